Source: an optimization exercise on an open RTL-to-GDS flow (aim: small area). Production flows keep margins and buffers that such runs may drop.
Function was checked by simulation only, so behaviour that the tests miss may differ from the original.
Order is by start time. A run may have started before the one above it ended, and the first run may already hold edits.
Not every run is shown, and edits may drop behaviour that the tests do not exercise.
No activity file was given, so power comes from the tool's default toggle rates.

==> flow/design.v <==
package lane_table_pkg;
    function automatic [3*8-1:0] lane_offset_table(input integer lane);
        case (lane)
            0: lane_offset_table = {8'd0,   8'd0,   8'd0};
            1: lane_offset_table = {8'd0,   8'd0,   8'd0};
            2: lane_offset_table = {8'd0,   8'd0,   8'd0};
            3: lane_offset_table = {8'd0,   8'd0,   8'd0};
            4: lane_offset_table = {8'd0,   8'd0,   8'd0};
            5: lane_offset_table = {8'd0,   8'd0,   8'd0};
            6: lane_offset_table = {8'd0,   8'd0,   8'd0};
            7: lane_offset_table = {8'd0,   8'd0,   8'd0};
            8: lane_offset_table = {8'd0,   8'd255, 8'd0};
            9: lane_offset_table = {8'd0,   8'd129, 8'd65};
            10: lane_offset_table = {8'd0,   8'd224, 8'd240};
            11: lane_offset_table = {8'd0,   8'd216, 8'd236};
            12: lane_offset_table = {8'd0,   8'd157, 8'd250};
            13: lane_offset_table = {8'd0,   8'd132, 8'd242};
            14: lane_offset_table = {8'd0,   8'd184, 8'd247};
            15: lane_offset_table = {8'd0,   8'd254, 8'd240};
            16: lane_offset_table = {8'd0,   8'd115, 8'd242};
            17: lane_offset_table = {8'd0,   8'd209, 8'd164};
            18: lane_offset_table = {8'd0,   8'd255, 8'd248};
            19: lane_offset_table = {8'd0,   8'd246, 8'd58};
            20: lane_offset_table = {8'd0,   8'd253, 8'd215};
            21: lane_offset_table = {8'd0,   8'd252, 8'd209};
            22: lane_offset_table = {8'd0,   8'd146, 8'd249};
            23: lane_offset_table = {8'd0,   8'd231, 8'd250};
            24: lane_offset_table = {8'd254, 8'd200, 8'd0};
            25: lane_offset_table = {8'd0,   8'd85,  8'd235};
            26: lane_offset_table = {8'd0,   8'd229, 8'd69};
            27: lane_offset_table = {8'd0,   8'd203, 8'd254};
            28: lane_offset_table = {8'd0,   8'd131, 8'd251};
            29: lane_offset_table = {8'd0,   8'd115, 8'd254};
            30: lane_offset_table = {8'd0,   8'd253, 8'd255};
            31: lane_offset_table = {8'd0,   8'd248, 8'd254};
            32: lane_offset_table = {8'd0,   8'd255, 8'd243};
            33: lane_offset_table = {8'd0,   8'd239, 8'd253};
            34: lane_offset_table = {8'd0,   8'd248, 8'd215};
            35: lane_offset_table = {8'd0,   8'd252, 8'd164};
            default: lane_offset_table = '0;
        endcase
    endfunction
    function automatic [8-1:0] lane_address(
        input logic [8-1:0]   base,
        input logic [3*8-1:0] offset,
        input logic [1:0]       phase
    );
        logic [8-1:0] sel;
        logic [8-1:0] sum;
        case (phase)
            2'd1:    sel = offset[7:0];
            2'd2:    sel = offset[15:8];
            2'd3:    sel = offset[23:16];
            default: sel = '0;
        endcase
        sum = base + sel;
        lane_address = sum;
    endfunction
endpackage
`timescale 1ns/1ps
module frame_counters (
    input  logic                       clk,
    input  logic                       reset_n,
    input  logic [4:0]                 ctrl,
    input  logic [3:0]                 step,
    output logic [8-1:0]         rd_base,
    output logic [8-1:0]         wr_base,
    output logic [10-1:0]        rd_frame_addr,
    output logic [10-1:0]        wr_frame_addr
);
    function automatic [8-1:0] next_base(input [8-1:0] cur);
        next_base = cur + 8'd37;
    endfunction
    function automatic [10-1:0] next_frame(input [10-1:0] cur);
        if (cur == 10'd767)
            next_frame = '0;
        else
            next_frame = cur + 1'b1;
    endfunction
    always_ff @(posedge clk or negedge reset_n)
    begin
        if (!reset_n)
            rd_base <= '0;
        else if (!ctrl[4])
            rd_base <= '0;
        else if (step[3])
            rd_base <= next_base(rd_base);
    end
    always_ff @(posedge clk or negedge reset_n)
    begin
        if (!reset_n)
            wr_base <= '0;
        else if (!ctrl[4])
            wr_base <= '0;
        else if (step[2])
            wr_base <= next_base(wr_base);
    end
    always_ff @(posedge clk or negedge reset_n)
    begin
        if (!reset_n)
            rd_frame_addr <= '0;
        else if (step[1])
            rd_frame_addr <= next_frame(rd_frame_addr);
    end
    always_ff @(posedge clk or negedge reset_n)
    begin
        if (!reset_n)
            wr_frame_addr <= '0;
        else if (step[0])
            wr_frame_addr <= next_frame(wr_frame_addr);
    end
endmodule
`timescale 1ns/1ps
module rd_lane_bank (
    input  logic                            clk,
    input  logic                            reset_n,
    input  logic [4:0]                      ctrl,
    input  logic [8-1:0]              base,
    output logic [36*8-1:0]   lane_addr
);
    logic                 active;
    logic [8-1:0]   base_q;
    logic [1:0]           phase_q;
    assign active = ctrl[4] && (ctrl[3:2] != 2'd0);
    always_ff @(posedge clk or negedge reset_n)
    begin
        if (!reset_n) begin
            base_q  <= '0;
            phase_q <= '0;
        end else if (active) begin
            base_q  <= base;
            phase_q <= ctrl[3:2];
        end
    end
    genvar i;
    generate
        for (i = 0; i < 36; i++)
        begin : g_lane
            assign lane_addr[i*8 +: 8] =
                lane_table_pkg::lane_address(base_q, lane_table_pkg::lane_offset_table(i), phase_q);
        end
    endgenerate
endmodule
`timescale 1ns/1ps
module wr_lane_bank (
    input  logic                            clk,
    input  logic                            reset_n,
    input  logic [4:0]                      ctrl,
    input  logic [8-1:0]              base,
    input  logic [36-1:0]           sync,
    output logic [36*8-1:0]   lane_addr,
    output logic [36-1:0]           lane_strobe
);
    logic                 active;
    logic [8-1:0]   base_q;
    logic [1:0]           phase_q;
    assign active = ctrl[4] && (ctrl[1:0] != 2'd0);
    always_ff @(posedge clk or negedge reset_n)
    begin
        if (!reset_n) begin
            base_q  <= '0;
            phase_q <= '0;
        end else if (active) begin
            base_q  <= base;
            phase_q <= ctrl[1:0];
        end
    end
    genvar i;
    generate
        for (i = 0; i < 36; i++)
        begin : g_lane
            assign lane_addr[i*8 +: 8] =
                lane_table_pkg::lane_address(base_q, lane_table_pkg::lane_offset_table(i), phase_q);
        end
    endgenerate
    always_ff @(posedge clk or negedge reset_n)
    begin
        if (!reset_n)
            lane_strobe <= '0;
        else if (active)
            lane_strobe <= sync;
        else
            lane_strobe <= '0;
    end
endmodule
`timescale 1ns/1ps
module addr_gen_top (
    input  logic                          clk,
    input  logic                          reset_n,
    input  logic [4:0]                    ctrl,
    input  logic [3:0]                    step,
    input  logic [36-1:0]         sync_in,
    output logic [36*8-1:0] rd_lane_addr,
    output logic [36*8-1:0] wr_lane_addr,
    output logic [36-1:0]         wr_lane_strobe,
    output logic [10-1:0]           rd_frame_addr,
    output logic [10-1:0]           wr_frame_addr
);
    logic [8-1:0] rd_base;
    logic [8-1:0] wr_base;
    frame_counters u_counters (
        .clk           (clk),
        .reset_n       (reset_n),
        .ctrl          (ctrl),
        .step          (step),
        .rd_base       (rd_base),
        .wr_base       (wr_base),
        .rd_frame_addr (rd_frame_addr),
        .wr_frame_addr (wr_frame_addr)
    );
    rd_lane_bank u_rd_bank (
        .clk       (clk),
        .reset_n   (reset_n),
        .ctrl      (ctrl),
        .base      (rd_base),
        .lane_addr (rd_lane_addr)
    );
    wr_lane_bank u_wr_bank (
        .clk         (clk),
        .reset_n     (reset_n),
        .ctrl        (ctrl),
        .base        (wr_base),
        .sync        (sync_in),
        .lane_addr   (wr_lane_addr),
        .lane_strobe (wr_lane_strobe)
    );
endmodule
==> flow/run.sh <==
#!/bin/bash
# synth_recipe.tcl (not shown) runs the flow's synth.tcl, then flattens the netlist and writes it again
# the make line also repeats each setting of config.mk as NAME=value (left out here)
make -C /OpenROAD-flow-scripts/flow DESIGN_CONFIG=/design/flow/config.mk WORK_HOME=/design/flow/orfs CLKGATE_MAP_FILE= SYNTH_SCRIPT=/design/flow/synth_recipe.tcl finish
==> flow/config.mk <==
export PLATFORM = sky130hd
export DESIGN_NAME = addr_gen_top
export DESIGN_NICKNAME = addr_gen_top
export VERILOG_FILES = /design/flow/design.v
export SDC_FILE = /design/flow/constraint.sdc
export NUM_CORES = 4
export LEC_CHECK = 0
export CAP_MARGIN = 20
export CORE_MARGIN = 2
export CORE_UTILIZATION = 40
export SLEW_MARGIN = 20
==> flow/constraint.sdc <==
create_clock -name core_clock -period 5.0 [get_ports {clk}]
set_input_delay 1.0000 -clock core_clock [delete_from_list [all_inputs] [get_ports {clk}]]
set_output_delay 1.0000 -clock core_clock [all_outputs]
set_load 0.01 [all_outputs]
==> out/results.txt, run 1 <==
Starting DRT DRC Count: 1451
CTS tree: done
final slew viol count: 0
pre-CTS WS: 0.318 ns
startpoint types: register
# fillers: 3130
hpwl dp: 54400 um
TNS Setup: 0 ns
Core Util, Final: 0.590
area delta synth->final: 46.2%
xor/xnor cell area share of the yosys netlist: 0.245
H-tree depth: 3
Routed Antenna Nets: 0
Sink Count: 92
initial core utilization: 0.404
Post-synth top cells: xnor2_1, buf_4, a21oi_1
Distinct cells, synth: 73
max_slew headroom: 0.409
Placement Cell Area: 19800 um2
Main synth FF type: dfrtp_1
CP Data Arrival Time: 3.91 ns
#FFs+latches synth: 92
routed via count: 15124
DRT Wirelength: 67400 um
initial antenna violation count: 1
Synth top area share: 0.166
Post-Place Cells: 2683
clock latency on the worst-skew pair: 0.33 ns
DRC: 0
Finished Cell Area: 20200 um2
Async S/R FF share, synth: 1.00
fmax: 204 MHz
PD cells: 413 nW/um2
Placer Congestion: 0.995
Critical Path RT: 4.00 ns
share of cells above drive strength 1: 0.0853
mux contribution to synthesized area: 0.0164
final setup margin: 0.0868 ns
sum of buffers and inverters on the critical path: 3
Hold Vio Cnt, Final: 0
worst slew pin tran: 0.882 ns
Clock Tree Buf Depth: 2
die area: 36100 um2
Max stage delay on crit path: 0.61 ns
# rows: 68
Hold Path Class: reg2reg
largest family of logic cells by synthesized area: XOR/XNOR gates
first-pass GRT wire length: 97000 um
vias in the first global route: 14608
clock root cell: clkbuf_16
crit-path max FO: 7
Synthesis Warnings: 3
critical path class: reg2out
reg2reg setup slack: 3.36 ns
sequential area share after synthesis: 0.166
Initial DRT Pass Iterations: 8
final cell count without fillers: 2707
routed length per instance: 24.9 um
most common cell in the netlist: xnor2_1
post-synthesis compound-gate area fraction: 0.207
MaxCap Viol Count: 0
leakage: 8.18 nW
Simple-Gate Fraction of Synth Area: 0.139
core area: 34300 um2
most frequent CP cell: o22ai_1
post-synthesis adder-cell area fraction: 0.0607
Die Span Y: 190 um
grt ovf: 0
NumNets Final: 2356
Worst Setup End Kind: output port
number of enable flip-flop cells after synthesis: 0
port bufs: 678
Hold Worst Slack: 0.524 ns
status: timing/DRC/antenna clean
Worst VDD drop: 0.289 mV
Die W: 190 um
final setup vio count: 0
crit-path leading delay family: compound AO/OA/AOI/OAI gates
Layout Skew: 0.0101 ns
CP Cell Sequence: inv_1 > ha_2 > clkinvlp_4 > ha_1 > a21o_1 > a31oi_1 > o22ai_1 > a21oi_1 > o22ai_1 > xnor2_1 > clkdlybuf4s50_1
Avg Cell Area, Syn: 7.72 um2
Syn Inst Count: 1793
Cell Area, Synth: 13800 um2
num ports: 679
Final min period: 4.91 ns
Global Route Usage Sum: 0.356
top cell type by total area after synthesis: dfrtp_1
CTS buffer count: 9
detail-routed via count per cell: 5.59
clock slew at reported path FFs: 0.07 ns
synth top area cells: dfrtp_1, xnor2_1, buf_4
pin count of the biggest net entering global routing: 70
Critical-path top delay cell: clkdlybuf4s50_1
fin crit share: 0.983
post-layout power: 8.35 mW
[power by group]
part,internal (mW),switching [mW]
clock network,0.352,0.285
registers,0.825,0.160
logic,3.37,3.36
[worst paths after layout]
check	depth (start not counted)	end	start
setup / recovery	11	wr_lane_addr[231]	u_wr_bank.phase_q[0]
hold / removal	1	u_counters.rd_frame_addr[6]	u_counters.rd_frame_addr[6]
setup reg to reg	3	u_wr_bank.base_q[3]	u_wr_bank.base_q[3]
hold reg to reg	1	u_counters.rd_frame_addr[6]	u_counters.rd_frame_addr[6]
max in group asynchronous	2	u_rd_bank.base_q[2]	reset_n
min in group asynchronous	1	u_wr_bank.lane_strobe[24]	reset_n
[kinds of logic after synthesis]
family                     Yosys count
buffers and inverters              382
AOI/OAI and AO/OA                  466
DFF                                 92
and+or+nand+nor                    392
adders and majority gates           63
muxes                               21
xor gates and xnor gates           377
[cells in the final DEF (no fill, tap or decap), drive strengths merged, types with 12 or more instances in the layout]
cell type,synthesis,final
a21o,26,26
a21oi,141,141
a31oi,37,37
and2,74,74
buf,272,108
clkdlybuf4s50,0,677
dfrtp,92,92
ha,56,56
inv,35,34
mux2,14,14
nand2,123,123
nand2b,12,12
nand3,33,33
nor2,73,73
nor2b,18,18
nor3,22,22
o21a,12,12
o21ai,121,121
o21bai,12,12
o22ai,25,25
o31ai,12,12
xnor2,263,263
xor2,114,114
[flip-flops by register name, indices dropped and copies added, names as in the netlist, 8 cells and up]
| name | cells |
|---|---|
| u_counters.rd_base | 8 |
| u_wr_bank.base_q | 8 |
| u_rd_bank.base_q | 8 |
| u_counters.wr_base | 8 |
| u_counters.rd_frame_addr | 10 |
| u_wr_bank.lane_strobe | 36 |
| u_counters.wr_frame_addr | 10 |
[worst register-to-register path, cell delays in order, from the launching register on]
cell and delay (ns):
dfrtp_2 0.80, buf_4 0.36, inv_2 0.20, o21ai_0 0.19
[what timing repair did]
action / in CTS / in global routing
setup buffers: 0 / 7
hold endpoints to repair: 0 / 0
pin swaps: 1 / 1
resized for setup: 4 / 20
hold buffers: 0 / 0
endpoints found under the setup margin: 3 / 45
[layer usage]
layer / global-route usage / up-vias / part of all wire / routed length (um)
li1: - / 6781 / - / -
met1: 0.432 / 7296 / 0.38 / 25700
met2: 0.616 / 891 / 0.49 / 32800
met3: 0.0463 / 156 / 0.075 / 5040
met4: 0.183 / 0 / 0.057 / 3850
met5: 0 / - / 0 / 0
[layout make-up]
type                       count  area [um2]  area share
tap                          455         569      0.0281
sequential                    92        2310       0.114
clock buffer                  11         243      0.0120
antenna                        1        2.50    0.000124
clock inverter                 5        36.3     0.00179
timing repair buffer         785        7590       0.375
multi-input combinational   1319        9330       0.461
inverter                      39         159     0.00785
==> inputs of run 2 (changes only) <==
==> flow/flow/run.sh (new file) <==
#!/bin/bash
# Standard ORFS layout, but with the smallest buffer on the I/O ports.
set -o pipefail
export BUFFER_PORTS_ARGS="-buffer_cell sky130_fd_sc_hd__buf_1"
bash standard.sh > standard.log 2>&1
==> flow/standard.sh (new file) <==
#!/bin/bash
# synth_recipe.tcl (not shown) runs the flow's synth.tcl, then flattens the netlist and writes it again
# the make line also repeats each setting of config.mk as NAME=value (left out here)
make -C /OpenROAD-flow-scripts/flow DESIGN_CONFIG=/design/flow/config.mk WORK_HOME=/design/flow/orfs CLKGATE_MAP_FILE= SYNTH_SCRIPT=/design/flow/synth_recipe.tcl "${@:-finish}"
removed: flow/run.sh
==> run 2 against run 1 <==
  * Global-route usage decreased by 1.8 points
  * Setup slack better by 0.18 ns
  * Largest power group unchanged
  * Final cell count is 1.2% lower
  * Maximum frequency increased by 3.9%
  * Total power shrank 22%
  * Highest routed layer unchanged
  * Clock power grew 5.2%
  * Combinational power decreased by 28%
  * Register-to-register slack lost 0.17 ns
==> out/results.txt, run 2 <==
cts hold-fix bufs: 0
clock root cell: clkbuf_16
Critical-path top delay cell: ha_1
#FFs+latches synth: 92
fin crit share: 0.946
Sequential Power Share: 0.153
Avg Cell Area, Syn: 7.72 um2
Die W: 190 um
switching part of the total: 0.568
top cell type by total area after synthesis: dfrtp_1
status: timing/DRC/antenna clean
Worst VDD drop: 0.256 mV
# fillers: 3633
post-synthesis adder-cell area fraction: 0.0607
mux contribution to synthesized area: 0.0164
Hold Path Class: reg2reg
RSZ-0062 raised after global routing: no
sum of buffers and inverters on the critical path: 3
Core Util, Final: 0.459
switching power: 3.69 mW
Cell Area, Synth: 13800 um2
RR Endpoint: u_wr_bank.base_q[6]
Main synth FF type: dfrtp_1
DRC: 0
xor/xnor cell area share of the yosys netlist: 0.245
max FFs per register: 36
Starting DRT DRC Count: 1309
Max stage delay on crit path: 0.59 ns
Sink Count: 92
critical path class: reg2out
R2R depth: 3
grt ovf: 0
Hold Vio Cnt, Final: 0
Hold EP: u_counters.wr_frame_addr[0]
share of cells above drive strength 1: 0.0644
most common cell in the netlist: xnor2_1
Syn Inst Count: 1793
final slew viol count: 0
Critical Path Source: u_rd_bank.phase_q[0]
Post-synth top cells: xnor2_1, buf_4, a21oi_1
clock network power share: 0.103
sequential area share after synthesis: 0.166
largest family of logic cells by synthesized area: XOR/XNOR gates
worst slew pin tran: 0.938 ns
num ports: 679
die area: 36100 um2
CTS buffer count: 9
CTS tree: done
TNS Setup: 0 ns
hold path depth: 1
first-pass GRT wire length: 91800 um
leakage: 6.32 nW
Internal: 2.81 mW
Die Span Y: 190 um
Worst Setup End Kind: output port
area delta synth->final: 13.6%
port bufs: 678
n_diodes: 0
pin count of the biggest net entering global routing: 55
initial antenna violation count: 0
Async S/R FF share, synth: 1.00
synth top area cells: dfrtp_1, xnor2_1, buf_4
Hold Path Origin: u_counters.wr_frame_addr[0]
fmax: 211 MHz
hpwl dp: 50600 um
crit-path max FO: 11
detail-routed via count per cell: 5.60
Reg with most FFs: u_wr_bank.lane_strobe
# rows: 68
most common cell after layout, fill and taps aside: buf_1
PD cells: 413 nW/um2
Routed Antenna Nets: 0
top flop regs: u_wr_bank.lane_strobe: 36 flops, u_counters.rd_frame_addr: 10 flops, u_counters.wr_frame_addr: 10 flops
clock slew at reported path FFs: 0.06 ns
final setup vio count: 0
Distinct cells, synth: 73
commonest non-fill, non-tap cells in the layout: buf_1, xnor2_1, a21oi_1
Post-CTS Setup Bufs: 0
Initial DRT Pass Iterations: 6
H-tree depth: 3
Simple-Gate Fraction of Synth Area: 0.139
Placer Congestion: 1.01
Synthesis Warnings: 3
startpoint types: register
max_slew headroom: 0.374
CP Cell Sequence: inv_1 > ha_1 > inv_1 > ha_1 > a21o_1 > a31oi_1 > o22ai_1 > a21oi_1 > o22ai_1 > xnor2_1 > buf_1
initial core utilization: 0.404
reg2reg setup slack: 3.19 ns
post-synthesis compound-gate area fraction: 0.207
DRT Wirelength: 64100 um
number of enable flip-flop cells after synthesis: 0
Clock Tree Buf Depth: 2
crit-path leading delay family: compound AO/OA/AOI/OAI gates
CP Data Arrival Time: 3.73 ns
NumNets Final: 2325
core area: 34300 um2
Global Route Usage Sum: 0.338
Comb pwr share: 0.744
routed via count: 14976
clock latency on the worst-skew pair: 0.34 ns
vias in the first global route: 13790
routed length per instance: 24.0 um
Synth top area share: 0.166
Layout Skew: 0.00614 ns
Final min period: 4.73 ns
reg-to-reg startpoint: u_wr_bank.base_q[6]
Critical Path RT: 4.00 ns
MaxCap Viol Count: 0
[run 2: cell count changes in the layout (fill, tap and decap cells not counted), moves of 6 or more]
cell | before | now
ha_2 | 8 | 2
clkdlybuf4s50_1 | 677 | 0
buf_4 | 107 | 75
buf_1 | 0 | 677
ha_1 | 48 | 54
[run 2: area by class of cell]
type,count,area [um2],area share
sequential,92,2310,0.147
clock buffer,11,233,0.0148
tap,455,569,0.0362
timing repair buffer,754,3130,0.199
clock inverter,5,60.1,0.00382
inverter,39,151,0.00963
multi-input combinational,1319,9270,0.590
[run 2: logic make-up (layout without fill, tap and decap cells)]
family,after synthesis,in the layout
compound gates,466,466
xor+xnor,377,377
fa+ha+maj,63,63
buf+inv,382,809
flops,92,92
mux,21,21
simple gates,392,392
[run 2: power groups by stage]
stage	clock network (mW)	registers (mW)	logic [mW]
after floorplan	0	0.983	3.29
final	0.670	0.997	4.84
after detailed placement	0	1.01	4.77
after global routing	0.726	1.01	5.14
after global placement	0	1.00	4.78
after CTS	0.694	0.994	4.78
[run 2: timing repair]
item	CTS	global route
endpoints found under the hold margin	0	0
endpoints found under the setup margin	0	4
resized for setup	0	1
[run 2: per-stage QoR]
step | power [mW] | hold WS [ns] | worst slack [ns] | cell area [um2] | cells
4_1_cts | 6.47 | 0.533 | 0.170 | 15700 | 2675
3_3_place_gp | 5.78 | 0.510 | 0.705 | 15400 | 2659
5_1_grt | 6.87 | 0.551 | 0.00356 | 15700 | 2675
6_report | 6.50 | 0.527 | 0.270 | 15700 | 2675
2_1_floorplan | 4.28 | 0.492 | 1.04 | 13800 | 1793
3_5_place_dp | 5.77 | 0.524 | 0.565 | 15400 | 2659
[run 2: worst max-delay path by stage]
| stage | cells after the start | endpoint | slack (ns) |
|---|---|---|---|
| finish | 11 | rd_lane_addr[231] | 0.27 |
| CTS | 11 | wr_lane_addr[230] | 0.17 |
| global placement | 11 | wr_lane_addr[230] | 0.71 |
| floorplan | 10 | rd_lane_addr[278] | 1.04 |
| global route | 12 | rd_lane_addr[166] | 0.004 |
| detailed placement | 11 | wr_lane_addr[230] | 0.56 |
[run 2: per-layer routing]
| metal | routed length (um) | up-vias | global-route usage |
|---|---|---|---|
| met4 | 3390 | 0 | 0.167 |
| met2 | 30400 | 850 | 0.560 |
| met1 | 26000 | 7265 | 0.435 |
| li1 | - | 6723 | - |
| met3 | 4310 | 138 | 0.0395 |
| met5 | 0 | - | 0 |
==> inputs of run 3 (changes only) <==
--- a/flow/design.v
+++ b/flow/design.v
@@ -60,2 +60,599 @@
 `timescale 1ns/1ps
+module lane_addr_logic (
+    input  logic [7:0]    base,
+    input  logic [1:0]    phase,
+    output logic [287:0]  lane_addr
+);
+    logic f1, f2, f3;
+    assign f1 = (phase == 2'd1);
+    assign f2 = (phase == 2'd2);
+    assign f3 = (phase == 2'd3);
+    assign lane_addr[7:0] = base;
+    assign lane_addr[15:8] = base;
+    assign lane_addr[23:16] = base;
+    assign lane_addr[31:24] = base;
+    assign lane_addr[39:32] = base;
+    assign lane_addr[47:40] = base;
+    assign lane_addr[55:48] = base;
+    assign lane_addr[63:56] = base;
+    logic [7:0] s8_2; logic [8:0] c8_2;
+    assign c8_2[0] = 1'b0;
+    assign s8_2[0] = ~(base[0] ^ c8_2[0]); assign c8_2[1] = base[0] | c8_2[0];
+    assign s8_2[1] = ~(base[1] ^ c8_2[1]); assign c8_2[2] = base[1] | c8_2[1];
+    assign s8_2[2] = ~(base[2] ^ c8_2[2]); assign c8_2[3] = base[2] | c8_2[2];
+    assign s8_2[3] = ~(base[3] ^ c8_2[3]); assign c8_2[4] = base[3] | c8_2[3];
+    assign s8_2[4] = ~(base[4] ^ c8_2[4]); assign c8_2[5] = base[4] | c8_2[4];
+    assign s8_2[5] = ~(base[5] ^ c8_2[5]); assign c8_2[6] = base[5] | c8_2[5];
+    assign s8_2[6] = ~(base[6] ^ c8_2[6]); assign c8_2[7] = base[6] | c8_2[6];
+    assign s8_2[7] = ~(base[7] ^ c8_2[7]); assign c8_2[8] = base[7] | c8_2[7];
+    assign lane_addr[71:64] = base ^ (({8{f2}} & (s8_2 ^ base)));
+    logic [7:0] s9_1; logic [8:0] c9_1;
+    assign c9_1[0] = 1'b0;
+    assign s9_1[0] = ~(base[0] ^ c9_1[0]); assign c9_1[1] = base[0] | c9_1[0];
+    assign s9_1[1] = base[1] ^ c9_1[1]; assign c9_1[2] = base[1] & c9_1[1];
+    assign s9_1[2] = base[2] ^ c9_1[2]; assign c9_1[3] = base[2] & c9_1[2];
+    assign s9_1[3] = base[3] ^ c9_1[3]; assign c9_1[4] = base[3] & c9_1[3];
+    assign s9_1[4] = base[4] ^ c9_1[4]; assign c9_1[5] = base[4] & c9_1[4];
+    assign s9_1[5] = base[5] ^ c9_1[5]; assign c9_1[6] = base[5] & c9_1[5];
+    assign s9_1[6] = ~(base[6] ^ c9_1[6]); assign c9_1[7] = base[6] | c9_1[6];
+    assign s9_1[7] = base[7] ^ c9_1[7]; assign c9_1[8] = base[7] & c9_1[7];
+    logic [7:0] s9_2; logic [8:0] c9_2;
+    assign c9_2[0] = 1'b0;
+    assign s9_2[0] = ~(base[0] ^ c9_2[0]); assign c9_2[1] = base[0] | c9_2[0];
+    assign s9_2[1] = base[1] ^ c9_2[1]; assign c9_2[2] = base[1] & c9_2[1];
+    assign s9_2[2] = base[2] ^ c9_2[2]; assign c9_2[3] = base[2] & c9_2[2];
+    assign s9_2[3] = base[3] ^ c9_2[3]; assign c9_2[4] = base[3] & c9_2[3];
+    assign s9_2[4] = base[4] ^ c9_2[4]; assign c9_2[5] = base[4] & c9_2[4];
+    assign s9_2[5] = base[5] ^ c9_2[5]; assign c9_2[6] = base[5] & c9_2[5];
+    assign s9_2[6] = base[6] ^ c9_2[6]; assign c9_2[7] = base[6] & c9_2[6];
+    assign s9_2[7] = ~(base[7] ^ c9_2[7]); assign c9_2[8] = base[7] | c9_2[7];
+    assign lane_addr[79:72] = base ^ (({8{f1}} & (s9_1 ^ base)) | ({8{f2}} & (s9_2 ^ base)));
+    logic [7:0] s10_1; logic [8:0] c10_1;
+    assign c10_1[0] = 1'b0;
+    assign s10_1[0] = base[0] ^ c10_1[0]; assign c10_1[1] = base[0] & c10_1[0];
+    assign s10_1[1] = base[1] ^ c10_1[1]; assign c10_1[2] = base[1] & c10_1[1];
+    assign s10_1[2] = base[2] ^ c10_1[2]; assign c10_1[3] = base[2] & c10_1[2];
+    assign s10_1[3] = base[3] ^ c10_1[3]; assign c10_1[4] = base[3] & c10_1[3];
+    assign s10_1[4] = ~(base[4] ^ c10_1[4]); assign c10_1[5] = base[4] | c10_1[4];
+    assign s10_1[5] = ~(base[5] ^ c10_1[5]); assign c10_1[6] = base[5] | c10_1[5];
+    assign s10_1[6] = ~(base[6] ^ c10_1[6]); assign c10_1[7] = base[6] | c10_1[6];
+    assign s10_1[7] = ~(base[7] ^ c10_1[7]); assign c10_1[8] = base[7] | c10_1[7];
+    logic [7:0] s10_2; logic [8:0] c10_2;
+    assign c10_2[0] = 1'b0;
+    assign s10_2[0] = base[0] ^ c10_2[0]; assign c10_2[1] = base[0] & c10_2[0];
+    assign s10_2[1] = base[1] ^ c10_2[1]; assign c10_2[2] = base[1] & c10_2[1];
+    assign s10_2[2] = base[2] ^ c10_2[2]; assign c10_2[3] = base[2] & c10_2[2];
+    assign s10_2[3] = base[3] ^ c10_2[3]; assign c10_2[4] = base[3] & c10_2[3];
+    assign s10_2[4] = base[4] ^ c10_2[4]; assign c10_2[5] = base[4] & c10_2[4];
+    assign s10_2[5] = ~(base[5] ^ c10_2[5]); assign c10_2[6] = base[5] | c10_2[5];
+    assign s10_2[6] = ~(base[6] ^ c10_2[6]); assign c10_2[7] = base[6] | c10_2[6];
+    assign s10_2[7] = ~(base[7] ^ c10_2[7]); assign c10_2[8] = base[7] | c10_2[7];
+    assign lane_addr[87:80] = base ^ (({8{f1}} & (s10_1 ^ base)) | ({8{f2}} & (s10_2 ^ base)));
+    logic [7:0] s11_1; logic [8:0] c11_1;
+    assign c11_1[0] = 1'b0;
+    assign s11_1[0] = base[0] ^ c11_1[0]; assign c11_1[1] = base[0] & c11_1[0];
+    assign s11_1[1] = base[1] ^ c11_1[1]; assign c11_1[2] = base[1] & c11_1[1];
+    assign s11_1[2] = ~(base[2] ^ c11_1[2]); assign c11_1[3] = base[2] | c11_1[2];
+    assign s11_1[3] = ~(base[3] ^ c11_1[3]); assign c11_1[4] = base[3] | c11_1[3];
+    assign s11_1[4] = base[4] ^ c11_1[4]; assign c11_1[5] = base[4] & c11_1[4];
+    assign s11_1[5] = ~(base[5] ^ c11_1[5]); assign c11_1[6] = base[5] | c11_1[5];
+    assign s11_1[6] = ~(base[6] ^ c11_1[6]); assign c11_1[7] = base[6] | c11_1[6];
+    assign s11_1[7] = ~(base[7] ^ c11_1[7]); assign c11_1[8] = base[7] | c11_1[7];
+    logic [7:0] s11_2; logic [8:0] c11_2;
+    assign c11_2[0] = 1'b0;
+    assign s11_2[0] = base[0] ^ c11_2[0]; assign c11_2[1] = base[0] & c11_2[0];
+    assign s11_2[1] = base[1] ^ c11_2[1]; assign c11_2[2] = base[1] & c11_2[1];
+    assign s11_2[2] = base[2] ^ c11_2[2]; assign c11_2[3] = base[2] & c11_2[2];
+    assign s11_2[3] = ~(base[3] ^ c11_2[3]); assign c11_2[4] = base[3] | c11_2[3];
+    assign s11_2[4] = ~(base[4] ^ c11_2[4]); assign c11_2[5] = base[4] | c11_2[4];
+    assign s11_2[5] = base[5] ^ c11_2[5]; assign c11_2[6] = base[5] & c11_2[5];
+    assign s11_2[6] = ~(base[6] ^ c11_2[6]); assign c11_2[7] = base[6] | c11_2[6];
+    assign s11_2[7] = ~(base[7] ^ c11_2[7]); assign c11_2[8] = base[7] | c11_2[7];
+    assign lane_addr[95:88] = base ^ (({8{f1}} & (s11_1 ^ base)) | ({8{f2}} & (s11_2 ^ base)));
+    logic [7:0] s12_1; logic [8:0] c12_1;
+    assign c12_1[0] = 1'b0;
+    assign s12_1[0] = base[0] ^ c12_1[0]; assign c12_1[1] = base[0] & c12_1[0];
+    assign s12_1[1] = ~(base[1] ^ c12_1[1]); assign c12_1[2] = base[1] | c12_1[1];
+    assign s12_1[2] = base[2] ^ c12_1[2]; assign c12_1[3] = base[2] & c12_1[2];
+    assign s12_1[3] = ~(base[3] ^ c12_1[3]); assign c12_1[4] = base[3] | c12_1[3];
+    assign s12_1[4] = ~(base[4] ^ c12_1[4]); assign c12_1[5] = base[4] | c12_1[4];
+    assign s12_1[5] = ~(base[5] ^ c12_1[5]); assign c12_1[6] = base[5] | c12_1[5];
+    assign s12_1[6] = ~(base[6] ^ c12_1[6]); assign c12_1[7] = base[6] | c12_1[6];
+    assign s12_1[7] = ~(base[7] ^ c12_1[7]); assign c12_1[8] = base[7] | c12_1[7];
+    logic [7:0] s12_2; logic [8:0] c12_2;
+    assign c12_2[0] = 1'b0;
+    assign s12_2[0] = ~(base[0] ^ c12_2[0]); assign c12_2[1] = base[0] | c12_2[0];
+    assign s12_2[1] = base[1] ^ c12_2[1]; assign c12_2[2] = base[1] & c12_2[1];
+    assign s12_2[2] = ~(base[2] ^ c12_2[2]); assign c12_2[3] = base[2] | c12_2[2];
+    assign s12_2[3] = ~(base[3] ^ c12_2[3]); assign c12_2[4] = base[3] | c12_2[3];
+    assign s12_2[4] = ~(base[4] ^ c12_2[4]); assign c12_2[5] = base[4] | c12_2[4];
+    assign s12_2[5] = base[5] ^ c12_2[5]; assign c12_2[6] = base[5] & c12_2[5];
+    assign s12_2[6] = base[6] ^ c12_2[6]; assign c12_2[7] = base[6] & c12_2[6];
+    assign s12_2[7] = ~(base[7] ^ c12_2[7]); assign c12_2[8] = base[7] | c12_2[7];
+    assign lane_addr[103:96] = base ^ (({8{f1}} & (s12_1 ^ base)) | ({8{f2}} & (s12_2 ^ base)));
+    logic [7:0] s13_1; logic [8:0] c13_1;
+    assign c13_1[0] = 1'b0;
+    assign s13_1[0] = base[0] ^ c13_1[0]; assign c13_1[1] = base[0] & c13_1[0];
+    assign s13_1[1] = ~(base[1] ^ c13_1[1]); assign c13_1[2] = base[1] | c13_1[1];
+    assign s13_1[2] = base[2] ^ c13_1[2]; assign c13_1[3] = base[2] & c13_1[2];
+    assign s13_1[3] = base[3] ^ c13_1[3]; assign c13_1[4] = base[3] & c13_1[3];
+    assign s13_1[4] = ~(base[4] ^ c13_1[4]); assign c13_1[5] = base[4] | c13_1[4];
+    assign s13_1[5] = ~(base[5] ^ c13_1[5]); assign c13_1[6] = base[5] | c13_1[5];
+    assign s13_1[6] = ~(base[6] ^ c13_1[6]); assign c13_1[7] = base[6] | c13_1[6];
+    assign s13_1[7] = ~(base[7] ^ c13_1[7]); assign c13_1[8] = base[7] | c13_1[7];
+    logic [7:0] s13_2; logic [8:0] c13_2;
+    assign c13_2[0] = 1'b0;
+    assign s13_2[0] = base[0] ^ c13_2[0]; assign c13_2[1] = base[0] & c13_2[0];
+    assign s13_2[1] = base[1] ^ c13_2[1]; assign c13_2[2] = base[1] & c13_2[1];
+    assign s13_2[2] = ~(base[2] ^ c13_2[2]); assign c13_2[3] = base[2] | c13_2[2];
+    assign s13_2[3] = base[3] ^ c13_2[3]; assign c13_2[4] = base[3] & c13_2[3];
+    assign s13_2[4] = base[4] ^ c13_2[4]; assign c13_2[5] = base[4] & c13_2[4];
+    assign s13_2[5] = base[5] ^ c13_2[5]; assign c13_2[6] = base[5] & c13_2[5];
+    assign s13_2[6] = base[6] ^ c13_2[6]; assign c13_2[7] = base[6] & c13_2[6];
+    assign s13_2[7] = ~(base[7] ^ c13_2[7]); assign c13_2[8] = base[7] | c13_2[7];
+    assign lane_addr[111:104] = base ^ (({8{f1}} & (s13_1 ^ base)) | ({8{f2}} & (s13_2 ^ base)));
+    logic [7:0] s14_1; logic [8:0] c14_1;
+    assign c14_1[0] = 1'b0;
+    assign s14_1[0] = ~(base[0] ^ c14_1[0]); assign c14_1[1] = base[0] | c14_1[0];
+    assign s14_1[1] = ~(base[1] ^ c14_1[1]); assign c14_1[2] = base[1] | c14_1[1];
+    assign s14_1[2] = ~(base[2] ^ c14_1[2]); assign c14_1[3] = base[2] | c14_1[2];
+    assign s14_1[3] = base[3] ^ c14_1[3]; assign c14_1[4] = base[3] & c14_1[3];
+    assign s14_1[4] = ~(base[4] ^ c14_1[4]); assign c14_1[5] = base[4] | c14_1[4];
+    assign s14_1[5] = ~(base[5] ^ c14_1[5]); assign c14_1[6] = base[5] | c14_1[5];
+    assign s14_1[6] = ~(base[6] ^ c14_1[6]); assign c14_1[7] = base[6] | c14_1[6];
+    assign s14_1[7] = ~(base[7] ^ c14_1[7]); assign c14_1[8] = base[7] | c14_1[7];
+    logic [7:0] s14_2; logic [8:0] c14_2;
+    assign c14_2[0] = 1'b0;
+    assign s14_2[0] = base[0] ^ c14_2[0]; assign c14_2[1] = base[0] & c14_2[0];
+    assign s14_2[1] = base[1] ^ c14_2[1]; assign c14_2[2] = base[1] & c14_2[1];
+    assign s14_2[2] = base[2] ^ c14_2[2]; assign c14_2[3] = base[2] & c14_2[2];
+    assign s14_2[3] = ~(base[3] ^ c14_2[3]); assign c14_2[4] = base[3] | c14_2[3];
+    assign s14_2[4] = ~(base[4] ^ c14_2[4]); assign c14_2[5] = base[4] | c14_2[4];
+    assign s14_2[5] = ~(base[5] ^ c14_2[5]); assign c14_2[6] = base[5] | c14_2[5];
+    assign s14_2[6] = base[6] ^ c14_2[6]; assign c14_2[7] = base[6] & c14_2[6];
+    assign s14_2[7] = ~(base[7] ^ c14_2[7]); assign c14_2[8] = base[7] | c14_2[7];
+    assign lane_addr[119:112] = base ^ (({8{f1}} & (s14_1 ^ base)) | ({8{f2}} & (s14_2 ^ base)));
+    logic [7:0] s15_1; logic [8:0] c15_1;
+    assign c15_1[0] = 1'b0;
+    assign s15_1[0] = base[0] ^ c15_1[0]; assign c15_1[1] = base[0] & c15_1[0];
+    assign s15_1[1] = base[1] ^ c15_1[1]; assign c15_1[2] = base[1] & c15_1[1];
+    assign s15_1[2] = base[2] ^ c15_1[2]; assign c15_1[3] = base[2] & c15_1[2];
+    assign s15_1[3] = base[3] ^ c15_1[3]; assign c15_1[4] = base[3] & c15_1[3];
+    assign s15_1[4] = ~(base[4] ^ c15_1[4]); assign c15_1[5] = base[4] | c15_1[4];
+    assign s15_1[5] = ~(base[5] ^ c15_1[5]); assign c15_1[6] = base[5] | c15_1[5];
+    assign s15_1[6] = ~(base[6] ^ c15_1[6]); assign c15_1[7] = base[6] | c15_1[6];
+    assign s15_1[7] = ~(base[7] ^ c15_1[7]); assign c15_1[8] = base[7] | c15_1[7];
+    logic [7:0] s15_2; logic [8:0] c15_2;
+    assign c15_2[0] = 1'b0;
+    assign s15_2[0] = base[0] ^ c15_2[0]; assign c15_2[1] = base[0] & c15_2[0];
+    assign s15_2[1] = ~(base[1] ^ c15_2[1]); assign c15_2[2] = base[1] | c15_2[1];
+    assign s15_2[2] = ~(base[2] ^ c15_2[2]); assign c15_2[3] = base[2] | c15_2[2];
+    assign s15_2[3] = ~(base[3] ^ c15_2[3]); assign c15_2[4] = base[3] | c15_2[3];
+    assign s15_2[4] = ~(base[4] ^ c15_2[4]); assign c15_2[5] = base[4] | c15_2[4];
+    assign s15_2[5] = ~(base[5] ^ c15_2[5]); assign c15_2[6] = base[5] | c15_2[5];
+    assign s15_2[6] = ~(base[6] ^ c15_2[6]); assign c15_2[7] = base[6] | c15_2[6];
+    assign s15_2[7] = ~(base[7] ^ c15_2[7]); assign c15_2[8] = base[7] | c15_2[7];
+    assign lane_addr[127:120] = base ^ (({8{f1}} & (s15_1 ^ base)) | ({8{f2}} & (s15_2 ^ base)));
+    logic [7:0] s16_1; logic [8:0] c16_1;
+    assign c16_1[0] = 1'b0;
+    assign s16_1[0] = base[0] ^ c16_1[0]; assign c16_1[1] = base[0] & c16_1[0];
+    assign s16_1[1] = ~(base[1] ^ c16_1[1]); assign c16_1[2] = base[1] | c16_1[1];
+    assign s16_1[2] = base[2] ^ c16_1[2]; assign c16_1[3] = base[2] & c16_1[2];
+    assign s16_1[3] = base[3] ^ c16_1[3]; assign c16_1[4] = base[3] & c16_1[3];
+    assign s16_1[4] = ~(base[4] ^ c16_1[4]); assign c16_1[5] = base[4] | c16_1[4];
+    assign s16_1[5] = ~(base[5] ^ c16_1[5]); assign c16_1[6] = base[5] | c16_1[5];
+    assign s16_1[6] = ~(base[6] ^ c16_1[6]); assign c16_1[7] = base[6] | c16_1[6];
+    assign s16_1[7] = ~(base[7] ^ c16_1[7]); assign c16_1[8] = base[7] | c16_1[7];
+    logic [7:0] s16_2; logic [8:0] c16_2;
+    assign c16_2[0] = 1'b0;
+    assign s16_2[0] = ~(base[0] ^ c16_2[0]); assign c16_2[1] = base[0] | c16_2[0];
+    assign s16_2[1] = ~(base[1] ^ c16_2[1]); assign c16_2[2] = base[1] | c16_2[1];
+    assign s16_2[2] = base[2] ^ c16_2[2]; assign c16_2[3] = base[2] & c16_2[2];
+    assign s16_2[3] = base[3] ^ c16_2[3]; assign c16_2[4] = base[3] & c16_2[3];
+    assign s16_2[4] = ~(base[4] ^ c16_2[4]); assign c16_2[5] = base[4] | c16_2[4];
+    assign s16_2[5] = ~(base[5] ^ c16_2[5]); assign c16_2[6] = base[5] | c16_2[5];
+    assign s16_2[6] = ~(base[6] ^ c16_2[6]); assign c16_2[7] = base[6] | c16_2[6];
+    assign s16_2[7] = base[7] ^ c16_2[7]; assign c16_2[8] = base[7] & c16_2[7];
+    assign lane_addr[135:128] = base ^ (({8{f1}} & (s16_1 ^ base)) | ({8{f2}} & (s16_2 ^ base)));
+    logic [7:0] s17_1; logic [8:0] c17_1;
+    assign c17_1[0] = 1'b0;
+    assign s17_1[0] = base[0] ^ c17_1[0]; assign c17_1[1] = base[0] & c17_1[0];
+    assign s17_1[1] = base[1] ^ c17_1[1]; assign c17_1[2] = base[1] & c17_1[1];
+    assign s17_1[2] = ~(base[2] ^ c17_1[2]); assign c17_1[3] = base[2] | c17_1[2];
+    assign s17_1[3] = base[3] ^ c17_1[3]; assign c17_1[4] = base[3] & c17_1[3];
+    assign s17_1[4] = base[4] ^ c17_1[4]; assign c17_1[5] = base[4] & c17_1[4];
+    assign s17_1[5] = ~(base[5] ^ c17_1[5]); assign c17_1[6] = base[5] | c17_1[5];
+    assign s17_1[6] = base[6] ^ c17_1[6]; assign c17_1[7] = base[6] & c17_1[6];
+    assign s17_1[7] = ~(base[7] ^ c17_1[7]); assign c17_1[8] = base[7] | c17_1[7];
+    logic [7:0] s17_2; logic [8:0] c17_2;
+    assign c17_2[0] = 1'b0;
+    assign s17_2[0] = ~(base[0] ^ c17_2[0]); assign c17_2[1] = base[0] | c17_2[0];
+    assign s17_2[1] = base[1] ^ c17_2[1]; assign c17_2[2] = base[1] & c17_2[1];
+    assign s17_2[2] = base[2] ^ c17_2[2]; assign c17_2[3] = base[2] & c17_2[2];
+    assign s17_2[3] = base[3] ^ c17_2[3]; assign c17_2[4] = base[3] & c17_2[3];
+    assign s17_2[4] = ~(base[4] ^ c17_2[4]); assign c17_2[5] = base[4] | c17_2[4];
+    assign s17_2[5] = base[5] ^ c17_2[5]; assign c17_2[6] = base[5] & c17_2[5];
+    assign s17_2[6] = ~(base[6] ^ c17_2[6]); assign c17_2[7] = base[6] | c17_2[6];
+    assign s17_2[7] = ~(base[7] ^ c17_2[7]); assign c17_2[8] = base[7] | c17_2[7];
+    assign lane_addr[143:136] = base ^ (({8{f1}} & (s17_1 ^ base)) | ({8{f2}} & (s17_2 ^ base)));
+    logic [7:0] s18_1; logic [8:0] c18_1;
+    assign c18_1[0] = 1'b0;
+    assign s18_1[0] = base[0] ^ c18_1[0]; assign c18_1[1] = base[0] & c18_1[0];
+    assign s18_1[1] = base[1] ^ c18_1[1]; assign c18_1[2] = base[1] & c18_1[1];
+    assign s18_1[2] = base[2] ^ c18_1[2]; assign c18_1[3] = base[2] & c18_1[2];
+    assign s18_1[3] = ~(base[3] ^ c18_1[3]); assign c18_1[4] = base[3] | c18_1[3];
+    assign s18_1[4] = ~(base[4] ^ c18_1[4]); assign c18_1[5] = base[4] | c18_1[4];
+    assign s18_1[5] = ~(base[5] ^ c18_1[5]); assign c18_1[6] = base[5] | c18_1[5];
+    assign s18_1[6] = ~(base[6] ^ c18_1[6]); assign c18_1[7] = base[6] | c18_1[6];
+    assign s18_1[7] = ~(base[7] ^ c18_1[7]); assign c18_1[8] = base[7] | c18_1[7];
+    logic [7:0] s18_2; logic [8:0] c18_2;
+    assign c18_2[0] = 1'b0;
+    assign s18_2[0] = ~(base[0] ^ c18_2[0]); assign c18_2[1] = base[0] | c18_2[0];
+    assign s18_2[1] = ~(base[1] ^ c18_2[1]); assign c18_2[2] = base[1] | c18_2[1];
+    assign s18_2[2] = ~(base[2] ^ c18_2[2]); assign c18_2[3] = base[2] | c18_2[2];
+    assign s18_2[3] = ~(base[3] ^ c18_2[3]); assign c18_2[4] = base[3] | c18_2[3];
+    assign s18_2[4] = ~(base[4] ^ c18_2[4]); assign c18_2[5] = base[4] | c18_2[4];
+    assign s18_2[5] = ~(base[5] ^ c18_2[5]); assign c18_2[6] = base[5] | c18_2[5];
+    assign s18_2[6] = ~(base[6] ^ c18_2[6]); assign c18_2[7] = base[6] | c18_2[6];
+    assign s18_2[7] = ~(base[7] ^ c18_2[7]); assign c18_2[8] = base[7] | c18_2[7];
+    assign lane_addr[151:144] = base ^ (({8{f1}} & (s18_1 ^ base)) | ({8{f2}} & (s18_2 ^ base)));
+    logic [7:0] s19_1; logic [8:0] c19_1;
+    assign c19_1[0] = 1'b0;
+    assign s19_1[0] = base[0] ^ c19_1[0]; assign c19_1[1] = base[0] & c19_1[0];
+    assign s19_1[1] = ~(base[1] ^ c19_1[1]); assign c19_1[2] = base[1] | c19_1[1];
+    assign s19_1[2] = base[2] ^ c19_1[2]; assign c19_1[3] = base[2] & c19_1[2];
+    assign s19_1[3] = ~(base[3] ^ c19_1[3]); assign c19_1[4] = base[3] | c19_1[3];
+    assign s19_1[4] = ~(base[4] ^ c19_1[4]); assign c19_1[5] = base[4] | c19_1[4];
+    assign s19_1[5] = ~(base[5] ^ c19_1[5]); assign c19_1[6] = base[5] | c19_1[5];
+    assign s19_1[6] = base[6] ^ c19_1[6]; assign c19_1[7] = base[6] & c19_1[6];
+    assign s19_1[7] = base[7] ^ c19_1[7]; assign c19_1[8] = base[7] & c19_1[7];
+    logic [7:0] s19_2; logic [8:0] c19_2;
+    assign c19_2[0] = 1'b0;
+    assign s19_2[0] = base[0] ^ c19_2[0]; assign c19_2[1] = base[0] & c19_2[0];
+    assign s19_2[1] = ~(base[1] ^ c19_2[1]); assign c19_2[2] = base[1] | c19_2[1];
+    assign s19_2[2] = ~(base[2] ^ c19_2[2]); assign c19_2[3] = base[2] | c19_2[2];
+    assign s19_2[3] = base[3] ^ c19_2[3]; assign c19_2[4] = base[3] & c19_2[3];
+    assign s19_2[4] = ~(base[4] ^ c19_2[4]); assign c19_2[5] = base[4] | c19_2[4];
+    assign s19_2[5] = ~(base[5] ^ c19_2[5]); assign c19_2[6] = base[5] | c19_2[5];
+    assign s19_2[6] = ~(base[6] ^ c19_2[6]); assign c19_2[7] = base[6] | c19_2[6];
+    assign s19_2[7] = ~(base[7] ^ c19_2[7]); assign c19_2[8] = base[7] | c19_2[7];
+    assign lane_addr[159:152] = base ^ (({8{f1}} & (s19_1 ^ base)) | ({8{f2}} & (s19_2 ^ base)));
+    logic [7:0] s20_1; logic [8:0] c20_1;
+    assign c20_1[0] = 1'b0;
+    assign s20_1[0] = ~(base[0] ^ c20_1[0]); assign c20_1[1] = base[0] | c20_1[0];
+    assign s20_1[1] = ~(base[1] ^ c20_1[1]); assign c20_1[2] = base[1] | c20_1[1];
+    assign s20_1[2] = ~(base[2] ^ c20_1[2]); assign c20_1[3] = base[2] | c20_1[2];
+    assign s20_1[3] = base[3] ^ c20_1[3]; assign c20_1[4] = base[3] & c20_1[3];
+    assign s20_1[4] = ~(base[4] ^ c20_1[4]); assign c20_1[5] = base[4] | c20_1[4];
+    assign s20_1[5] = base[5] ^ c20_1[5]; assign c20_1[6] = base[5] & c20_1[5];
+    assign s20_1[6] = ~(base[6] ^ c20_1[6]); assign c20_1[7] = base[6] | c20_1[6];
+    assign s20_1[7] = ~(base[7] ^ c20_1[7]); assign c20_1[8] = base[7] | c20_1[7];
+    logic [7:0] s20_2; logic [8:0] c20_2;
+    assign c20_2[0] = 1'b0;
+    assign s20_2[0] = ~(base[0] ^ c20_2[0]); assign c20_2[1] = base[0] | c20_2[0];
+    assign s20_2[1] = base[1] ^ c20_2[1]; assign c20_2[2] = base[1] & c20_2[1];
+    assign s20_2[2] = ~(base[2] ^ c20_2[2]); assign c20_2[3] = base[2] | c20_2[2];
+    assign s20_2[3] = ~(base[3] ^ c20_2[3]); assign c20_2[4] = base[3] | c20_2[3];
+    assign s20_2[4] = ~(base[4] ^ c20_2[4]); assign c20_2[5] = base[4] | c20_2[4];
+    assign s20_2[5] = ~(base[5] ^ c20_2[5]); assign c20_2[6] = base[5] | c20_2[5];
+    assign s20_2[6] = ~(base[6] ^ c20_2[6]); assign c20_2[7] = base[6] | c20_2[6];
+    assign s20_2[7] = ~(base[7] ^ c20_2[7]); assign c20_2[8] = base[7] | c20_2[7];
+    assign lane_addr[167:160] = base ^ (({8{f1}} & (s20_1 ^ base)) | ({8{f2}} & (s20_2 ^ base)));
+    logic [7:0] s21_1; logic [8:0] c21_1;
+    assign c21_1[0] = 1'b0;
+    assign s21_1[0] = ~(base[0] ^ c21_1[0]); assign c21_1[1] = base[0] | c21_1[0];
+    assign s21_1[1] = base[1] ^ c21_1[1]; assign c21_1[2] = base[1] & c21_1[1];
+    assign s21_1[2] = base[2] ^ c21_1[2]; assign c21_1[3] = base[2] & c21_1[2];
+    assign s21_1[3] = base[3] ^ c21_1[3]; assign c21_1[4] = base[3] & c21_1[3];
+    assign s21_1[4] = ~(base[4] ^ c21_1[4]); assign c21_1[5] = base[4] | c21_1[4];
+    assign s21_1[5] = base[5] ^ c21_1[5]; assign c21_1[6] = base[5] & c21_1[5];
+    assign s21_1[6] = ~(base[6] ^ c21_1[6]); assign c21_1[7] = base[6] | c21_1[6];
+    assign s21_1[7] = ~(base[7] ^ c21_1[7]); assign c21_1[8] = base[7] | c21_1[7];
+    logic [7:0] s21_2; logic [8:0] c21_2;
+    assign c21_2[0] = 1'b0;
+    assign s21_2[0] = base[0] ^ c21_2[0]; assign c21_2[1] = base[0] & c21_2[0];
+    assign s21_2[1] = base[1] ^ c21_2[1]; assign c21_2[2] = base[1] & c21_2[1];
+    assign s21_2[2] = ~(base[2] ^ c21_2[2]); assign c21_2[3] = base[2] | c21_2[2];
+    assign s21_2[3] = ~(base[3] ^ c21_2[3]); assign c21_2[4] = base[3] | c21_2[3];
+    assign s21_2[4] = ~(base[4] ^ c21_2[4]); assign c21_2[5] = base[4] | c21_2[4];
+    assign s21_2[5] = ~(base[5] ^ c21_2[5]); assign c21_2[6] = base[5] | c21_2[5];
+    assign s21_2[6] = ~(base[6] ^ c21_2[6]); assign c21_2[7] = base[6] | c21_2[6];
+    assign s21_2[7] = ~(base[7] ^ c21_2[7]); assign c21_2[8] = base[7] | c21_2[7];
+    assign lane_addr[175:168] = base ^ (({8{f1}} & (s21_1 ^ base)) | ({8{f2}} & (s21_2 ^ base)));
+    logic [7:0] s22_1; logic [8:0] c22_1;
+    assign c22_1[0] = 1'b0;
+    assign s22_1[0] = ~(base[0] ^ c22_1[0]); assign c22_1[1] = base[0] | c22_1[0];
+    assign s22_1[1] = base[1] ^ c22_1[1]; assign c22_1[2] = base[1] & c22_1[1];
+    assign s22_1[2] = base[2] ^ c22_1[2]; assign c22_1[3] = base[2] & c22_1[2];
+    assign s22_1[3] = ~(base[3] ^ c22_1[3]); assign c22_1[4] = base[3] | c22_1[3];
+    assign s22_1[4] = ~(base[4] ^ c22_1[4]); assign c22_1[5] = base[4] | c22_1[4];
+    assign s22_1[5] = ~(base[5] ^ c22_1[5]); assign c22_1[6] = base[5] | c22_1[5];
+    assign s22_1[6] = ~(base[6] ^ c22_1[6]); assign c22_1[7] = base[6] | c22_1[6];
+    assign s22_1[7] = ~(base[7] ^ c22_1[7]); assign c22_1[8] = base[7] | c22_1[7];
+    logic [7:0] s22_2; logic [8:0] c22_2;
+    assign c22_2[0] = 1'b0;
+    assign s22_2[0] = base[0] ^ c22_2[0]; assign c22_2[1] = base[0] & c22_2[0];
+    assign s22_2[1] = ~(base[1] ^ c22_2[1]); assign c22_2[2] = base[1] | c22_2[1];
+    assign s22_2[2] = base[2] ^ c22_2[2]; assign c22_2[3] = base[2] & c22_2[2];
+    assign s22_2[3] = base[3] ^ c22_2[3]; assign c22_2[4] = base[3] & c22_2[3];
+    assign s22_2[4] = ~(base[4] ^ c22_2[4]); assign c22_2[5] = base[4] | c22_2[4];
+    assign s22_2[5] = base[5] ^ c22_2[5]; assign c22_2[6] = base[5] & c22_2[5];
+    assign s22_2[6] = base[6] ^ c22_2[6]; assign c22_2[7] = base[6] & c22_2[6];
+    assign s22_2[7] = ~(base[7] ^ c22_2[7]); assign c22_2[8] = base[7] | c22_2[7];
+    assign lane_addr[183:176] = base ^ (({8{f1}} & (s22_1 ^ base)) | ({8{f2}} & (s22_2 ^ base)));
+    logic [7:0] s23_1; logic [8:0] c23_1;
+    assign c23_1[0] = 1'b0;
+    assign s23_1[0] = base[0] ^ c23_1[0]; assign c23_1[1] = base[0] & c23_1[0];
+    assign s23_1[1] = ~(base[1] ^ c23_1[1]); assign c23_1[2] = base[1] | c23_1[1];
+    assign s23_1[2] = base[2] ^ c23_1[2]; assign c23_1[3] = base[2] & c23_1[2];
+    assign s23_1[3] = ~(base[3] ^ c23_1[3]); assign c23_1[4] = base[3] | c23_1[3];
+    assign s23_1[4] = ~(base[4] ^ c23_1[4]); assign c23_1[5] = base[4] | c23_1[4];
+    assign s23_1[5] = ~(base[5] ^ c23_1[5]); assign c23_1[6] = base[5] | c23_1[5];
+    assign s23_1[6] = ~(base[6] ^ c23_1[6]); assign c23_1[7] = base[6] | c23_1[6];
+    assign s23_1[7] = ~(base[7] ^ c23_1[7]); assign c23_1[8] = base[7] | c23_1[7];
+    logic [7:0] s23_2; logic [8:0] c23_2;
+    assign c23_2[0] = 1'b0;
+    assign s23_2[0] = ~(base[0] ^ c23_2[0]); assign c23_2[1] = base[0] | c23_2[0];
+    assign s23_2[1] = ~(base[1] ^ c23_2[1]); assign c23_2[2] = base[1] | c23_2[1];
+    assign s23_2[2] = ~(base[2] ^ c23_2[2]); assign c23_2[3] = base[2] | c23_2[2];
+    assign s23_2[3] = base[3] ^ c23_2[3]; assign c23_2[4] = base[3] & c23_2[3];
+    assign s23_2[4] = base[4] ^ c23_2[4]; assign c23_2[5] = base[4] & c23_2[4];
+    assign s23_2[5] = ~(base[5] ^ c23_2[5]); assign c23_2[6] = base[5] | c23_2[5];
+    assign s23_2[6] = ~(base[6] ^ c23_2[6]); assign c23_2[7] = base[6] | c23_2[6];
+    assign s23_2[7] = ~(base[7] ^ c23_2[7]); assign c23_2[8] = base[7] | c23_2[7];
+    assign lane_addr[191:184] = base ^ (({8{f1}} & (s23_1 ^ base)) | ({8{f2}} & (s23_2 ^ base)));
+    logic [7:0] s24_2; logic [8:0] c24_2;
+    assign c24_2[0] = 1'b0;
+    assign s24_2[0] = base[0] ^ c24_2[0]; assign c24_2[1] = base[0] & c24_2[0];
+    assign s24_2[1] = base[1] ^ c24_2[1]; assign c24_2[2] = base[1] & c24_2[1];
+    assign s24_2[2] = base[2] ^ c24_2[2]; assign c24_2[3] = base[2] & c24_2[2];
+    assign s24_2[3] = ~(base[3] ^ c24_2[3]); assign c24_2[4] = base[3] | c24_2[3];
+    assign s24_2[4] = base[4] ^ c24_2[4]; assign c24_2[5] = base[4] & c24_2[4];
+    assign s24_2[5] = base[5] ^ c24_2[5]; assign c24_2[6] = base[5] & c24_2[5];
+    assign s24_2[6] = ~(base[6] ^ c24_2[6]); assign c24_2[7] = base[6] | c24_2[6];
+    assign s24_2[7] = ~(base[7] ^ c24_2[7]); assign c24_2[8] = base[7] | c24_2[7];
+    logic [7:0] s24_3; logic [8:0] c24_3;
+    assign c24_3[0] = 1'b0;
+    assign s24_3[0] = base[0] ^ c24_3[0]; assign c24_3[1] = base[0] & c24_3[0];
+    assign s24_3[1] = ~(base[1] ^ c24_3[1]); assign c24_3[2] = base[1] | c24_3[1];
+    assign s24_3[2] = ~(base[2] ^ c24_3[2]); assign c24_3[3] = base[2] | c24_3[2];
+    assign s24_3[3] = ~(base[3] ^ c24_3[3]); assign c24_3[4] = base[3] | c24_3[3];
+    assign s24_3[4] = ~(base[4] ^ c24_3[4]); assign c24_3[5] = base[4] | c24_3[4];
+    assign s24_3[5] = ~(base[5] ^ c24_3[5]); assign c24_3[6] = base[5] | c24_3[5];
+    assign s24_3[6] = ~(base[6] ^ c24_3[6]); assign c24_3[7] = base[6] | c24_3[6];
+    assign s24_3[7] = ~(base[7] ^ c24_3[7]); assign c24_3[8] = base[7] | c24_3[7];
+    assign lane_addr[199:192] = base ^ (({8{f2}} & (s24_2 ^ base)) | ({8{f3}} & (s24_3 ^ base)));
+    logic [7:0] s25_1; logic [8:0] c25_1;
+    assign c25_1[0] = 1'b0;
+    assign s25_1[0] = ~(base[0] ^ c25_1[0]); assign c25_1[1] = base[0] | c25_1[0];
+    assign s25_1[1] = ~(base[1] ^ c25_1[1]); assign c25_1[2] = base[1] | c25_1[1];
+    assign s25_1[2] = base[2] ^ c25_1[2]; assign c25_1[3] = base[2] & c25_1[2];
+    assign s25_1[3] = ~(base[3] ^ c25_1[3]); assign c25_1[4] = base[3] | c25_1[3];
+    assign s25_1[4] = base[4] ^ c25_1[4]; assign c25_1[5] = base[4] & c25_1[4];
+    assign s25_1[5] = ~(base[5] ^ c25_1[5]); assign c25_1[6] = base[5] | c25_1[5];
+    assign s25_1[6] = ~(base[6] ^ c25_1[6]); assign c25_1[7] = base[6] | c25_1[6];
+    assign s25_1[7] = ~(base[7] ^ c25_1[7]); assign c25_1[8] = base[7] | c25_1[7];
+    logic [7:0] s25_2; logic [8:0] c25_2;
+    assign c25_2[0] = 1'b0;
+    assign s25_2[0] = ~(base[0] ^ c25_2[0]); assign c25_2[1] = base[0] | c25_2[0];
+    assign s25_2[1] = base[1] ^ c25_2[1]; assign c25_2[2] = base[1] & c25_2[1];
+    assign s25_2[2] = ~(base[2] ^ c25_2[2]); assign c25_2[3] = base[2] | c25_2[2];
+    assign s25_2[3] = base[3] ^ c25_2[3]; assign c25_2[4] = base[3] & c25_2[3];
+    assign s25_2[4] = ~(base[4] ^ c25_2[4]); assign c25_2[5] = base[4] | c25_2[4];
+    assign s25_2[5] = base[5] ^ c25_2[5]; assign c25_2[6] = base[5] & c25_2[5];
+    assign s25_2[6] = ~(base[6] ^ c25_2[6]); assign c25_2[7] = base[6] | c25_2[6];
+    assign s25_2[7] = base[7] ^ c25_2[7]; assign c25_2[8] = base[7] & c25_2[7];
+    assign lane_addr[207:200] = base ^ (({8{f1}} & (s25_1 ^ base)) | ({8{f2}} & (s25_2 ^ base)));
+    logic [7:0] s26_1; logic [8:0] c26_1;
+    assign c26_1[0] = 1'b0;
+    assign s26_1[0] = ~(base[0] ^ c26_1[0]); assign c26_1[1] = base[0] | c26_1[0];
+    assign s26_1[1] = base[1] ^ c26_1[1]; assign c26_1[2] = base[1] & c26_1[1];
+    assign s26_1[2] = ~(base[2] ^ c26_1[2]); assign c26_1[3] = base[2] | c26_1[2];
+    assign s26_1[3] = base[3] ^ c26_1[3]; assign c26_1[4] = base[3] & c26_1[3];
+    assign s26_1[4] = base[4] ^ c26_1[4]; assign c26_1[5] = base[4] & c26_1[4];
+    assign s26_1[5] = base[5] ^ c26_1[5]; assign c26_1[6] = base[5] & c26_1[5];
+    assign s26_1[6] = ~(base[6] ^ c26_1[6]); assign c26_1[7] = base[6] | c26_1[6];
+    assign s26_1[7] = base[7] ^ c26_1[7]; assign c26_1[8] = base[7] & c26_1[7];
+    logic [7:0] s26_2; logic [8:0] c26_2;
+    assign c26_2[0] = 1'b0;
+    assign s26_2[0] = ~(base[0] ^ c26_2[0]); assign c26_2[1] = base[0] | c26_2[0];
+    assign s26_2[1] = base[1] ^ c26_2[1]; assign c26_2[2] = base[1] & c26_2[1];
+    assign s26_2[2] = ~(base[2] ^ c26_2[2]); assign c26_2[3] = base[2] | c26_2[2];
+    assign s26_2[3] = base[3] ^ c26_2[3]; assign c26_2[4] = base[3] & c26_2[3];
+    assign s26_2[4] = base[4] ^ c26_2[4]; assign c26_2[5] = base[4] & c26_2[4];
+    assign s26_2[5] = ~(base[5] ^ c26_2[5]); assign c26_2[6] = base[5] | c26_2[5];
+    assign s26_2[6] = ~(base[6] ^ c26_2[6]); assign c26_2[7] = base[6] | c26_2[6];
+    assign s26_2[7] = ~(base[7] ^ c26_2[7]); assign c26_2[8] = base[7] | c26_2[7];
+    assign lane_addr[215:208] = base ^ (({8{f1}} & (s26_1 ^ base)) | ({8{f2}} & (s26_2 ^ base)));
+    logic [7:0] s27_1; logic [8:0] c27_1;
+    assign c27_1[0] = 1'b0;
+    assign s27_1[0] = base[0] ^ c27_1[0]; assign c27_1[1] = base[0] & c27_1[0];
+    assign s27_1[1] = ~(base[1] ^ c27_1[1]); assign c27_1[2] = base[1] | c27_1[1];
+    assign s27_1[2] = ~(base[2] ^ c27_1[2]); assign c27_1[3] = base[2] | c27_1[2];
+    assign s27_1[3] = ~(base[3] ^ c27_1[3]); assign c27_1[4] = base[3] | c27_1[3];
+    assign s27_1[4] = ~(base[4] ^ c27_1[4]); assign c27_1[5] = base[4] | c27_1[4];
+    assign s27_1[5] = ~(base[5] ^ c27_1[5]); assign c27_1[6] = base[5] | c27_1[5];
+    assign s27_1[6] = ~(base[6] ^ c27_1[6]); assign c27_1[7] = base[6] | c27_1[6];
+    assign s27_1[7] = ~(base[7] ^ c27_1[7]); assign c27_1[8] = base[7] | c27_1[7];
+    logic [7:0] s27_2; logic [8:0] c27_2;
+    assign c27_2[0] = 1'b0;
+    assign s27_2[0] = ~(base[0] ^ c27_2[0]); assign c27_2[1] = base[0] | c27_2[0];
+    assign s27_2[1] = ~(base[1] ^ c27_2[1]); assign c27_2[2] = base[1] | c27_2[1];
+    assign s27_2[2] = base[2] ^ c27_2[2]; assign c27_2[3] = base[2] & c27_2[2];
+    assign s27_2[3] = ~(base[3] ^ c27_2[3]); assign c27_2[4] = base[3] | c27_2[3];
+    assign s27_2[4] = base[4] ^ c27_2[4]; assign c27_2[5] = base[4] & c27_2[4];
+    assign s27_2[5] = base[5] ^ c27_2[5]; assign c27_2[6] = base[5] & c27_2[5];
+    assign s27_2[6] = ~(base[6] ^ c27_2[6]); assign c27_2[7] = base[6] | c27_2[6];
+    assign s27_2[7] = ~(base[7] ^ c27_2[7]); assign c27_2[8] = base[7] | c27_2[7];
+    assign lane_addr[223:216] = base ^ (({8{f1}} & (s27_1 ^ base)) | ({8{f2}} & (s27_2 ^ base)));
+    logic [7:0] s28_1; logic [8:0] c28_1;
+    assign c28_1[0] = 1'b0;
+    assign s28_1[0] = ~(base[0] ^ c28_1[0]); assign c28_1[1] = base[0] | c28_1[0];
+    assign s28_1[1] = ~(base[1] ^ c28_1[1]); assign c28_1[2] = base[1] | c28_1[1];
+    assign s28_1[2] = base[2] ^ c28_1[2]; assign c28_1[3] = base[2] & c28_1[2];
+    assign s28_1[3] = ~(base[3] ^ c28_1[3]); assign c28_1[4] = base[3] | c28_1[3];
+    assign s28_1[4] = ~(base[4] ^ c28_1[4]); assign c28_1[5] = base[4] | c28_1[4];
+    assign s28_1[5] = ~(base[5] ^ c28_1[5]); assign c28_1[6] = base[5] | c28_1[5];
+    assign s28_1[6] = ~(base[6] ^ c28_1[6]); assign c28_1[7] = base[6] | c28_1[6];
+    assign s28_1[7] = ~(base[7] ^ c28_1[7]); assign c28_1[8] = base[7] | c28_1[7];
+    logic [7:0] s28_2; logic [8:0] c28_2;
+    assign c28_2[0] = 1'b0;
+    assign s28_2[0] = ~(base[0] ^ c28_2[0]); assign c28_2[1] = base[0] | c28_2[0];
+    assign s28_2[1] = ~(base[1] ^ c28_2[1]); assign c28_2[2] = base[1] | c28_2[1];
+    assign s28_2[2] = base[2] ^ c28_2[2]; assign c28_2[3] = base[2] & c28_2[2];
+    assign s28_2[3] = base[3] ^ c28_2[3]; assign c28_2[4] = base[3] & c28_2[3];
+    assign s28_2[4] = base[4] ^ c28_2[4]; assign c28_2[5] = base[4] & c28_2[4];
+    assign s28_2[5] = base[5] ^ c28_2[5]; assign c28_2[6] = base[5] & c28_2[5];
+    assign s28_2[6] = base[6] ^ c28_2[6]; assign c28_2[7] = base[6] & c28_2[6];
+    assign s28_2[7] = ~(base[7] ^ c28_2[7]); assign c28_2[8] = base[7] | c28_2[7];
+    assign lane_addr[231:224] = base ^ (({8{f1}} & (s28_1 ^ base)) | ({8{f2}} & (s28_2 ^ base)));
+    logic [7:0] s29_1; logic [8:0] c29_1;
+    assign c29_1[0] = 1'b0;
+    assign s29_1[0] = base[0] ^ c29_1[0]; assign c29_1[1] = base[0] & c29_1[0];
+    assign s29_1[1] = ~(base[1] ^ c29_1[1]); assign c29_1[2] = base[1] | c29_1[1];
+    assign s29_1[2] = ~(base[2] ^ c29_1[2]); assign c29_1[3] = base[2] | c29_1[2];
+    assign s29_1[3] = ~(base[3] ^ c29_1[3]); assign c29_1[4] = base[3] | c29_1[3];
+    assign s29_1[4] = ~(base[4] ^ c29_1[4]); assign c29_1[5] = base[4] | c29_1[4];
+    assign s29_1[5] = ~(base[5] ^ c29_1[5]); assign c29_1[6] = base[5] | c29_1[5];
+    assign s29_1[6] = ~(base[6] ^ c29_1[6]); assign c29_1[7] = base[6] | c29_1[6];
+    assign s29_1[7] = ~(base[7] ^ c29_1[7]); assign c29_1[8] = base[7] | c29_1[7];
+    logic [7:0] s29_2; logic [8:0] c29_2;
+    assign c29_2[0] = 1'b0;
+    assign s29_2[0] = ~(base[0] ^ c29_2[0]); assign c29_2[1] = base[0] | c29_2[0];
+    assign s29_2[1] = ~(base[1] ^ c29_2[1]); assign c29_2[2] = base[1] | c29_2[1];
+    assign s29_2[2] = base[2] ^ c29_2[2]; assign c29_2[3] = base[2] & c29_2[2];
+    assign s29_2[3] = base[3] ^ c29_2[3]; assign c29_2[4] = base[3] & c29_2[3];
+    assign s29_2[4] = ~(base[4] ^ c29_2[4]); assign c29_2[5] = base[4] | c29_2[4];
+    assign s29_2[5] = ~(base[5] ^ c29_2[5]); assign c29_2[6] = base[5] | c29_2[5];
+    assign s29_2[6] = ~(base[6] ^ c29_2[6]); assign c29_2[7] = base[6] | c29_2[6];
+    assign s29_2[7] = base[7] ^ c29_2[7]; assign c29_2[8] = base[7] & c29_2[7];
+    assign lane_addr[239:232] = base ^ (({8{f1}} & (s29_1 ^ base)) | ({8{f2}} & (s29_2 ^ base)));
+    logic [7:0] s30_1; logic [8:0] c30_1;
+    assign c30_1[0] = 1'b0;
+    assign s30_1[0] = ~(base[0] ^ c30_1[0]); assign c30_1[1] = base[0] | c30_1[0];
+    assign s30_1[1] = ~(base[1] ^ c30_1[1]); assign c30_1[2] = base[1] | c30_1[1];
+    assign s30_1[2] = ~(base[2] ^ c30_1[2]); assign c30_1[3] = base[2] | c30_1[2];
+    assign s30_1[3] = ~(base[3] ^ c30_1[3]); assign c30_1[4] = base[3] | c30_1[3];
+    assign s30_1[4] = ~(base[4] ^ c30_1[4]); assign c30_1[5] = base[4] | c30_1[4];
+    assign s30_1[5] = ~(base[5] ^ c30_1[5]); assign c30_1[6] = base[5] | c30_1[5];
+    assign s30_1[6] = ~(base[6] ^ c30_1[6]); assign c30_1[7] = base[6] | c30_1[6];
+    assign s30_1[7] = ~(base[7] ^ c30_1[7]); assign c30_1[8] = base[7] | c30_1[7];
+    logic [7:0] s30_2; logic [8:0] c30_2;
+    assign c30_2[0] = 1'b0;
+    assign s30_2[0] = ~(base[0] ^ c30_2[0]); assign c30_2[1] = base[0] | c30_2[0];
+    assign s30_2[1] = base[1] ^ c30_2[1]; assign c30_2[2] = base[1] & c30_2[1];
+    assign s30_2[2] = ~(base[2] ^ c30_2[2]); assign c30_2[3] = base[2] | c30_2[2];
+    assign s30_2[3] = ~(base[3] ^ c30_2[3]); assign c30_2[4] = base[3] | c30_2[3];
+    assign s30_2[4] = ~(base[4] ^ c30_2[4]); assign c30_2[5] = base[4] | c30_2[4];
+    assign s30_2[5] = ~(base[5] ^ c30_2[5]); assign c30_2[6] = base[5] | c30_2[5];
+    assign s30_2[6] = ~(base[6] ^ c30_2[6]); assign c30_2[7] = base[6] | c30_2[6];
+    assign s30_2[7] = ~(base[7] ^ c30_2[7]); assign c30_2[8] = base[7] | c30_2[7];
+    assign lane_addr[247:240] = base ^ (({8{f1}} & (s30_1 ^ base)) | ({8{f2}} & (s30_2 ^ base)));
+    logic [7:0] s31_1; logic [8:0] c31_1;
+    assign c31_1[0] = 1'b0;
+    assign s31_1[0] = base[0] ^ c31_1[0]; assign c31_1[1] = base[0] & c31_1[0];
+    assign s31_1[1] = ~(base[1] ^ c31_1[1]); assign c31_1[2] = base[1] | c31_1[1];
+    assign s31_1[2] = ~(base[2] ^ c31_1[2]); assign c31_1[3] = base[2] | c31_1[2];
+    assign s31_1[3] = ~(base[3] ^ c31_1[3]); assign c31_1[4] = base[3] | c31_1[3];
+    assign s31_1[4] = ~(base[4] ^ c31_1[4]); assign c31_1[5] = base[4] | c31_1[4];
+    assign s31_1[5] = ~(base[5] ^ c31_1[5]); assign c31_1[6] = base[5] | c31_1[5];
+    assign s31_1[6] = ~(base[6] ^ c31_1[6]); assign c31_1[7] = base[6] | c31_1[6];
+    assign s31_1[7] = ~(base[7] ^ c31_1[7]); assign c31_1[8] = base[7] | c31_1[7];
+    logic [7:0] s31_2; logic [8:0] c31_2;
+    assign c31_2[0] = 1'b0;
+    assign s31_2[0] = base[0] ^ c31_2[0]; assign c31_2[1] = base[0] & c31_2[0];
+    assign s31_2[1] = base[1] ^ c31_2[1]; assign c31_2[2] = base[1] & c31_2[1];
+    assign s31_2[2] = base[2] ^ c31_2[2]; assign c31_2[3] = base[2] & c31_2[2];
+    assign s31_2[3] = ~(base[3] ^ c31_2[3]); assign c31_2[4] = base[3] | c31_2[3];
+    assign s31_2[4] = ~(base[4] ^ c31_2[4]); assign c31_2[5] = base[4] | c31_2[4];
+    assign s31_2[5] = ~(base[5] ^ c31_2[5]); assign c31_2[6] = base[5] | c31_2[5];
+    assign s31_2[6] = ~(base[6] ^ c31_2[6]); assign c31_2[7] = base[6] | c31_2[6];
+    assign s31_2[7] = ~(base[7] ^ c31_2[7]); assign c31_2[8] = base[7] | c31_2[7];
+    assign lane_addr[255:248] = base ^ (({8{f1}} & (s31_1 ^ base)) | ({8{f2}} & (s31_2 ^ base)));
+    logic [7:0] s32_1; logic [8:0] c32_1;
+    assign c32_1[0] = 1'b0;
+    assign s32_1[0] = ~(base[0] ^ c32_1[0]); assign c32_1[1] = base[0] | c32_1[0];
+    assign s32_1[1] = ~(base[1] ^ c32_1[1]); assign c32_1[2] = base[1] | c32_1[1];
+    assign s32_1[2] = base[2] ^ c32_1[2]; assign c32_1[3] = base[2] & c32_1[2];
+    assign s32_1[3] = base[3] ^ c32_1[3]; assign c32_1[4] = base[3] & c32_1[3];
+    assign s32_1[4] = ~(base[4] ^ c32_1[4]); assign c32_1[5] = base[4] | c32_1[4];
+    assign s32_1[5] = ~(base[5] ^ c32_1[5]); assign c32_1[6] = base[5] | c32_1[5];
+    assign s32_1[6] = ~(base[6] ^ c32_1[6]); assign c32_1[7] = base[6] | c32_1[6];
+    assign s32_1[7] = ~(base[7] ^ c32_1[7]); assign c32_1[8] = base[7] | c32_1[7];
+    logic [7:0] s32_2; logic [8:0] c32_2;
+    assign c32_2[0] = 1'b0;
+    assign s32_2[0] = ~(base[0] ^ c32_2[0]); assign c32_2[1] = base[0] | c32_2[0];
+    assign s32_2[1] = ~(base[1] ^ c32_2[1]); assign c32_2[2] = base[1] | c32_2[1];
+    assign s32_2[2] = ~(base[2] ^ c32_2[2]); assign c32_2[3] = base[2] | c32_2[2];
+    assign s32_2[3] = ~(base[3] ^ c32_2[3]); assign c32_2[4] = base[3] | c32_2[3];
+    assign s32_2[4] = ~(base[4] ^ c32_2[4]); assign c32_2[5] = base[4] | c32_2[4];
+    assign s32_2[5] = ~(base[5] ^ c32_2[5]); assign c32_2[6] = base[5] | c32_2[5];
+    assign s32_2[6] = ~(base[6] ^ c32_2[6]); assign c32_2[7] = base[6] | c32_2[6];
+    assign s32_2[7] = ~(base[7] ^ c32_2[7]); assign c32_2[8] = base[7] | c32_2[7];
+    assign lane_addr[263:256] = base ^ (({8{f1}} & (s32_1 ^ base)) | ({8{f2}} & (s32_2 ^ base)));
+    logic [7:0] s33_1; logic [8:0] c33_1;
+    assign c33_1[0] = 1'b0;
+    assign s33_1[0] = ~(base[0] ^ c33_1[0]); assign c33_1[1] = base[0] | c33_1[0];
+    assign s33_1[1] = base[1] ^ c33_1[1]; assign c33_1[2] = base[1] & c33_1[1];
+    assign s33_1[2] = ~(base[2] ^ c33_1[2]); assign c33_1[3] = base[2] | c33_1[2];
+    assign s33_1[3] = ~(base[3] ^ c33_1[3]); assign c33_1[4] = base[3] | c33_1[3];
+    assign s33_1[4] = ~(base[4] ^ c33_1[4]); assign c33_1[5] = base[4] | c33_1[4];
+    assign s33_1[5] = ~(base[5] ^ c33_1[5]); assign c33_1[6] = base[5] | c33_1[5];
+    assign s33_1[6] = ~(base[6] ^ c33_1[6]); assign c33_1[7] = base[6] | c33_1[6];
+    assign s33_1[7] = ~(base[7] ^ c33_1[7]); assign c33_1[8] = base[7] | c33_1[7];
+    logic [7:0] s33_2; logic [8:0] c33_2;
+    assign c33_2[0] = 1'b0;
+    assign s33_2[0] = ~(base[0] ^ c33_2[0]); assign c33_2[1] = base[0] | c33_2[0];
+    assign s33_2[1] = ~(base[1] ^ c33_2[1]); assign c33_2[2] = base[1] | c33_2[1];
+    assign s33_2[2] = ~(base[2] ^ c33_2[2]); assign c33_2[3] = base[2] | c33_2[2];
+    assign s33_2[3] = ~(base[3] ^ c33_2[3]); assign c33_2[4] = base[3] | c33_2[3];
+    assign s33_2[4] = base[4] ^ c33_2[4]; assign c33_2[5] = base[4] & c33_2[4];
+    assign s33_2[5] = ~(base[5] ^ c33_2[5]); assign c33_2[6] = base[5] | c33_2[5];
+    assign s33_2[6] = ~(base[6] ^ c33_2[6]); assign c33_2[7] = base[6] | c33_2[6];
+    assign s33_2[7] = ~(base[7] ^ c33_2[7]); assign c33_2[8] = base[7] | c33_2[7];
+    assign lane_addr[271:264] = base ^ (({8{f1}} & (s33_1 ^ base)) | ({8{f2}} & (s33_2 ^ base)));
+    logic [7:0] s34_1; logic [8:0] c34_1;
+    assign c34_1[0] = 1'b0;
+    assign s34_1[0] = ~(base[0] ^ c34_1[0]); assign c34_1[1] = base[0] | c34_1[0];
+    assign s34_1[1] = ~(base[1] ^ c34_1[1]); assign c34_1[2] = base[1] | c34_1[1];
+    assign s34_1[2] = ~(base[2] ^ c34_1[2]); assign c34_1[3] = base[2] | c34_1[2];
+    assign s34_1[3] = base[3] ^ c34_1[3]; assign c34_1[4] = base[3] & c34_1[3];
+    assign s34_1[4] = ~(base[4] ^ c34_1[4]); assign c34_1[5] = base[4] | c34_1[4];
+    assign s34_1[5] = base[5] ^ c34_1[5]; assign c34_1[6] = base[5] & c34_1[5];
+    assign s34_1[6] = ~(base[6] ^ c34_1[6]); assign c34_1[7] = base[6] | c34_1[6];
+    assign s34_1[7] = ~(base[7] ^ c34_1[7]); assign c34_1[8] = base[7] | c34_1[7];
+    logic [7:0] s34_2; logic [8:0] c34_2;
+    assign c34_2[0] = 1'b0;
+    assign s34_2[0] = base[0] ^ c34_2[0]; assign c34_2[1] = base[0] & c34_2[0];
+    assign s34_2[1] = base[1] ^ c34_2[1]; assign c34_2[2] = base[1] & c34_2[1];
+    assign s34_2[2] = base[2] ^ c34_2[2]; assign c34_2[3] = base[2] & c34_2[2];
+    assign s34_2[3] = ~(base[3] ^ c34_2[3]); assign c34_2[4] = base[3] | c34_2[3];
+    assign s34_2[4] = ~(base[4] ^ c34_2[4]); assign c34_2[5] = base[4] | c34_2[4];
+    assign s34_2[5] = ~(base[5] ^ c34_2[5]); assign c34_2[6] = base[5] | c34_2[5];
+    assign s34_2[6] = ~(base[6] ^ c34_2[6]); assign c34_2[7] = base[6] | c34_2[6];
+    assign s34_2[7] = ~(base[7] ^ c34_2[7]); assign c34_2[8] = base[7] | c34_2[7];
+    assign lane_addr[279:272] = base ^ (({8{f1}} & (s34_1 ^ base)) | ({8{f2}} & (s34_2 ^ base)));
+    logic [7:0] s35_1; logic [8:0] c35_1;
+    assign c35_1[0] = 1'b0;
+    assign s35_1[0] = base[0] ^ c35_1[0]; assign c35_1[1] = base[0] & c35_1[0];
+    assign s35_1[1] = base[1] ^ c35_1[1]; assign c35_1[2] = base[1] & c35_1[1];
+    assign s35_1[2] = ~(base[2] ^ c35_1[2]); assign c35_1[3] = base[2] | c35_1[2];
+    assign s35_1[3] = base[3] ^ c35_1[3]; assign c35_1[4] = base[3] & c35_1[3];
+    assign s35_1[4] = base[4] ^ c35_1[4]; assign c35_1[5] = base[4] & c35_1[4];
+    assign s35_1[5] = ~(base[5] ^ c35_1[5]); assign c35_1[6] = base[5] | c35_1[5];
+    assign s35_1[6] = base[6] ^ c35_1[6]; assign c35_1[7] = base[6] & c35_1[6];
+    assign s35_1[7] = ~(base[7] ^ c35_1[7]); assign c35_1[8] = base[7] | c35_1[7];
+    logic [7:0] s35_2; logic [8:0] c35_2;
+    assign c35_2[0] = 1'b0;
+    assign s35_2[0] = base[0] ^ c35_2[0]; assign c35_2[1] = base[0] & c35_2[0];
+    assign s35_2[1] = base[1] ^ c35_2[1]; assign c35_2[2] = base[1] & c35_2[1];
+    assign s35_2[2] = ~(base[2] ^ c35_2[2]); assign c35_2[3] = base[2] | c35_2[2];
+    assign s35_2[3] = ~(base[3] ^ c35_2[3]); assign c35_2[4] = base[3] | c35_2[3];
+    assign s35_2[4] = ~(base[4] ^ c35_2[4]); assign c35_2[5] = base[4] | c35_2[4];
+    assign s35_2[5] = ~(base[5] ^ c35_2[5]); assign c35_2[6] = base[5] | c35_2[5];
+    assign s35_2[6] = ~(base[6] ^ c35_2[6]); assign c35_2[7] = base[6] | c35_2[6];
+    assign s35_2[7] = ~(base[7] ^ c35_2[7]); assign c35_2[8] = base[7] | c35_2[7];
+    assign lane_addr[287:280] = base ^ (({8{f1}} & (s35_1 ^ base)) | ({8{f2}} & (s35_2 ^ base)));
+endmodule
+`timescale 1ns/1ps
 module frame_counters (
@@ -134,10 +731,7 @@
     end
-    genvar i;
-    generate
-        for (i = 0; i < 36; i++)
-        begin : g_lane
-            assign lane_addr[i*8 +: 8] =
-                lane_table_pkg::lane_address(base_q, lane_table_pkg::lane_offset_table(i), phase_q);
-        end
-    endgenerate
+    lane_addr_logic u_logic (
+        .base      (base_q),
+        .phase     (phase_q),
+        .lane_addr (lane_addr)
+    );
 endmodule
@@ -167,10 +761,7 @@
     end
-    genvar i;
-    generate
-        for (i = 0; i < 36; i++)
-        begin : g_lane
-            assign lane_addr[i*8 +: 8] =
-                lane_table_pkg::lane_address(base_q, lane_table_pkg::lane_offset_table(i), phase_q);
-        end
-    endgenerate
+    lane_addr_logic u_logic (
+        .base      (base_q),
+        .phase     (phase_q),
+        .lane_addr (lane_addr)
+    );
     always_ff @(posedge clk or negedge reset_n)
==> flow/flow/run.sh (replaced) <==
#!/bin/bash
# ORFS layout as standard.sh runs it, with three changes:
#  - synthesis maps with an area-oriented ABC script (flow/area.abc) and
#    without ORFS's full/half-adder extraction;
#  - the I/O ports get the smallest buffer (buf_1);
#  - everything else (floorplan, place, CTS, route) is standard.
set -euo pipefail
here=$(pwd)
export MY_ABC_SCRIPT=$here/flow/area.abc
export BUFFER_PORTS_ARGS="-buffer_cell sky130_fd_sc_hd__buf_1"
sed -e "s|SYNTH_SCRIPT=[^ ]*|SYNTH_SCRIPT=$here/flow/synth.tcl ADDER_MAP_FILE=|" standard.sh > my_standard.sh
bash my_standard.sh > flow_make.log 2>&1
==> flow/flow/area.abc (new file) <==
strash
&get -n
&deepsyn -T 120
&put
dch -f
map -a
strash
dch -f
amap
==> flow/flow/synth.tcl (new file) <==
# The standard flow's synthesis script (synth_recipe.tcl) with one change: the final ABC
# mapping call uses the area-oriented script named by $MY_ABC_SCRIPT.
proc synth {args} { yosys synth -nofsm -noshare {*}$args }
proc abc {args} {
  set i [lsearch -exact $args -script]
  if {$i >= 0 && [info exists ::env(MY_ABC_SCRIPT)]} {
    set args [lreplace $args [expr {$i + 1}] [expr {$i + 1}] $::env(MY_ABC_SCRIPT)]
    puts "abc with script $::env(MY_ABC_SCRIPT)"
  }
  yosys abc {*}$args
}
source $::env(SCRIPTS_DIR)/synth.tcl
# left out here: clear keep_hierarchy, flatten, clean up, hide names made inside functions, write 1_2_yosys.v
==> run 3 against run 2 <==
  * The flow now stops in I/O pin placement (3_2_place_iop)
  * Synthesized cell count fell by 20%
  * Synthesized area fell by 34%
==> out/results.txt, run 3 <==
top cell type by total area after synthesis: dfrtp_1
Die Span Y: 155 um
Distinct cells, synth: 33
most common cell in the netlist: nor2_1
status: did not finish
Tool Error: [ERROR PPL-0024] Number of IO pins (679) exceeds maximum number of available positions (554). Increase the die perimeter from 621.56um to 923.44um.
synth top area cells: dfrtp_1, buf_4, nor2_1
#FFs+latches synth: 92
# rows: 55
Syn Inst Count: 1426
number of enable flip-flop cells after synthesis: 0
Cell Area, Synth: 9170 um2
Post-synth top cells: nor2_1, buf_4, clkinv_1
Avg Cell Area, Syn: 6.43 um2
Main synth FF type: dfrtp_1
Synthesis Warnings: 3
Die W: 155 um
initial core utilization: 0.406
Synth top area share: 0.251
sequential area share after synthesis: 0.251
Exit stage: I/O pin placement (3_2_place_iop)
Async S/R FF share, synth: 1.00
==> run 3: logic make-up after synthesis <==
family,count (synthesis),synth area share
buf+inv,381,0.240
simple gates,506,0.227
flops,92,0.251
compound gates,447,0.282
==> inputs of run 4 (changes only) <==
--- a/flow/flow/run.sh
+++ b/flow/flow/run.sh
@@ -10,2 +10,4 @@
 export BUFFER_PORTS_ARGS="-buffer_cell sky130_fd_sc_hd__buf_1"
+# drop the buffers yosys inserted before placement (the ports get their own)
+export REMOVE_ABC_BUFFERS=1
 sed -e "s|SYNTH_SCRIPT=[^ ]*|SYNTH_SCRIPT=$here/flow/synth.tcl ADDER_MAP_FILE=|" standard.sh > my_standard.sh
--- a/flow/config.mk
+++ b/flow/config.mk
@@ -7,5 +7,7 @@
 export LEC_CHECK = 0
-export CAP_MARGIN = 20
+export CAP_MARGIN = 10
 export CORE_MARGIN = 2
-export CORE_UTILIZATION = 40
-export SLEW_MARGIN = 20
+export CORE_UTILIZATION = 60
+export CTS_BUF_LIST = sky130_fd_sc_hd__clkbuf_4 sky130_fd_sc_hd__clkbuf_8
+export GPL_TIMING_DRIVEN = 0
+export SLEW_MARGIN = 10
==> run 4 against run 3 <==
  * The run again fails in I/O pin placement (3_2_place_iop)
  * Synthesized area unchanged
  * Synthesized cell count unchanged
==> out/results.txt, run 4 <==
number of enable flip-flop cells after synthesis: 0
Synth top area share: 0.251
Post-synth top cells: nor2_1, buf_4, clkinv_1
status: did not finish
sequential area share after synthesis: 0.251
Cell Area, Synth: 9170 um2
Syn Inst Count: 1426
Main synth FF type: dfrtp_1
Die Span Y: 128 um
Synthesis Warnings: 3
# rows: 45
Die W: 128 um
Async S/R FF share, synth: 1.00
Exit stage: I/O pin placement (3_2_place_iop)
Avg Cell Area, Syn: 6.43 um2
synth top area cells: dfrtp_1, buf_4, nor2_1
initial core utilization: 0.608
top cell type by total area after synthesis: dfrtp_1
most common cell in the netlist: nor2_1
Distinct cells, synth: 33
Tool Error: [ERROR PPL-0024] Number of IO pins (679) exceeds maximum number of available positions (454). Increase the die perimeter from 510.44um to 923.44um.
#FFs+latches synth: 92
run 4: cell counts after synthesis:
Identical to the previous run, type by type.
run 4: cell families after synthesis:
logic type	Yosys count	synth area share
AOI/OAI and AO/OA	447	0.282
DFF	92	0.251
buffers and inverters	381	0.240
and+or+nand+nor	506	0.227
==> inputs of run 5 (changes only) <==
--- a/flow/flow/run.sh
+++ b/flow/flow/run.sh
@@ -1,7 +1,2 @@
 #!/bin/bash
-# ORFS layout as standard.sh runs it, with three changes:
-#  - synthesis maps with an area-oriented ABC script (flow/area.abc) and
-#    without ORFS's full/half-adder extraction;
-#  - the I/O ports get the smallest buffer (buf_1);
-#  - everything else (floorplan, place, CTS, route) is standard.
 set -euo pipefail
--- a/flow/config.mk
+++ b/flow/config.mk
@@ -8,5 +8,5 @@
 export CAP_MARGIN = 10
-export CORE_MARGIN = 2
-export CORE_UTILIZATION = 60
+export CORE_AREA = 2 2 308 74
 export CTS_BUF_LIST = sky130_fd_sc_hd__clkbuf_4 sky130_fd_sc_hd__clkbuf_8
+export DIE_AREA = 0 0 310 76
 export GPL_TIMING_DRIVEN = 0
==> run 5 against run 4 <==
  * The layout now fails its checks (negative setup slack)
  * Synthesized area is the same
  * Synthesized cell count is the same
==> out/results.txt, run 5 <==
status: complete, but fails checks
Violated Checks: negative setup slack
clock slew at reported path FFs: 0.11 ns
Reg with most FFs: u_wr_bank.lane_strobe
share of cells above drive strength 1: 0.182
Worst VDD drop: 0.201 mV
Sink Count: 92
leakage: 5.23 nW
routed via count: 13165
routed length per instance: 20.3 um
post-synthesis compound-gate area fraction: 0.282
largest family of logic cells by synthesized area: compound AO/OA/AOI/OAI gates
startpoint types: register
Core Util, Final: 0.606
post-layout power: 5.80 mW
Synthesis Warnings: 3
Post-synth top cells: nor2_1, buf_4, clkinv_1
area delta synth->final: 42.8%
die area: 23600 um2
Routed Antenna Nets: 0
Hold Vio Cnt, Final: 0
Cell Area, Synth: 9170 um2
final setup vio count: 11
Hold Path Class: reg2reg
synth top area cells: dfrtp_1, buf_4, nor2_1
hold path depth: 1
final slew viol count: 0
xor/xnor cell area share of the yosys netlist: 0
Hold Worst Slack: 0.485 ns
initial core utilization: 0.424
Simple-Gate Fraction of Synth Area: 0.227
Hold EP: u_counters.wr_base[7]
NumNets Final: 2099
clock latency on the worst-skew pair: 0.42 ns
#FFs+latches synth: 92
R2R depth: 2
reg2reg setup slack: 2.81 ns
CTS buffer count: 9
PD cells: 443 nW/um2
Global Route Usage Sum: 0.389
Clock Tree Buf Depth: 2
DRC: 0
commonest non-fill, non-tap cells in the layout: buf_1, nor2_1, clkinv_1
Hold Path Origin: u_counters.wr_base[7]
Layout Skew: 0.0156 ns
Critical Path RT: 4.00 ns
CP Data Arrival Time: 4.27 ns
final setup margin: -0.268 ns
mux contribution to synthesized area: 0
TNS Setup: -1.61 ns
most common cell in the netlist: nor2_1
num ports: 679
# rows: 26
Die W: 310 um
RSZ-0062 raised after global routing: yes
crit-path max FO: 8
initial antenna violation count: 3
Worst Setup End Kind: output port
sequential area share after synthesis: 0.251
grt ovf: 0
post-synthesis adder-cell area fraction: 0
Die Span Y: 76 um
port bufs: 678
MaxCap Viol Count: 0
worst slew pin tran: 0.927 ns
Async S/R FF share, synth: 1.00
RR Endpoint: u_wr_bank.base_q[7]
max FFs per register: 36
Final min period: 5.27 ns
pre-CTS WS: -3.87 ns
top cell type by total area after synthesis: dfrtp_1
critical path class: reg2out
hpwl dp: 35400 um
most common cell after layout, fill and taps aside: buf_1
vias in the first global route: 11354
number of enable flip-flop cells after synthesis: 0
core area: 21600 um2
Initial DRT Pass Iterations: 6
CTS tree: done
# fillers: 2178
top flop regs: u_wr_bank.lane_strobe: 36 flops, u_counters.rd_frame_addr: 10 flops, u_counters.wr_frame_addr: 10 flops
fin crit share: 1.05
H-tree depth: 3
detail-routed via count per cell: 5.56
Avg Cell Area, Syn: 6.43 um2
clock root cell: clkbuf_8
Placer Congestion: 1.02
pin count of the biggest net entering global routing: 38
DRT Wirelength: 48200 um
Starting DRT DRC Count: 1392
fmax: 190 MHz
first-pass GRT wire length: 70000 um
Synth top area share: 0.251
Distinct cells, synth: 33
cts hold-fix bufs: 0
Syn Inst Count: 1426
max_slew headroom: 0.382
Main synth FF type: dfrtp_1
reg-to-reg startpoint: u_wr_bank.base_q[7]
-- run 5: cell counts after synthesis --
No cell type changed its count.
-- run 5: worst max-delay path, cell delays in order (launching register included) --
cell	delay (ns)
dfrtp_2	0.42
clkinv_4	0.07
nor2_4	0.19
clkinv_4	0.10
buf_4	0.21
o22ai_2	0.29
clkinv_1	0.18
nor2_1	0.22
clkinv_1	0.19
o22ai_1	0.28
nor2_2	0.06
a21oi_2	0.17
a22oi_2	0.15
nand2_2	0.11
o21ai_4	0.08
nand2_2	0.11
nand2_4	0.06
clkinv_4	0.05
nor2_4	0.03
nor2_4	0.17
nor2_4	0.06
buf_4	0.14
o21ai_2	0.15
nor2_1	0.06
a21oi_1	0.14
buf_2	0.15
-- run 5: cells by family (layout without fill, tap and decap cells) --
logic type | after synthesis | after routing
compound gates | 447 | 447
buf+inv | 381 | 1012
simple gates | 506 | 506
flops | 92 | 92
other cells | 0 | 4
-- run 5: per-layer routing --
| layer | global-route usage | share of wire | vias up |
|---|---|---|---|
| li1 | - | - | 5967 |
| met2 | 0.587 | 0.44 | 764 |
| met4 | 0.118 | 0.036 | 0 |
| met1 | 0.539 | 0.42 | 6272 |
| met5 | 0 | 0 | - |
| met3 | 0.107 | 0.11 | 162 |
-- run 5: how the worst max path moves through the flow --
stage	from	endpoint	slack (ns)	cells past startpoint
2_1_floorplan	u_wr_bank.phase_q[0]	wr_lane_addr[223]	-3.03	26
3_3_place_gp	u_wr_bank.phase_q[0]	wr_lane_addr[223]	-5.32	27
3_5_place_dp	u_wr_bank.phase_q[0]	wr_lane_addr[223]	-3.87	27
4_1_cts	u_wr_bank.phase_q[1]	wr_lane_addr[223]	-0.20	28
5_1_grt	u_wr_bank.phase_q[0]	wr_lane_addr[223]	-0.38	25
6_report	u_wr_bank.phase_q[0]	wr_lane_addr[223]	-0.27	25
-- run 5: timing repair --
item,CTS,global route
setup buffers,92,42
resized for setup,254,109
hold endpoints to repair,0,0
cloned,2,1
setup endpoints to repair,254,68
pin swaps,52,53
-- run 5: area by class of cell --
cell class / count / area [um2] / area share
clock inverters: 7 / 70.1 / 0.00535
flip-flops and latches: 92 / 2350 / 0.179
multi-input cells: 953 / 5440 / 0.416
clock buffers: 9 / 124 / 0.00946
repair buffers: 817 / 3870 / 0.296
well taps: 308 / 385 / 0.0294
inverters: 177 / 820 / 0.0626
diodes: 4 / 10.0 / 0.000765
repair inverters: 2 / 16.3 / 0.00124
-- run 5: per-stage QoR --
| step | cell area, um2 | cells |
|---|---|---|
| finish | 13100 | 2369 |
| global route | 13100 | 2366 |
| CTS | 12400 | 2325 |
| detailed placement | 10700 | 2216 |
| global placement | 10600 | 2208 |
| floorplan | 7640 | 1222 |
-- run 5: power breakdown --
part | switching [mW] | leakage (nW) | internal (mW)
registers | 0.174 | 1.16 | 0.847
clock network | 0.337 | 0.101 | 0.196
logic | 2.81 | 3.98 | 1.44
==> inputs of run 6 (changes only) <==
==> flow/flow/area.abc (replaced) <==
strash
&get -n
&deepsyn -T 120
&put
dch -f
map
--- a/flow/config.mk
+++ b/flow/config.mk
@@ -12,2 +12,3 @@
 export GPL_TIMING_DRIVEN = 0
+export SETUP_SLACK_MARGIN = 0.2
 export SLEW_MARGIN = 10
==> run 6 against run 5 <==
  * Now clean on timing, DRC and antenna
  * Clock skew up 0.0079 ns
  * Largest cell class unchanged
  * Synthesized cell count up 9.5%
  * Critical path type unchanged
  * Cell area fell by 5.1%
  * Core utilization decreased by 3.1 points
  * Maximum frequency up 13%
  * Via count is 4.7% lower
  * Combinational power fell by 0.9%
  * Critical path depth shrank 9
  * Hold slack better by 0.0011 ns
  * Register-to-register slack gained 0.19 ns
==> out/results.txt, run 6 <==
top flop regs: u_wr_bank.lane_strobe: 36 flops, u_counters.rd_frame_addr: 10 flops, u_counters.wr_frame_addr: 10 flops
most common cell in the netlist: nand2_1
Synth top area share: 0.235
Sink Count: 92
Internal: 2.40 mW
Critical-path top delay cell: dfrtp_4
Reg with most FFs: u_wr_bank.lane_strobe
n_diodes: 0
CP Cell Sequence: clkinv_2 > nor2_1 > inv_2 > nor2_2 > nor2_1 > nor2_1 > nor2_1 > a311oi_2 > a21oi_2 > o21ai_2 > nor2_1 > o21ai_2 > nand2_1 > o21ai_0 > xor2_1 > buf_1
Main synth FF type: dfrtp_1
pre-CTS WS: -1.59 ns
final slew viol count: 0
hpwl dp: 34500 um
DRT Wirelength: 44800 um
clock root cell: clkbuf_8
crit-path max FO: 14
TNS Setup: 0 ns
Post-synth top cells: nand2_1, nor2_1, buf_4
DRC: 0
startpoint types: register
Max stage delay on crit path: 0.56 ns
Worst Setup End Kind: output port
Post-Place Cells: 2346
Die Span Y: 76 um
grt ovf: 0
cts hold-fix bufs: 0
status: timing/DRC/antenna clean
Comb pwr share: 0.716
share of cells above drive strength 1: 0.0932
Routed Antenna Nets: 0
routed length per instance: 18.6 um
CP Data Arrival Time: 3.66 ns
RSZ-0062 raised after global routing: yes
Die W: 310 um
sequential area share after synthesis: 0.235
commonest non-fill, non-tap cells in the layout: buf_1, nand2_1, nor2_1
pin count of the biggest net entering global routing: 37
routed via count: 12543
Global Route Usage Sum: 0.357
CTS tree: done
port bufs: 678
initial antenna violation count: 1
final setup vio count: 0
Hold Vio Cnt, Final: 0
Cell Area, Synth: 9800 um2
max_slew headroom: 0.180
Core Util, Final: 0.575
critical path class: reg2out
sum of buffers and inverters on the critical path: 3
Finished Cell Area: 12400 um2
most common cell after layout, fill and taps aside: buf_1
Initial DRT Pass Iterations: 6
Clock Tree Buf Depth: 2
Async S/R FF share, synth: 1.00
Distinct cells, synth: 32
Placer Congestion: 1.00
switching power: 3.47 mW
Placement Cell Area: 11300 um2
Critical Path RT: 4.00 ns
Syn Inst Count: 1561
Worst VDD drop: 0.244 mV
final setup margin: 0.337 ns
Hold Worst Slack: 0.486 ns
Starting DRT DRC Count: 1238
CTS buffer count: 9
number of enable flip-flop cells after synthesis: 0
switching part of the total: 0.591
Synthesis Warnings: 3
H-tree depth: 3
MaxCap Viol Count: 0
Avg Cell Area, Syn: 6.28 um2
most frequent CP cell: nor2_1
Layout Skew: 0.0235 ns
detail-routed via count per cell: 5.20
clock latency on the worst-skew pair: 0.42 ns
fmax: 214 MHz
die area: 23600 um2
core area: 21600 um2
clock network power share: 0.102
Final min period: 4.66 ns
R2R depth: 12
final cell count without fillers: 2411
crit-path leading delay family: compound AO/OA/AOI/OAI gates
synth top area cells: dfrtp_1, buf_4, nand2_1
worst slew pin tran: 1.22 ns
# rows: 26
max FFs per register: 36
post-layout power: 5.87 mW
vias in the first global route: 10517
fin crit share: 0.933
area delta synth->final: 26.7%
first-pass GRT wire length: 64400 um
Sequential Power Share: 0.182
clock slew at reported path FFs: 0.12 ns
initial core utilization: 0.454
top cell type by total area after synthesis: dfrtp_1
leakage: 5.26 nW
Hold Path Class: reg2reg
NumNets Final: 2146
PD cells: 473 nW/um2
hold path depth: 1
#FFs+latches synth: 92
cell count along the critical path: 16
num ports: 679
-- run 6: cell count changes after synthesis, moves of 16 or more --
cell / previous run / this run
xor2_1: 0 / 107
nor2_1: 302 / 265
o21ai_0: 152 / 168
nor2b_1: 37 / 0
clkinv_1: 177 / 193
nand3_1: 6 / 42
o22ai_1: 142 / 2
nand2_1: 121 / 306
-- run 6: final cells by class --
type	count	area [um2]
fillers	2298	9180
multi-input cells	1075	5740
repair buffers	728	2980
flip-flops and latches	92	2350
inverters	193	752
well taps	308	385
clock buffers	9	124
clock inverters	6	96.3
-- run 6: power groups by stage --
stage	clock network, mW	registers [mW]	logic, mW
6_report	0.600	1.07	4.21
3_3_place_gp	0	1.09	3.80
2_1_floorplan	0	1.17	2.08
4_1_cts	0.611	1.06	3.99
3_5_place_dp	0	1.09	3.80
5_1_grt	0.638	1.09	4.51
-- run 6: path summary, 6_finish.rpt --
check	from	to	slack [ns]
min in group asynchronous	reset_n	u_wr_bank.lane_strobe[1]	0.58
worst max register to register	u_counters.rd_base[0]	u_counters.rd_base[7]	3.00
worst min-delay path	u_counters.wr_base[7]	u_counters.wr_base[7]	0.49
worst max-delay path	u_rd_bank.base_q[0]	rd_lane_addr[182]	0.34
max in group asynchronous	reset_n	u_rd_bank.base_q[4]	3.52
worst min register to register	u_counters.wr_base[7]	u_counters.wr_base[7]	0.49
-- run 6: timing repair --
item	in CTS	in global routing
resized for setup	96	69
endpoints found under the hold margin	0	0
setup buffers	25	22
setup endpoints to repair	249	53
pin swaps	8	13
cloned	1	2
-- run 6: layer usage --
layer  GRT usage  routed length, um  part of all wire
met5           0                  0                 0
met3      0.0698               3920             0.087
met4      0.0884               1010             0.022
met2       0.525              19500              0.44
met1       0.531              20400              0.45
-- run 6: kinds of logic (layout without fill, tap and decap cells) --
group | count (synthesis) | count (layout) | synth area share
xor+xnor | 116 | 116 | 0.104
mux | 1 | 1 | 0.00115
simple gates | 650 | 653 | 0.262
buf+inv | 397 | 936 | 0.230
compound gates | 305 | 305 | 0.168
flops | 92 | 92 | 0.235
==> inputs of run 7 (changes only) <==
==> flow/design.v (replaced) <==
package lane_table_pkg;
    function automatic [3*8-1:0] lane_offset_table(input integer lane);
        case (lane)
            0: lane_offset_table = {8'd0,   8'd0,   8'd0};
            1: lane_offset_table = {8'd0,   8'd0,   8'd0};
            2: lane_offset_table = {8'd0,   8'd0,   8'd0};
            3: lane_offset_table = {8'd0,   8'd0,   8'd0};
            4: lane_offset_table = {8'd0,   8'd0,   8'd0};
            5: lane_offset_table = {8'd0,   8'd0,   8'd0};
            6: lane_offset_table = {8'd0,   8'd0,   8'd0};
            7: lane_offset_table = {8'd0,   8'd0,   8'd0};
            8: lane_offset_table = {8'd0,   8'd255, 8'd0};
            9: lane_offset_table = {8'd0,   8'd129, 8'd65};
            10: lane_offset_table = {8'd0,   8'd224, 8'd240};
            11: lane_offset_table = {8'd0,   8'd216, 8'd236};
            12: lane_offset_table = {8'd0,   8'd157, 8'd250};
            13: lane_offset_table = {8'd0,   8'd132, 8'd242};
            14: lane_offset_table = {8'd0,   8'd184, 8'd247};
            15: lane_offset_table = {8'd0,   8'd254, 8'd240};
            16: lane_offset_table = {8'd0,   8'd115, 8'd242};
            17: lane_offset_table = {8'd0,   8'd209, 8'd164};
            18: lane_offset_table = {8'd0,   8'd255, 8'd248};
            19: lane_offset_table = {8'd0,   8'd246, 8'd58};
            20: lane_offset_table = {8'd0,   8'd253, 8'd215};
            21: lane_offset_table = {8'd0,   8'd252, 8'd209};
            22: lane_offset_table = {8'd0,   8'd146, 8'd249};
            23: lane_offset_table = {8'd0,   8'd231, 8'd250};
            24: lane_offset_table = {8'd254, 8'd200, 8'd0};
            25: lane_offset_table = {8'd0,   8'd85,  8'd235};
            26: lane_offset_table = {8'd0,   8'd229, 8'd69};
            27: lane_offset_table = {8'd0,   8'd203, 8'd254};
            28: lane_offset_table = {8'd0,   8'd131, 8'd251};
            29: lane_offset_table = {8'd0,   8'd115, 8'd254};
            30: lane_offset_table = {8'd0,   8'd253, 8'd255};
            31: lane_offset_table = {8'd0,   8'd248, 8'd254};
            32: lane_offset_table = {8'd0,   8'd255, 8'd243};
            33: lane_offset_table = {8'd0,   8'd239, 8'd253};
            34: lane_offset_table = {8'd0,   8'd248, 8'd215};
            35: lane_offset_table = {8'd0,   8'd252, 8'd164};
            default: lane_offset_table = '0;
        endcase
    endfunction
    function automatic [8-1:0] lane_address(
        input logic [8-1:0]   base,
        input logic [3*8-1:0] offset,
        input logic [1:0]       phase
    );
        logic [8-1:0] sel;
        logic [8-1:0] sum;
        case (phase)
            2'd1:    sel = offset[7:0];
            2'd2:    sel = offset[15:8];
            2'd3:    sel = offset[23:16];
            default: sel = '0;
        endcase
        sum = base + sel;
        lane_address = sum;
    endfunction
endpackage
`timescale 1ns/1ps
module lane_addr_logic (
    input  logic [7:0]    base,
    input  logic [1:0]    phase,
    output logic [287:0]  lane_addr
);
    logic n_new_n299;
    logic n_new_n300;
    logic n_new_n301;
    logic n_new_n302;
    logic n_new_n303;
    logic n_new_n304;
    logic n_new_n306;
    logic n_new_n308;
    logic n_new_n309;
    logic n_new_n310;
    logic n_new_n312;
    logic n_new_n314;
    logic n_new_n315;
    logic n_new_n316;
    logic n_new_n317;
    logic n_new_n318;
    logic n_new_n320;
    logic n_new_n321;
    logic n_new_n322;
    logic n_new_n324;
    logic n_new_n326;
    logic n_new_n328;
    logic n_new_n329;
    logic n_new_n330;
    logic n_new_n332;
    logic n_new_n333;
    logic n_new_n334;
    logic n_new_n335;
    logic n_new_n336;
    logic n_new_n337;
    logic n_new_n338;
    logic n_new_n340;
    logic n_new_n341;
    logic n_new_n342;
    logic n_new_n343;
    logic n_new_n344;
    logic n_new_n346;
    logic n_new_n347;
    logic n_new_n349;
    logic n_new_n351;
    logic n_new_n352;
    logic n_new_n353;
    logic n_new_n354;
    logic n_new_n356;
    logic n_new_n357;
    logic n_new_n358;
    logic n_new_n359;
    logic n_new_n360;
    logic n_new_n361;
    logic n_new_n362;
    logic n_new_n364;
    logic n_new_n365;
    logic n_new_n366;
    logic n_new_n367;
    logic n_new_n369;
    logic n_new_n371;
    logic n_new_n372;
    logic n_new_n373;
    logic n_new_n374;
    logic n_new_n375;
    logic n_new_n376;
    logic n_new_n378;
    logic n_new_n380;
    logic n_new_n382;
    logic n_new_n384;
    logic n_new_n386;
    logic n_new_n387;
    logic n_new_n388;
    logic n_new_n389;
    logic n_new_n390;
    logic n_new_n392;
    logic n_new_n394;
    logic n_new_n395;
    logic n_new_n396;
    logic n_new_n398;
    logic n_new_n399;
    logic n_new_n400;
    logic n_new_n401;
    logic n_new_n402;
    logic n_new_n403;
    logic n_new_n404;
    logic n_new_n406;
    logic n_new_n408;
    logic n_new_n409;
    logic n_new_n410;
    logic n_new_n412;
    logic n_new_n413;
    logic n_new_n414;
    logic n_new_n415;
    logic n_new_n417;
    logic n_new_n418;
    logic n_new_n419;
    logic n_new_n420;
    logic n_new_n421;
    logic n_new_n423;
    logic n_new_n424;
    logic n_new_n426;
    logic n_new_n427;
    logic n_new_n428;
    logic n_new_n430;
    logic n_new_n431;
    logic n_new_n433;
    logic n_new_n434;
    logic n_new_n436;
    logic n_new_n437;
    logic n_new_n439;
    logic n_new_n440;
    logic n_new_n441;
    logic n_new_n442;
    logic n_new_n444;
    logic n_new_n445;
    logic n_new_n446;
    logic n_new_n447;
    logic n_new_n448;
    logic n_new_n449;
    logic n_new_n450;
    logic n_new_n451;
    logic n_new_n453;
    logic n_new_n454;
    logic n_new_n456;
    logic n_new_n458;
    logic n_new_n460;
    logic n_new_n462;
    logic n_new_n464;
    logic n_new_n466;
    logic n_new_n467;
    logic n_new_n468;
    logic n_new_n470;
    logic n_new_n471;
    logic n_new_n472;
    logic n_new_n473;
    logic n_new_n474;
    logic n_new_n476;
    logic n_new_n478;
    logic n_new_n479;
    logic n_new_n480;
    logic n_new_n481;
    logic n_new_n482;
    logic n_new_n484;
    logic n_new_n486;
    logic n_new_n487;
    logic n_new_n489;
    logic n_new_n490;
    logic n_new_n491;
    logic n_new_n493;
    logic n_new_n494;
    logic n_new_n496;
    logic n_new_n497;
    logic n_new_n498;
    logic n_new_n500;
    logic n_new_n502;
    logic n_new_n503;
    logic n_new_n504;
    logic n_new_n505;
    logic n_new_n506;
    logic n_new_n508;
    logic n_new_n509;
    logic n_new_n511;
    logic n_new_n512;
    logic n_new_n514;
    logic n_new_n515;
    logic n_new_n516;
    logic n_new_n517;
    logic n_new_n518;
    logic n_new_n520;
    logic n_new_n521;
    logic n_new_n522;
    logic n_new_n523;
    logic n_new_n524;
    logic n_new_n525;
    logic n_new_n526;
    logic n_new_n528;
    logic n_new_n529;
    logic n_new_n530;
    logic n_new_n532;
    logic n_new_n533;
    logic n_new_n537;
    logic n_new_n539;
    logic n_new_n541;
    logic n_new_n542;
    logic n_new_n543;
    logic n_new_n544;
    logic n_new_n545;
    logic n_new_n546;
    logic n_new_n547;
    logic n_new_n549;
    logic n_new_n550;
    logic n_new_n552;
    logic n_new_n553;
    logic n_new_n555;
    logic n_new_n556;
    logic n_new_n558;
    logic n_new_n560;
    logic n_new_n562;
    logic n_new_n563;
    logic n_new_n564;
    logic n_new_n565;
    logic n_new_n567;
    logic n_new_n568;
    logic n_new_n570;
    logic n_new_n571;
    logic n_new_n573;
    logic n_new_n574;
    logic n_new_n576;
    logic n_new_n577;
    logic n_new_n579;
    logic n_new_n581;
    logic n_new_n582;
    logic n_new_n584;
    logic n_new_n585;
    logic n_new_n586;
    logic n_new_n588;
    logic n_new_n589;
    logic n_new_n590;
    logic n_new_n592;
    logic n_new_n594;
    logic n_new_n595;
    logic n_new_n596;
    logic n_new_n597;
    logic n_new_n599;
    logic n_new_n601;
    logic n_new_n602;
    logic n_new_n603;
    logic n_new_n605;
    logic n_new_n606;
    logic n_new_n608;
    logic n_new_n610;
    logic n_new_n612;
    logic n_new_n614;
    logic n_new_n615;
    logic n_new_n617;
    logic n_new_n618;
    logic n_new_n619;
    logic n_new_n620;
    logic n_new_n621;
    logic n_new_n623;
    logic n_new_n624;
    logic n_new_n625;
    logic n_new_n627;
    logic n_new_n628;
    logic n_new_n630;
    logic n_new_n631;
    logic n_new_n632;
    logic n_new_n633;
    logic n_new_n634;
    logic n_new_n635;
    logic n_new_n636;
    logic n_new_n637;
    logic n_new_n639;
    logic n_new_n640;
    logic n_new_n642;
    logic n_new_n645;
    logic n_new_n646;
    logic n_new_n648;
    logic n_new_n649;
    logic n_new_n652;
    logic n_new_n653;
    logic n_new_n654;
    logic n_new_n656;
    logic n_new_n657;
    logic n_new_n658;
    logic n_new_n660;
    logic n_new_n661;
    logic n_new_n662;
    logic n_new_n663;
    logic n_new_n665;
    logic n_new_n666;
    logic n_new_n668;
    logic n_new_n669;
    logic n_new_n670;
    logic n_new_n673;
    logic n_new_n675;
    logic n_new_n676;
    logic n_new_n678;
    logic n_new_n679;
    logic n_new_n680;
    logic n_new_n682;
    logic n_new_n684;
    logic n_new_n685;
    logic n_new_n686;
    logic n_new_n688;
    logic n_new_n689;
    logic n_new_n691;
    logic n_new_n692;
    logic n_new_n693;
    logic n_new_n695;
    logic n_new_n696;
    logic n_new_n699;
    logic n_new_n700;
    logic n_new_n701;
    logic n_new_n702;
    logic n_new_n704;
    logic n_new_n705;
    logic n_new_n707;
    logic n_new_n708;
    logic n_new_n710;
    logic n_new_n711;
    logic n_new_n713;
    logic n_new_n715;
    logic n_new_n716;
    logic n_new_n717;
    logic n_new_n719;
    logic n_new_n720;
    logic n_new_n721;
    logic n_new_n722;
    logic n_new_n724;
    logic n_new_n725;
    logic n_new_n727;
    logic n_new_n728;
    logic n_new_n730;
    logic n_new_n731;
    logic n_new_n732;
    logic n_new_n734;
    logic n_new_n735;
    logic n_new_n737;
    logic n_new_n738;
    logic n_new_n739;
    logic n_new_n741;
    logic n_new_n742;
    logic n_new_n743;
    logic n_new_n744;
    logic n_new_n745;
    logic n_new_n747;
    logic n_new_n748;
    logic n_new_n749;
    logic n_new_n750;
    logic n_new_n752;
    logic n_new_n753;
    logic n_new_n755;
    logic n_new_n756;
    logic n_new_n758;
    logic n_new_n760;
    logic n_new_n761;
    logic n_new_n763;
    logic n_new_n764;
    logic n_new_n765;
    logic n_new_n767;
    logic n_new_n768;
    logic n_new_n769;
    logic n_new_n771;
    logic n_new_n772;
    logic n_new_n774;
    logic n_new_n775;
    logic n_new_n776;
    logic n_new_n778;
    logic n_new_n780;
    logic n_new_n781;
    logic n_new_n783;
    logic n_new_n785;
    logic n_new_n786;
    logic n_new_n787;
    logic n_new_n788;
    logic n_new_n789;
    logic n_new_n791;
    logic n_new_n793;
    logic n_new_n794;
    logic n_new_n796;
    logic n_new_n797;
    logic n_new_n798;
    logic n_new_n799;
    logic n_new_n800;
    logic n_new_n801;
    logic n_new_n804;
    logic n_new_n806;
    logic n_new_n807;
    logic n_new_n810;
    logic n_new_n811;
    logic n_new_n812;
    logic n_new_n814;
    logic n_new_n815;
    logic n_new_n816;
    logic n_new_n817;
    logic n_new_n818;
    logic n_new_n819;
    logic n_new_n821;
    logic n_new_n822;
    logic n_new_n824;
    logic n_new_n825;
    logic n_new_n829;
    logic n_new_n830;
    logic n_new_n832;
    logic n_new_n833;
    logic n_new_n834;
    logic n_new_n836;
    logic n_new_n837;
    logic n_new_n838;
    logic n_new_n839;
    logic n_new_n840;
    logic n_new_n841;
    logic n_new_n843;
    logic n_new_n844;
    logic n_new_n845;
    logic n_new_n847;
    logic n_new_n848;
    logic n_new_n851;
    logic n_new_n852;
    logic n_new_n854;
    logic n_new_n855;
    logic n_new_n857;
    logic n_new_n858;
    logic n_new_n860;
    logic n_new_n862;
    logic n_new_n863;
    logic n_new_n865;
    logic n_new_n866;
    logic n_new_n868;
    logic n_new_n870;
    logic n_new_n871;
    logic n_new_n873;
    logic n_new_n874;
    logic n_new_n875;
    logic n_new_n877;
    logic n_new_n878;
    logic n_new_n880;
    logic n_new_n881;
    logic n_new_n884;
    logic n_new_n886;
    logic n_new_n888;
    logic n_new_n889;
    logic n_new_n890;
    logic n_new_n892;
    logic n_new_n893;
    logic n_new_n895;
    logic n_new_n896;
    logic n_new_n897;
    logic n_new_n899;
    logic n_new_n900;
    logic n_new_n902;
    assign n_new_n299 = ~phase[0] & phase[1];
    assign n_new_n300 = phase[0] & ~phase[1];
    assign n_new_n301 = ~n_new_n299 & ~n_new_n300;
    assign n_new_n302 = base[0] & n_new_n301;
    assign n_new_n303 = ~base[0] & ~n_new_n300;
    assign n_new_n304 = base[0] & n_new_n300;
    assign lane_addr[112] = ~n_new_n303 & ~n_new_n304;
    assign n_new_n306 = ~n_new_n301 & ~lane_addr[112];
    assign lane_addr[64] = ~(~n_new_n302 & ~n_new_n306);
    assign n_new_n308 = base[0] & base[1];
    assign n_new_n309 = ~base[1] & n_new_n299;
    assign n_new_n310 = base[1] & ~n_new_n299;
    assign lane_addr[121] = ~(~n_new_n309 & ~n_new_n310);
    assign n_new_n312 = ~base[0] & lane_addr[121];
    assign lane_addr[65] = ~(~n_new_n308 & ~n_new_n312);
    assign n_new_n314 = ~base[0] & ~base[1];
    assign n_new_n315 = base[2] & ~n_new_n314;
    assign n_new_n316 = ~base[2] & n_new_n299;
    assign n_new_n317 = ~base[2] & n_new_n300;
    assign n_new_n318 = base[2] & ~n_new_n300;
    assign lane_addr[90] = ~(~n_new_n317 & ~n_new_n318);
    assign n_new_n320 = ~base[1] & ~n_new_n301;
    assign n_new_n321 = ~lane_addr[90] & ~n_new_n320;
    assign n_new_n322 = lane_addr[90] & n_new_n320;
    assign lane_addr[154] = ~n_new_n321 & ~n_new_n322;
    assign n_new_n324 = ~n_new_n299 & lane_addr[154];
    assign lane_addr[106] = ~(~n_new_n316 & ~n_new_n324);
    assign n_new_n326 = n_new_n314 & lane_addr[106];
    assign lane_addr[66] = ~(~n_new_n315 & ~n_new_n326);
    assign n_new_n328 = base[3] & ~n_new_n299;
    assign n_new_n329 = ~base[0] & base[1];
    assign n_new_n330 = base[0] & lane_addr[121];
    assign lane_addr[137] = ~(~n_new_n329 & ~n_new_n330);
    assign n_new_n332 = ~base[3] & n_new_n300;
    assign n_new_n333 = ~base[1] & n_new_n332;
    assign n_new_n334 = ~base[1] & ~lane_addr[90];
    assign n_new_n335 = ~n_new_n317 & n_new_n328;
    assign n_new_n336 = ~base[3] & n_new_n299;
    assign n_new_n337 = ~base[3] & n_new_n317;
    assign n_new_n338 = ~n_new_n336 & ~n_new_n337;
    assign lane_addr[91] = ~(~n_new_n335 & n_new_n338);
    assign n_new_n340 = ~n_new_n334 & lane_addr[91];
    assign n_new_n341 = ~n_new_n333 & ~n_new_n340;
    assign n_new_n342 = ~base[1] & ~base[2];
    assign n_new_n343 = base[3] & ~n_new_n300;
    assign n_new_n344 = n_new_n342 & n_new_n343;
    assign lane_addr[155] = ~(n_new_n341 & ~n_new_n344);
    assign n_new_n346 = ~lane_addr[137] & ~lane_addr[155];
    assign n_new_n347 = lane_addr[137] & ~lane_addr[91];
    assign lane_addr[187] = ~n_new_n346 & ~n_new_n347;
    assign n_new_n349 = n_new_n299 & ~lane_addr[187];
    assign lane_addr[67] = ~(~n_new_n328 & ~n_new_n349);
    assign n_new_n351 = n_new_n336 & n_new_n346;
    assign n_new_n352 = base[4] & ~n_new_n351;
    assign n_new_n353 = ~base[4] & n_new_n336;
    assign n_new_n354 = n_new_n346 & n_new_n353;
    assign lane_addr[68] = ~(~n_new_n352 & ~n_new_n354);
    assign n_new_n356 = ~n_new_n332 & ~n_new_n351;
    assign n_new_n357 = ~base[4] & ~n_new_n356;
    assign n_new_n358 = base[5] & ~n_new_n357;
    assign n_new_n359 = base[5] & ~n_new_n299;
    assign n_new_n360 = ~base[5] & n_new_n299;
    assign n_new_n361 = ~n_new_n359 & ~n_new_n360;
    assign n_new_n362 = n_new_n357 & ~n_new_n361;
    assign lane_addr[69] = ~(~n_new_n358 & ~n_new_n362);
    assign n_new_n364 = base[6] & n_new_n300;
    assign n_new_n365 = ~base[5] & n_new_n357;
    assign n_new_n366 = ~base[6] & ~n_new_n365;
    assign n_new_n367 = base[6] & n_new_n365;
    assign lane_addr[150] = ~n_new_n366 & ~n_new_n367;
    assign n_new_n369 = ~n_new_n300 & lane_addr[150];
    assign lane_addr[70] = ~(~n_new_n364 & ~n_new_n369);
    assign n_new_n371 = base[7] & ~n_new_n299;
    assign n_new_n372 = ~base[6] & ~base[7];
    assign n_new_n373 = base[6] & base[7];
    assign n_new_n374 = ~n_new_n372 & ~n_new_n373;
    assign n_new_n375 = n_new_n365 & ~n_new_n374;
    assign n_new_n376 = base[7] & ~n_new_n365;
    assign lane_addr[151] = ~(~n_new_n375 & ~n_new_n376);
    assign n_new_n378 = n_new_n299 & lane_addr[151];
    assign lane_addr[71] = ~(~n_new_n371 & ~n_new_n378);
    assign n_new_n380 = ~base[0] & ~n_new_n301;
    assign lane_addr[72] = ~(~n_new_n302 & ~n_new_n380);
    assign n_new_n382 = base[1] & n_new_n301;
    assign lane_addr[153] = ~(~n_new_n320 & ~n_new_n382);
    assign n_new_n384 = base[0] & lane_addr[153];
    assign lane_addr[73] = ~(~n_new_n329 & ~n_new_n384);
    assign n_new_n386 = base[2] & n_new_n301;
    assign n_new_n387 = ~base[2] & ~n_new_n301;
    assign n_new_n388 = ~n_new_n308 & n_new_n387;
    assign n_new_n389 = base[2] & ~n_new_n320;
    assign n_new_n390 = ~n_new_n380 & n_new_n389;
    assign lane_addr[210] = ~(~n_new_n388 & ~n_new_n390);
    assign n_new_n392 = ~n_new_n301 & ~lane_addr[210];
    assign lane_addr[74] = ~(~n_new_n386 & ~n_new_n392);
    assign n_new_n394 = base[2] & ~lane_addr[74];
    assign n_new_n395 = ~base[3] & ~n_new_n394;
    assign n_new_n396 = base[3] & n_new_n394;
    assign lane_addr[75] = ~n_new_n395 & ~n_new_n396;
    assign n_new_n398 = base[2] & base[3];
    assign n_new_n399 = n_new_n308 & n_new_n398;
    assign n_new_n400 = ~base[4] & ~n_new_n399;
    assign n_new_n401 = ~n_new_n301 & ~n_new_n388;
    assign n_new_n402 = base[3] & n_new_n401;
    assign n_new_n403 = base[4] & n_new_n402;
    assign n_new_n404 = ~base[4] & ~n_new_n402;
    assign lane_addr[212] = ~n_new_n403 & ~n_new_n404;
    assign n_new_n406 = lane_addr[210] & ~lane_addr[212];
    assign lane_addr[76] = ~n_new_n400 & ~n_new_n406;
    assign n_new_n408 = base[4] & n_new_n396;
    assign n_new_n409 = base[5] & n_new_n408;
    assign n_new_n410 = ~base[5] & ~n_new_n408;
    assign lane_addr[77] = ~n_new_n409 & ~n_new_n410;
    assign n_new_n412 = ~base[6] & ~n_new_n300;
    assign n_new_n413 = ~n_new_n364 & ~n_new_n412;
    assign n_new_n414 = ~n_new_n409 & n_new_n413;
    assign n_new_n415 = n_new_n409 & ~n_new_n413;
    assign lane_addr[78] = ~(~n_new_n414 & ~n_new_n415);
    assign n_new_n417 = ~base[7] & n_new_n299;
    assign n_new_n418 = ~n_new_n371 & ~n_new_n417;
    assign n_new_n419 = ~n_new_n412 & ~n_new_n414;
    assign n_new_n420 = n_new_n418 & n_new_n419;
    assign n_new_n421 = ~n_new_n418 & ~n_new_n419;
    assign lane_addr[79] = ~(~n_new_n420 & ~n_new_n421);
    assign n_new_n423 = ~base[4] & n_new_n300;
    assign n_new_n424 = base[4] & ~n_new_n300;
    assign lane_addr[84] = ~(~n_new_n423 & ~n_new_n424);
    assign n_new_n426 = ~n_new_n299 & ~n_new_n423;
    assign n_new_n427 = ~base[5] & ~n_new_n426;
    assign n_new_n428 = base[5] & n_new_n426;
    assign lane_addr[85] = ~(~n_new_n427 & ~n_new_n428);
    assign n_new_n430 = base[6] & ~n_new_n427;
    assign n_new_n431 = ~base[6] & n_new_n427;
    assign lane_addr[86] = ~(~n_new_n430 & ~n_new_n431);
    assign n_new_n433 = ~n_new_n374 & n_new_n427;
    assign n_new_n434 = base[7] & ~n_new_n427;
    assign lane_addr[87] = ~(~n_new_n433 & ~n_new_n434);
    assign n_new_n436 = n_new_n338 & ~lane_addr[84];
    assign n_new_n437 = ~n_new_n338 & lane_addr[84];
    assign lane_addr[92] = ~n_new_n436 & ~n_new_n437;
    assign n_new_n439 = ~n_new_n353 & ~n_new_n426;
    assign n_new_n440 = ~n_new_n337 & ~n_new_n439;
    assign n_new_n441 = ~base[5] & ~n_new_n440;
    assign n_new_n442 = base[5] & n_new_n440;
    assign lane_addr[93] = ~(~n_new_n441 & ~n_new_n442);
    assign n_new_n444 = base[6] & ~n_new_n299;
    assign n_new_n445 = ~base[6] & n_new_n299;
    assign n_new_n446 = ~n_new_n444 & ~n_new_n445;
    assign n_new_n447 = n_new_n440 & n_new_n446;
    assign n_new_n448 = ~base[5] & ~base[6];
    assign n_new_n449 = base[5] & base[6];
    assign n_new_n450 = ~n_new_n448 & ~n_new_n449;
    assign n_new_n451 = ~n_new_n440 & n_new_n450;
    assign lane_addr[94] = ~n_new_n447 & ~n_new_n451;
    assign n_new_n453 = base[7] & ~lane_addr[94];
    assign n_new_n454 = ~n_new_n374 & lane_addr[94];
    assign lane_addr[95] = ~(~n_new_n453 & ~n_new_n454);
    assign n_new_n456 = ~n_new_n301 & ~lane_addr[121];
    assign lane_addr[105] = ~(~n_new_n382 & ~n_new_n456);
    assign n_new_n458 = ~base[0] & lane_addr[105];
    assign lane_addr[97] = ~(~n_new_n384 & ~n_new_n458);
    assign n_new_n460 = ~n_new_n300 & lane_addr[210];
    assign lane_addr[98] = ~(~n_new_n324 & ~n_new_n460);
    assign n_new_n462 = ~n_new_n314 & lane_addr[90];
    assign lane_addr[258] = ~(~n_new_n326 & ~n_new_n462);
    assign n_new_n464 = n_new_n300 & ~lane_addr[258];
    assign lane_addr[162] = ~(~n_new_n460 & ~n_new_n464);
    assign n_new_n466 = ~base[2] & lane_addr[162];
    assign n_new_n467 = base[3] & ~n_new_n466;
    assign n_new_n468 = ~base[3] & n_new_n466;
    assign lane_addr[243] = ~(~n_new_n467 & ~n_new_n468);
    assign n_new_n470 = ~n_new_n300 & lane_addr[243];
    assign n_new_n471 = ~base[3] & n_new_n324;
    assign n_new_n472 = ~n_new_n324 & n_new_n398;
    assign n_new_n473 = ~base[2] & ~base[3];
    assign n_new_n474 = ~n_new_n472 & ~n_new_n473;
    assign lane_addr[107] = ~n_new_n471 & n_new_n474;
    assign n_new_n476 = n_new_n300 & ~lane_addr[107];
    assign lane_addr[99] = ~(~n_new_n470 & ~n_new_n476);
    assign n_new_n478 = ~base[2] & n_new_n309;
    assign n_new_n479 = ~n_new_n333 & ~n_new_n478;
    assign n_new_n480 = n_new_n338 & n_new_n479;
    assign n_new_n481 = ~base[4] & ~n_new_n480;
    assign n_new_n482 = base[4] & n_new_n480;
    assign lane_addr[156] = ~(~n_new_n481 & ~n_new_n482);
    assign n_new_n484 = base[4] & n_new_n356;
    assign lane_addr[148] = ~(~n_new_n357 & ~n_new_n484);
    assign n_new_n486 = ~base[4] & n_new_n468;
    assign n_new_n487 = base[4] & ~n_new_n468;
    assign lane_addr[244] = ~(~n_new_n486 & ~n_new_n487);
    assign n_new_n489 = ~lane_addr[148] & ~lane_addr[244];
    assign n_new_n490 = lane_addr[156] & ~n_new_n489;
    assign n_new_n491 = lane_addr[148] & lane_addr[244];
    assign lane_addr[100] = ~(~n_new_n490 & ~n_new_n491);
    assign n_new_n493 = ~base[5] & n_new_n486;
    assign n_new_n494 = base[5] & ~n_new_n486;
    assign lane_addr[245] = ~(~n_new_n493 & ~n_new_n494);
    assign n_new_n496 = n_new_n299 & lane_addr[245];
    assign n_new_n497 = ~base[5] & n_new_n481;
    assign n_new_n498 = base[5] & ~n_new_n481;
    assign lane_addr[157] = ~(~n_new_n497 & ~n_new_n498);
    assign n_new_n500 = ~n_new_n299 & ~lane_addr[157];
    assign lane_addr[101] = ~n_new_n496 & ~n_new_n500;
    assign n_new_n502 = ~n_new_n496 & ~n_new_n497;
    assign n_new_n503 = n_new_n299 & n_new_n497;
    assign n_new_n504 = ~n_new_n502 & ~n_new_n503;
    assign n_new_n505 = ~base[6] & n_new_n504;
    assign n_new_n506 = base[6] & ~n_new_n504;
    assign lane_addr[102] = ~(~n_new_n505 & ~n_new_n506);
    assign n_new_n508 = n_new_n374 & n_new_n504;
    assign n_new_n509 = n_new_n418 & ~n_new_n504;
    assign lane_addr[103] = ~n_new_n508 & ~n_new_n509;
    assign n_new_n511 = ~lane_addr[84] & ~n_new_n472;
    assign n_new_n512 = lane_addr[84] & n_new_n472;
    assign lane_addr[108] = ~n_new_n511 & ~n_new_n512;
    assign n_new_n514 = n_new_n300 & ~lane_addr[108];
    assign n_new_n515 = ~n_new_n423 & ~n_new_n512;
    assign n_new_n516 = ~n_new_n514 & ~n_new_n515;
    assign n_new_n517 = base[5] & ~n_new_n516;
    assign n_new_n518 = ~base[5] & n_new_n516;
    assign lane_addr[109] = ~(~n_new_n517 & ~n_new_n518);
    assign n_new_n520 = ~n_new_n301 & ~lane_addr[90];
    assign n_new_n521 = lane_addr[91] & n_new_n520;
    assign n_new_n522 = ~base[4] & n_new_n521;
    assign n_new_n523 = n_new_n300 & ~n_new_n398;
    assign n_new_n524 = ~n_new_n522 & ~n_new_n523;
    assign n_new_n525 = ~base[5] & ~n_new_n524;
    assign n_new_n526 = base[5] & n_new_n524;
    assign lane_addr[285] = ~(~n_new_n525 & ~n_new_n526);
    assign n_new_n528 = n_new_n516 & lane_addr[285];
    assign n_new_n529 = ~base[6] & ~n_new_n528;
    assign n_new_n530 = base[6] & n_new_n528;
    assign lane_addr[110] = ~n_new_n529 & ~n_new_n530;
    assign n_new_n532 = n_new_n374 & n_new_n528;
    assign n_new_n533 = n_new_n418 & ~n_new_n528;
    assign lane_addr[111] = ~n_new_n532 & ~n_new_n533;
    assign lane_addr[113] = ~(~n_new_n308 & ~n_new_n458);
    assign lane_addr[114] = ~(~n_new_n318 & ~n_new_n464);
    assign n_new_n537 = n_new_n300 & ~lane_addr[243];
    assign lane_addr[163] = ~(~n_new_n470 & ~n_new_n537);
    assign n_new_n539 = ~n_new_n299 & lane_addr[163];
    assign lane_addr[115] = ~(~n_new_n336 & ~n_new_n539);
    assign n_new_n541 = n_new_n423 & ~lane_addr[243];
    assign n_new_n542 = ~n_new_n299 & ~n_new_n322;
    assign n_new_n543 = ~base[3] & ~n_new_n542;
    assign n_new_n544 = ~base[4] & n_new_n543;
    assign n_new_n545 = ~n_new_n541 & ~n_new_n544;
    assign n_new_n546 = base[4] & ~n_new_n543;
    assign n_new_n547 = ~n_new_n537 & n_new_n546;
    assign lane_addr[116] = ~(n_new_n545 & ~n_new_n547);
    assign n_new_n549 = ~base[5] & ~n_new_n545;
    assign n_new_n550 = base[5] & n_new_n545;
    assign lane_addr[117] = ~(~n_new_n549 & ~n_new_n550);
    assign n_new_n552 = n_new_n446 & ~n_new_n549;
    assign n_new_n553 = ~n_new_n446 & n_new_n549;
    assign lane_addr[118] = ~n_new_n552 & ~n_new_n553;
    assign n_new_n555 = lane_addr[111] & ~n_new_n552;
    assign n_new_n556 = base[7] & n_new_n552;
    assign lane_addr[119] = ~(~n_new_n555 & ~n_new_n556);
    assign n_new_n558 = base[2] & ~n_new_n309;
    assign lane_addr[122] = ~(~n_new_n478 & ~n_new_n558);
    assign n_new_n560 = n_new_n299 & ~lane_addr[155];
    assign lane_addr[123] = ~(~n_new_n328 & ~n_new_n560);
    assign n_new_n562 = n_new_n336 & n_new_n342;
    assign n_new_n563 = ~n_new_n300 & ~n_new_n562;
    assign n_new_n564 = ~base[4] & ~n_new_n563;
    assign n_new_n565 = base[4] & n_new_n563;
    assign lane_addr[124] = ~(~n_new_n564 & ~n_new_n565);
    assign n_new_n567 = ~base[5] & n_new_n564;
    assign n_new_n568 = base[5] & ~n_new_n564;
    assign lane_addr[125] = ~(~n_new_n567 & ~n_new_n568);
    assign n_new_n570 = ~base[6] & ~n_new_n567;
    assign n_new_n571 = base[6] & n_new_n567;
    assign lane_addr[126] = ~n_new_n570 & ~n_new_n571;
    assign n_new_n573 = ~n_new_n374 & n_new_n567;
    assign n_new_n574 = base[7] & ~n_new_n567;
    assign lane_addr[127] = ~(~n_new_n573 & ~n_new_n574);
    assign n_new_n576 = base[0] & lane_addr[105];
    assign n_new_n577 = ~base[0] & lane_addr[153];
    assign lane_addr[129] = ~(~n_new_n576 & ~n_new_n577);
    assign n_new_n579 = n_new_n299 & ~lane_addr[258];
    assign lane_addr[130] = ~(~n_new_n324 & ~n_new_n579);
    assign n_new_n581 = ~base[3] & ~n_new_n315;
    assign n_new_n582 = n_new_n315 & ~lane_addr[107];
    assign lane_addr[131] = ~n_new_n581 & ~n_new_n582;
    assign n_new_n584 = n_new_n299 & ~n_new_n315;
    assign n_new_n585 = n_new_n546 & ~n_new_n584;
    assign n_new_n586 = base[3] & n_new_n542;
    assign lane_addr[251] = ~(~n_new_n543 & ~n_new_n586);
    assign n_new_n588 = ~n_new_n584 & ~lane_addr[251];
    assign n_new_n589 = ~base[4] & ~n_new_n542;
    assign n_new_n590 = ~n_new_n588 & n_new_n589;
    assign lane_addr[236] = ~(~n_new_n585 & ~n_new_n590);
    assign n_new_n592 = ~n_new_n300 & ~lane_addr[236];
    assign lane_addr[132] = ~n_new_n514 & ~n_new_n592;
    assign n_new_n594 = n_new_n300 & ~n_new_n472;
    assign n_new_n595 = ~lane_addr[85] & n_new_n594;
    assign n_new_n596 = base[5] & ~n_new_n590;
    assign n_new_n597 = ~base[5] & n_new_n590;
    assign lane_addr[237] = ~(~n_new_n596 & ~n_new_n597);
    assign n_new_n599 = ~n_new_n594 & ~lane_addr[237];
    assign lane_addr[133] = ~n_new_n595 & ~n_new_n599;
    assign n_new_n601 = base[6] & ~lane_addr[133];
    assign n_new_n602 = n_new_n448 & lane_addr[133];
    assign n_new_n603 = ~n_new_n449 & ~n_new_n602;
    assign lane_addr[134] = ~(~n_new_n601 & n_new_n603);
    assign n_new_n605 = n_new_n418 & n_new_n602;
    assign n_new_n606 = ~n_new_n418 & ~n_new_n602;
    assign lane_addr[135] = ~(~n_new_n605 & ~n_new_n606);
    assign n_new_n608 = ~n_new_n300 & lane_addr[74];
    assign lane_addr[138] = ~(~n_new_n317 & ~n_new_n608);
    assign n_new_n610 = ~lane_addr[75] & ~n_new_n520;
    assign lane_addr[139] = ~n_new_n521 & ~n_new_n610;
    assign n_new_n612 = base[4] & ~n_new_n521;
    assign lane_addr[284] = ~(~n_new_n522 & ~n_new_n612);
    assign n_new_n614 = ~n_new_n299 & ~lane_addr[284];
    assign n_new_n615 = n_new_n299 & lane_addr[76];
    assign lane_addr[140] = ~n_new_n614 & ~n_new_n615;
    assign n_new_n617 = base[5] & ~n_new_n400;
    assign n_new_n618 = ~base[5] & n_new_n400;
    assign n_new_n619 = ~n_new_n617 & ~n_new_n618;
    assign n_new_n620 = n_new_n299 & ~n_new_n619;
    assign n_new_n621 = ~n_new_n299 & ~lane_addr[285];
    assign lane_addr[141] = ~n_new_n620 & ~n_new_n621;
    assign n_new_n623 = n_new_n299 & ~n_new_n617;
    assign n_new_n624 = ~n_new_n413 & ~n_new_n525;
    assign n_new_n625 = n_new_n413 & n_new_n525;
    assign lane_addr[286] = ~n_new_n624 & ~n_new_n625;
    assign n_new_n627 = ~n_new_n623 & lane_addr[286];
    assign n_new_n628 = ~base[6] & n_new_n623;
    assign lane_addr[142] = ~(~n_new_n627 & ~n_new_n628);
    assign n_new_n630 = base[6] & n_new_n525;
    assign n_new_n631 = ~n_new_n300 & ~n_new_n525;
    assign n_new_n632 = ~n_new_n630 & ~n_new_n631;
    assign n_new_n633 = n_new_n300 & n_new_n374;
    assign n_new_n634 = base[7] & ~n_new_n300;
    assign n_new_n635 = ~n_new_n633 & ~n_new_n634;
    assign n_new_n636 = n_new_n632 & n_new_n635;
    assign n_new_n637 = ~n_new_n632 & ~n_new_n635;
    assign lane_addr[287] = ~(~n_new_n636 & ~n_new_n637);
    assign n_new_n639 = ~n_new_n628 & lane_addr[287];
    assign n_new_n640 = n_new_n372 & n_new_n623;
    assign lane_addr[143] = ~(~n_new_n639 & ~n_new_n640);
    assign n_new_n642 = ~n_new_n300 & lane_addr[67];
    assign lane_addr[147] = ~(~n_new_n332 & ~n_new_n642);
    assign lane_addr[149] = ~(~n_new_n358 & ~n_new_n365);
    assign n_new_n645 = n_new_n413 & ~n_new_n497;
    assign n_new_n646 = ~n_new_n446 & n_new_n497;
    assign lane_addr[158] = ~(~n_new_n645 & ~n_new_n646);
    assign n_new_n648 = n_new_n635 & ~n_new_n646;
    assign n_new_n649 = ~n_new_n635 & n_new_n646;
    assign lane_addr[159] = ~n_new_n648 & ~n_new_n649;
    assign lane_addr[161] = ~(~n_new_n330 & ~n_new_n458);
    assign n_new_n652 = n_new_n341 & n_new_n537;
    assign n_new_n653 = lane_addr[100] & n_new_n652;
    assign n_new_n654 = ~lane_addr[100] & ~n_new_n652;
    assign lane_addr[164] = ~n_new_n653 & ~n_new_n654;
    assign n_new_n656 = n_new_n300 & ~n_new_n541;
    assign n_new_n657 = ~lane_addr[245] & ~n_new_n656;
    assign n_new_n658 = lane_addr[245] & n_new_n656;
    assign lane_addr[165] = ~n_new_n657 & ~n_new_n658;
    assign n_new_n660 = n_new_n300 & ~lane_addr[117];
    assign n_new_n661 = ~n_new_n541 & ~n_new_n660;
    assign n_new_n662 = base[6] & ~n_new_n493;
    assign n_new_n663 = ~base[6] & n_new_n493;
    assign lane_addr[246] = ~(~n_new_n662 & ~n_new_n663);
    assign n_new_n665 = n_new_n661 & lane_addr[246];
    assign n_new_n666 = ~n_new_n661 & ~lane_addr[246];
    assign lane_addr[166] = ~(~n_new_n665 & ~n_new_n666);
    assign n_new_n668 = ~base[6] & lane_addr[166];
    assign n_new_n669 = ~base[7] & ~n_new_n668;
    assign n_new_n670 = base[7] & n_new_n668;
    assign lane_addr[167] = ~n_new_n669 & ~n_new_n670;
    assign lane_addr[169] = ~(~n_new_n329 & ~n_new_n576);
    assign n_new_n673 = ~n_new_n299 & lane_addr[74];
    assign lane_addr[170] = ~(~n_new_n316 & ~n_new_n673);
    assign n_new_n675 = base[3] & ~n_new_n520;
    assign n_new_n676 = n_new_n299 & ~lane_addr[154];
    assign lane_addr[178] = ~(~n_new_n673 & ~n_new_n676);
    assign n_new_n678 = lane_addr[66] & ~lane_addr[178];
    assign n_new_n679 = lane_addr[147] & n_new_n678;
    assign n_new_n680 = ~lane_addr[147] & ~n_new_n678;
    assign lane_addr[179] = ~n_new_n679 & ~n_new_n680;
    assign n_new_n682 = n_new_n520 & ~lane_addr[179];
    assign lane_addr[171] = ~(~n_new_n675 & ~n_new_n682);
    assign n_new_n684 = ~n_new_n399 & ~n_new_n473;
    assign n_new_n685 = ~lane_addr[84] & n_new_n684;
    assign n_new_n686 = ~lane_addr[156] & ~n_new_n684;
    assign lane_addr[172] = ~n_new_n685 & ~n_new_n686;
    assign n_new_n688 = n_new_n300 & ~n_new_n619;
    assign n_new_n689 = ~n_new_n300 & ~lane_addr[285];
    assign lane_addr[173] = ~n_new_n688 & ~n_new_n689;
    assign n_new_n691 = ~n_new_n400 & lane_addr[166];
    assign n_new_n692 = n_new_n400 & ~n_new_n624;
    assign n_new_n693 = ~n_new_n691 & ~n_new_n692;
    assign lane_addr[174] = ~n_new_n630 & ~n_new_n693;
    assign n_new_n695 = n_new_n374 & ~n_new_n693;
    assign n_new_n696 = ~base[7] & n_new_n693;
    assign lane_addr[175] = ~n_new_n695 & ~n_new_n696;
    assign lane_addr[177] = ~(~n_new_n312 & ~n_new_n384);
    assign n_new_n699 = ~n_new_n328 & lane_addr[179];
    assign n_new_n700 = ~n_new_n336 & ~n_new_n699;
    assign n_new_n701 = ~base[4] & ~n_new_n700;
    assign n_new_n702 = base[4] & n_new_n700;
    assign lane_addr[180] = ~(~n_new_n701 & ~n_new_n702);
    assign n_new_n704 = n_new_n361 & n_new_n701;
    assign n_new_n705 = ~n_new_n361 & ~n_new_n701;
    assign lane_addr[181] = ~(~n_new_n704 & ~n_new_n705);
    assign n_new_n707 = ~lane_addr[102] & ~n_new_n701;
    assign n_new_n708 = ~lane_addr[110] & n_new_n701;
    assign lane_addr[182] = ~n_new_n707 & ~n_new_n708;
    assign n_new_n710 = ~lane_addr[111] & n_new_n701;
    assign n_new_n711 = ~lane_addr[103] & ~n_new_n701;
    assign lane_addr[183] = ~n_new_n710 & ~n_new_n711;
    assign n_new_n713 = n_new_n299 & lane_addr[258];
    assign lane_addr[186] = ~(~n_new_n324 & ~n_new_n713);
    assign n_new_n715 = ~lane_addr[187] & lane_addr[147];
    assign n_new_n716 = ~lane_addr[148] & ~n_new_n715;
    assign n_new_n717 = lane_addr[148] & n_new_n715;
    assign lane_addr[188] = ~n_new_n716 & ~n_new_n717;
    assign n_new_n719 = ~n_new_n482 & lane_addr[188];
    assign n_new_n720 = ~n_new_n481 & ~n_new_n719;
    assign n_new_n721 = ~base[5] & ~n_new_n720;
    assign n_new_n722 = n_new_n498 & ~n_new_n719;
    assign lane_addr[189] = ~(~n_new_n721 & ~n_new_n722);
    assign n_new_n724 = ~base[6] & ~n_new_n721;
    assign n_new_n725 = base[6] & n_new_n721;
    assign lane_addr[190] = ~n_new_n724 & ~n_new_n725;
    assign n_new_n727 = ~n_new_n374 & n_new_n721;
    assign n_new_n728 = base[7] & ~n_new_n721;
    assign lane_addr[191] = ~(~n_new_n727 & ~n_new_n728);
    assign n_new_n730 = phase[0] & phase[1];
    assign n_new_n731 = ~base[1] & n_new_n730;
    assign n_new_n732 = base[1] & ~n_new_n730;
    assign lane_addr[193] = ~(~n_new_n731 & ~n_new_n732);
    assign n_new_n734 = base[2] & ~n_new_n731;
    assign n_new_n735 = ~base[2] & n_new_n731;
    assign lane_addr[194] = ~(~n_new_n734 & ~n_new_n735);
    assign n_new_n737 = ~n_new_n299 & ~n_new_n735;
    assign n_new_n738 = ~base[3] & ~n_new_n737;
    assign n_new_n739 = base[3] & n_new_n737;
    assign lane_addr[195] = ~(~n_new_n738 & ~n_new_n739);
    assign n_new_n741 = ~base[4] & n_new_n299;
    assign n_new_n742 = base[4] & ~n_new_n299;
    assign n_new_n743 = ~n_new_n741 & ~n_new_n742;
    assign n_new_n744 = n_new_n738 & n_new_n743;
    assign n_new_n745 = ~n_new_n738 & ~n_new_n743;
    assign lane_addr[196] = ~(~n_new_n744 & ~n_new_n745);
    assign n_new_n747 = ~n_new_n737 & n_new_n743;
    assign n_new_n748 = ~lane_addr[91] & n_new_n747;
    assign n_new_n749 = ~base[5] & ~n_new_n748;
    assign n_new_n750 = base[5] & n_new_n748;
    assign lane_addr[197] = ~n_new_n749 & ~n_new_n750;
    assign n_new_n752 = n_new_n446 & ~n_new_n748;
    assign n_new_n753 = n_new_n450 & n_new_n748;
    assign lane_addr[198] = ~n_new_n752 & ~n_new_n753;
    assign n_new_n755 = base[7] & ~lane_addr[198];
    assign n_new_n756 = ~n_new_n374 & lane_addr[198];
    assign lane_addr[199] = ~(~n_new_n755 & ~n_new_n756);
    assign n_new_n758 = ~n_new_n299 & lane_addr[258];
    assign lane_addr[202] = ~(~n_new_n460 & ~n_new_n758);
    assign n_new_n760 = ~lane_addr[179] & lane_addr[202];
    assign n_new_n761 = ~lane_addr[91] & ~lane_addr[202];
    assign lane_addr[203] = ~n_new_n760 & ~n_new_n761;
    assign n_new_n763 = ~lane_addr[243] & lane_addr[202];
    assign n_new_n764 = ~n_new_n743 & n_new_n763;
    assign n_new_n765 = lane_addr[92] & ~n_new_n763;
    assign lane_addr[204] = ~(~n_new_n764 & ~n_new_n765);
    assign n_new_n767 = n_new_n436 & n_new_n764;
    assign n_new_n768 = ~lane_addr[93] & n_new_n767;
    assign n_new_n769 = lane_addr[93] & ~n_new_n767;
    assign lane_addr[205] = ~(~n_new_n768 & ~n_new_n769);
    assign n_new_n771 = lane_addr[94] & ~n_new_n768;
    assign n_new_n772 = ~lane_addr[94] & n_new_n768;
    assign lane_addr[206] = ~(~n_new_n771 & ~n_new_n772);
    assign n_new_n774 = ~base[6] & lane_addr[206];
    assign n_new_n775 = n_new_n418 & ~n_new_n774;
    assign n_new_n776 = ~n_new_n418 & n_new_n774;
    assign lane_addr[207] = ~n_new_n775 & ~n_new_n776;
    assign n_new_n778 = ~base[3] & ~n_new_n401;
    assign lane_addr[211] = ~n_new_n402 & ~n_new_n778;
    assign n_new_n780 = n_new_n361 & n_new_n403;
    assign n_new_n781 = ~n_new_n361 & ~n_new_n403;
    assign lane_addr[213] = ~(~n_new_n780 & ~n_new_n781);
    assign n_new_n783 = ~n_new_n300 & lane_addr[117];
    assign lane_addr[277] = ~(~n_new_n660 & ~n_new_n783);
    assign n_new_n785 = lane_addr[213] & ~lane_addr[277];
    assign n_new_n786 = base[6] & ~n_new_n661;
    assign n_new_n787 = ~base[5] & n_new_n544;
    assign n_new_n788 = base[6] & ~n_new_n787;
    assign n_new_n789 = n_new_n448 & n_new_n544;
    assign lane_addr[254] = ~(~n_new_n788 & ~n_new_n789);
    assign n_new_n791 = n_new_n661 & ~lane_addr[254];
    assign lane_addr[278] = ~n_new_n786 & ~n_new_n791;
    assign n_new_n793 = ~n_new_n785 & lane_addr[278];
    assign n_new_n794 = n_new_n785 & ~lane_addr[278];
    assign lane_addr[214] = ~(~n_new_n793 & ~n_new_n794);
    assign n_new_n796 = ~n_new_n299 & n_new_n448;
    assign n_new_n797 = n_new_n403 & ~n_new_n796;
    assign n_new_n798 = n_new_n299 & ~n_new_n448;
    assign n_new_n799 = ~n_new_n797 & ~n_new_n798;
    assign n_new_n800 = lane_addr[135] & ~n_new_n799;
    assign n_new_n801 = ~lane_addr[79] & n_new_n799;
    assign lane_addr[215] = ~n_new_n800 & ~n_new_n801;
    assign lane_addr[250] = ~(~n_new_n322 & ~n_new_n389);
    assign n_new_n804 = ~n_new_n299 & ~lane_addr[250];
    assign lane_addr[218] = ~n_new_n713 & ~n_new_n804;
    assign n_new_n806 = ~base[3] & n_new_n315;
    assign n_new_n807 = ~n_new_n315 & ~lane_addr[251];
    assign lane_addr[219] = ~n_new_n806 & ~n_new_n807;
    assign lane_addr[252] = ~(~n_new_n544 & ~n_new_n546);
    assign n_new_n810 = n_new_n299 & ~n_new_n806;
    assign n_new_n811 = ~lane_addr[252] & n_new_n810;
    assign n_new_n812 = lane_addr[252] & ~n_new_n810;
    assign lane_addr[220] = ~(~n_new_n811 & ~n_new_n812);
    assign n_new_n814 = phase[1] & n_new_n581;
    assign n_new_n815 = ~base[1] & n_new_n473;
    assign n_new_n816 = ~base[4] & ~n_new_n815;
    assign n_new_n817 = ~n_new_n814 & ~n_new_n816;
    assign n_new_n818 = lane_addr[85] & n_new_n817;
    assign n_new_n819 = base[5] & ~n_new_n817;
    assign lane_addr[221] = ~(~n_new_n818 & ~n_new_n819);
    assign n_new_n821 = ~lane_addr[86] & n_new_n817;
    assign n_new_n822 = n_new_n446 & ~n_new_n817;
    assign lane_addr[222] = ~n_new_n821 & ~n_new_n822;
    assign n_new_n824 = base[7] & ~lane_addr[222];
    assign n_new_n825 = ~n_new_n374 & lane_addr[222];
    assign lane_addr[223] = ~(~n_new_n824 & ~n_new_n825);
    assign lane_addr[225] = ~(~n_new_n308 & ~n_new_n577);
    assign lane_addr[226] = ~(~n_new_n579 & ~n_new_n758);
    assign n_new_n829 = ~n_new_n315 & ~lane_addr[179];
    assign n_new_n830 = n_new_n315 & ~lane_addr[251];
    assign lane_addr[227] = ~n_new_n829 & ~n_new_n830;
    assign n_new_n832 = ~n_new_n301 & ~lane_addr[131];
    assign n_new_n833 = lane_addr[204] & n_new_n832;
    assign n_new_n834 = ~base[4] & ~n_new_n832;
    assign lane_addr[228] = ~n_new_n833 & ~n_new_n834;
    assign n_new_n836 = ~phase[1] & ~n_new_n315;
    assign n_new_n837 = base[4] & ~n_new_n314;
    assign n_new_n838 = n_new_n398 & n_new_n837;
    assign n_new_n839 = ~n_new_n836 & ~n_new_n838;
    assign n_new_n840 = lane_addr[101] & ~n_new_n839;
    assign n_new_n841 = base[5] & n_new_n839;
    assign lane_addr[229] = ~(~n_new_n840 & ~n_new_n841);
    assign n_new_n843 = n_new_n504 & ~n_new_n839;
    assign n_new_n844 = ~base[6] & ~n_new_n843;
    assign n_new_n845 = base[6] & n_new_n843;
    assign lane_addr[230] = ~n_new_n844 & ~n_new_n845;
    assign n_new_n847 = n_new_n374 & n_new_n843;
    assign n_new_n848 = n_new_n418 & ~n_new_n843;
    assign lane_addr[231] = ~n_new_n847 & ~n_new_n848;
    assign lane_addr[235] = ~n_new_n588 & ~n_new_n814;
    assign n_new_n851 = base[6] & ~n_new_n597;
    assign n_new_n852 = n_new_n448 & n_new_n590;
    assign lane_addr[238] = ~(~n_new_n851 & ~n_new_n852);
    assign n_new_n854 = n_new_n418 & n_new_n852;
    assign n_new_n855 = ~n_new_n418 & ~n_new_n852;
    assign lane_addr[239] = ~(~n_new_n854 & ~n_new_n855);
    assign n_new_n857 = base[7] & ~n_new_n663;
    assign n_new_n858 = n_new_n372 & n_new_n493;
    assign lane_addr[247] = ~(~n_new_n857 & ~n_new_n858);
    assign n_new_n860 = base[5] & ~n_new_n544;
    assign lane_addr[253] = ~(~n_new_n787 & ~n_new_n860);
    assign n_new_n862 = ~n_new_n374 & n_new_n787;
    assign n_new_n863 = base[7] & ~n_new_n787;
    assign lane_addr[255] = ~(~n_new_n862 & ~n_new_n863);
    assign n_new_n865 = base[3] & lane_addr[226];
    assign n_new_n866 = ~base[3] & n_new_n520;
    assign lane_addr[283] = ~(~n_new_n675 & ~n_new_n866);
    assign n_new_n868 = ~lane_addr[226] & lane_addr[283];
    assign lane_addr[259] = ~(~n_new_n865 & ~n_new_n868);
    assign n_new_n870 = ~lane_addr[164] & ~lane_addr[226];
    assign n_new_n871 = ~lane_addr[84] & lane_addr[226];
    assign lane_addr[260] = ~n_new_n870 & ~n_new_n871;
    assign n_new_n873 = ~base[4] & lane_addr[260];
    assign n_new_n874 = ~base[5] & n_new_n873;
    assign n_new_n875 = base[5] & ~n_new_n873;
    assign lane_addr[261] = ~(~n_new_n874 & ~n_new_n875);
    assign n_new_n877 = base[6] & ~n_new_n874;
    assign n_new_n878 = n_new_n448 & n_new_n873;
    assign lane_addr[262] = ~(~n_new_n877 & ~n_new_n878);
    assign n_new_n880 = ~n_new_n374 & n_new_n874;
    assign n_new_n881 = base[7] & ~n_new_n874;
    assign lane_addr[263] = ~(~n_new_n880 & ~n_new_n881);
    assign lane_addr[265] = ~(~n_new_n312 & ~n_new_n576);
    assign n_new_n884 = ~n_new_n299 & ~lane_addr[210];
    assign lane_addr[266] = ~n_new_n579 & ~n_new_n884;
    assign n_new_n886 = n_new_n300 & ~lane_addr[211];
    assign lane_addr[267] = ~(~n_new_n642 & ~n_new_n886);
    assign n_new_n888 = ~base[3] & lane_addr[267];
    assign n_new_n889 = n_new_n743 & ~n_new_n888;
    assign n_new_n890 = ~n_new_n743 & n_new_n888;
    assign lane_addr[268] = ~n_new_n889 & ~n_new_n890;
    assign n_new_n892 = lane_addr[85] & ~n_new_n889;
    assign n_new_n893 = base[5] & n_new_n889;
    assign lane_addr[269] = ~(~n_new_n892 & ~n_new_n893);
    assign n_new_n895 = n_new_n427 & ~n_new_n889;
    assign n_new_n896 = base[6] & ~n_new_n895;
    assign n_new_n897 = ~base[6] & n_new_n895;
    assign lane_addr[270] = ~(~n_new_n896 & ~n_new_n897);
    assign n_new_n899 = base[7] & ~n_new_n897;
    assign n_new_n900 = ~base[7] & n_new_n897;
    assign lane_addr[271] = ~(~n_new_n899 & ~n_new_n900);
    assign n_new_n902 = ~n_new_n668 & ~lane_addr[255];
    assign lane_addr[279] = ~n_new_n670 & ~n_new_n902;
    assign lane_addr[282] = ~(~n_new_n386 & ~n_new_n387);
    assign lane_addr[0] = base[0];
    assign lane_addr[1] = base[1];
    assign lane_addr[2] = base[2];
    assign lane_addr[3] = base[3];
    assign lane_addr[4] = base[4];
    assign lane_addr[5] = base[5];
    assign lane_addr[6] = base[6];
    assign lane_addr[7] = base[7];
    assign lane_addr[8] = base[0];
    assign lane_addr[9] = base[1];
    assign lane_addr[10] = base[2];
    assign lane_addr[11] = base[3];
    assign lane_addr[12] = base[4];
    assign lane_addr[13] = base[5];
    assign lane_addr[14] = base[6];
    assign lane_addr[15] = base[7];
    assign lane_addr[16] = base[0];
    assign lane_addr[17] = base[1];
    assign lane_addr[18] = base[2];
    assign lane_addr[19] = base[3];
    assign lane_addr[20] = base[4];
    assign lane_addr[21] = base[5];
    assign lane_addr[22] = base[6];
    assign lane_addr[23] = base[7];
    assign lane_addr[24] = base[0];
    assign lane_addr[25] = base[1];
    assign lane_addr[26] = base[2];
    assign lane_addr[27] = base[3];
    assign lane_addr[28] = base[4];
    assign lane_addr[29] = base[5];
    assign lane_addr[30] = base[6];
    assign lane_addr[31] = base[7];
    assign lane_addr[32] = base[0];
    assign lane_addr[33] = base[1];
    assign lane_addr[34] = base[2];
    assign lane_addr[35] = base[3];
    assign lane_addr[36] = base[4];
    assign lane_addr[37] = base[5];
    assign lane_addr[38] = base[6];
    assign lane_addr[39] = base[7];
    assign lane_addr[40] = base[0];
    assign lane_addr[41] = base[1];
    assign lane_addr[42] = base[2];
    assign lane_addr[43] = base[3];
    assign lane_addr[44] = base[4];
    assign lane_addr[45] = base[5];
    assign lane_addr[46] = base[6];
    assign lane_addr[47] = base[7];
    assign lane_addr[48] = base[0];
    assign lane_addr[49] = base[1];
    assign lane_addr[50] = base[2];
    assign lane_addr[51] = base[3];
    assign lane_addr[52] = base[4];
    assign lane_addr[53] = base[5];
    assign lane_addr[54] = base[6];
    assign lane_addr[55] = base[7];
    assign lane_addr[56] = base[0];
    assign lane_addr[57] = base[1];
    assign lane_addr[58] = base[2];
    assign lane_addr[59] = base[3];
    assign lane_addr[60] = base[4];
    assign lane_addr[61] = base[5];
    assign lane_addr[62] = base[6];
    assign lane_addr[63] = base[7];
    assign lane_addr[80] = base[0];
    assign lane_addr[81] = base[1];
    assign lane_addr[82] = base[2];
    assign lane_addr[83] = base[3];
    assign lane_addr[88] = base[0];
    assign lane_addr[89] = base[1];
    assign lane_addr[96] = lane_addr[64];
    assign lane_addr[104] = base[0];
    assign lane_addr[120] = base[0];
    assign lane_addr[128] = lane_addr[64];
    assign lane_addr[136] = lane_addr[64];
    assign lane_addr[144] = lane_addr[64];
    assign lane_addr[145] = lane_addr[65];
    assign lane_addr[146] = lane_addr[66];
    assign lane_addr[152] = base[0];
    assign lane_addr[160] = lane_addr[72];
    assign lane_addr[168] = lane_addr[112];
    assign lane_addr[176] = lane_addr[112];
    assign lane_addr[184] = lane_addr[64];
    assign lane_addr[185] = lane_addr[129];
    assign lane_addr[192] = base[0];
    assign lane_addr[200] = lane_addr[72];
    assign lane_addr[201] = lane_addr[161];
    assign lane_addr[208] = lane_addr[72];
    assign lane_addr[209] = lane_addr[73];
    assign lane_addr[216] = lane_addr[64];
    assign lane_addr[217] = lane_addr[129];
    assign lane_addr[224] = lane_addr[72];
    assign lane_addr[232] = lane_addr[64];
    assign lane_addr[233] = lane_addr[129];
    assign lane_addr[234] = lane_addr[218];
    assign lane_addr[240] = lane_addr[72];
    assign lane_addr[241] = lane_addr[161];
    assign lane_addr[242] = lane_addr[162];
    assign lane_addr[248] = base[0];
    assign lane_addr[249] = lane_addr[105];
    assign lane_addr[256] = lane_addr[72];
    assign lane_addr[257] = lane_addr[225];
    assign lane_addr[264] = lane_addr[72];
    assign lane_addr[272] = lane_addr[112];
    assign lane_addr[273] = lane_addr[113];
    assign lane_addr[274] = lane_addr[114];
    assign lane_addr[275] = lane_addr[115];
    assign lane_addr[276] = lane_addr[116];
    assign lane_addr[280] = base[0];
    assign lane_addr[281] = base[1];
endmodule
`timescale 1ns/1ps
module frame_counters (
    input  logic                       clk,
    input  logic                       reset_n,
    input  logic [4:0]                 ctrl,
    input  logic [3:0]                 step,
    output logic [8-1:0]         rd_base,
    output logic [8-1:0]         wr_base,
    output logic [10-1:0]        rd_frame_addr,
    output logic [10-1:0]        wr_frame_addr
);
    function automatic [8-1:0] next_base(input [8-1:0] cur);
        next_base = cur + 8'd37;
    endfunction
    function automatic [10-1:0] next_frame(input [10-1:0] cur);
        if (cur == 10'd767)
            next_frame = '0;
        else
            next_frame = cur + 1'b1;
    endfunction
    always_ff @(posedge clk or negedge reset_n)
    begin
        if (!reset_n)
            rd_base <= '0;
        else if (!ctrl[4])
            rd_base <= '0;
        else if (step[3])
            rd_base <= next_base(rd_base);
    end
    always_ff @(posedge clk or negedge reset_n)
    begin
        if (!reset_n)
            wr_base <= '0;
        else if (!ctrl[4])
            wr_base <= '0;
        else if (step[2])
            wr_base <= next_base(wr_base);
    end
    always_ff @(posedge clk or negedge reset_n)
    begin
        if (!reset_n)
            rd_frame_addr <= '0;
        else if (step[1])
            rd_frame_addr <= next_frame(rd_frame_addr);
    end
    always_ff @(posedge clk or negedge reset_n)
    begin
        if (!reset_n)
            wr_frame_addr <= '0;
        else if (step[0])
            wr_frame_addr <= next_frame(wr_frame_addr);
    end
endmodule
`timescale 1ns/1ps
module rd_lane_bank (
    input  logic                            clk,
    input  logic                            reset_n,
    input  logic [4:0]                      ctrl,
    input  logic [8-1:0]              base,
    output logic [36*8-1:0]   lane_addr
);
    logic                 active;
    logic [8-1:0]   base_q;
    logic [1:0]           phase_q;
    assign active = ctrl[4] && (ctrl[3:2] != 2'd0);
    always_ff @(posedge clk or negedge reset_n)
    begin
        if (!reset_n) begin
            base_q  <= '0;
            phase_q <= '0;
        end else if (active) begin
            base_q  <= base;
            phase_q <= ctrl[3:2];
        end
    end
    lane_addr_logic u_logic (
        .base      (base_q),
        .phase     (phase_q),
        .lane_addr (lane_addr)
    );
endmodule
`timescale 1ns/1ps
module wr_lane_bank (
    input  logic                            clk,
    input  logic                            reset_n,
    input  logic [4:0]                      ctrl,
    input  logic [8-1:0]              base,
    input  logic [36-1:0]           sync,
    output logic [36*8-1:0]   lane_addr,
    output logic [36-1:0]           lane_strobe
);
    logic                 active;
    logic [8-1:0]   base_q;
    logic [1:0]           phase_q;
    assign active = ctrl[4] && (ctrl[1:0] != 2'd0);
    always_ff @(posedge clk or negedge reset_n)
    begin
        if (!reset_n) begin
            base_q  <= '0;
            phase_q <= '0;
        end else if (active) begin
            base_q  <= base;
            phase_q <= ctrl[1:0];
        end
    end
    lane_addr_logic u_logic (
        .base      (base_q),
        .phase     (phase_q),
        .lane_addr (lane_addr)
    );
    always_ff @(posedge clk or negedge reset_n)
    begin
        if (!reset_n)
            lane_strobe <= '0;
        else if (active)
            lane_strobe <= sync;
        else
            lane_strobe <= '0;
    end
endmodule
`timescale 1ns/1ps
module addr_gen_top (
    input  logic                          clk,
    input  logic                          reset_n,
    input  logic [4:0]                    ctrl,
    input  logic [3:0]                    step,
    input  logic [36-1:0]         sync_in,
    output logic [36*8-1:0] rd_lane_addr,
    output logic [36*8-1:0] wr_lane_addr,
    output logic [36-1:0]         wr_lane_strobe,
    output logic [10-1:0]           rd_frame_addr,
    output logic [10-1:0]           wr_frame_addr
);
    logic [8-1:0] rd_base;
    logic [8-1:0] wr_base;
    frame_counters u_counters (
        .clk           (clk),
        .reset_n       (reset_n),
        .ctrl          (ctrl),
        .step          (step),
        .rd_base       (rd_base),
        .wr_base       (wr_base),
        .rd_frame_addr (rd_frame_addr),
        .wr_frame_addr (wr_frame_addr)
    );
    rd_lane_bank u_rd_bank (
        .clk       (clk),
        .reset_n   (reset_n),
        .ctrl      (ctrl),
        .base      (rd_base),
        .lane_addr (rd_lane_addr)
    );
    wr_lane_bank u_wr_bank (
        .clk         (clk),
        .reset_n     (reset_n),
        .ctrl        (ctrl),
        .base        (wr_base),
        .sync        (sync_in),
        .lane_addr   (wr_lane_addr),
        .lane_strobe (wr_lane_strobe)
    );
endmodule
--- a/flow/flow/run.sh
+++ b/flow/flow/run.sh
@@ -1,2 +1,7 @@
 #!/bin/bash
+# ORFS layout as standard.sh runs it, with these changes:
+#  - synthesis maps with a delay-oriented ABC script (flow/area.abc) on the
+#    logic as the RTL gives it, without ORFS's full/half-adder extraction;
+#  - the I/O ports get the smallest buffer (buf_1);
+#  - everything else (floorplan, place, CTS, route) is standard.
 set -euo pipefail
==> flow/flow/area.abc (replaced) <==
strash
dch -f
map
--- a/flow/config.mk
+++ b/flow/config.mk
@@ -8,7 +8,7 @@
 export CAP_MARGIN = 10
-export CORE_AREA = 2 2 308 74
+export CORE_AREA = 2 2 298 68
 export CTS_BUF_LIST = sky130_fd_sc_hd__clkbuf_4 sky130_fd_sc_hd__clkbuf_8
-export DIE_AREA = 0 0 310 76
-export GPL_TIMING_DRIVEN = 0
-export SETUP_SLACK_MARGIN = 0.2
+export DIE_AREA = 0 0 300 70
+export GPL_TIMING_DRIVEN = 1
+export SETUP_SLACK_MARGIN = 0.1
 export SLEW_MARGIN = 10
==> run 7 against run 6 <==
  * Non-clock buffer count is 5 higher
  * Clock-buffer cell count is 1 higher
  * Total power is 10% lower
  * Register-to-register slack gained 0.26 ns
  * Clock power is 8.3% lower
  * Die area down 11%
  * Hold slack worse by 0.0017 ns
  * Largest cell class unchanged
  * Cell area is 3.3% lower
  * Synthesized cell count increased by 4.5%
  * Via count increased by 4.5%
  * Global-route usage increased by 4.1 points
  * Sequential power shrank 12%
==> out/results.txt, run 7 <==
CTS tree: done
reg-to-reg startpoint: u_counters.rd_base[0]
Layout Skew: 0.0228 ns
sum of buffers and inverters on the critical path: 3
post-synthesis adder-cell area fraction: 0
sequential area share after synthesis: 0.232
Critical-path top delay cell: dfrtp_2
Async S/R FF share, synth: 1.00
fmax: 211 MHz
max_slew headroom: 0.340
Worst Setup End Kind: output port
PD cells: 439 nW/um2
xor/xnor cell area share of the yosys netlist: 0.0575
hpwl dp: 35300 um
CP Cell Sequence: and2b_2 > buf_4 > nand2_1 > nand2_1 > clkinv_1 > o21ai_0 > nand2_1 > a22oi_1 > nand2_1 > o21ai_4 > a21oi_1 > a31oi_1 > buf_1
CP Data Arrival Time: 3.73 ns
# fillers: 2067
share of cells above drive strength 1: 0.0524
Critical Path RT: 4.00 ns
Critical Path Source: u_wr_bank.phase_q[1]
grt ovf: 0
most frequent CP cell: nand2_1
num ports: 679
Initial DRT Pass Iterations: 6
NumNets Final: 2219
Starting DRT DRC Count: 1569
Avg Cell Area, Syn: 6.07 um2
startpoint types: register
M1 wire length: 18800 um
Hold Vio Cnt, Final: 0
Routed Antenna Nets: 0
n_diodes: 0
crit-path max FO: 21
RSZ-0062 raised after global routing: yes
Hold Path Origin: u_counters.wr_base[1]
Sink Count: 92
detail-routed via count per cell: 5.35
final slew viol count: 0
area delta synth->final: 21.3%
Core Util, Final: 0.623
pin count of the biggest net entering global routing: 57
cell count along the critical path: 13
Synthesis Warnings: 3
hold path depth: 1
die area: 21000 um2
DRC: 0
Post-Place Cells: 2433
Hold Worst Slack: 0.484 ns
mux contribution to synthesized area: 0
clock root cell: clkbuf_8
Hold Path Class: reg2reg
Global Route Usage Sum: 0.398
Simple-Gate Fraction of Synth Area: 0.317
routed via count: 13112
worst slew pin tran: 0.980 ns
DR WL met2: 19200 um
top cell type by total area after synthesis: dfrtp_1
Placer Congestion: 1.06
core area: 19300 um2
initial core utilization: 0.514
R2R depth: 10
Synth top area share: 0.232
Reg area: 2300 um2
Multi-input gate area: 5470 um2
port bufs: 678
crit-path leading delay family: simple AND/OR/NAND/NOR gates
synth top area cells: dfrtp_1, nand2_1, buf_4
H-tree depth: 3
Main synth FF type: dfrtp_1
Distinct cells, synth: 30
Post-synth top cells: nand2_1, nor2_1, buf_4
fin crit share: 0.946
DRT Wirelength: 43900 um
#FFs+latches synth: 92
max FFs per register: 36
initial antenna violation count: 0
status: timing/DRC/antenna clean
Syn Inst Count: 1632
Final min period: 4.73 ns
most common cell in the netlist: nand2_1
highest metal used: met4
Max stage delay on crit path: 0.47 ns
# rows: 24
final setup vio count: 0
first-pass GRT wire length: 64700 um
Cell Area, Synth: 9910 um2
routed wl met3: 5000 um
Clock Tree Buf Depth: 2
Reg with most FFs: u_wr_bank.lane_strobe
routed length per instance: 17.9 um
vias in the first global route: 11323
critical path class: reg2out
cts hold-fix bufs: 0
top flop regs: u_wr_bank.lane_strobe: 36 flops, u_counters.rd_frame_addr: 10 flops, u_counters.wr_frame_addr: 10 flops
largest family of logic cells by synthesized area: simple AND/OR/NAND/NOR gates
final cell count without fillers: 2450
number of enable flip-flop cells after synthesis: 0
Worst VDD drop: 0.278 mV
CTS buffer count: 9
commonest non-fill, non-tap cells in the layout: buf_1, nand2_1, nor2_1
post-synthesis compound-gate area fraction: 0.166
clock slew at reported path FFs: 0.09 ns
Die Span Y: 70 um
clock latency on the worst-skew pair: 0.41 ns
most common cell after layout, fill and taps aside: buf_1
leakage: 5.29 nW
MaxCap Viol Count: 0
Die W: 300 um
## run 7: cell type report
| cell class | instances | area share |
|---|---|---|
| multi-input combinational | 1144 | 0.456 |
| tap | 273 | 0.0284 |
| inverter | 192 | 0.0603 |
| clock inverter | 6 | 0.00573 |
| clock buffer | 10 | 0.0115 |
| timing repair buffer | 733 | 0.247 |
| sequential | 92 | 0.192 |
## run 7: power by group
part	switching (mW)	total [mW]	internal (mW)	leakage [nW]
clock	0.301	0.550	0.248	0.103
combinational	2.70	3.79	1.08	4.00
sequential	0.0985	0.939	0.841	1.18
total	3.10	5.28	2.17	5.29
## run 7: path summary, 6_finish.rpt
check	endpoint	slack [ns]
max	wr_lane_addr[119]	0.27
min	u_counters.wr_base[1]	0.48
max reg2reg	u_counters.rd_base[7]	3.26
min reg2reg	u_counters.wr_base[1]	0.48
max in group asynchronous	u_counters.rd_frame_addr[8]	3.29
min in group asynchronous	u_wr_bank.lane_strobe[18]	0.67
## run 7: cells by family (layout without fill, tap and decap cells)
kind of cell,count (synthesis),count (layout)
simple gates,781,781
buf+inv,396,941
compound gates,298,298
flops,92,92
xor+xnor,65,65
## run 7: per-layer routing
layer,GRT usage,up-vias
met3,0.103,81
met1,0.572,6106
met4,0.0950,0
met2,0.594,782
li1,-,6143
met5,0,-
## run 7: timing repair
item                                    CTS  global route
gates resized for setup                   1            37
setup buffers                             0             1
pin swaps                                 0             1
endpoints found under the setup margin    9            39
cloned                                    0             0
## run 7: through the flow
stage / setup TNS, ns / power (mW) / area, um2 / setup slack, ns
floorplan: -0.308 / 3.06 / 8380 / -0.133
global placement: 0 / 4.58 / 11700 / 0.493
detailed placement: 0 / 4.60 / 11700 / 0.414
CTS: 0 / 5.17 / 11900 / 0.140
global route: 0 / 5.61 / 12000 / 0.0659
finish: 0 / 5.28 / 12000 / 0.271
==> inputs of run 8 (changes only) <==
--- a/flow/config.mk
+++ b/flow/config.mk
@@ -8,5 +8,5 @@
 export CAP_MARGIN = 10
-export CORE_AREA = 2 2 298 68
+export CORE_AREA = 2 2 298 62
 export CTS_BUF_LIST = sky130_fd_sc_hd__clkbuf_4 sky130_fd_sc_hd__clkbuf_8
-export DIE_AREA = 0 0 300 70
+export DIE_AREA = 0 0 300 64
 export GPL_TIMING_DRIVEN = 1
==> run 8 against run 7 <==
  * Still clean on timing, DRC and antenna
  * Setup slack got worse by 0.025 ns
  * Combinational power barely moved
  * Register-to-register slack got worse by 0.06 ns
  * Non-clock buffer count rose by 6
  * Sequential cell count did not move
  * Critical path depth rose by 2
  * Sequential share of layout area barely moved
  * Critical path type unchanged
  * Critical endpoint is now wr_lane_addr[215]
  * Highest routed layer unchanged
==> out/results.txt, run 8 <==
status: timing/DRC/antenna clean
Placement Cell Area: 11600 um2
Worst Setup End Kind: output port
initial core utilization: 0.587
Final min period: 4.75 ns
die area: 19200 um2
Global Route Usage Sum: 0.419
Reg area: 2310 um2
Initial DRT Pass Iterations: 7
# fillers: 1578
Hold Path Class: reg2reg
Critical-path top delay cell: nor3_1
crit-path leading delay family: simple AND/OR/NAND/NOR gates
pin count of the biggest net entering global routing: 62
num ports: 679
clock slew at reported path FFs: 0.10 ns
Avg Cell Area, Syn: 6.07 um2
hold path depth: 1
routed via count: 13290
final setup margin: 0.246 ns
Die W: 300 um
port bufs: 678
Max stage delay on crit path: 0.67 ns
NumNets Final: 2228
RSZ-0062 raised after global routing: no
Main synth FF type: dfrtp_1
Finished Cell Area: 12000 um2
Sink Count: 92
worst slew pin tran: 1.14 ns
Syn Inst Count: 1632
max FFs per register: 36
MaxCap Viol Count: 0
first-pass GRT wire length: 62200 um
Die Span Y: 64 um
Clock Tree Buf Depth: 2
DRT Wirelength: 42900 um
grt ovf: 0
Multi-input gate area: 5480 um2
pre-CTS WS: 0.204 ns
Cell Area, Synth: 9910 um2
Placer Congestion: 1.15
Routed Antenna Nets: 0
critical path class: reg2out
H-tree depth: 3
synth top area cells: dfrtp_1, nand2_1, buf_4
Starting DRT DRC Count: 1808
area delta synth->final: 21.4%
most common cell in the netlist: nand2_1
number of enable flip-flop cells after synthesis: 0
leakage: 5.31 nW
share of cells above drive strength 1: 0.0572
final setup vio count: 0
top flop regs: u_wr_bank.lane_strobe: 36 flops, u_counters.rd_frame_addr: 10 flops, u_counters.wr_frame_addr: 10 flops
final slew viol count: 0
#FFs+latches synth: 92
Synthesis Warnings: 3
CTS tree: done
max_slew headroom: 0.232
crit-path max FO: 8
detail-routed via count per cell: 5.48
CTS buffer count: 9
# rows: 21
most common cell after layout, fill and taps aside: buf_1
Critical Path RT: 4.00 ns
fin crit share: 0.951
initial antenna violation count: 1
top cell type by total area after synthesis: dfrtp_1
Worst VDD drop: 0.282 mV
n_diodes: 0
routed length per instance: 17.7 um
Distinct cells, synth: 30
clock latency on the worst-skew pair: 0.40 ns
DRC: 0
clock root cell: clkbuf_8
Async S/R FF share, synth: 1.00
cell count along the critical path: 15
commonest non-fill, non-tap cells in the layout: buf_1, nand2_1, nor2_1
PD cells: 439 nW/um2
R2R depth: 8
Hold Vio Cnt, Final: 0
vias in the first global route: 11163
CP Data Arrival Time: 3.75 ns
Reg with most FFs: u_wr_bank.lane_strobe
Core Util, Final: 0.713
Synth top area share: 0.232
Post-synth top cells: nand2_1, nor2_1, buf_4
CP Cell Sequence: clkinv_1 > nand2_2 > nand2_1 > nand2_1 > nand3_1 > nand2_1 > o21ai_0 > nor3_1 > nand2_1 > nand2_1 > o21ai_0 > xor2_1 > nand2_1 > o21ai_0 > buf_1
Layout Skew: 0.0121 ns
core area: 16900 um2
hpwl dp: 34000 um
sequential area share after synthesis: 0.232
TNS Setup: 0 ns
sum of buffers and inverters on the critical path: 2
most frequent CP cell: nand2_1
fmax: 210 MHz
cts hold-fix bufs: 0
startpoint types: register
run 8: cell type report:
cell class	count	area share
multi-input cells	1147	0.455
flip-flops and latches	92	0.192
repair buffers	739	0.250
clock inverters	7	0.00666
well taps	241	0.0251
clock buffers	9	0.0103
inverters	192	0.0609
run 8: metrics by stage:
step                      hold WS [ns]  instances  total power, mW
after floorplan                  0.441       1428             3.06
after global placement           0.462       2394             4.55
after detailed placement         0.474       2394             4.59
after CTS                        0.490       2410             5.12
after global routing             0.506       2427             5.62
final                            0.503       2427             5.28
run 8: per-layer routing:
metal | vias up | routed length [um] | global-route usage
met4 | 0 | 1150 | 0.109
met5 | - | 0 | 0
li1 | 6153 | - | -
met2 | 963 | 19000 | 0.654
met1 | 6049 | 16500 | 0.560
met3 | 125 | 6210 | 0.137
run 8: worst paths after layout:
| kind | startpoint | slack (ns) | end |
|---|---|---|---|
| worst max-delay path | u_wr_bank.phase_q[1] | 0.25 | wr_lane_addr[215] |
| worst min-delay path | u_counters.wr_base[1] | 0.50 | u_counters.wr_base[1] |
| worst max register to register | u_counters.rd_frame_addr[0] | 3.20 | u_counters.rd_frame_addr[8] |
| worst min register to register | u_counters.wr_base[1] | 0.50 | u_counters.wr_base[1] |
| max in group asynchronous | reset_n | 3.30 | u_wr_bank.phase_q[1] |
| min in group asynchronous | reset_n | 0.69 | u_wr_bank.lane_strobe[33] |
run 8: cells by family (layout without fill, tap and decap cells):
kind of cell / Yosys count / in the layout / synth area share
xor+xnor: 65 / 65 / 0.0575
compound gates: 298 / 298 / 0.166
buf+inv: 396 / 947 / 0.227
simple gates: 781 / 784 / 0.317
flops: 92 / 92 / 0.232
run 8: where the power goes:
part	leakage (nW)	internal, mW	switching, mW
logic	4.03	1.11	2.71
clock network	0.0998	0.200	0.330
registers	1.18	0.841	0.0996
total	5.31	2.15	3.14
run 8: what timing repair did:
item | in CTS | in global routing
setup buffers | 0 | 14
pin swaps | 0 | 7
gates cloned | 0 | 3
gates resized for setup | 5 | 37
endpoints found under the setup margin | 26 | 63
==> inputs of run 9 (changes only) <==
--- a/flow/flow/run.sh
+++ b/flow/flow/run.sh
@@ -5,3 +5,4 @@
 #  - the I/O ports get the smallest buffer (buf_1);
-#  - everything else (floorplan, place, CTS, route) is standard.
+#  - CTS runs with ORFS's arguments but without dummy loads;
+#  - everything else (floorplan, place, route) is standard.
 set -euo pipefail
@@ -12,2 +13,4 @@
 export REMOVE_ABC_BUFFERS=1
+# ORFS's own CTS arguments (cts.tcl) plus -dont_use_dummy_load
+export CTS_ARGS="-sink_clustering_enable -repair_clock_nets -buf_list {sky130_fd_sc_hd__clkbuf_4 sky130_fd_sc_hd__clkbuf_8} -dont_use_dummy_load"
 sed -e "s|SYNTH_SCRIPT=[^ ]*|SYNTH_SCRIPT=$here/flow/synth.tcl ADDER_MAP_FILE=|" standard.sh > my_standard.sh
--- a/flow/config.mk
+++ b/flow/config.mk
@@ -8,5 +8,5 @@
 export CAP_MARGIN = 10
-export CORE_AREA = 2 2 298 62
+export CORE_AREA = 2 2 298 68
 export CTS_BUF_LIST = sky130_fd_sc_hd__clkbuf_4 sky130_fd_sc_hd__clkbuf_8
-export DIE_AREA = 0 0 300 64
+export DIE_AREA = 0 0 300 70
 export GPL_TIMING_DRIVEN = 1
==> run 9 against run 8 <==
  * Synthesized area unchanged
  * Hold slack got worse by 0.022 ns
  * Non-clock buffer count decreased by 6
  * Sequential share of layout area increased by 0.13 points
  * First-iteration DRC count decreased by 24%
  * Register-to-register slack improved by 0.06 ns
  * Combinational power about the same
==> out/results.txt, run 9 <==
detail-routed via count per cell: 5.34
RSZ-0062 raised after global routing: yes
max FFs per register: 36
clock latency on the worst-skew pair: 0.40 ns
Finished Cell Area: 11900 um2
Final min period: 4.73 ns
H-tree depth: 3
commonest non-fill, non-tap cells in the layout: buf_1, nand2_1, nor2_1
reg-to-reg startpoint: u_counters.rd_base[0]
n_diodes: 0
Hold Path Origin: u_counters.wr_base[1]
Multi-input gate area: 5460 um2
Die Span Y: 70 um
sequential area share after synthesis: 0.232
final setup vio count: 0
Distinct cells, synth: 30
critical path class: reg2out
Reg area: 2300 um2
CP Cell Sequence: and2b_2 > buf_4 > nand2_1 > nand2_1 > clkinv_1 > o21ai_0 > nand2_1 > a22oi_1 > nand2_1 > o21ai_4 > a21oi_1 > a31oi_1 > buf_1
CP Data Arrival Time: 3.73 ns
PD cells: 431 nW/um2
pre-CTS WS: 0.414 ns
Syn Inst Count: 1632
Starting DRT DRC Count: 1375
clock root cell: clkbuf_8
initial antenna violation count: 0
NumNets Final: 2219
Cell Area, Synth: 9910 um2
Clock Tree Buf Depth: 2
vias in the first global route: 11294
core area: 19300 um2
Sequential Power Share: 0.183
most common cell in the netlist: nand2_1
Hold Vio Cnt, Final: 0
Synthesis Warnings: 3
# fillers: 2083
fmax: 212 MHz
clock slew at reported path FFs: 0.07 ns
port bufs: 678
top cell type by total area after synthesis: dfrtp_1
Worst VDD drop: 0.279 mV
grt ovf: 0
max_slew headroom: 0.360
Post-synth top cells: nand2_1, nor2_1, buf_4
Async S/R FF share, synth: 1.00
Sink Count: 92
share of cells above drive strength 1: 0.0484
CTS tree: done
Hold Path Class: reg2reg
# rows: 24
num ports: 679
Reg with most FFs: u_wr_bank.lane_strobe
routed via count: 13038
cts hold-fix bufs: 0
DRT Wirelength: 43800 um
area delta synth->final: 20.3%
Avg Cell Area, Syn: 6.07 um2
Critical Path RT: 4.00 ns
#FFs+latches synth: 92
MaxCap Viol Count: 0
Die W: 300 um
final setup margin: 0.275 ns
initial core utilization: 0.514
Placer Congestion: 1.06
Placement Cell Area: 11700 um2
die area: 21000 um2
top flop regs: u_wr_bank.lane_strobe: 36 flops, u_counters.rd_frame_addr: 10 flops, u_counters.wr_frame_addr: 10 flops
DRC: 0
Core Util, Final: 0.618
final slew viol count: 0
Worst Setup End Kind: output port
most common cell after layout, fill and taps aside: buf_1
Max stage delay on crit path: 0.45 ns
synth top area cells: dfrtp_1, nand2_1, buf_4
startpoint types: register
routed length per instance: 17.9 um
Main synth FF type: dfrtp_1
Routed Antenna Nets: 0
Internal: 2.09 mW
Synth top area share: 0.232
clock network power share: 0.082
switching power: 3.06 mW
hpwl dp: 35300 um
Global Route Usage Sum: 0.398
worst slew pin tran: 0.950 ns
post-layout power: 5.14 mW
fin crit share: 0.945
Initial DRT Pass Iterations: 5
pin count of the biggest net entering global routing: 57
Layout Skew: 0.0216 ns
status: timing/DRC/antenna clean
Comb pwr share: 0.736
switching part of the total: 0.594
leakage: 5.24 nW
Critical Path Source: u_wr_bank.phase_q[1]
crit-path max FO: 21
most frequent CP cell: nand2_1
Critical-path top delay cell: dfrtp_1
number of enable flip-flop cells after synthesis: 0
first-pass GRT wire length: 64600 um
CTS buffer count: 9
-- run 9: cell counts after synthesis --
Identical to the previous run, type by type.
-- run 9: worst max-delay path, delay by kind of cell, from the launching register on --
kind | cells | cell delay [ns]
simple gates | 5 | 1.22
flops | 1 | 0.45
compound gates | 5 | 0.91
buf+inv | 3 | 0.74
-- run 9: cells by family (layout without fill, tap and decap cells) --
| group | after synthesis | after routing | share of synthesized area |
|---|---|---|---|
| buffers and inverters | 396 | 934 | 0.227 |
| and+or+nand+nor | 781 | 781 | 0.317 |
| DFF | 92 | 92 | 0.232 |
| AOI/OAI and AO/OA | 298 | 298 | 0.166 |
| xor gates and xnor gates | 65 | 65 | 0.0575 |
-- run 9: per-stage QoR --
step	setup TNS, ns	instances	hold WS [ns]
2_1_floorplan	-0.308	1428	0.441
3_3_place_gp	0	2433	0.460
3_5_place_dp	0	2433	0.465
4_1_cts	0	2442	0.482
5_1_grt	0	2443	0.496
6_report	0	2443	0.482
-- run 9: final cells by class --
class                   count  area share
clock buffers               9      0.0104
repair buffers            733       0.249
well taps                 273      0.0286
inverters                 192      0.0608
multi-input cells        1144       0.458
flip-flops and latches     92       0.193
-- run 9: final timing paths --
kind                                              to  slack, ns  cells after the start
max                                wr_lane_addr[119]       0.27                     13
min reg2reg                    u_counters.wr_base[1]       0.48                      1
min in group asynchronous  u_wr_bank.lane_strobe[18]       0.66                      1
min                            u_counters.wr_base[1]       0.48                      1
max reg2reg                    u_counters.rd_base[7]       3.26                     10
max in group asynchronous  u_wr_bank.lane_strobe[27]       3.30                      2
-- run 9: repair_timing --
item | CTS | global route
hold endpoints to repair | 0 | 0
endpoints found under the setup margin | 8 | 39
setup buffers | 0 | 1
gates resized for setup | 1 | 33
pin swaps | 0 | 1
-- run 9: power groups by stage --
stage               combinational (mW)  sequential, mW  clock (mW)
CTS                               3.67           0.935       0.428
floorplan                         1.98            1.08           0
detailed placement                3.66           0.945           0
global route                      4.07           0.951       0.456
global placement                  3.64           0.942           0
finish                            3.78           0.939       0.419
-- run 9: layer usage --
metal | GRT usage | wire length [um]
met1 | 0.569 | 18700
met2 | 0.593 | 19000
met3 | 0.106 | 5130
met4 | 0.0983 | 1000
met5 | 0 | 0
==> inputs of run 10 (changes only) <==
--- a/flow/flow/run.sh
+++ b/flow/flow/run.sh
@@ -2,3 +2,3 @@
 # ORFS layout as standard.sh runs it, with these changes:
-#  - synthesis maps with a delay-oriented ABC script (flow/area.abc) on the
+#  - synthesis maps with ABC's &nf mapper (flow/area.abc) on the
 #    logic as the RTL gives it, without ORFS's full/half-adder extraction;
==> flow/flow/area.abc (replaced) <==
strash
&get -n
&st
&dch -f
&nf -p
&put
==> run 10 against run 9 <==
  * Still clean on timing, DRC and antenna
  * Wire length down 2.7%
  * Setup slack worse by 0.051 ns
  * Final cell count down 13%
  * Combinational power up 7.4%
  * Critical path type unchanged
  * Largest power group unchanged
==> out/results.txt, run 10 <==
status: timing/DRC/antenna clean
Die Span Y: 70 um
clock latency on the worst-skew pair: 0.40 ns
Hold Vio Cnt, Final: 0
routed via count: 11308
leakage: 4.89 nW
reg2reg setup slack: 3.12 ns
final setup vio count: 0
Hold Worst Slack: 0.499 ns
Reg with most FFs: u_wr_bank.lane_strobe
final cell count without fillers: 2123
sequential area share after synthesis: 0.243
Global Route Usage Sum: 0.387
Simple-Gate Fraction of Synth Area: 0.227
routed length per instance: 20.1 um
top cell type by total area after synthesis: dfrtp_1
clock slew at reported path FFs: 0.11 ns
commonest non-fill, non-tap cells in the layout: buf_1, nand2_1, nor2_1
Placer Congestion: 1.05
Post-synth top cells: buf_4, nand2_1, nor2_1
Layout Skew: 0.0302 ns
DRT Wirelength: 42600 um
Async S/R FF share, synth: 1.00
post-layout power: 5.43 mW
hpwl dp: 34500 um
xor/xnor cell area share of the yosys netlist: 0.144
max FFs per register: 36
NumNets Final: 1899
TNS Setup: 0 ns
num ports: 679
# rows: 24
worst slew pin tran: 1.23 ns
port bufs: 678
Hold Path Class: reg2reg
Die W: 300 um
cts hold-fix bufs: 0
Routed Antenna Nets: 0
grt ovf: 0
pin count of the biggest net entering global routing: 63
Finished Cell Area: 11900 um2
Avg Cell Area, Syn: 7.45 um2
Worst VDD drop: 0.256 mV
Synthesis Warnings: 3
area delta synth->final: 26.0%
Cell Area, Synth: 9480 um2
Sink Count: 92
most common cell in the netlist: buf_4
PD cells: 455 nW/um2
number of enable flip-flop cells after synthesis: 0
post-synthesis adder-cell area fraction: 0.00528
Synth top area share: 0.243
MaxCap Viol Count: 0
share of cells above drive strength 1: 0.0886
Worst Setup End Kind: output port
detail-routed via count per cell: 5.33
Final min period: 4.78 ns
Starting DRT DRC Count: 1330
Critical Path RT: 4.00 ns
mux contribution to synthesized area: 0.0471
most common cell after layout, fill and taps aside: buf_1
core area: 19300 um2
Clock Tree Buf Depth: 2
CP Data Arrival Time: 3.78 ns
vias in the first global route: 9817
max_slew headroom: 0.174
top flop regs: u_wr_bank.lane_strobe: 36 flops, u_counters.rd_frame_addr: 10 flops, u_counters.wr_frame_addr: 10 flops
final setup margin: 0.223 ns
Post-Place Cells: 2101
Placement Cell Area: 11500 um2
initial antenna violation count: 0
startpoint types: register
Distinct cells, synth: 40
final slew viol count: 0
CTS buffer count: 9
clock root cell: clkbuf_8
critical path class: reg2out
Syn Inst Count: 1273
H-tree depth: 3
post-synthesis compound-gate area fraction: 0.157
largest family of logic cells by synthesized area: simple AND/OR/NAND/NOR gates
crit-path max FO: 4
RSZ-0062 raised after global routing: yes
first-pass GRT wire length: 61500 um
fin crit share: 0.955
DRC: 0
synth top area cells: dfrtp_1, buf_4, xnor2_1
Initial DRT Pass Iterations: 6
n_diodes: 0
#FFs+latches synth: 92
Main synth FF type: dfrtp_1
CTS tree: done
fmax: 209 MHz
Core Util, Final: 0.619
pre-CTS WS: 0.139 ns
initial core utilization: 0.492
die area: 21000 um2
==> run 10: cell types whose count changed after synthesis, moves of 57 or more <==
cell      delta
nand2_1    -256
nor2_1     -118
clkinv_1   -155
o21ai_0     -62
nor2b_1     +57
xnor2_1    +112
==> run 10: cells by family after synthesis <==
group / after synthesis
AND/OR/NAND/NOR: 469
XOR/XNOR: 156
buffers and inverters: 241
flip-flops: 92
adder cells (fa/ha/maj): 5
multiplexers: 41
AO/OA/AOI/OAI: 269
==> run 10: worst paths after layout <==
| kind | startpoint | endpoint | cells past startpoint |
|---|---|---|---|
| max in group asynchronous | reset_n | u_wr_bank.phase_q[1] | 2 |
| max | u_rd_bank.phase_q[1] | rd_lane_addr[191] | 16 |
| min | u_counters.wr_frame_addr[9] | u_counters.wr_frame_addr[9] | 1 |
| max reg2reg | u_rd_bank.base_q[5] | u_rd_bank.base_q[5] | 3 |
| min reg2reg | u_counters.wr_frame_addr[9] | u_counters.wr_frame_addr[9] | 1 |
| min in group asynchronous | reset_n | u_counters.wr_frame_addr[3] | 1 |
==> run 10: timing repair <==
action / 4_1_cts / 5_1_grt
endpoints found under the setup margin: 27 / 42
pin swaps: 3 / 8
resized for setup: 23 / 54
setup buffers: 1 / 12
==> run 10: final cells by class <==
cell class / count / area, um2
flip-flops and latches: 92 / 2310
fillers: 1930 / 7340
well taps: 273 / 342
clock buffers: 9 / 124
multi-input cells: 940 / 5730
inverters: 37 / 140
repair buffers: 772 / 3290
==> run 10: worst max-delay path, cell delays in order, from the launching register on <==
cell and delay (ns):
dfrtp_1 0.40, nand2b_1 0.20, nand2_1 0.14, nor2b_4 0.17
clkinv_1 0.10, buf_4 0.17, nor2_2 0.11, o211ai_1 0.13
mux2_1 0.34, o21ai_0 0.23, a21bo_1 0.23, nand2b_1 0.09
xnor2_1 0.34, nand3_1 0.12, nand2_1 0.14, mux2_1 0.34
buf_1 0.14
==> run 10: metal layers <==
| metal | share of wire | vias up | GRT usage |
|---|---|---|---|
| met2 | 0.44 | 549 | 0.569 |
| met4 | 0.019 | 0 | 0.0739 |
| met1 | 0.44 | 5457 | 0.569 |
| li1 | - | 5220 | - |
| met3 | 0.098 | 82 | 0.101 |
| met5 | 0 | - | 0 |
==> run 10: power breakdown <==
group          switching, mW  internal [mW]
clock                  0.244          0.161
sequential             0.127          0.841
combinational           2.71           1.35
total                   3.08           2.35

[separate check: timing with driven ports]
The results above use ideal ports. As a check the final layouts listed here were re-extracted and re-timed, cells and wires unchanged.
Step 1 assumes that a clkbuf_16 drives the clock port and a buf_2 every other input.
Step 2 also shifts input and output timing later by t, the mid clock arrival at the registers, as if the neighbouring blocks saw the same clock.
Three values: ideal, step 1, step 2; two values: the first two.
run | t, ns | setup WS [ns] | worst register clock-pin slew, ns | worst data-port slew with drivers (ns)
run 1 | 0.361 | 0.087 / 0.050 / 0.411 | 0.07 / 0.07 | 0.08
run 2 | 0.379 | 0.270 / 0.229 / 0.608 | 0.07 / 0.07 | 0.06
run 5 | 0.450 | -0.268 / -0.309 / 0.141 | 0.12 / 0.12 | 0.11
run 6 | 0.450 | 0.337 / 0.296 / 0.746 | 0.12 / 0.12 | 0.07
run 7 | 0.444 | 0.271 / 0.231 / 0.675 | 0.11 / 0.11 | 0.07
run 8 | 0.434 | 0.246 / 0.203 / 0.638 | 0.11 / 0.11 | 0.06
run 9 | 0.436 | 0.275 / 0.234 / 0.670 | 0.10 / 0.10 | 0.07
run 10 | 0.424 | 0.223 / 0.181 / 0.605 | 0.11 / 0.11 | 0.06
